This is an optimization exercise on Yosys and OpenROAD, whose aim is small area, a short achievable clock period and few clock cycles per item, not a production implementation.
Where RTL was checked, it was by simulation tests only, not by an equivalence proof against the original.
Runs are listed by start time; runs that overlapped did not see each other's results, and the first one shown may already differ from the original design.
Not every run is shown, and edits may drop behaviour that the tests do not exercise.
Function not checked in run 1: the RTL went through the layout flow alone.

--- flow/constraint.sdc ---
create_clock -name core_clock -period 14.0 [get_ports {clk}]
set_input_delay 2.8000 -clock core_clock [delete_from_list [all_inputs] [get_ports {clk}]]
set_output_delay 2.8000 -clock core_clock [all_outputs]
set_load 0.01 [all_outputs]
--- flow/config.mk ---
export PLATFORM = sky130hd
export DESIGN_NAME = vector_alu_seq
export DESIGN_NICKNAME = vector_alu_seq
export VERILOG_FILES = /design/flow/design.v
export SDC_FILE = /design/flow/constraint.sdc
export NUM_CORES = 4
export LEC_CHECK = 0
export CAP_MARGIN = 20
export CORE_MARGIN = 2
export CORE_UTILIZATION = 60
export SLEW_MARGIN = 20
--- flow/design.v ---
package vec_alu_pkg;
    typedef enum logic [2:0] {
        OP_ADD = 3'b000,
        OP_SUB = 3'b001,
        OP_MUL = 3'b010,
        OP_CMP = 3'b011,
        OP_AND = 3'b100,
        OP_OR  = 3'b101,
        OP_XOR = 3'b110,
        OP_NOT = 3'b111
    } op_e;
    typedef enum logic [1:0] {
        IDLE = 2'd0,
        RUN  = 2'd1,
        DONE = 2'd2
    } state_e;
    function automatic integer beat_count(input integer n, input integer lanes);
        beat_count = n / lanes;
    endfunction
endpackage
module vec_lane_fast (
    input  logic [7:0] a,
    input  logic [7:0] b,
    input  logic       forced,    
    input  logic [7:0] g,         
    input  logic       sub,       
    input  logic       kill,      
    input  logic       arith,     
    input  logic       cmp,       
    input  logic       ks,        
    input  logic       kg,        
    output logic [7:0] out,
    output logic       sat
);
    logic [7:0] y, s, co;
    logic [8:0] c;
    assign c[0] = sub;
    generate
        for (genvar j = 0; j < 8; j++) begin : g_bit
            assign y[j]     = (b[j] & ~forced) ^ g[j];
            assign s[j]     = a[j] ^ y[j] ^ c[j];
            assign co[j]    = (a[j] & y[j]) | (a[j] & c[j]) | (y[j] & c[j]);
            assign c[j+1]   = co[j] & ~kill;
        end
    endgenerate
    logic ov, lt, eq, pass_s, sat_hi, sat_lo;
    assign ov     = c[7] ^ co[7];
    assign lt     = s[7] ^ ov;
    assign eq     = (s == 8'h00);
    assign sat    = arith & ov;
    assign pass_s = ks | (arith & ~ov);
    assign sat_lo = (sat & ~a[7]) | (cmp & lt);
    assign sat_hi = (sat &  a[7]) | (cmp & lt);
    always_comb begin
        for (int j = 0; j < 8; j++) out[j] = (s[j] & pass_s) | (co[j] & kg);
        out[0] = out[0] | (sat & ~a[7]) | (cmp & ~eq);
        for (int j = 1; j < 7; j++) out[j] = out[j] | sat_lo;
        out[7] = out[7] | sat_hi;
    end
endmodule
module vec_lane_mul (
    input  logic [7:0] a,
    input  logic [7:0] b,
    output logic [7:0] y,
    output logic       sat
);
    logic signed [15:0] p;
    assign p   = $signed(a) * $signed(b);
    assign sat = !((&p[15:7]) || !(|p[15:7]));
    assign y   = sat ? {p[15], {7{~p[15]}}} : p[7:0];
endmodule
module vector_alu_seq
#(
    parameter int BITS = 8,
    parameter int N    = 64,
    parameter int ML   = 8
) (
    input  logic                     clk,
    input  logic                     rst_n,
    input  logic [N*BITS-1:0]        A,
    input  logic [N*BITS-1:0]        B,
    input  logic [BITS-1:0]          scalar,
    input  logic                     scalar_sel,
    input  logic [2:0]               op_sel,
    input  logic                     start,
    output logic                     busy,
    output logic                     done,
    output logic [N*BITS-1:0]        S,
    output logic [BITS-1:0]          red_out,
    output logic                     sat
);
    localparam int G  = N / ML;                        
    localparam int KW = (G > 1) ? $clog2(G) : 1;
    logic            busy_q, done_q;
    logic [KW-1:0]   k_q;
    logic            ssel_q;
    logic [BITS-1:0] scalar_q;
    logic            sat_q;
    logic [N*BITS-1:0] s_q;
    logic idle, accept, is_mul, mul_mode, last;
    assign idle     = !busy_q && !done_q;
    assign is_mul   = (op_sel == vec_alu_pkg::OP_MUL);
    assign accept   = idle && start;
    assign mul_mode = busy_q || is_mul;
    assign last     = (k_q == KW'(G-1));
    logic            c_sub, c_not, c_forced, c_kill, c_arith, c_cmp, c_ks, c_kg;
    logic [BITS-1:0] c_g;
    always_comb begin
        c_sub    = (op_sel == vec_alu_pkg::OP_SUB) || (op_sel == vec_alu_pkg::OP_CMP);
        c_not    = (op_sel == vec_alu_pkg::OP_NOT);
        c_forced = scalar_sel || c_not;
        c_g      = c_not ? '1 : (scalar_sel ? (scalar ^ {BITS{c_sub}}) : {BITS{c_sub}});
        c_kill   = op_sel[2];
        c_arith  = !busy_q && ((op_sel == vec_alu_pkg::OP_ADD) || (op_sel == vec_alu_pkg::OP_SUB));
        c_cmp    = !busy_q && (op_sel == vec_alu_pkg::OP_CMP);
        c_ks     = !busy_q && op_sel[2] && (op_sel[1:0] != 2'b00);
        c_kg     = !busy_q && ((op_sel == vec_alu_pkg::OP_AND) || (op_sel == vec_alu_pkg::OP_OR));
    end
    logic [N*BITS-1:0] f_y;
    logic [N-1:0]      f_sat;
    generate
        for (genvar i = 0; i < N; i++) begin : g_fast
            vec_lane_fast u_f (
                .a      (A[i*BITS +: BITS]),
                .b      (B[i*BITS +: BITS]),
                .forced (c_forced),
                .g      (c_g),
                .sub    (c_sub),
                .kill   (c_kill),
                .arith  (c_arith),
                .cmp    (c_cmp),
                .ks     (c_ks),
                .kg     (c_kg),
                .out    (f_y[i*BITS +: BITS]),
                .sat    (f_sat[i])
            );
        end
    endgenerate
    logic            m_ssel;
    logic [BITS-1:0] m_scalar;
    assign m_ssel   = busy_q ? ssel_q   : scalar_sel;
    assign m_scalar = busy_q ? scalar_q : scalar;
    logic [ML*BITS-1:0] m_y;
    logic [ML-1:0]      m_sat;
    generate
        for (genvar l = 0; l < ML; l++) begin : g_mul
            logic [BITS-1:0] ma, mb;
            always_comb begin
                ma = '0;
                mb = '0;
                for (int g = 0; g < G; g++) begin
                    if (k_q == KW'(g)) begin
                        ma = A[(g*ML+l)*BITS +: BITS];
                        mb = B[(g*ML+l)*BITS +: BITS];
                    end
                end
                if (m_ssel) mb = m_scalar;
            end
            vec_lane_mul u_m (
                .a   (ma),
                .b   (mb),
                .y   (m_y[l*BITS +: BITS]),
                .sat (m_sat[l])
            );
        end
    endgenerate
    always_ff @(posedge clk or negedge rst_n) begin
        if (!rst_n) begin
            busy_q <= 1'b0;
            done_q <= 1'b0;
            k_q    <= '0;
        end else begin
            busy_q <= (accept && is_mul && G > 1) || (busy_q && !last);
            done_q <= (accept && !(is_mul && G > 1)) || (busy_q && last);
            if ((accept && is_mul) || busy_q) k_q <= k_q + 1'b1;
            else                              k_q <= '0;
        end
    end
    always_ff @(posedge clk) begin
        if (idle) begin
            ssel_q   <= scalar_sel;
            scalar_q <= scalar;
        end
    end
    logic [N*BITS-1:0] sh;
    assign sh = {m_y, s_q[N*BITS-1:ML*BITS]};
    always_ff @(posedge clk) begin
        s_q   <= f_y | (sh & {(N*BITS){mul_mode}});
        sat_q <= mul_mode ? ((busy_q && sat_q) || (|m_sat)) : (|f_sat);
    end
    always_comb begin
        red_out = '0;
        for (int i = 0; i < N; i++) red_out = red_out + s_q[i*BITS +: BITS];
    end
    assign busy = busy_q;
    assign done = done_q;
    assign S    = s_q;
    assign sat  = sat_q;
endmodule
--- flow/run.sh ---
#!/bin/bash
# synth_recipe.tcl (not shown) runs the flow's synth.tcl, then flattens the netlist and writes it again
# the make line also repeats each setting of config.mk as NAME=value (left out here)
make -C /OpenROAD-flow-scripts/flow DESIGN_CONFIG=/design/flow/config.mk WORK_HOME=/design/flow/orfs CLKGATE_MAP_FILE= SYNTH_SCRIPT=/design/flow/synth_recipe.tcl finish
==> summary.md, run 1 <==
| Metric | Value |
|---|---|
| Post-Syn Nets | between 10000 and 15000 |
| Post-Syn Instances | about 9800 |
| Post-synth top flop | dfxtp_1 |
| Syn_area_per_cell | approximately 8.6 um^2 |
| Synthesized flop and latch total | ~530 |
| Error msg | [ERROR PPL-0024] Number of IO pins (1562) exceeds maximum number of available positions (1370). Increase the die perimeter from 1514.96um to 2124.32um. |
| Mapped cell area | between 80000 and 90000 um^2 |
| Synth async-reset ratio | 0.009488 |
| Post-synthesis sequential area ratio | 0.1266 |
| Synthesis Warnings | 2 |
| Post-synth top area cell | fa_1 |
| Area contributors post-synth | fa_1 (32%), dfxtp_1 (12%), xnor2_1 (8.2%), nand2_1 (6.8%), inv_1 (5.2%) |
| Outcome | did not finish |
| Initial core utilization | 0.6039 |
| Synth unique cells | 91 |
| Die Span Y | between 300 and 400 um |
| Number of flops mapped to enable cells by yosys | 9 |
| Halt Stage | I/O pin placement (3_2_place_iop) |
| Die Span X | between 300 and 400 um |
| Row cnt | between 100 and 150 |
| Synth top area share | 0.3165 |
cells by family after synthesis:
| group | count (synthesis) | synth area share |
|---|---|---|
| buffers and inverters | 1729 | 0.07787 |
| and+or+nand+nor | 3209 | 0.1711 |
| adders and majority gates | 1672 | 0.3670 |
| DFF | 527 | 0.1266 |
| xor gates and xnor gates | 894 | 0.09293 |
| muxes | 12 | 0.001455 |
| AOI/OAI and AO/OA | 1780 | 0.1632 |
cell usage after synthesis, types with 131 or more instances:
master    number
nand2_1     1532
fa_1        1332
inv_1       1177
xnor2_1      785
nor2_1       657
dfxtp_1      513
nor2b_1      444
clkbuf_1     424
a222oi_1     399
ha_1         340
a21oi_1      311
a221oi_1     186
o211ai_1     161
o311ai_0     131
==> inputs of run 2 (changes only) <==
--- a/flow/design.v
+++ b/flow/design.v
@@ -64,11 +64,1012 @@
     output logic [7:0] y,
     output logic       sat
 );
-    logic signed [15:0] p;
-    assign p   = $signed(a) * $signed(b);
+    logic t1, t2, t3, t4, t5, t6, t7, t8, t9, t10, t11, t12, t13, t14, t15, t16, t17, t18, t19, t20, t21, t22, t23, t24, t25, t26, t27, t28, t29, t30, t31, t32, t33, t34, t35, t36, t37, t38, t39, t40, t41, t42, t43, t44, t45, t46, t47, t48, t49, t50, t51, t52, t53, t54, t55, t56, t57, t58, t59, t60, t61, t62, t63, t64, t65, t66, t67, t68, t69, t70, t71, t72, t73, t74, t75, t76, t77, t78, t79, t80, t81, t82, t83, t84, t85, t86, t87, t88, t89, t90, t91, t92, t93, t94, t95, t96, t97, t98, t99, t100, t101, t102, t103, t104, t105, t106, t107, t108, t109, t110, t111, t112, t113, t114, t115, t116, t117, t118, t119, t120, t121, t122, t123, t124, t125, t126, t127, t128, t129, t130, t131, t132, t133, t134, t135, t136, t137, t138, t139, t140, t141, t142, t143, t144, t145, t146, t147, t148;
+    assign t1 = (a[0] & b[0]);
+    assign t2 = (a[0] & b[1]);
+    assign t3 = (a[1] & b[0]);
+    assign t4 = (a[0] & b[2]);
+    assign t5 = (a[1] & b[1]);
+    assign t6 = (a[2] & b[0]);
+    assign t7 = (a[0] & b[3]);
+    assign t8 = (a[1] & b[2]);
+    assign t9 = (a[2] & b[1]);
+    assign t10 = (a[3] & b[0]);
+    assign t11 = (a[0] & b[4]);
+    assign t12 = (a[1] & b[3]);
+    assign t13 = (a[2] & b[2]);
+    assign t14 = (a[3] & b[1]);
+    assign t15 = (a[4] & b[0]);
+    assign t16 = (a[0] & b[5]);
+    assign t17 = (a[1] & b[4]);
+    assign t18 = (a[2] & b[3]);
+    assign t19 = (a[3] & b[2]);
+    assign t20 = (a[4] & b[1]);
+    assign t21 = (a[5] & b[0]);
+    assign t22 = (a[0] & b[6]);
+    assign t23 = (a[1] & b[5]);
+    assign t24 = (a[2] & b[4]);
+    assign t25 = (a[3] & b[3]);
+    assign t26 = (a[4] & b[2]);
+    assign t27 = (a[5] & b[1]);
+    assign t28 = (a[6] & b[0]);
+    assign t29 = ~(a[0] & b[7]);
+    assign t30 = (a[1] & b[6]);
+    assign t31 = (a[2] & b[5]);
+    assign t32 = (a[3] & b[4]);
+    assign t33 = (a[4] & b[3]);
+    assign t34 = (a[5] & b[2]);
+    assign t35 = (a[6] & b[1]);
+    assign t36 = ~(a[7] & b[0]);
+    assign t37 = ~(a[1] & b[7]);
+    assign t38 = (a[2] & b[6]);
+    assign t39 = (a[3] & b[5]);
+    assign t40 = (a[4] & b[4]);
+    assign t41 = (a[5] & b[3]);
+    assign t42 = (a[6] & b[2]);
+    assign t43 = ~(a[7] & b[1]);
+    assign t44 = ~(a[2] & b[7]);
+    assign t45 = (a[3] & b[6]);
+    assign t46 = (a[4] & b[5]);
+    assign t47 = (a[5] & b[4]);
+    assign t48 = (a[6] & b[3]);
+    assign t49 = ~(a[7] & b[2]);
+    assign t50 = ~(a[3] & b[7]);
+    assign t51 = (a[4] & b[6]);
+    assign t52 = (a[5] & b[5]);
+    assign t53 = (a[6] & b[4]);
+    assign t54 = ~(a[7] & b[3]);
+    assign t55 = ~(a[4] & b[7]);
+    assign t56 = (a[5] & b[6]);
+    assign t57 = (a[6] & b[5]);
+    assign t58 = ~(a[7] & b[4]);
+    assign t59 = ~(a[5] & b[7]);
+    assign t60 = (a[6] & b[6]);
+    assign t61 = ~(a[7] & b[5]);
+    assign t62 = ~(a[6] & b[7]);
+    assign t63 = ~(a[7] & b[6]);
+    assign t64 = (a[7] & b[7]);
+    assign t65 = t22 ^ t23;
+    assign t66 = t22 & t23;
+    assign t67 = t29 ^ t30 ^ t31;
+    assign t68 = (t29 & t30) | (t31 & (t29 ^ t30));
+    assign t69 = t32 ^ t33;
+    assign t70 = t32 & t33;
+    assign t71 = t37 ^ t38 ^ t39;
+    assign t72 = (t37 & t38) | (t39 & (t37 ^ t38));
+    assign t73 = t40 ^ t41 ^ t42;
+    assign t74 = (t40 & t41) | (t42 & (t40 ^ t41));
+    assign t75 = t44 ^ t45 ^ t46;
+    assign t76 = (t44 & t45) | (t46 & (t44 ^ t45));
+    assign t77 = t11 ^ t12;
+    assign t78 = t11 & t12;
+    assign t79 = t16 ^ t17 ^ t18;
+    assign t80 = (t16 & t17) | (t18 & (t16 ^ t17));
+    assign t81 = t19 ^ t20;
+    assign t82 = t19 & t20;
+    assign t83 = t24 ^ t25 ^ t26;
+    assign t84 = (t24 & t25) | (t26 & (t24 ^ t25));
+    assign t85 = t27 ^ t28 ^ t65;
+    assign t86 = (t27 & t28) | (t65 & (t27 ^ t28));
+    assign t87 = t34 ^ t35 ^ t36;
+    assign t88 = (t34 & t35) | (t36 & (t34 ^ t35));
+    assign t89 = t67 ^ t69 ^ t66;
+    assign t90 = (t67 & t69) | (t66 & (t67 ^ t69));
+    assign t91 = t43 ^ 1'b1 ^ t71;
+    assign t92 = (t43 & 1'b1) | (t71 & (t43 ^ 1'b1));
+    assign t93 = t73 ^ t68 ^ t70;
+    assign t94 = (t73 & t68) | (t70 & (t73 ^ t68));
+    assign t95 = t47 ^ t48 ^ t49;
+    assign t96 = (t47 & t48) | (t49 & (t47 ^ t48));
+    assign t97 = t75 ^ t72 ^ t74;
+    assign t98 = (t75 & t72) | (t74 & (t75 ^ t72));
+    assign t99 = t50 ^ t51 ^ t52;
+    assign t100 = (t50 & t51) | (t52 & (t50 ^ t51));
+    assign t101 = t53 ^ t54 ^ t76;
+    assign t102 = (t53 & t54) | (t76 & (t53 ^ t54));
+    assign t103 = t55 ^ t56 ^ t57;
+    assign t104 = (t55 & t56) | (t57 & (t55 ^ t56));
+    assign t105 = t7 ^ t8;
+    assign t106 = t7 & t8;
+    assign t107 = t13 ^ t14 ^ t15;
+    assign t108 = (t13 & t14) | (t15 & (t13 ^ t14));
+    assign t109 = t21 ^ t79 ^ t81;
+    assign t110 = (t21 & t79) | (t81 & (t21 ^ t79));
+    assign t111 = t83 ^ t85 ^ t80;
+    assign t112 = (t83 & t85) | (t80 & (t83 ^ t85));
+    assign t113 = t87 ^ t89 ^ t84;
+    assign t114 = (t87 & t89) | (t84 & (t87 ^ t89));
+    assign t115 = t91 ^ t93 ^ t88;
+    assign t116 = (t91 & t93) | (t88 & (t91 ^ t93));
+    assign t117 = t95 ^ t97 ^ t92;
+    assign t118 = (t95 & t97) | (t92 & (t95 ^ t97));
+    assign t119 = t99 ^ t101 ^ t96;
+    assign t120 = (t99 & t101) | (t96 & (t99 ^ t101));
+    assign t121 = t58 ^ t103 ^ t100;
+    assign t122 = (t58 & t103) | (t100 & (t58 ^ t103));
+    assign t123 = t59 ^ t60 ^ t61;
+    assign t124 = (t59 & t60) | (t61 & (t59 ^ t60));
+    assign t125 = t4 ^ t5;
+    assign t126 = t4 & t5;
+    assign t127 = t9 ^ t10 ^ t105;
+    assign t128 = (t9 & t10) | (t105 & (t9 ^ t10));
+    assign t129 = t77 ^ t107 ^ t106;
+    assign t130 = (t77 & t107) | (t106 & (t77 ^ t107));
+    assign t131 = t78 ^ t109 ^ t108;
+    assign t132 = (t78 & t109) | (t108 & (t78 ^ t109));
+    assign t133 = t82 ^ t111 ^ t110;
+    assign t134 = (t82 & t111) | (t110 & (t82 ^ t111));
+    assign t135 = t86 ^ t113 ^ t112;
+    assign t136 = (t86 & t113) | (t112 & (t86 ^ t113));
+    assign t137 = t90 ^ t115 ^ t114;
+    assign t138 = (t90 & t115) | (t114 & (t90 ^ t115));
+    assign t139 = t94 ^ t117 ^ t116;
+    assign t140 = (t94 & t117) | (t116 & (t94 ^ t117));
+    assign t141 = t98 ^ t119 ^ t118;
+    assign t142 = (t98 & t119) | (t118 & (t98 ^ t119));
+    assign t143 = t102 ^ t121 ^ t120;
+    assign t144 = (t102 & t121) | (t120 & (t102 ^ t121));
+    assign t145 = t104 ^ t123 ^ t122;
+    assign t146 = (t104 & t123) | (t122 & (t104 ^ t123));
+    assign t147 = t62 ^ t63 ^ t124;
+    assign t148 = (t62 & t63) | (t124 & (t62 ^ t63));
+    logic [15:0] r0, r1, p;
+    assign r0 = {1'b1, t64, t147, t145, t143, t141, t139, t137, t135, t133, t131, t129, t127, t6, t2, t1};
+    assign r1 = {1'b0, t148, t146, t144, t142, t140, t138, t136, t134, t132, t130, t128, t126, t125, t3, 1'b0};
+    assign p   = r0 + r1;
     assign sat = !((&p[15:7]) || !(|p[15:7]));
     assign y   = sat ? {p[15], {7{~p[15]}}} : p[7:0];
 endmodule
+module vec_red_tree (
+    input  logic [511:0] s,
+    output logic [7:0] y
+);
+    logic t1, t2, t3, t4, t5, t6, t7, t8, t9, t10, t11, t12, t13, t14, t15, t16, t17, t18, t19, t20, t21, t22, t23, t24, t25, t26, t27, t28, t29, t30, t31, t32, t33, t34, t35, t36, t37, t38, t39, t40, t41, t42, t43, t44, t45, t46, t47, t48, t49, t50, t51, t52, t53, t54, t55, t56, t57, t58, t59, t60, t61, t62, t63, t64, t65, t66, t67, t68, t69, t70, t71, t72, t73, t74, t75, t76, t77, t78, t79, t80, t81, t82, t83, t84, t85, t86, t87, t88, t89, t90, t91, t92, t93, t94, t95, t96, t97, t98, t99, t100, t101, t102, t103, t104, t105, t106, t107, t108, t109, t110, t111, t112, t113, t114, t115, t116, t117, t118, t119, t120, t121, t122, t123, t124, t125, t126, t127, t128, t129, t130, t131, t132, t133, t134, t135, t136, t137, t138, t139, t140, t141, t142, t143, t144, t145, t146, t147, t148, t149, t150, t151, t152, t153, t154, t155, t156, t157, t158, t159, t160, t161, t162, t163, t164, t165, t166, t167, t168, t169, t170, t171, t172, t173, t174, t175, t176, t177, t178, t179, t180, t181, t182, t183, t184, t185, t186, t187, t188, t189, t190, t191, t192, t193, t194, t195, t196, t197, t198, t199, t200, t201, t202, t203, t204, t205, t206, t207, t208, t209, t210, t211, t212, t213, t214, t215, t216, t217, t218, t219, t220, t221, t222, t223, t224, t225, t226, t227, t228, t229, t230, t231, t232, t233, t234, t235, t236, t237, t238, t239, t240, t241, t242, t243, t244, t245, t246, t247, t248, t249, t250, t251, t252, t253, t254, t255, t256, t257, t258, t259, t260, t261, t262, t263, t264, t265, t266, t267, t268, t269, t270, t271, t272, t273, t274, t275, t276, t277, t278, t279, t280, t281, t282, t283, t284, t285, t286, t287, t288, t289, t290, t291, t292, t293, t294, t295, t296, t297, t298, t299, t300, t301, t302, t303, t304, t305, t306, t307, t308, t309, t310, t311, t312, t313, t314, t315, t316, t317, t318, t319, t320, t321, t322, t323, t324, t325, t326, t327, t328, t329, t330, t331, t332, t333, t334, t335, t336, t337, t338, t339, t340, t341, t342, t343, t344, t345, t346, t347, t348, t349, t350, t351, t352, t353, t354, t355, t356, t357, t358, t359, t360, t361, t362, t363, t364, t365, t366, t367, t368, t369, t370, t371, t372, t373, t374, t375, t376, t377, t378, t379, t380, t381, t382, t383, t384, t385, t386, t387, t388, t389, t390, t391, t392, t393, t394, t395, t396, t397, t398, t399, t400, t401, t402, t403, t404, t405, t406, t407, t408, t409, t410, t411, t412, t413, t414, t415, t416, t417, t418, t419, t420, t421, t422, t423, t424, t425, t426, t427, t428, t429, t430, t431, t432, t433, t434, t435, t436, t437, t438, t439, t440, t441, t442, t443, t444, t445, t446, t447, t448, t449, t450, t451, t452, t453, t454, t455, t456, t457, t458, t459, t460, t461, t462, t463, t464, t465, t466, t467, t468, t469, t470, t471, t472, t473, t474, t475, t476, t477, t478, t479, t480, t481, t482, t483, t484, t485, t486, t487, t488, t489, t490, t491, t492, t493, t494, t495, t496, t497, t498, t499, t500, t501, t502, t503, t504, t505, t506, t507, t508, t509, t510, t511, t512, t513, t514, t515, t516, t517, t518, t519, t520, t521, t522, t523, t524, t525, t526, t527, t528, t529, t530, t531, t532, t533, t534, t535, t536, t537, t538, t539, t540, t541, t542, t543, t544, t545, t546, t547, t548, t549, t550, t551, t552, t553, t554, t555, t556, t557, t558, t559, t560, t561, t562, t563, t564, t565, t566, t567, t568, t569, t570, t571, t572, t573, t574, t575, t576, t577, t578, t579, t580, t581, t582, t583, t584, t585, t586, t587, t588, t589, t590, t591, t592, t593, t594, t595, t596, t597, t598, t599, t600, t601, t602, t603, t604, t605, t606, t607, t608, t609, t610, t611, t612, t613, t614, t615, t616, t617, t618, t619, t620, t621, t622, t623, t624, t625, t626, t627, t628, t629, t630, t631, t632, t633, t634, t635, t636, t637, t638, t639, t640, t641, t642, t643, t644, t645, t646, t647, t648, t649, t650, t651, t652, t653, t654, t655, t656, t657, t658, t659, t660, t661, t662, t663, t664, t665, t666, t667, t668, t669, t670, t671, t672, t673, t674, t675, t676, t677, t678, t679, t680, t681, t682, t683, t684, t685, t686, t687, t688, t689, t690, t691, t692, t693, t694, t695, t696, t697, t698, t699, t700, t701, t702, t703, t704, t705, t706, t707, t708, t709, t710, t711, t712, t713, t714, t715, t716, t717, t718, t719, t720, t721, t722, t723, t724, t725, t726, t727, t728, t729, t730, t731, t732, t733, t734, t735, t736, t737, t738, t739, t740, t741, t742, t743, t744, t745, t746, t747, t748, t749, t750, t751, t752, t753, t754, t755, t756, t757, t758, t759, t760, t761, t762, t763, t764, t765, t766, t767, t768, t769, t770, t771, t772, t773, t774, t775, t776, t777, t778, t779, t780, t781, t782, t783, t784, t785, t786, t787, t788, t789, t790, t791, t792, t793, t794, t795, t796, t797, t798, t799, t800, t801, t802, t803, t804, t805, t806, t807, t808, t809, t810, t811, t812, t813, t814, t815, t816, t817, t818, t819, t820, t821, t822, t823, t824, t825, t826, t827, t828, t829, t830, t831, t832, t833, t834, t835, t836, t837, t838, t839, t840, t841, t842, t843, t844, t845, t846, t847, t848, t849, t850, t851, t852, t853, t854, t855, t856, t857, t858, t859, t860, t861, t862, t863, t864, t865, t866, t867, t868, t869, t870, t871, t872, t873, t874, t875, t876, t877, t878, t879, t880, t881, t882, t883, t884, t885, t886, t887, t888, t889, t890, t891, t892, t893, t894, t895, t896, t897, t898, t899, t900, t901, t902;
+    assign t1 = s[0] ^ s[8];
+    assign t2 = s[0] & s[8];
+    assign t3 = s[1] ^ s[9] ^ s[17];
+    assign t4 = (s[1] & s[9]) | (s[17] & (s[1] ^ s[9]));
+    assign t5 = s[2] ^ s[10] ^ s[18];
+    assign t6 = (s[2] & s[10]) | (s[18] & (s[2] ^ s[10]));
+    assign t7 = s[3] ^ s[11] ^ s[19];
+    assign t8 = (s[3] & s[11]) | (s[19] & (s[3] ^ s[11]));
+    assign t9 = s[4] ^ s[12] ^ s[20];
+    assign t10 = (s[4] & s[12]) | (s[20] & (s[4] ^ s[12]));
+    assign t11 = s[5] ^ s[13] ^ s[21];
+    assign t12 = (s[5] & s[13]) | (s[21] & (s[5] ^ s[13]));
+    assign t13 = s[6] ^ s[14] ^ s[22];
+    assign t14 = (s[6] & s[14]) | (s[22] & (s[6] ^ s[14]));
+    assign t15 = s[7] ^ s[15] ^ s[23];
+    assign t17 = s[16] ^ s[24] ^ s[32];
+    assign t18 = (s[16] & s[24]) | (s[32] & (s[16] ^ s[24]));
+    assign t19 = s[40] ^ s[48] ^ s[56];
+    assign t20 = (s[40] & s[48]) | (s[56] & (s[40] ^ s[48]));
+    assign t21 = s[64] ^ s[72] ^ s[80];
+    assign t22 = (s[64] & s[72]) | (s[80] & (s[64] ^ s[72]));
+    assign t23 = s[88] ^ s[96] ^ s[104];
+    assign t24 = (s[88] & s[96]) | (s[104] & (s[88] ^ s[96]));
+    assign t25 = s[112] ^ s[120] ^ s[128];
+    assign t26 = (s[112] & s[120]) | (s[128] & (s[112] ^ s[120]));
+    assign t27 = s[136] ^ s[144] ^ s[152];
+    assign t28 = (s[136] & s[144]) | (s[152] & (s[136] ^ s[144]));
+    assign t29 = s[160] ^ s[168] ^ s[176];
+    assign t30 = (s[160] & s[168]) | (s[176] & (s[160] ^ s[168]));
+    assign t31 = s[184] ^ s[192] ^ s[200];
+    assign t32 = (s[184] & s[192]) | (s[200] & (s[184] ^ s[192]));
+    assign t33 = s[208] ^ s[216] ^ s[224];
+    assign t34 = (s[208] & s[216]) | (s[224] & (s[208] ^ s[216]));
+    assign t35 = s[232] ^ s[240] ^ s[248];
+    assign t36 = (s[232] & s[240]) | (s[248] & (s[232] ^ s[240]));
+    assign t37 = s[256] ^ s[264];
+    assign t38 = s[256] & s[264];
+    assign t39 = s[25] ^ s[33] ^ s[41];
+    assign t40 = (s[25] & s[33]) | (s[41] & (s[25] ^ s[33]));
+    assign t41 = s[49] ^ s[57] ^ s[65];
+    assign t42 = (s[49] & s[57]) | (s[65] & (s[49] ^ s[57]));
+    assign t43 = s[73] ^ s[81] ^ s[89];
+    assign t44 = (s[73] & s[81]) | (s[89] & (s[73] ^ s[81]));
+    assign t45 = s[97] ^ s[105] ^ s[113];
+    assign t46 = (s[97] & s[105]) | (s[113] & (s[97] ^ s[105]));
+    assign t47 = s[121] ^ s[129] ^ s[137];
+    assign t48 = (s[121] & s[129]) | (s[137] & (s[121] ^ s[129]));
+    assign t49 = s[145] ^ s[153] ^ s[161];
+    assign t50 = (s[145] & s[153]) | (s[161] & (s[145] ^ s[153]));
+    assign t51 = s[169] ^ s[177] ^ s[185];
+    assign t52 = (s[169] & s[177]) | (s[185] & (s[169] ^ s[177]));
+    assign t53 = s[193] ^ s[201] ^ s[209];
+    assign t54 = (s[193] & s[201]) | (s[209] & (s[193] ^ s[201]));
+    assign t55 = s[217] ^ s[225] ^ s[233];
+    assign t56 = (s[217] & s[225]) | (s[233] & (s[217] ^ s[225]));
+    assign t57 = s[241] ^ s[249] ^ s[257];
+    assign t58 = (s[241] & s[249]) | (s[257] & (s[241] ^ s[249]));
+    assign t59 = s[265] ^ s[273] ^ s[281];
+    assign t60 = (s[265] & s[273]) | (s[281] & (s[265] ^ s[273]));
+    assign t61 = s[289] ^ s[297] ^ s[305];
+    assign t62 = (s[289] & s[297]) | (s[305] & (s[289] ^ s[297]));
+    assign t63 = s[313] ^ s[321] ^ s[329];
+    assign t64 = (s[313] & s[321]) | (s[329] & (s[313] ^ s[321]));
+    assign t65 = s[337] ^ s[345] ^ s[353];
+    assign t66 = (s[337] & s[345]) | (s[353] & (s[337] ^ s[345]));
+    assign t67 = s[361] ^ s[369] ^ s[377];
+    assign t68 = (s[361] & s[369]) | (s[377] & (s[361] ^ s[369]));
+    assign t69 = s[385] ^ s[393] ^ s[401];
+    assign t70 = (s[385] & s[393]) | (s[401] & (s[385] ^ s[393]));
+    assign t71 = s[26] ^ s[34] ^ s[42];
+    assign t72 = (s[26] & s[34]) | (s[42] & (s[26] ^ s[34]));
+    assign t73 = s[50] ^ s[58] ^ s[66];
+    assign t74 = (s[50] & s[58]) | (s[66] & (s[50] ^ s[58]));
+    assign t75 = s[74] ^ s[82] ^ s[90];
+    assign t76 = (s[74] & s[82]) | (s[90] & (s[74] ^ s[82]));
+    assign t77 = s[98] ^ s[106] ^ s[114];
+    assign t78 = (s[98] & s[106]) | (s[114] & (s[98] ^ s[106]));
+    assign t79 = s[122] ^ s[130] ^ s[138];
+    assign t80 = (s[122] & s[130]) | (s[138] & (s[122] ^ s[130]));
+    assign t81 = s[146] ^ s[154] ^ s[162];
+    assign t82 = (s[146] & s[154]) | (s[162] & (s[146] ^ s[154]));
+    assign t83 = s[170] ^ s[178] ^ s[186];
+    assign t84 = (s[170] & s[178]) | (s[186] & (s[170] ^ s[178]));
+    assign t85 = s[194] ^ s[202] ^ s[210];
+    assign t86 = (s[194] & s[202]) | (s[210] & (s[194] ^ s[202]));
+    assign t87 = s[218] ^ s[226] ^ s[234];
+    assign t88 = (s[218] & s[226]) | (s[234] & (s[218] ^ s[226]));
+    assign t89 = s[242] ^ s[250] ^ s[258];
+    assign t90 = (s[242] & s[250]) | (s[258] & (s[242] ^ s[250]));
+    assign t91 = s[266] ^ s[274] ^ s[282];
+    assign t92 = (s[266] & s[274]) | (s[282] & (s[266] ^ s[274]));
+    assign t93 = s[290] ^ s[298] ^ s[306];
+    assign t94 = (s[290] & s[298]) | (s[306] & (s[290] ^ s[298]));
+    assign t95 = s[314] ^ s[322] ^ s[330];
+    assign t96 = (s[314] & s[322]) | (s[330] & (s[314] ^ s[322]));
+    assign t97 = s[338] ^ s[346] ^ s[354];
+    assign t98 = (s[338] & s[346]) | (s[354] & (s[338] ^ s[346]));
+    assign t99 = s[362] ^ s[370] ^ s[378];
+    assign t100 = (s[362] & s[370]) | (s[378] & (s[362] ^ s[370]));
+    assign t101 = s[386] ^ s[394] ^ s[402];
+    assign t102 = (s[386] & s[394]) | (s[402] & (s[386] ^ s[394]));
+    assign t103 = s[410] ^ s[418] ^ s[426];
+    assign t104 = (s[410] & s[418]) | (s[426] & (s[410] ^ s[418]));
+    assign t105 = s[434] ^ s[442] ^ s[450];
+    assign t106 = (s[434] & s[442]) | (s[450] & (s[434] ^ s[442]));
+    assign t107 = s[458] ^ s[466];
+    assign t108 = s[458] & s[466];
+    assign t109 = s[27] ^ s[35] ^ s[43];
+    assign t110 = (s[27] & s[35]) | (s[43] & (s[27] ^ s[35]));
+    assign t111 = s[51] ^ s[59] ^ s[67];
+    assign t112 = (s[51] & s[59]) | (s[67] & (s[51] ^ s[59]));
+    assign t113 = s[75] ^ s[83] ^ s[91];
+    assign t114 = (s[75] & s[83]) | (s[91] & (s[75] ^ s[83]));
+    assign t115 = s[99] ^ s[107] ^ s[115];
+    assign t116 = (s[99] & s[107]) | (s[115] & (s[99] ^ s[107]));
+    assign t117 = s[123] ^ s[131] ^ s[139];
+    assign t118 = (s[123] & s[131]) | (s[139] & (s[123] ^ s[131]));
+    assign t119 = s[147] ^ s[155] ^ s[163];
+    assign t120 = (s[147] & s[155]) | (s[163] & (s[147] ^ s[155]));
+    assign t121 = s[171] ^ s[179] ^ s[187];
+    assign t122 = (s[171] & s[179]) | (s[187] & (s[171] ^ s[179]));
+    assign t123 = s[195] ^ s[203] ^ s[211];
+    assign t124 = (s[195] & s[203]) | (s[211] & (s[195] ^ s[203]));
+    assign t125 = s[219] ^ s[227] ^ s[235];
+    assign t126 = (s[219] & s[227]) | (s[235] & (s[219] ^ s[227]));
+    assign t127 = s[243] ^ s[251] ^ s[259];
+    assign t128 = (s[243] & s[251]) | (s[259] & (s[243] ^ s[251]));
+    assign t129 = s[267] ^ s[275] ^ s[283];
+    assign t130 = (s[267] & s[275]) | (s[283] & (s[267] ^ s[275]));
+    assign t131 = s[291] ^ s[299] ^ s[307];
+    assign t132 = (s[291] & s[299]) | (s[307] & (s[291] ^ s[299]));
+    assign t133 = s[315] ^ s[323] ^ s[331];
+    assign t134 = (s[315] & s[323]) | (s[331] & (s[315] ^ s[323]));
+    assign t135 = s[339] ^ s[347] ^ s[355];
+    assign t136 = (s[339] & s[347]) | (s[355] & (s[339] ^ s[347]));
+    assign t137 = s[363] ^ s[371] ^ s[379];
+    assign t138 = (s[363] & s[371]) | (s[379] & (s[363] ^ s[371]));
+    assign t139 = s[387] ^ s[395] ^ s[403];
+    assign t140 = (s[387] & s[395]) | (s[403] & (s[387] ^ s[395]));
+    assign t141 = s[411] ^ s[419] ^ s[427];
+    assign t142 = (s[411] & s[419]) | (s[427] & (s[411] ^ s[419]));
+    assign t143 = s[435] ^ s[443] ^ s[451];
+    assign t144 = (s[435] & s[443]) | (s[451] & (s[435] ^ s[443]));
+    assign t145 = s[459] ^ s[467] ^ s[475];
+    assign t146 = (s[459] & s[467]) | (s[475] & (s[459] ^ s[467]));
+    assign t147 = s[483] ^ s[491] ^ s[499];
+    assign t148 = (s[483] & s[491]) | (s[499] & (s[483] ^ s[491]));
+    assign t149 = s[28] ^ s[36] ^ s[44];
+    assign t150 = (s[28] & s[36]) | (s[44] & (s[28] ^ s[36]));
+    assign t151 = s[52] ^ s[60] ^ s[68];
+    assign t152 = (s[52] & s[60]) | (s[68] & (s[52] ^ s[60]));
+    assign t153 = s[76] ^ s[84] ^ s[92];
+    assign t154 = (s[76] & s[84]) | (s[92] & (s[76] ^ s[84]));
+    assign t155 = s[100] ^ s[108] ^ s[116];
+    assign t156 = (s[100] & s[108]) | (s[116] & (s[100] ^ s[108]));
+    assign t157 = s[124] ^ s[132] ^ s[140];
+    assign t158 = (s[124] & s[132]) | (s[140] & (s[124] ^ s[132]));
+    assign t159 = s[148] ^ s[156] ^ s[164];
+    assign t160 = (s[148] & s[156]) | (s[164] & (s[148] ^ s[156]));
+    assign t161 = s[172] ^ s[180] ^ s[188];
+    assign t162 = (s[172] & s[180]) | (s[188] & (s[172] ^ s[180]));
+    assign t163 = s[196] ^ s[204] ^ s[212];
+    assign t164 = (s[196] & s[204]) | (s[212] & (s[196] ^ s[204]));
+    assign t165 = s[220] ^ s[228] ^ s[236];
+    assign t166 = (s[220] & s[228]) | (s[236] & (s[220] ^ s[228]));
+    assign t167 = s[244] ^ s[252] ^ s[260];
+    assign t168 = (s[244] & s[252]) | (s[260] & (s[244] ^ s[252]));
+    assign t169 = s[268] ^ s[276] ^ s[284];
+    assign t170 = (s[268] & s[276]) | (s[284] & (s[268] ^ s[276]));
+    assign t171 = s[292] ^ s[300] ^ s[308];
+    assign t172 = (s[292] & s[300]) | (s[308] & (s[292] ^ s[300]));
+    assign t173 = s[316] ^ s[324] ^ s[332];
+    assign t174 = (s[316] & s[324]) | (s[332] & (s[316] ^ s[324]));
+    assign t175 = s[340] ^ s[348] ^ s[356];
+    assign t176 = (s[340] & s[348]) | (s[356] & (s[340] ^ s[348]));
+    assign t177 = s[364] ^ s[372] ^ s[380];
+    assign t178 = (s[364] & s[372]) | (s[380] & (s[364] ^ s[372]));
+    assign t179 = s[388] ^ s[396] ^ s[404];
+    assign t180 = (s[388] & s[396]) | (s[404] & (s[388] ^ s[396]));
+    assign t181 = s[412] ^ s[420] ^ s[428];
+    assign t182 = (s[412] & s[420]) | (s[428] & (s[412] ^ s[420]));
+    assign t183 = s[436] ^ s[444] ^ s[452];
+    assign t184 = (s[436] & s[444]) | (s[452] & (s[436] ^ s[444]));
+    assign t185 = s[460] ^ s[468] ^ s[476];
+    assign t186 = (s[460] & s[468]) | (s[476] & (s[460] ^ s[468]));
+    assign t187 = s[484] ^ s[492] ^ s[500];
+    assign t188 = (s[484] & s[492]) | (s[500] & (s[484] ^ s[492]));
+    assign t189 = s[508] ^ t9;
+    assign t190 = s[508] & t9;
+    assign t191 = s[29] ^ s[37] ^ s[45];
+    assign t192 = (s[29] & s[37]) | (s[45] & (s[29] ^ s[37]));
+    assign t193 = s[53] ^ s[61] ^ s[69];
+    assign t194 = (s[53] & s[61]) | (s[69] & (s[53] ^ s[61]));
+    assign t195 = s[77] ^ s[85] ^ s[93];
+    assign t196 = (s[77] & s[85]) | (s[93] & (s[77] ^ s[85]));
+    assign t197 = s[101] ^ s[109] ^ s[117];
+    assign t198 = (s[101] & s[109]) | (s[117] & (s[101] ^ s[109]));
+    assign t199 = s[125] ^ s[133] ^ s[141];
+    assign t200 = (s[125] & s[133]) | (s[141] & (s[125] ^ s[133]));
+    assign t201 = s[149] ^ s[157] ^ s[165];
+    assign t202 = (s[149] & s[157]) | (s[165] & (s[149] ^ s[157]));
+    assign t203 = s[173] ^ s[181] ^ s[189];
+    assign t204 = (s[173] & s[181]) | (s[189] & (s[173] ^ s[181]));
+    assign t205 = s[197] ^ s[205] ^ s[213];
+    assign t206 = (s[197] & s[205]) | (s[213] & (s[197] ^ s[205]));
+    assign t207 = s[221] ^ s[229] ^ s[237];
+    assign t208 = (s[221] & s[229]) | (s[237] & (s[221] ^ s[229]));
+    assign t209 = s[245] ^ s[253] ^ s[261];
+    assign t210 = (s[245] & s[253]) | (s[261] & (s[245] ^ s[253]));
+    assign t211 = s[269] ^ s[277] ^ s[285];
+    assign t212 = (s[269] & s[277]) | (s[285] & (s[269] ^ s[277]));
+    assign t213 = s[293] ^ s[301] ^ s[309];
+    assign t214 = (s[293] & s[301]) | (s[309] & (s[293] ^ s[301]));
+    assign t215 = s[317] ^ s[325] ^ s[333];
+    assign t216 = (s[317] & s[325]) | (s[333] & (s[317] ^ s[325]));
+    assign t217 = s[341] ^ s[349] ^ s[357];
+    assign t218 = (s[341] & s[349]) | (s[357] & (s[341] ^ s[349]));
+    assign t219 = s[365] ^ s[373] ^ s[381];
+    assign t220 = (s[365] & s[373]) | (s[381] & (s[365] ^ s[373]));
+    assign t221 = s[389] ^ s[397] ^ s[405];
+    assign t222 = (s[389] & s[397]) | (s[405] & (s[389] ^ s[397]));
+    assign t223 = s[413] ^ s[421] ^ s[429];
+    assign t224 = (s[413] & s[421]) | (s[429] & (s[413] ^ s[421]));
+    assign t225 = s[437] ^ s[445] ^ s[453];
+    assign t226 = (s[437] & s[445]) | (s[453] & (s[437] ^ s[445]));
+    assign t227 = s[461] ^ s[469] ^ s[477];
+    assign t228 = (s[461] & s[469]) | (s[477] & (s[461] ^ s[469]));
+    assign t229 = s[485] ^ s[493] ^ s[501];
+    assign t230 = (s[485] & s[493]) | (s[501] & (s[485] ^ s[493]));
+    assign t231 = s[509] ^ t11 ^ t10;
+    assign t232 = (s[509] & t11) | (t10 & (s[509] ^ t11));
+    assign t233 = s[30] ^ s[38] ^ s[46];
+    assign t234 = (s[30] & s[38]) | (s[46] & (s[30] ^ s[38]));
+    assign t235 = s[54] ^ s[62] ^ s[70];
+    assign t236 = (s[54] & s[62]) | (s[70] & (s[54] ^ s[62]));
+    assign t237 = s[78] ^ s[86] ^ s[94];
+    assign t238 = (s[78] & s[86]) | (s[94] & (s[78] ^ s[86]));
+    assign t239 = s[102] ^ s[110] ^ s[118];
+    assign t240 = (s[102] & s[110]) | (s[118] & (s[102] ^ s[110]));
+    assign t241 = s[126] ^ s[134] ^ s[142];
+    assign t242 = (s[126] & s[134]) | (s[142] & (s[126] ^ s[134]));
+    assign t243 = s[150] ^ s[158] ^ s[166];
+    assign t244 = (s[150] & s[158]) | (s[166] & (s[150] ^ s[158]));
+    assign t245 = s[174] ^ s[182] ^ s[190];
+    assign t246 = (s[174] & s[182]) | (s[190] & (s[174] ^ s[182]));
+    assign t247 = s[198] ^ s[206] ^ s[214];
+    assign t248 = (s[198] & s[206]) | (s[214] & (s[198] ^ s[206]));
+    assign t249 = s[222] ^ s[230] ^ s[238];
+    assign t250 = (s[222] & s[230]) | (s[238] & (s[222] ^ s[230]));
+    assign t251 = s[246] ^ s[254] ^ s[262];
+    assign t252 = (s[246] & s[254]) | (s[262] & (s[246] ^ s[254]));
+    assign t253 = s[270] ^ s[278] ^ s[286];
+    assign t254 = (s[270] & s[278]) | (s[286] & (s[270] ^ s[278]));
+    assign t255 = s[294] ^ s[302] ^ s[310];
+    assign t256 = (s[294] & s[302]) | (s[310] & (s[294] ^ s[302]));
+    assign t257 = s[318] ^ s[326] ^ s[334];
+    assign t258 = (s[318] & s[326]) | (s[334] & (s[318] ^ s[326]));
+    assign t259 = s[342] ^ s[350] ^ s[358];
+    assign t260 = (s[342] & s[350]) | (s[358] & (s[342] ^ s[350]));
+    assign t261 = s[366] ^ s[374] ^ s[382];
+    assign t262 = (s[366] & s[374]) | (s[382] & (s[366] ^ s[374]));
+    assign t263 = s[390] ^ s[398] ^ s[406];
+    assign t264 = (s[390] & s[398]) | (s[406] & (s[390] ^ s[398]));
+    assign t265 = s[414] ^ s[422] ^ s[430];
+    assign t266 = (s[414] & s[422]) | (s[430] & (s[414] ^ s[422]));
+    assign t267 = s[438] ^ s[446] ^ s[454];
+    assign t268 = (s[438] & s[446]) | (s[454] & (s[438] ^ s[446]));
+    assign t269 = s[462] ^ s[470] ^ s[478];
+    assign t270 = (s[462] & s[470]) | (s[478] & (s[462] ^ s[470]));
+    assign t271 = s[486] ^ s[494] ^ s[502];
+    assign t272 = (s[486] & s[494]) | (s[502] & (s[486] ^ s[494]));
+    assign t273 = s[510] ^ t13 ^ t12;
+    assign t274 = (s[510] & t13) | (t12 & (s[510] ^ t13));
+    assign t275 = s[31] ^ s[39] ^ s[47];
+    assign t277 = s[55] ^ s[63] ^ s[71];
+    assign t279 = s[79] ^ s[87] ^ s[95];
+    assign t281 = s[103] ^ s[111] ^ s[119];
+    assign t283 = s[127] ^ s[135] ^ s[143];
+    assign t285 = s[151] ^ s[159] ^ s[167];
+    assign t287 = s[175] ^ s[183] ^ s[191];
+    assign t289 = s[199] ^ s[207] ^ s[215];
+    assign t291 = s[223] ^ s[231] ^ s[239];
+    assign t293 = s[247] ^ s[255] ^ s[263];
+    assign t295 = s[271] ^ s[279] ^ s[287];
+    assign t297 = s[295] ^ s[303] ^ s[311];
+    assign t299 = s[319] ^ s[327] ^ s[335];
+    assign t301 = s[343] ^ s[351] ^ s[359];
+    assign t303 = s[367] ^ s[375] ^ s[383];
+    assign t305 = s[391] ^ s[399] ^ s[407];
+    assign t307 = s[415] ^ s[423] ^ s[431];
+    assign t309 = s[439] ^ s[447] ^ s[455];
+    assign t311 = s[463] ^ s[471] ^ s[479];
+    assign t313 = s[487] ^ s[495] ^ s[503];
+    assign t315 = s[511] ^ t15 ^ t14;
+    assign t317 = s[272] ^ s[280] ^ s[288];
+    assign t318 = (s[272] & s[280]) | (s[288] & (s[272] ^ s[280]));
+    assign t319 = s[296] ^ s[304] ^ s[312];
+    assign t320 = (s[296] & s[304]) | (s[312] & (s[296] ^ s[304]));
+    assign t321 = s[320] ^ s[328] ^ s[336];
+    assign t322 = (s[320] & s[328]) | (s[336] & (s[320] ^ s[328]));
+    assign t323 = s[344] ^ s[352] ^ s[360];
+    assign t324 = (s[344] & s[352]) | (s[360] & (s[344] ^ s[352]));
+    assign t325 = s[368] ^ s[376] ^ s[384];
+    assign t326 = (s[368] & s[376]) | (s[384] & (s[368] ^ s[376]));
+    assign t327 = s[392] ^ s[400] ^ s[408];
+    assign t328 = (s[392] & s[400]) | (s[408] & (s[392] ^ s[400]));
+    assign t329 = s[416] ^ s[424] ^ s[432];
+    assign t330 = (s[416] & s[424]) | (s[432] & (s[416] ^ s[424]));
+    assign t331 = s[409] ^ s[417] ^ s[425];
+    assign t332 = (s[409] & s[417]) | (s[425] & (s[409] ^ s[417]));
+    assign t333 = s[433] ^ s[441] ^ s[449];
+    assign t334 = (s[433] & s[441]) | (s[449] & (s[433] ^ s[441]));
+    assign t335 = s[457] ^ s[465] ^ s[473];
+    assign t336 = (s[457] & s[465]) | (s[473] & (s[457] ^ s[465]));
+    assign t337 = s[481] ^ s[489] ^ s[497];
+    assign t338 = (s[481] & s[489]) | (s[497] & (s[481] ^ s[489]));
+    assign t339 = s[505] ^ t3 ^ t2;
+    assign t340 = (s[505] & t3) | (t2 & (s[505] ^ t3));
+    assign t341 = t39 ^ t41 ^ t43;
+    assign t342 = (t39 & t41) | (t43 & (t39 ^ t41));
+    assign t343 = t45 ^ t47 ^ t49;
+    assign t344 = (t45 & t47) | (t49 & (t45 ^ t47));
+    assign t345 = t51 ^ t53 ^ t55;
+    assign t346 = (t51 & t53) | (t55 & (t51 ^ t53));
+    assign t347 = t57 ^ t59 ^ t61;
+    assign t348 = (t57 & t59) | (t61 & (t57 ^ t59));
+    assign t349 = t63 ^ t65 ^ t67;
+    assign t350 = (t63 & t65) | (t67 & (t63 ^ t65));
+    assign t351 = t69 ^ t18;
+    assign t352 = t69 & t18;
+    assign t353 = s[474] ^ s[482] ^ s[490];
+    assign t354 = (s[474] & s[482]) | (s[490] & (s[474] ^ s[482]));
+    assign t355 = s[498] ^ s[506] ^ t5;
+    assign t356 = (s[498] & s[506]) | (t5 & (s[498] ^ s[506]));
+    assign t357 = t4 ^ t71 ^ t73;
+    assign t358 = (t4 & t71) | (t73 & (t4 ^ t71));
+    assign t359 = t75 ^ t77 ^ t79;
+    assign t360 = (t75 & t77) | (t79 & (t75 ^ t77));
+    assign t361 = t81 ^ t83 ^ t85;
+    assign t362 = (t81 & t83) | (t85 & (t81 ^ t83));
+    assign t363 = t87 ^ t89 ^ t91;
+    assign t364 = (t87 & t89) | (t91 & (t87 ^ t89));
+    assign t365 = t93 ^ t95 ^ t97;
+    assign t366 = (t93 & t95) | (t97 & (t93 ^ t95));
+    assign t367 = t99 ^ t101 ^ t103;
+    assign t368 = (t99 & t101) | (t103 & (t99 ^ t101));
+    assign t369 = t105 ^ t107 ^ t40;
+    assign t370 = (t105 & t107) | (t40 & (t105 ^ t107));
+    assign t371 = t42 ^ t44 ^ t46;
+    assign t372 = (t42 & t44) | (t46 & (t42 ^ t44));
+    assign t373 = t48 ^ t50 ^ t52;
+    assign t374 = (t48 & t50) | (t52 & (t48 ^ t50));
+    assign t375 = t54 ^ t56 ^ t58;
+    assign t376 = (t54 & t56) | (t58 & (t54 ^ t56));
+    assign t377 = t60 ^ t62;
+    assign t378 = t60 & t62;
+    assign t379 = s[507] ^ t7 ^ t6;
+    assign t380 = (s[507] & t7) | (t6 & (s[507] ^ t7));
+    assign t381 = t109 ^ t111 ^ t113;
+    assign t382 = (t109 & t111) | (t113 & (t109 ^ t111));
+    assign t383 = t115 ^ t117 ^ t119;
+    assign t384 = (t115 & t117) | (t119 & (t115 ^ t117));
+    assign t385 = t121 ^ t123 ^ t125;
+    assign t386 = (t121 & t123) | (t125 & (t121 ^ t123));
+    assign t387 = t127 ^ t129 ^ t131;
+    assign t388 = (t127 & t129) | (t131 & (t127 ^ t129));
+    assign t389 = t133 ^ t135 ^ t137;
+    assign t390 = (t133 & t135) | (t137 & (t133 ^ t135));
+    assign t391 = t139 ^ t141 ^ t143;
+    assign t392 = (t139 & t141) | (t143 & (t139 ^ t141));
+    assign t393 = t145 ^ t147 ^ t72;
+    assign t394 = (t145 & t147) | (t72 & (t145 ^ t147));
+    assign t395 = t74 ^ t76 ^ t78;
+    assign t396 = (t74 & t76) | (t78 & (t74 ^ t76));
+    assign t397 = t80 ^ t82 ^ t84;
+    assign t398 = (t80 & t82) | (t84 & (t80 ^ t82));
+    assign t399 = t86 ^ t88 ^ t90;
+    assign t400 = (t86 & t88) | (t90 & (t86 ^ t88));
+    assign t401 = t92 ^ t94 ^ t96;
+    assign t402 = (t92 & t94) | (t96 & (t92 ^ t94));
+    assign t403 = t98 ^ t100 ^ t102;
+    assign t404 = (t98 & t100) | (t102 & (t98 ^ t100));
+    assign t405 = t104 ^ t106;
+    assign t406 = t104 & t106;
+    assign t407 = t8 ^ t149 ^ t151;
+    assign t408 = (t8 & t149) | (t151 & (t8 ^ t149));
+    assign t409 = t153 ^ t155 ^ t157;
+    assign t410 = (t153 & t155) | (t157 & (t153 ^ t155));
+    assign t411 = t159 ^ t161 ^ t163;
+    assign t412 = (t159 & t161) | (t163 & (t159 ^ t161));
+    assign t413 = t165 ^ t167 ^ t169;
+    assign t414 = (t165 & t167) | (t169 & (t165 ^ t167));
+    assign t415 = t171 ^ t173 ^ t175;
+    assign t416 = (t171 & t173) | (t175 & (t171 ^ t173));
+    assign t417 = t177 ^ t179 ^ t181;
+    assign t418 = (t177 & t179) | (t181 & (t177 ^ t179));
+    assign t419 = t183 ^ t185 ^ t187;
+    assign t420 = (t183 & t185) | (t187 & (t183 ^ t185));
+    assign t421 = t189 ^ t110 ^ t112;
+    assign t422 = (t189 & t110) | (t112 & (t189 ^ t110));
+    assign t423 = t114 ^ t116 ^ t118;
+    assign t424 = (t114 & t116) | (t118 & (t114 ^ t116));
+    assign t425 = t120 ^ t122 ^ t124;
+    assign t426 = (t120 & t122) | (t124 & (t120 ^ t122));
+    assign t427 = t126 ^ t128 ^ t130;
+    assign t428 = (t126 & t128) | (t130 & (t126 ^ t128));
+    assign t429 = t132 ^ t134 ^ t136;
+    assign t430 = (t132 & t134) | (t136 & (t132 ^ t134));
+    assign t431 = t138 ^ t140 ^ t142;
+    assign t432 = (t138 & t140) | (t142 & (t138 ^ t140));
+    assign t433 = t144 ^ t146 ^ t148;
+    assign t434 = (t144 & t146) | (t148 & (t144 ^ t146));
+    assign t435 = t191 ^ t193 ^ t195;
+    assign t436 = (t191 & t193) | (t195 & (t191 ^ t193));
+    assign t437 = t197 ^ t199 ^ t201;
+    assign t438 = (t197 & t199) | (t201 & (t197 ^ t199));
+    assign t439 = t203 ^ t205 ^ t207;
+    assign t440 = (t203 & t205) | (t207 & (t203 ^ t205));
+    assign t441 = t209 ^ t211 ^ t213;
+    assign t442 = (t209 & t211) | (t213 & (t209 ^ t211));
+    assign t443 = t215 ^ t217 ^ t219;
+    assign t444 = (t215 & t217) | (t219 & (t215 ^ t217));
+    assign t445 = t221 ^ t223 ^ t225;
+    assign t446 = (t221 & t223) | (t225 & (t221 ^ t223));
+    assign t447 = t227 ^ t229 ^ t231;
+    assign t448 = (t227 & t229) | (t231 & (t227 ^ t229));
+    assign t449 = t150 ^ t152 ^ t154;
+    assign t450 = (t150 & t152) | (t154 & (t150 ^ t152));
+    assign t451 = t156 ^ t158 ^ t160;
+    assign t452 = (t156 & t158) | (t160 & (t156 ^ t158));
+    assign t453 = t162 ^ t164 ^ t166;
+    assign t454 = (t162 & t164) | (t166 & (t162 ^ t164));
+    assign t455 = t168 ^ t170 ^ t172;
+    assign t456 = (t168 & t170) | (t172 & (t168 ^ t170));
+    assign t457 = t174 ^ t176 ^ t178;
+    assign t458 = (t174 & t176) | (t178 & (t174 ^ t176));
+    assign t459 = t180 ^ t182 ^ t184;
+    assign t460 = (t180 & t182) | (t184 & (t180 ^ t182));
+    assign t461 = t186 ^ t188 ^ t190;
+    assign t462 = (t186 & t188) | (t190 & (t186 ^ t188));
+    assign t463 = t233 ^ t235 ^ t237;
+    assign t464 = (t233 & t235) | (t237 & (t233 ^ t235));
+    assign t465 = t239 ^ t241 ^ t243;
+    assign t466 = (t239 & t241) | (t243 & (t239 ^ t241));
+    assign t467 = t245 ^ t247 ^ t249;
+    assign t468 = (t245 & t247) | (t249 & (t245 ^ t247));
+    assign t469 = t251 ^ t253 ^ t255;
+    assign t470 = (t251 & t253) | (t255 & (t251 ^ t253));
+    assign t471 = t257 ^ t259 ^ t261;
+    assign t472 = (t257 & t259) | (t261 & (t257 ^ t259));
+    assign t473 = t263 ^ t265 ^ t267;
+    assign t474 = (t263 & t265) | (t267 & (t263 ^ t265));
+    assign t475 = t269 ^ t271 ^ t273;
+    assign t476 = (t269 & t271) | (t273 & (t269 ^ t271));
+    assign t477 = t192 ^ t194 ^ t196;
+    assign t478 = (t192 & t194) | (t196 & (t192 ^ t194));
+    assign t479 = t198 ^ t200 ^ t202;
+    assign t480 = (t198 & t200) | (t202 & (t198 ^ t200));
+    assign t481 = t204 ^ t206 ^ t208;
+    assign t482 = (t204 & t206) | (t208 & (t204 ^ t206));
+    assign t483 = t210 ^ t212 ^ t214;
+    assign t484 = (t210 & t212) | (t214 & (t210 ^ t212));
+    assign t485 = t216 ^ t218 ^ t220;
+    assign t486 = (t216 & t218) | (t220 & (t216 ^ t218));
+    assign t487 = t222 ^ t224 ^ t226;
+    assign t488 = (t222 & t224) | (t226 & (t222 ^ t224));
+    assign t489 = t228 ^ t230 ^ t232;
+    assign t490 = (t228 & t230) | (t232 & (t228 ^ t230));
+    assign t491 = t275 ^ t277 ^ t279;
+    assign t493 = t281 ^ t283 ^ t285;
+    assign t495 = t287 ^ t289 ^ t291;
+    assign t497 = t293 ^ t295 ^ t297;
+    assign t499 = t299 ^ t301 ^ t303;
+    assign t501 = t305 ^ t307 ^ t309;
+    assign t503 = t311 ^ t313 ^ t315;
+    assign t505 = t234 ^ t236 ^ t238;
+    assign t507 = t240 ^ t242 ^ t244;
+    assign t509 = t246 ^ t248 ^ t250;
+    assign t511 = t252 ^ t254 ^ t256;
+    assign t513 = t258 ^ t260 ^ t262;
+    assign t515 = t264 ^ t266 ^ t268;
+    assign t517 = t270 ^ t272 ^ t274;
+    assign t519 = s[440] ^ s[448] ^ s[456];
+    assign t520 = (s[440] & s[448]) | (s[456] & (s[440] ^ s[448]));
+    assign t521 = s[464] ^ s[472] ^ s[480];
+    assign t522 = (s[464] & s[472]) | (s[480] & (s[464] ^ s[472]));
+    assign t523 = s[488] ^ s[496] ^ s[504];
+    assign t524 = (s[488] & s[496]) | (s[504] & (s[488] ^ s[496]));
+    assign t525 = t1 ^ t17 ^ t19;
+    assign t526 = (t1 & t17) | (t19 & (t1 ^ t17));
+    assign t527 = t21 ^ t23;
+    assign t528 = t21 & t23;
+    assign t529 = t20 ^ t22 ^ t24;
+    assign t530 = (t20 & t22) | (t24 & (t20 ^ t22));
+    assign t531 = t26 ^ t28 ^ t30;
+    assign t532 = (t26 & t28) | (t30 & (t26 ^ t28));
+    assign t533 = t32 ^ t34 ^ t36;
+    assign t534 = (t32 & t34) | (t36 & (t32 ^ t34));
+    assign t535 = t38 ^ t331 ^ t333;
+    assign t536 = (t38 & t331) | (t333 & (t38 ^ t331));
+    assign t537 = t335 ^ t337 ^ t339;
+    assign t538 = (t335 & t337) | (t339 & (t335 ^ t337));
+    assign t539 = t341 ^ t343 ^ t345;
+    assign t540 = (t341 & t343) | (t345 & (t341 ^ t343));
+    assign t541 = t347 ^ t349 ^ t351;
+    assign t542 = (t347 & t349) | (t351 & (t347 ^ t349));
+    assign t543 = t64 ^ t66 ^ t68;
+    assign t544 = (t64 & t66) | (t68 & (t64 ^ t66));
+    assign t545 = t70 ^ t353 ^ t355;
+    assign t546 = (t70 & t353) | (t355 & (t70 ^ t353));
+    assign t547 = t357 ^ t359 ^ t361;
+    assign t548 = (t357 & t359) | (t361 & (t357 ^ t359));
+    assign t549 = t363 ^ t365 ^ t367;
+    assign t550 = (t363 & t365) | (t367 & (t363 ^ t365));
+    assign t551 = t369 ^ t371 ^ t373;
+    assign t552 = (t369 & t371) | (t373 & (t369 ^ t371));
+    assign t553 = t375 ^ t377 ^ t332;
+    assign t554 = (t375 & t377) | (t332 & (t375 ^ t377));
+    assign t555 = t334 ^ t336 ^ t338;
+    assign t556 = (t334 & t336) | (t338 & (t334 ^ t336));
+    assign t557 = t340 ^ t342 ^ t344;
+    assign t558 = (t340 & t342) | (t344 & (t340 ^ t342));
+    assign t559 = t108 ^ t379 ^ t381;
+    assign t560 = (t108 & t379) | (t381 & (t108 ^ t379));
+    assign t561 = t383 ^ t385 ^ t387;
+    assign t562 = (t383 & t385) | (t387 & (t383 ^ t385));
+    assign t563 = t389 ^ t391 ^ t393;
+    assign t564 = (t389 & t391) | (t393 & (t389 ^ t391));
+    assign t565 = t395 ^ t397 ^ t399;
+    assign t566 = (t395 & t397) | (t399 & (t395 ^ t397));
+    assign t567 = t401 ^ t403 ^ t405;
+    assign t568 = (t401 & t403) | (t405 & (t401 ^ t403));
+    assign t569 = t354 ^ t356 ^ t358;
+    assign t570 = (t354 & t356) | (t358 & (t354 ^ t356));
+    assign t571 = t360 ^ t362 ^ t364;
+    assign t572 = (t360 & t362) | (t364 & (t360 ^ t362));
+    assign t573 = t366 ^ t368 ^ t370;
+    assign t574 = (t366 & t368) | (t370 & (t366 ^ t368));
+    assign t575 = t372 ^ t374;
+    assign t576 = t372 & t374;
+    assign t577 = t407 ^ t409 ^ t411;
+    assign t578 = (t407 & t409) | (t411 & (t407 ^ t409));
+    assign t579 = t413 ^ t415 ^ t417;
+    assign t580 = (t413 & t415) | (t417 & (t413 ^ t415));
+    assign t581 = t419 ^ t421 ^ t423;
+    assign t582 = (t419 & t421) | (t423 & (t419 ^ t421));
+    assign t583 = t425 ^ t427 ^ t429;
+    assign t584 = (t425 & t427) | (t429 & (t425 ^ t427));
+    assign t585 = t431 ^ t433 ^ t380;
+    assign t586 = (t431 & t433) | (t380 & (t431 ^ t433));
+    assign t587 = t382 ^ t384 ^ t386;
+    assign t588 = (t382 & t384) | (t386 & (t382 ^ t384));
+    assign t589 = t388 ^ t390 ^ t392;
+    assign t590 = (t388 & t390) | (t392 & (t388 ^ t390));
+    assign t591 = t394 ^ t396 ^ t398;
+    assign t592 = (t394 & t396) | (t398 & (t394 ^ t396));
+    assign t593 = t400 ^ t402 ^ t404;
+    assign t594 = (t400 & t402) | (t404 & (t400 ^ t402));
+    assign t595 = t435 ^ t437 ^ t439;
+    assign t596 = (t435 & t437) | (t439 & (t435 ^ t437));
+    assign t597 = t441 ^ t443 ^ t445;
+    assign t598 = (t441 & t443) | (t445 & (t441 ^ t443));
+    assign t599 = t447 ^ t449 ^ t451;
+    assign t600 = (t447 & t449) | (t451 & (t447 ^ t449));
+    assign t601 = t453 ^ t455 ^ t457;
+    assign t602 = (t453 & t455) | (t457 & (t453 ^ t455));
+    assign t603 = t459 ^ t461 ^ t408;
+    assign t604 = (t459 & t461) | (t408 & (t459 ^ t461));
+    assign t605 = t410 ^ t412 ^ t414;
+    assign t606 = (t410 & t412) | (t414 & (t410 ^ t412));
+    assign t607 = t416 ^ t418 ^ t420;
+    assign t608 = (t416 & t418) | (t420 & (t416 ^ t418));
+    assign t609 = t422 ^ t424 ^ t426;
+    assign t610 = (t422 & t424) | (t426 & (t422 ^ t424));
+    assign t611 = t428 ^ t430 ^ t432;
+    assign t612 = (t428 & t430) | (t432 & (t428 ^ t430));
+    assign t613 = t463 ^ t465 ^ t467;
+    assign t614 = (t463 & t465) | (t467 & (t463 ^ t465));
+    assign t615 = t469 ^ t471 ^ t473;
+    assign t616 = (t469 & t471) | (t473 & (t469 ^ t471));
+    assign t617 = t475 ^ t477 ^ t479;
+    assign t618 = (t475 & t477) | (t479 & (t475 ^ t477));
+    assign t619 = t481 ^ t483 ^ t485;
+    assign t620 = (t481 & t483) | (t485 & (t481 ^ t483));
+    assign t621 = t487 ^ t489 ^ t436;
+    assign t622 = (t487 & t489) | (t436 & (t487 ^ t489));
+    assign t623 = t438 ^ t440 ^ t442;
+    assign t624 = (t438 & t440) | (t442 & (t438 ^ t440));
+    assign t625 = t444 ^ t446 ^ t448;
+    assign t626 = (t444 & t446) | (t448 & (t444 ^ t446));
+    assign t627 = t450 ^ t452 ^ t454;
+    assign t628 = (t450 & t452) | (t454 & (t450 ^ t452));
+    assign t629 = t456 ^ t458 ^ t460;
+    assign t630 = (t456 & t458) | (t460 & (t456 ^ t458));
+    assign t631 = t491 ^ t493 ^ t495;
+    assign t633 = t497 ^ t499 ^ t501;
+    assign t635 = t503 ^ t505 ^ t507;
+    assign t637 = t509 ^ t511 ^ t513;
+    assign t639 = t515 ^ t517 ^ t464;
+    assign t641 = t466 ^ t468 ^ t470;
+    assign t643 = t472 ^ t474 ^ t476;
+    assign t645 = t478 ^ t480 ^ t482;
+    assign t647 = t484 ^ t486 ^ t488;
+    assign t649 = t25 ^ t27 ^ t29;
+    assign t650 = (t25 & t27) | (t29 & (t25 ^ t27));
+    assign t651 = t31 ^ t33 ^ t35;
+    assign t652 = (t31 & t33) | (t35 & (t31 ^ t33));
+    assign t653 = t37 ^ t317 ^ t319;
+    assign t654 = (t37 & t317) | (t319 & (t37 ^ t317));
+    assign t655 = t318 ^ t320 ^ t322;
+    assign t656 = (t318 & t320) | (t322 & (t318 ^ t320));
+    assign t657 = t324 ^ t326 ^ t328;
+    assign t658 = (t324 & t326) | (t328 & (t324 ^ t326));
+    assign t659 = t330 ^ t529 ^ t531;
+    assign t660 = (t330 & t529) | (t531 & (t330 ^ t529));
+    assign t661 = t533 ^ t535 ^ t537;
+    assign t662 = (t533 & t535) | (t537 & (t533 ^ t535));
+    assign t663 = t539 ^ t541;
+    assign t664 = t539 & t541;
+    assign t665 = t346 ^ t348 ^ t350;
+    assign t666 = (t346 & t348) | (t350 & (t346 ^ t348));
+    assign t667 = t352 ^ t543 ^ t545;
+    assign t668 = (t352 & t543) | (t545 & (t352 ^ t543));
+    assign t669 = t547 ^ t549 ^ t551;
+    assign t670 = (t547 & t549) | (t551 & (t547 ^ t549));
+    assign t671 = t553 ^ t555 ^ t557;
+    assign t672 = (t553 & t555) | (t557 & (t553 ^ t555));
+    assign t673 = t530 ^ t532 ^ t534;
+    assign t674 = (t530 & t532) | (t534 & (t530 ^ t532));
+    assign t675 = t536 ^ t538;
+    assign t676 = t536 & t538;
+    assign t677 = t376 ^ t378 ^ t559;
+    assign t678 = (t376 & t378) | (t559 & (t376 ^ t378));
+    assign t679 = t561 ^ t563 ^ t565;
+    assign t680 = (t561 & t563) | (t565 & (t561 ^ t563));
+    assign t681 = t567 ^ t569 ^ t571;
+    assign t682 = (t567 & t569) | (t571 & (t567 ^ t569));
+    assign t683 = t573 ^ t575 ^ t544;
+    assign t684 = (t573 & t575) | (t544 & (t573 ^ t575));
+    assign t685 = t546 ^ t548 ^ t550;
+    assign t686 = (t546 & t548) | (t550 & (t546 ^ t548));
+    assign t687 = t552 ^ t554 ^ t556;
+    assign t688 = (t552 & t554) | (t556 & (t552 ^ t554));
+    assign t689 = t406 ^ t577 ^ t579;
+    assign t690 = (t406 & t577) | (t579 & (t406 ^ t577));
+    assign t691 = t581 ^ t583 ^ t585;
+    assign t692 = (t581 & t583) | (t585 & (t581 ^ t583));
+    assign t693 = t587 ^ t589 ^ t591;
+    assign t694 = (t587 & t589) | (t591 & (t587 ^ t589));
+    assign t695 = t593 ^ t560 ^ t562;
+    assign t696 = (t593 & t560) | (t562 & (t593 ^ t560));
+    assign t697 = t564 ^ t566 ^ t568;
+    assign t698 = (t564 & t566) | (t568 & (t564 ^ t566));
+    assign t699 = t570 ^ t572 ^ t574;
+    assign t700 = (t570 & t572) | (t574 & (t570 ^ t572));
+    assign t701 = t434 ^ t595 ^ t597;
+    assign t702 = (t434 & t595) | (t597 & (t434 ^ t595));
+    assign t703 = t599 ^ t601 ^ t603;
+    assign t704 = (t599 & t601) | (t603 & (t599 ^ t601));
+    assign t705 = t605 ^ t607 ^ t609;
+    assign t706 = (t605 & t607) | (t609 & (t605 ^ t607));
+    assign t707 = t611 ^ t578 ^ t580;
+    assign t708 = (t611 & t578) | (t580 & (t611 ^ t578));
+    assign t709 = t582 ^ t584 ^ t586;
+    assign t710 = (t582 & t584) | (t586 & (t582 ^ t584));
+    assign t711 = t588 ^ t590 ^ t592;
+    assign t712 = (t588 & t590) | (t592 & (t588 ^ t590));
+    assign t713 = t462 ^ t613 ^ t615;
+    assign t714 = (t462 & t613) | (t615 & (t462 ^ t613));
+    assign t715 = t617 ^ t619 ^ t621;
+    assign t716 = (t617 & t619) | (t621 & (t617 ^ t619));
+    assign t717 = t623 ^ t625 ^ t627;
+    assign t718 = (t623 & t625) | (t627 & (t623 ^ t625));
+    assign t719 = t629 ^ t596 ^ t598;
+    assign t720 = (t629 & t596) | (t598 & (t629 ^ t596));
+    assign t721 = t600 ^ t602 ^ t604;
+    assign t722 = (t600 & t602) | (t604 & (t600 ^ t602));
+    assign t723 = t606 ^ t608 ^ t610;
+    assign t724 = (t606 & t608) | (t610 & (t606 ^ t608));
+    assign t725 = t490 ^ t631 ^ t633;
+    assign t727 = t635 ^ t637 ^ t639;
+    assign t729 = t641 ^ t643 ^ t645;
+    assign t731 = t647 ^ t614 ^ t616;
+    assign t733 = t618 ^ t620 ^ t622;
+    assign t735 = t624 ^ t626 ^ t628;
+    assign t737 = t321 ^ t323 ^ t325;
+    assign t738 = (t321 & t323) | (t325 & (t321 ^ t323));
+    assign t739 = t327 ^ t329 ^ t519;
+    assign t740 = (t327 & t329) | (t519 & (t327 ^ t329));
+    assign t741 = t520 ^ t522 ^ t524;
+    assign t742 = (t520 & t522) | (t524 & (t520 ^ t522));
+    assign t743 = t526 ^ t528 ^ t655;
+    assign t744 = (t526 & t528) | (t655 & (t526 ^ t528));
+    assign t745 = t657 ^ t659 ^ t661;
+    assign t746 = (t657 & t659) | (t661 & (t657 ^ t659));
+    assign t747 = t540 ^ t542 ^ t665;
+    assign t748 = (t540 & t542) | (t665 & (t540 ^ t542));
+    assign t749 = t667 ^ t669 ^ t671;
+    assign t750 = (t667 & t669) | (t671 & (t667 ^ t669));
+    assign t751 = t673 ^ t675 ^ t656;
+    assign t752 = (t673 & t675) | (t656 & (t673 ^ t675));
+    assign t753 = t658 ^ t660;
+    assign t754 = t658 & t660;
+    assign t755 = t558 ^ t677 ^ t679;
+    assign t756 = (t558 & t677) | (t679 & (t558 ^ t677));
+    assign t757 = t681 ^ t683 ^ t685;
+    assign t758 = (t681 & t683) | (t685 & (t681 ^ t683));
+    assign t759 = t687 ^ t666 ^ t668;
+    assign t760 = (t687 & t666) | (t668 & (t687 ^ t666));
+    assign t761 = t670 ^ t672 ^ t674;
+    assign t762 = (t670 & t672) | (t674 & (t670 ^ t672));
+    assign t763 = t576 ^ t689 ^ t691;
+    assign t764 = (t576 & t689) | (t691 & (t576 ^ t689));
+    assign t765 = t693 ^ t695 ^ t697;
+    assign t766 = (t693 & t695) | (t697 & (t693 ^ t695));
+    assign t767 = t699 ^ t678 ^ t680;
+    assign t768 = (t699 & t678) | (t680 & (t699 ^ t678));
+    assign t769 = t682 ^ t684 ^ t686;
+    assign t770 = (t682 & t684) | (t686 & (t682 ^ t684));
+    assign t771 = t594 ^ t701 ^ t703;
+    assign t772 = (t594 & t701) | (t703 & (t594 ^ t701));
+    assign t773 = t705 ^ t707 ^ t709;
+    assign t774 = (t705 & t707) | (t709 & (t705 ^ t707));
+    assign t775 = t711 ^ t690 ^ t692;
+    assign t776 = (t711 & t690) | (t692 & (t711 ^ t690));
+    assign t777 = t694 ^ t696 ^ t698;
+    assign t778 = (t694 & t696) | (t698 & (t694 ^ t696));
+    assign t779 = t612 ^ t713 ^ t715;
+    assign t780 = (t612 & t713) | (t715 & (t612 ^ t713));
+    assign t781 = t717 ^ t719 ^ t721;
+    assign t782 = (t717 & t719) | (t721 & (t717 ^ t719));
+    assign t783 = t723 ^ t702 ^ t704;
+    assign t784 = (t723 & t702) | (t704 & (t723 ^ t702));
+    assign t785 = t706 ^ t708 ^ t710;
+    assign t786 = (t706 & t708) | (t710 & (t706 ^ t708));
+    assign t787 = t630 ^ t725 ^ t727;
+    assign t789 = t729 ^ t731 ^ t733;
+    assign t791 = t735 ^ t714 ^ t716;
+    assign t793 = t718 ^ t720 ^ t722;
+    assign t795 = t521 ^ t523 ^ t525;
+    assign t796 = (t521 & t523) | (t525 & (t521 ^ t523));
+    assign t797 = t527 ^ t649;
+    assign t798 = t527 & t649;
+    assign t799 = t663 ^ t650 ^ t652;
+    assign t800 = (t663 & t650) | (t652 & (t663 ^ t650));
+    assign t801 = t654 ^ t741 ^ t743;
+    assign t802 = (t654 & t741) | (t743 & (t654 ^ t741));
+    assign t803 = t745 ^ t738;
+    assign t804 = t745 & t738;
+    assign t805 = t662 ^ t664 ^ t747;
+    assign t806 = (t662 & t664) | (t747 & (t662 ^ t664));
+    assign t807 = t749 ^ t751 ^ t753;
+    assign t808 = (t749 & t751) | (t753 & (t749 ^ t751));
+    assign t809 = t742 ^ t744 ^ t746;
+    assign t810 = (t742 & t744) | (t746 & (t742 ^ t744));
+    assign t811 = t676 ^ t755 ^ t757;
+    assign t812 = (t676 & t755) | (t757 & (t676 ^ t755));
+    assign t813 = t759 ^ t761 ^ t748;
+    assign t814 = (t759 & t761) | (t748 & (t759 ^ t761));
+    assign t815 = t750 ^ t752 ^ t754;
+    assign t816 = (t750 & t752) | (t754 & (t750 ^ t752));
+    assign t817 = t688 ^ t763 ^ t765;
+    assign t818 = (t688 & t763) | (t765 & (t688 ^ t763));
+    assign t819 = t767 ^ t769 ^ t756;
+    assign t820 = (t767 & t769) | (t756 & (t767 ^ t769));
+    assign t821 = t758 ^ t760 ^ t762;
+    assign t822 = (t758 & t760) | (t762 & (t758 ^ t760));
+    assign t823 = t700 ^ t771 ^ t773;
+    assign t824 = (t700 & t771) | (t773 & (t700 ^ t771));
+    assign t825 = t775 ^ t777 ^ t764;
+    assign t826 = (t775 & t777) | (t764 & (t775 ^ t777));
+    assign t827 = t766 ^ t768 ^ t770;
+    assign t828 = (t766 & t768) | (t770 & (t766 ^ t768));
+    assign t829 = t712 ^ t779 ^ t781;
+    assign t830 = (t712 & t779) | (t781 & (t712 ^ t779));
+    assign t831 = t783 ^ t785 ^ t772;
+    assign t832 = (t783 & t785) | (t772 & (t783 ^ t785));
+    assign t833 = t774 ^ t776 ^ t778;
+    assign t834 = (t774 & t776) | (t778 & (t774 ^ t776));
+    assign t835 = t724 ^ t787 ^ t789;
+    assign t837 = t791 ^ t793 ^ t780;
+    assign t839 = t782 ^ t784 ^ t786;
+    assign t841 = t651 ^ t653 ^ t737;
+    assign t842 = (t651 & t653) | (t737 & (t651 ^ t653));
+    assign t843 = t740 ^ t799 ^ t801;
+    assign t844 = (t740 & t799) | (t801 & (t740 ^ t799));
+    assign t845 = t803 ^ t796;
+    assign t846 = t803 & t796;
+    assign t847 = t805 ^ t807 ^ t809;
+    assign t848 = (t805 & t807) | (t809 & (t805 ^ t807));
+    assign t849 = t800 ^ t802 ^ t804;
+    assign t850 = (t800 & t802) | (t804 & (t800 ^ t802));
+    assign t851 = t811 ^ t813 ^ t815;
+    assign t852 = (t811 & t813) | (t815 & (t811 ^ t813));
+    assign t853 = t806 ^ t808 ^ t810;
+    assign t854 = (t806 & t808) | (t810 & (t806 ^ t808));
+    assign t855 = t817 ^ t819 ^ t821;
+    assign t856 = (t817 & t819) | (t821 & (t817 ^ t819));
+    assign t857 = t812 ^ t814 ^ t816;
+    assign t858 = (t812 & t814) | (t816 & (t812 ^ t814));
+    assign t859 = t823 ^ t825 ^ t827;
+    assign t860 = (t823 & t825) | (t827 & (t823 ^ t825));
+    assign t861 = t818 ^ t820 ^ t822;
+    assign t862 = (t818 & t820) | (t822 & (t818 ^ t820));
+    assign t863 = t829 ^ t831 ^ t833;
+    assign t864 = (t829 & t831) | (t833 & (t829 ^ t831));
+    assign t865 = t824 ^ t826 ^ t828;
+    assign t866 = (t824 & t826) | (t828 & (t824 ^ t826));
+    assign t867 = t835 ^ t837 ^ t839;
+    assign t869 = t830 ^ t832 ^ t834;
+    assign t871 = t739 ^ t795;
+    assign t872 = t739 & t795;
+    assign t873 = t798 ^ t843 ^ t845;
+    assign t874 = (t798 & t843) | (t845 & (t798 ^ t843));
+    assign t875 = t847 ^ t849 ^ t844;
+    assign t876 = (t847 & t849) | (t844 & (t847 ^ t849));
+    assign t877 = t851 ^ t853 ^ t848;
+    assign t878 = (t851 & t853) | (t848 & (t851 ^ t853));
+    assign t879 = t855 ^ t857 ^ t852;
+    assign t880 = (t855 & t857) | (t852 & (t855 ^ t857));
+    assign t881 = t859 ^ t861 ^ t856;
+    assign t882 = (t859 & t861) | (t856 & (t859 ^ t861));
+    assign t883 = t863 ^ t865 ^ t860;
+    assign t884 = (t863 & t865) | (t860 & (t863 ^ t865));
+    assign t885 = t867 ^ t869 ^ t864;
+    assign t887 = t797 ^ t841;
+    assign t888 = t797 & t841;
+    assign t889 = t842 ^ t873 ^ t872;
+    assign t890 = (t842 & t873) | (t872 & (t842 ^ t873));
+    assign t891 = t846 ^ t875 ^ t874;
+    assign t892 = (t846 & t875) | (t874 & (t846 ^ t875));
+    assign t893 = t850 ^ t877 ^ t876;
+    assign t894 = (t850 & t877) | (t876 & (t850 ^ t877));
+    assign t895 = t854 ^ t879 ^ t878;
+    assign t896 = (t854 & t879) | (t878 & (t854 ^ t879));
+    assign t897 = t858 ^ t881 ^ t880;
+    assign t898 = (t858 & t881) | (t880 & (t858 ^ t881));
+    assign t899 = t862 ^ t883 ^ t882;
+    assign t900 = (t862 & t883) | (t882 & (t862 ^ t883));
+    assign t901 = t866 ^ t885 ^ t884;
+    logic [7:0] r0, r1;
+    assign r0 = {t901, t899, t897, t895, t893, t891, t889, t871};
+    assign r1 = {t900, t898, t896, t894, t892, t890, t888, t887};
+    assign y = r0 + r1;
+endmodule
 module vector_alu_seq
 #(
     parameter int BITS = 8,
@@ -188,10 +1189,10 @@
         s_q   <= f_y | (sh & {(N*BITS){mul_mode}});
         sat_q <= mul_mode ? ((busy_q && sat_q) || (|m_sat)) : (|f_sat);
     end
-    always_comb begin
-        red_out = '0;
-        for (int i = 0; i < N; i++) red_out = red_out + s_q[i*BITS +: BITS];
-    end
+    vec_red_tree u_red (
+        .s (s_q),
+        .y (red_out)
+    );
     assign busy = busy_q;
     assign done = done_q;
     assign S    = s_q;
==> flow/flow/run.sh (new file) <==
#!/bin/bash
# Standard layout, except that the port buffers use a plain buffer cell
# instead of the delay cell that buffer_ports picks by default.
set -euo pipefail
export BUFFER_PORTS_ARGS="-buffer_cell sky130_fd_sc_hd__buf_1"
bash standard.sh > standard.log 2>&1
==> flow/standard.sh (new file) <==
#!/bin/bash
# synth_recipe.tcl (not shown) runs the flow's synth.tcl, then flattens the netlist and writes it again
# the make line also repeats each setting of config.mk as NAME=value (left out here)
make -C /OpenROAD-flow-scripts/flow DESIGN_CONFIG=/design/flow/config.mk WORK_HOME=/design/flow/orfs CLKGATE_MAP_FILE= SYNTH_SCRIPT=/design/flow/synth_recipe.tcl "${@:-finish}"
--- a/flow/config.mk
+++ b/flow/config.mk
@@ -6,6 +6,6 @@
 export NUM_CORES = 4
 export LEC_CHECK = 0
 export CAP_MARGIN = 20
-export CORE_MARGIN = 2
-export CORE_UTILIZATION = 60
+export CORE_AREA = 10 10 550 550
+export DIE_AREA = 0 0 560 560
 export SLEW_MARGIN = 20
removed: flow/run.sh
==> run 2 against run 1 <==
  * Now clean on timing, DRC and antenna
  * Area after synthesis down 4.1%
  * Synthesized cell count down 1.6%
==> summary.md, run 2 <==
| Metric | Value |
|---|---|
| Outcome | timing/DRC/antenna clean |
| HP Class | register to register |
| Clock latency on the worst-skew pair | between 0.7 and 0.8 ns |
| Port bufs | between 1500 and 2000 |
| Maximum clock insertion buffer count | 3 |
| Post-Syn Nets | 12140 (-3.2%) |
| MaxCap Viol Count | 0 |
| Clock Skews | ~0.053 ns |
| Die ar. | approximately 310000 um^2 |
| Kind of critical path | primary input to register |
| CP required | 14.61 ns |
| Filler instances | around 32000 |
| Final-stage net count | between 10000 and 15000 |
| Synth async-reset ratio | 0.009488 (unchanged) |
| RSZ-0062 raised after global routing | false |
| First-pass GRT wire length | 1052000 um |
| Core area | approximately 290000 um^2 |
| Most common cell in the netlist | nand2_1 |
| I/O Pins | around 1600 |
| Final core utilization | 0.3314 |
| Synth top area share | 0.2902 (-0.02624) |
| Final WL | ~860000 um |
| Post-synth top flop | dfxtp_1 |
| All-Layer GR Usage | 0.5177 |
| Worst path slowest cell | nor4_1 |
| Via count | between 90000 and 100k |
| Syn_area_per_cell | 8.360 um^2 (-2.5%) |
| DR iter-0 viols | ~21000 |
| Final period util | 0.8814 |
| Vias in the first global route | 90750 |
| Clock sink count | around 530 |
| Endpoints failing setup | 0 |
| Hold_buf cts | 0 |
| Post-synth top area cell | fa_1 |
| CP Max Fanout | 10 |
| Synth unique cells | 91 (unchanged) |
| Setup TNS | 0 ns |
| Hold path start | k_q[0]$_DFF_PN0_ |
| Final Slew Violations | 0 |
| Worst r2r src | k_q[1]$_DFF_PN0_ |
| Max FFs per register | 512 |
| ANT nets after route | 0 |
| Most common cell after layout, fill and taps aside | nand2_1 |
| F_max | around 80 MHz |
| Top Registers | s_q (512), scalar_q (8), k_q (3) |
| Drt pass-1 iters | 13 |
| Final HPWL DP | 730000 um |
| Gates resized, CTS repair | 0 |
| Placer Congestion | between 1 and 1.5 |
| Crit path launch type | primary input |
| Initial core utilization | 0.2779 (-0.3259) |
| Row cnt | 198 (+45%) |
| Synthesis Warnings | 2 (unchanged) |
| Pin count of the biggest net entering global routing | 154 |
| Root Buffer | clkbuf_16 |
| Routed wire length per instance | approximately 56 um |
| Mapped cell area | 80770 um^2 (-4.1%) |
| CP bufs+invs | 5 |
| Layout Area Growth over Synthesis | 19.25% |
| Max-slew headroom | 0.04523 |
| H-tree depth | 3 |
| CTS tree | built |
| Worst-path clk slew | roughly 0.070 ns |
| DRC viols | 0 |
| CP Capture Type | register |
| Post-Syn Instances | 9662 (-1.6%) |
| Total CTS buffers | a little over 80 |
| Area contributors post-synth | fa_1 (29%), dfxtp_1 (13%), xnor2_1 (8.0%), nand2_1 (7.6%), a222oi_1 (4.9%) |
| Initial antenna violation count | 357 |
| Layout cell share with drive strength beyond 1 | 0.05962 |
| Fin. Hold Viols | 0 |
| Die Span X | 560 um (+48%) |
| Post-synthesis sequential area ratio | 0.1320 (+0.005467) |
| Kind of cell adding the most delay to the critical path | simple AND/OR/NAND/NOR gates |
| Synthesized flop and latch total | 527 (unchanged) |
| Most frequent cells in the layout | nand2_1 (1627), buf_1 (1556), fa_1 (1171), inv_1 (942), xnor2_1 (724) |
| Biggest register | s_q |
| CP arrival | roughly 13 ns |
| Vias per std cell | between 6 and 7 |
| Most Frequent Cell on Critical Path | fa_1 |
| Worst slew pin tran | 1.432 ns |
| Postcts setup bufs | 0 |
| Fin crit period | ~12 ns |
| CP peak stage delay | ~0.84 ns |
| Top cells by count, synth | nand2_1 (1633), fa_1 (1171), inv_1 (943), xnor2_1 (742), nor2_1 (556) |
| WHS | approximately 0.5 ns |
| Total gr overflow | 0 |
| Die Span Y | 560 um (+48%) |
| Critical Path Start | op_sel[1] |
| Number of flops mapped to enable cells by yosys | 9 (unchanged) |
[run 2: cell count changes after synthesis, sizes merged, moves of 66 or more]
cell / before / now
fa: 1332 / 1171
a21oi: 312 / 402
nor2b: 444 / 510
o21ai: 187 / 289
nor2: 657 / 556
nand2: 1532 / 1633
inv: 1178 / 943
ha: 340 / 263
[run 2: stage by stage]
step	instance area (um^2)	cells	worst slack [ns]
after floorplan	80770	9662	4.205
after global placement	92590	14860	0.9669
after detailed placement	92620	14860	1.445
after CTS	95520	15020	2.212
after global routing	95960	15110	1.772
final	96320	15250	1.660
[run 2: layout make-up]
| type | count | area (um^2) | area share |
|---|---|---|---|
| inverter | 943 | 3542 | 0.03678 |
| clock buffer | 116 | 2424 | 0.02516 |
| antenna | 232 | 580.6 | 0.006028 |
| timing repair buffer | 1871 | 8635 | 0.08965 |
| tap | 3900 | 4880 | 0.05066 |
| multi-input combinational | 7628 | 65110 | 0.6760 |
| sequential | 527 | 10670 | 0.1107 |
| clock inverter | 36 | 478.0 | 0.004962 |
[run 2: cell families (layout without fill, tap and decap cells)]
| group | Yosys count | in the layout | share of synthesized area |
|---|---|---|---|
| buffers and inverters | 1507 | 2966 | 0.07042 |
| AND/OR/NAND/NOR | 3343 | 3343 | 0.1891 |
| adder cells (fa/ha/maj) | 1434 | 1434 | 0.3310 |
| AO/OA/AOI/OAI | 1992 | 1992 | 0.1841 |
| flip-flops | 527 | 527 | 0.1320 |
| XOR/XNOR | 841 | 841 | 0.09119 |
| other | 0 | 232 | 0 |
| multiplexers | 18 | 18 | 0.002246 |
[run 2: routing by layer]
layer,vias up,track usage,share of wire
li1,35980,-,-
met1,50880,0.6256,0.37
met2,10550,0.6295,0.35
met3,2433,0.3461,0.18
met4,150,0.3879,0.093
met5,-,0.003505,0.0016
[run 2: path summary, 6_finish.rpt]
check                           slack (ns)          endpoint  depth (start not counted)
worst max-delay path                  1.66     sat_q$_DFF_P_                         31
worst min-delay path                  0.50  k_q[0]$_DFF_PN0_                          1
worst max register to register        3.09     sat_q$_DFF_P_                         26
worst min register to register        0.50  k_q[0]$_DFF_PN0_                          1
max in group asynchronous            11.82  k_q[0]$_DFF_PN0_                          1
min in group asynchronous             1.93  k_q[1]$_DFF_PN0_                          1
[run 2: worst register-to-register path: cells and delay by family, from the launching register on]
kind	cells	cell delay (ns)
fa+ha+maj	6	2.57
xor+xnor	1	0.17
compound gates	10	4.29
buf+inv	5	0.94
simple gates	4	2.45
flops	1	0.38
Testbench counts for the RTL of run 2, summed over its fixed seeds: cycles 4,670, items 1,600.
Power of run 2 is left out: the tool's default activity adds up to more than one toggle a clock period on the data nets, which glitch-free logic cannot reach.
==> inputs of run 3 (changes only) <==
==> flow/design.v (replaced) <==
package vec_alu_pkg;
    typedef enum logic [2:0] {
        OP_ADD = 3'b000,
        OP_SUB = 3'b001,
        OP_MUL = 3'b010,
        OP_CMP = 3'b011,
        OP_AND = 3'b100,
        OP_OR  = 3'b101,
        OP_XOR = 3'b110,
        OP_NOT = 3'b111
    } op_e;
    typedef enum logic [1:0] {
        IDLE = 2'd0,
        RUN  = 2'd1,
        DONE = 2'd2
    } state_e;
    function automatic integer beat_count(input integer n, input integer lanes);
        beat_count = n / lanes;
    endfunction
endpackage
module vec_lane_fast (
    input  logic [7:0] a,
    input  logic [7:0] b,
    input  logic       forced,    
    input  logic [7:0] g,         
    input  logic       sub,       
    input  logic       arith,     
    input  logic       cmp,       
    input  logic       kp,        
    input  logic       kg,        
    input  logic [7:0] sh,        
    input  logic       mm,        
    output logic [7:0] out,
    output logic       sat
);
    logic [7:0] y, s, p, gn;
    logic [8:0] c;
    assign c[0] = sub;
    generate
        for (genvar j = 0; j < 8; j++) begin : g_bit
            assign y[j]   = (b[j] & ~forced) ^ g[j];
            assign p[j]   = a[j] ^ y[j];
            assign s[j]   = p[j] ^ c[j];
            assign c[j+1] = p[j] ? c[j] : a[j];
        end
    endgenerate
    assign gn = a & y;
    logic ov, lt, eq, pass_s, sat_lo, sat_hi;
    assign ov     = c[7] ^ c[8];
    assign lt     = s[7] ^ ov;
    assign eq     = (s == 8'h00);
    assign sat    = arith & ov;
    assign pass_s = arith & ~ov;
    assign sat_lo = (sat & ~a[7]) | (cmp & lt);
    assign sat_hi = (sat &  a[7]) | (cmp & lt);
    always_comb begin
        for (int j = 0; j < 8; j++) out[j] = (s[j] & pass_s) | (p[j] & kp) | (gn[j] & kg) | (sh[j] & mm);
        out[0] = out[0] | (sat & ~a[7]) | (cmp & ~eq);
        for (int j = 1; j < 7; j++) out[j] = out[j] | sat_lo;
        out[7] = out[7] | sat_hi;
    end
endmodule
module vec_lane_mul (
    input  logic [7:0] a,
    input  logic [7:0] b,
    output logic [7:0] y,
    output logic       sat
);
    logic t1, t2, t3, t4, t5, t6, t7, t8, t9, t10, t11, t12, t13, t14, t15, t16, t17, t18, t19, t20, t21, t22, t23, t24, t25, t26, t27, t28, t29, t30, t31, t32, t33, t34, t35, t36, t37, t38, t39, t40, t41, t42, t43, t44, t45, t46, t47, t48, t49, t50, t51, t52, t53, t54, t55, t56, t57, t58, t59, t60, t61, t62, t63, t64, t65, t66, t67, t68, t69, t70, t71, t72, t73, t74, t75, t76, t77, t78, t79, t80, t81, t82, t83, t84, t85, t86, t87, t88, t89, t90, t91, t92, t93, t94, t95, t96, t97, t98, t99, t100, t101, t102, t103, t104, t105, t106, t107, t108, t109, t110, t111, t112, t113, t114, t115, t116, t117, t118, t119, t120, t121, t122, t123, t124, t125, t126, t127, t128, t129, t130, t131, t132, t133, t134, t135, t136, t137, t138, t139, t140, t141, t142, t143, t144, t145, t146, t147, t148;
    assign t1 = (a[0] & b[0]);
    assign t2 = (a[0] & b[1]);
    assign t3 = (a[1] & b[0]);
    assign t4 = (a[0] & b[2]);
    assign t5 = (a[1] & b[1]);
    assign t6 = (a[2] & b[0]);
    assign t7 = (a[0] & b[3]);
    assign t8 = (a[1] & b[2]);
    assign t9 = (a[2] & b[1]);
    assign t10 = (a[3] & b[0]);
    assign t11 = (a[0] & b[4]);
    assign t12 = (a[1] & b[3]);
    assign t13 = (a[2] & b[2]);
    assign t14 = (a[3] & b[1]);
    assign t15 = (a[4] & b[0]);
    assign t16 = (a[0] & b[5]);
    assign t17 = (a[1] & b[4]);
    assign t18 = (a[2] & b[3]);
    assign t19 = (a[3] & b[2]);
    assign t20 = (a[4] & b[1]);
    assign t21 = (a[5] & b[0]);
    assign t22 = (a[0] & b[6]);
    assign t23 = (a[1] & b[5]);
    assign t24 = (a[2] & b[4]);
    assign t25 = (a[3] & b[3]);
    assign t26 = (a[4] & b[2]);
    assign t27 = (a[5] & b[1]);
    assign t28 = (a[6] & b[0]);
    assign t29 = ~(a[0] & b[7]);
    assign t30 = (a[1] & b[6]);
    assign t31 = (a[2] & b[5]);
    assign t32 = (a[3] & b[4]);
    assign t33 = (a[4] & b[3]);
    assign t34 = (a[5] & b[2]);
    assign t35 = (a[6] & b[1]);
    assign t36 = ~(a[7] & b[0]);
    assign t37 = ~(a[1] & b[7]);
    assign t38 = (a[2] & b[6]);
    assign t39 = (a[3] & b[5]);
    assign t40 = (a[4] & b[4]);
    assign t41 = (a[5] & b[3]);
    assign t42 = (a[6] & b[2]);
    assign t43 = ~(a[7] & b[1]);
    assign t44 = ~(a[2] & b[7]);
    assign t45 = (a[3] & b[6]);
    assign t46 = (a[4] & b[5]);
    assign t47 = (a[5] & b[4]);
    assign t48 = (a[6] & b[3]);
    assign t49 = ~(a[7] & b[2]);
    assign t50 = ~(a[3] & b[7]);
    assign t51 = (a[4] & b[6]);
    assign t52 = (a[5] & b[5]);
    assign t53 = (a[6] & b[4]);
    assign t54 = ~(a[7] & b[3]);
    assign t55 = ~(a[4] & b[7]);
    assign t56 = (a[5] & b[6]);
    assign t57 = (a[6] & b[5]);
    assign t58 = ~(a[7] & b[4]);
    assign t59 = ~(a[5] & b[7]);
    assign t60 = (a[6] & b[6]);
    assign t61 = ~(a[7] & b[5]);
    assign t62 = ~(a[6] & b[7]);
    assign t63 = ~(a[7] & b[6]);
    assign t64 = (a[7] & b[7]);
    assign t65 = t22 ^ t23;
    assign t66 = t22 & t23;
    assign t67 = t29 ^ t30 ^ t31;
    assign t68 = (t29 & t30) | (t31 & (t29 ^ t30));
    assign t69 = t32 ^ t33;
    assign t70 = t32 & t33;
    assign t71 = t37 ^ t38 ^ t39;
    assign t72 = (t37 & t38) | (t39 & (t37 ^ t38));
    assign t73 = t40 ^ t41 ^ t42;
    assign t74 = (t40 & t41) | (t42 & (t40 ^ t41));
    assign t75 = t44 ^ t45 ^ t46;
    assign t76 = (t44 & t45) | (t46 & (t44 ^ t45));
    assign t77 = t11 ^ t12;
    assign t78 = t11 & t12;
    assign t79 = t16 ^ t17 ^ t18;
    assign t80 = (t16 & t17) | (t18 & (t16 ^ t17));
    assign t81 = t19 ^ t20;
    assign t82 = t19 & t20;
    assign t83 = t24 ^ t25 ^ t26;
    assign t84 = (t24 & t25) | (t26 & (t24 ^ t25));
    assign t85 = t27 ^ t28 ^ t65;
    assign t86 = (t27 & t28) | (t65 & (t27 ^ t28));
    assign t87 = t34 ^ t35 ^ t36;
    assign t88 = (t34 & t35) | (t36 & (t34 ^ t35));
    assign t89 = t67 ^ t69 ^ t66;
    assign t90 = (t67 & t69) | (t66 & (t67 ^ t69));
    assign t91 = t43 ^ 1'b1 ^ t71;
    assign t92 = (t43 & 1'b1) | (t71 & (t43 ^ 1'b1));
    assign t93 = t73 ^ t68 ^ t70;
    assign t94 = (t73 & t68) | (t70 & (t73 ^ t68));
    assign t95 = t47 ^ t48 ^ t49;
    assign t96 = (t47 & t48) | (t49 & (t47 ^ t48));
    assign t97 = t75 ^ t72 ^ t74;
    assign t98 = (t75 & t72) | (t74 & (t75 ^ t72));
    assign t99 = t50 ^ t51 ^ t52;
    assign t100 = (t50 & t51) | (t52 & (t50 ^ t51));
    assign t101 = t53 ^ t54 ^ t76;
    assign t102 = (t53 & t54) | (t76 & (t53 ^ t54));
    assign t103 = t55 ^ t56 ^ t57;
    assign t104 = (t55 & t56) | (t57 & (t55 ^ t56));
    assign t105 = t7 ^ t8;
    assign t106 = t7 & t8;
    assign t107 = t13 ^ t14 ^ t15;
    assign t108 = (t13 & t14) | (t15 & (t13 ^ t14));
    assign t109 = t21 ^ t79 ^ t81;
    assign t110 = (t21 & t79) | (t81 & (t21 ^ t79));
    assign t111 = t83 ^ t85 ^ t80;
    assign t112 = (t83 & t85) | (t80 & (t83 ^ t85));
    assign t113 = t87 ^ t89 ^ t84;
    assign t114 = (t87 & t89) | (t84 & (t87 ^ t89));
    assign t115 = t91 ^ t93 ^ t88;
    assign t116 = (t91 & t93) | (t88 & (t91 ^ t93));
    assign t117 = t95 ^ t97 ^ t92;
    assign t118 = (t95 & t97) | (t92 & (t95 ^ t97));
    assign t119 = t99 ^ t101 ^ t96;
    assign t120 = (t99 & t101) | (t96 & (t99 ^ t101));
    assign t121 = t58 ^ t103 ^ t100;
    assign t122 = (t58 & t103) | (t100 & (t58 ^ t103));
    assign t123 = t59 ^ t60 ^ t61;
    assign t124 = (t59 & t60) | (t61 & (t59 ^ t60));
    assign t125 = t4 ^ t5;
    assign t126 = t4 & t5;
    assign t127 = t9 ^ t10 ^ t105;
    assign t128 = (t9 & t10) | (t105 & (t9 ^ t10));
    assign t129 = t77 ^ t107 ^ t106;
    assign t130 = (t77 & t107) | (t106 & (t77 ^ t107));
    assign t131 = t78 ^ t109 ^ t108;
    assign t132 = (t78 & t109) | (t108 & (t78 ^ t109));
    assign t133 = t82 ^ t111 ^ t110;
    assign t134 = (t82 & t111) | (t110 & (t82 ^ t111));
    assign t135 = t86 ^ t113 ^ t112;
    assign t136 = (t86 & t113) | (t112 & (t86 ^ t113));
    assign t137 = t90 ^ t115 ^ t114;
    assign t138 = (t90 & t115) | (t114 & (t90 ^ t115));
    assign t139 = t94 ^ t117 ^ t116;
    assign t140 = (t94 & t117) | (t116 & (t94 ^ t117));
    assign t141 = t98 ^ t119 ^ t118;
    assign t142 = (t98 & t119) | (t118 & (t98 ^ t119));
    assign t143 = t102 ^ t121 ^ t120;
    assign t144 = (t102 & t121) | (t120 & (t102 ^ t121));
    assign t145 = t104 ^ t123 ^ t122;
    assign t146 = (t104 & t123) | (t122 & (t104 ^ t123));
    assign t147 = t62 ^ t63 ^ t124;
    assign t148 = (t62 & t63) | (t124 & (t62 ^ t63));
    logic [15:0] r0, r1, p;
    assign r0 = {1'b1, t64, t147, t145, t143, t141, t139, t137, t135, t133, t131, t129, t127, t6, t2, t1};
    assign r1 = {1'b0, t148, t146, t144, t142, t140, t138, t136, t134, t132, t130, t128, t126, t125, t3, 1'b0};
    assign p   = r0 + r1;
    assign sat = !((&p[15:7]) || !(|p[15:7]));
    assign y   = sat ? {p[15], {7{~p[15]}}} : p[7:0];
endmodule
module vec_red_tree (
    input  logic [511:0] s,
    output logic [7:0] y
);
    logic t1, t2, t3, t4, t5, t6, t7, t8, t9, t10, t11, t12, t13, t14, t15, t16;
    logic t17, t18, t19, t20, t21, t22, t23, t24, t25, t26, t27, t28, t29, t30, t31, t32;
    logic t33, t34, t35, t36, t37, t38, t39, t40, t41, t42, t43, t44, t45, t46, t47, t48;
    logic t49, t50, t51, t52, t53, t54, t55, t56, t57, t58, t59, t60, t61, t62, t63, t64;
    logic t65, t66, t67, t68, t69, t70, t71, t72, t73, t74, t75, t76, t77, t78, t79, t80;
    logic t81, t82, t83, t84, t85, t86, t87, t88, t89, t90, t91, t92, t93, t94, t95, t96;
    logic t97, t98, t99, t100, t101, t102, t103, t104, t105, t106, t107, t108, t109, t110, t111, t112;
    logic t113, t114, t115, t116, t117, t118, t119, t120, t121, t122, t123, t124, t125, t126, t127, t128;
    logic t129, t130, t131, t132, t133, t134, t135, t136, t137, t138, t139, t140, t141, t142, t143, t144;
    logic t145, t146, t147, t148, t149, t150, t151, t152, t153, t154, t155, t156, t157, t158, t159, t160;
    logic t161, t162, t163, t164, t165, t166, t167, t168, t169, t170, t171, t172, t173, t174, t175, t176;
    logic t177, t178, t179, t180, t181, t182, t183, t184, t185, t186, t187, t188, t189, t190, t191, t192;
    logic t193, t194, t195, t196, t197, t198, t199, t200, t201, t202, t203, t204, t205, t206, t207, t208;
    logic t209, t210, t211, t212, t213, t214, t215, t216, t217, t218, t219, t220, t221, t222, t223, t224;
    logic t225, t226, t227, t228, t229, t230, t231, t232, t233, t234, t235, t236, t237, t238, t239, t240;
    logic t241, t242, t243, t244, t245, t246, t247, t248, t249, t250, t251, t252, t253, t254, t255, t256;
    logic t257, t258, t259, t260, t261, t262, t263, t264, t265, t266, t267, t268, t269, t270, t271, t272;
    logic t273, t274, t275, t276, t277, t278, t279, t280, t281, t282, t283, t284, t285, t286, t287, t288;
    logic t289, t290, t291, t292, t293, t294, t295, t296, t297, t298, t299, t300, t301, t302, t303, t304;
    logic t305, t306, t307, t308, t309, t310, t311, t312, t313, t314, t315, t316, t317, t318, t319, t320;
    logic t321, t322, t323, t324, t325, t326, t327, t328, t329, t330, t331, t332, t333, t334, t335, t336;
    logic t337, t338, t339, t340, t341, t342, t343, t344, t345, t346, t347, t348, t349, t350, t351, t352;
    logic t353, t354, t355, t356, t357, t358, t359, t360, t361, t362, t363, t364, t365, t366, t367, t368;
    logic t369, t370, t371, t372, t373, t374, t375, t376, t377, t378, t379, t380, t381, t382, t383, t384;
    logic t385, t386, t387, t388, t389, t390, t391, t392, t393, t394, t395, t396, t397, t398, t399, t400;
    logic t401, t402, t403, t404, t405, t406, t407, t408, t409, t410, t411, t412, t413, t414, t415, t416;
    logic t417, t418, t419, t420, t421, t422, t423, t424, t425, t426, t427, t428, t429, t430, t431, t432;
    logic t433, t434, t435, t436, t437, t438, t439, t440, t441, t442, t443, t444, t445, t446, t447, t448;
    logic t449, t450, t451, t452, t453, t454, t455, t456, t457, t458, t459, t460, t461, t462, t463, t464;
    logic t465, t466, t467, t468, t469, t470, t471, t472, t473, t474, t475, t476, t477, t478, t479, t480;
    logic t481, t482, t483, t484, t485, t486, t487, t488, t489, t490, t491, t492, t493, t494, t495, t496;
    logic t497, t498, t499, t500, t501, t502, t503, t504, t505, t506, t507, t508, t509, t510, t511, t512;
    logic t513, t514, t515, t516, t517, t518, t519, t520, t521, t522, t523, t524, t525, t526, t527, t528;
    logic t529, t530, t531, t532, t533, t534, t535, t536, t537, t538, t539, t540, t541, t542, t543, t544;
    logic t545, t546, t547, t548, t549, t550, t551, t552, t553, t554, t555, t556, t557, t558, t559, t560;
    logic t561, t562, t563, t564, t565, t566, t567, t568, t569, t570, t571, t572, t573, t574, t575, t576;
    logic t577, t578, t579, t580, t581, t582, t583, t584, t585, t586, t587, t588, t589, t590, t591, t592;
    logic t593, t594, t595, t596, t597, t598, t599, t600, t601, t602, t603, t604, t605, t606, t607, t608;
    logic t609, t610, t611, t612, t613, t614, t615, t616, t617, t618, t619, t620, t621, t622, t623, t624;
    logic t625, t626, t627, t628, t629, t630, t631, t632, t633, t634, t635, t636, t637, t638, t639, t640;
    logic t641, t642, t643, t644, t645, t646, t647, t648, t649, t650, t651, t652, t653, t654, t655, t656;
    logic t657, t658, t659, t660, t661, t662, t663, t664, t665, t666, t667, t668, t669, t670, t671, t672;
    logic t673, t674, t675, t676, t677, t678, t679, t680, t681, t682, t683, t684, t685, t686, t687, t688;
    logic t689, t690, t691, t692, t693, t694, t695, t696, t697, t698, t699, t700, t701, t702, t703, t704;
    logic t705, t706, t707, t708, t709, t710, t711, t712, t713, t714, t715, t716, t717, t718, t719, t720;
    logic t721, t722, t723, t724, t725, t726, t727, t728, t729, t730, t731, t732, t733, t734, t735, t736;
    logic t737, t738, t739, t740, t741, t742, t743, t744, t745, t746, t747, t748, t749, t750, t751, t752;
    logic t753, t754, t755, t756, t757, t758, t759, t760, t761, t762, t763, t764, t765, t766, t767, t768;
    logic t769, t770, t771, t772, t773, t774, t775, t776, t777, t778, t779, t780, t781, t782, t783, t784;
    logic t785, t786, t787, t788, t789, t790, t791, t792, t793, t794, t795, t796, t797, t798, t799, t800;
    logic t801, t802, t803, t804, t805, t806, t807, t808, t809, t810, t811, t812, t813, t814, t815, t816;
    logic t817, t818, t819, t820, t821, t822, t823, t824, t825, t826, t827, t828, t829, t830, t831, t832;
    logic t833, t834, t835, t836, t837, t838, t839, t840, t841, t842;
    assign t1 = s[0] ^ s[8] ^ s[16];
    assign t2 = (s[0] ^ s[8]) ? s[16] : s[8];
    assign t3 = s[24] ^ s[32] ^ s[40];
    assign t4 = (s[24] ^ s[32]) ? s[40] : s[32];
    assign t5 = s[48] ^ s[56] ^ s[64];
    assign t6 = (s[48] ^ s[56]) ? s[64] : s[56];
    assign t7 = s[72] ^ s[80] ^ s[88];
    assign t8 = (s[72] ^ s[80]) ? s[88] : s[80];
    assign t9 = s[96] ^ s[104] ^ s[112];
    assign t10 = (s[96] ^ s[104]) ? s[112] : s[104];
    assign t11 = s[120] ^ s[128] ^ s[136];
    assign t12 = (s[120] ^ s[128]) ? s[136] : s[128];
    assign t13 = s[144] ^ s[152] ^ s[160];
    assign t14 = (s[144] ^ s[152]) ? s[160] : s[152];
    assign t15 = s[168] ^ s[176] ^ s[184];
    assign t16 = (s[168] ^ s[176]) ? s[184] : s[176];
    assign t17 = s[192] ^ s[200] ^ s[208];
    assign t18 = (s[192] ^ s[200]) ? s[208] : s[200];
    assign t19 = s[216] ^ s[224] ^ s[232];
    assign t20 = (s[216] ^ s[224]) ? s[232] : s[224];
    assign t21 = s[240] ^ s[248] ^ s[256];
    assign t22 = (s[240] ^ s[248]) ? s[256] : s[248];
    assign t23 = s[264] ^ s[272] ^ s[280];
    assign t24 = (s[264] ^ s[272]) ? s[280] : s[272];
    assign t25 = s[288] ^ s[296] ^ s[304];
    assign t26 = (s[288] ^ s[296]) ? s[304] : s[296];
    assign t27 = s[312] ^ s[320] ^ s[328];
    assign t28 = (s[312] ^ s[320]) ? s[328] : s[320];
    assign t29 = s[336] ^ s[344] ^ s[352];
    assign t30 = (s[336] ^ s[344]) ? s[352] : s[344];
    assign t31 = s[360] ^ s[368] ^ s[376];
    assign t32 = (s[360] ^ s[368]) ? s[376] : s[368];
    assign t33 = s[384] ^ s[392] ^ s[400];
    assign t34 = (s[384] ^ s[392]) ? s[400] : s[392];
    assign t35 = s[408] ^ s[416] ^ s[424];
    assign t36 = (s[408] ^ s[416]) ? s[424] : s[416];
    assign t37 = s[432] ^ s[440] ^ s[448];
    assign t38 = (s[432] ^ s[440]) ? s[448] : s[440];
    assign t39 = s[456] ^ s[464] ^ s[472];
    assign t40 = (s[456] ^ s[464]) ? s[472] : s[464];
    assign t41 = s[480] ^ s[488] ^ s[496];
    assign t42 = (s[480] ^ s[488]) ? s[496] : s[488];
    assign t43 = s[1] ^ s[9] ^ s[17];
    assign t44 = (s[1] ^ s[9]) ? s[17] : s[9];
    assign t45 = s[25] ^ s[33] ^ s[41];
    assign t46 = (s[25] ^ s[33]) ? s[41] : s[33];
    assign t47 = s[49] ^ s[57] ^ s[65];
    assign t48 = (s[49] ^ s[57]) ? s[65] : s[57];
    assign t49 = s[73] ^ s[81] ^ s[89];
    assign t50 = (s[73] ^ s[81]) ? s[89] : s[81];
    assign t51 = s[97] ^ s[105] ^ s[113];
    assign t52 = (s[97] ^ s[105]) ? s[113] : s[105];
    assign t53 = s[121] ^ s[129] ^ s[137];
    assign t54 = (s[121] ^ s[129]) ? s[137] : s[129];
    assign t55 = s[145] ^ s[153] ^ s[161];
    assign t56 = (s[145] ^ s[153]) ? s[161] : s[153];
    assign t57 = s[169] ^ s[177] ^ s[185];
    assign t58 = (s[169] ^ s[177]) ? s[185] : s[177];
    assign t59 = s[193] ^ s[201] ^ s[209];
    assign t60 = (s[193] ^ s[201]) ? s[209] : s[201];
    assign t61 = s[217] ^ s[225] ^ s[233];
    assign t62 = (s[217] ^ s[225]) ? s[233] : s[225];
    assign t63 = s[241] ^ s[249] ^ s[257];
    assign t64 = (s[241] ^ s[249]) ? s[257] : s[249];
    assign t65 = s[265] ^ s[273] ^ s[281];
    assign t66 = (s[265] ^ s[273]) ? s[281] : s[273];
    assign t67 = s[289] ^ s[297] ^ s[305];
    assign t68 = (s[289] ^ s[297]) ? s[305] : s[297];
    assign t69 = s[313] ^ s[321] ^ s[329];
    assign t70 = (s[313] ^ s[321]) ? s[329] : s[321];
    assign t71 = s[337] ^ s[345] ^ s[353];
    assign t72 = (s[337] ^ s[345]) ? s[353] : s[345];
    assign t73 = s[361] ^ s[369] ^ s[377];
    assign t74 = (s[361] ^ s[369]) ? s[377] : s[369];
    assign t75 = s[385] ^ s[393] ^ s[401];
    assign t76 = (s[385] ^ s[393]) ? s[401] : s[393];
    assign t77 = s[409] ^ s[417] ^ s[425];
    assign t78 = (s[409] ^ s[417]) ? s[425] : s[417];
    assign t79 = s[433] ^ s[441] ^ s[449];
    assign t80 = (s[433] ^ s[441]) ? s[449] : s[441];
    assign t81 = s[457] ^ s[465] ^ s[473];
    assign t82 = (s[457] ^ s[465]) ? s[473] : s[465];
    assign t83 = s[481] ^ s[489] ^ s[497];
    assign t84 = (s[481] ^ s[489]) ? s[497] : s[489];
    assign t85 = s[2] ^ s[10] ^ s[18];
    assign t86 = (s[2] ^ s[10]) ? s[18] : s[10];
    assign t87 = s[26] ^ s[34] ^ s[42];
    assign t88 = (s[26] ^ s[34]) ? s[42] : s[34];
    assign t89 = s[50] ^ s[58] ^ s[66];
    assign t90 = (s[50] ^ s[58]) ? s[66] : s[58];
    assign t91 = s[74] ^ s[82] ^ s[90];
    assign t92 = (s[74] ^ s[82]) ? s[90] : s[82];
    assign t93 = s[98] ^ s[106] ^ s[114];
    assign t94 = (s[98] ^ s[106]) ? s[114] : s[106];
    assign t95 = s[122] ^ s[130] ^ s[138];
    assign t96 = (s[122] ^ s[130]) ? s[138] : s[130];
    assign t97 = s[146] ^ s[154] ^ s[162];
    assign t98 = (s[146] ^ s[154]) ? s[162] : s[154];
    assign t99 = s[170] ^ s[178] ^ s[186];
    assign t100 = (s[170] ^ s[178]) ? s[186] : s[178];
    assign t101 = s[194] ^ s[202] ^ s[210];
    assign t102 = (s[194] ^ s[202]) ? s[210] : s[202];
    assign t103 = s[218] ^ s[226] ^ s[234];
    assign t104 = (s[218] ^ s[226]) ? s[234] : s[226];
    assign t105 = s[242] ^ s[250] ^ s[258];
    assign t106 = (s[242] ^ s[250]) ? s[258] : s[250];
    assign t107 = s[266] ^ s[274] ^ s[282];
    assign t108 = (s[266] ^ s[274]) ? s[282] : s[274];
    assign t109 = s[290] ^ s[298] ^ s[306];
    assign t110 = (s[290] ^ s[298]) ? s[306] : s[298];
    assign t111 = s[314] ^ s[322] ^ s[330];
    assign t112 = (s[314] ^ s[322]) ? s[330] : s[322];
    assign t113 = s[338] ^ s[346] ^ s[354];
    assign t114 = (s[338] ^ s[346]) ? s[354] : s[346];
    assign t115 = s[362] ^ s[370] ^ s[378];
    assign t116 = (s[362] ^ s[370]) ? s[378] : s[370];
    assign t117 = s[386] ^ s[394] ^ s[402];
    assign t118 = (s[386] ^ s[394]) ? s[402] : s[394];
    assign t119 = s[410] ^ s[418] ^ s[426];
    assign t120 = (s[410] ^ s[418]) ? s[426] : s[418];
    assign t121 = s[434] ^ s[442] ^ s[450];
    assign t122 = (s[434] ^ s[442]) ? s[450] : s[442];
    assign t123 = s[458] ^ s[466] ^ s[474];
    assign t124 = (s[458] ^ s[466]) ? s[474] : s[466];
    assign t125 = s[482] ^ s[490] ^ s[498];
    assign t126 = (s[482] ^ s[490]) ? s[498] : s[490];
    assign t127 = s[3] ^ s[11] ^ s[19];
    assign t128 = (s[3] ^ s[11]) ? s[19] : s[11];
    assign t129 = s[27] ^ s[35] ^ s[43];
    assign t130 = (s[27] ^ s[35]) ? s[43] : s[35];
    assign t131 = s[51] ^ s[59] ^ s[67];
    assign t132 = (s[51] ^ s[59]) ? s[67] : s[59];
    assign t133 = s[75] ^ s[83] ^ s[91];
    assign t134 = (s[75] ^ s[83]) ? s[91] : s[83];
    assign t135 = s[99] ^ s[107] ^ s[115];
    assign t136 = (s[99] ^ s[107]) ? s[115] : s[107];
    assign t137 = s[123] ^ s[131] ^ s[139];
    assign t138 = (s[123] ^ s[131]) ? s[139] : s[131];
    assign t139 = s[147] ^ s[155] ^ s[163];
    assign t140 = (s[147] ^ s[155]) ? s[163] : s[155];
    assign t141 = s[171] ^ s[179] ^ s[187];
    assign t142 = (s[171] ^ s[179]) ? s[187] : s[179];
    assign t143 = s[195] ^ s[203] ^ s[211];
    assign t144 = (s[195] ^ s[203]) ? s[211] : s[203];
    assign t145 = s[219] ^ s[227] ^ s[235];
    assign t146 = (s[219] ^ s[227]) ? s[235] : s[227];
    assign t147 = s[243] ^ s[251] ^ s[259];
    assign t148 = (s[243] ^ s[251]) ? s[259] : s[251];
    assign t149 = s[267] ^ s[275] ^ s[283];
    assign t150 = (s[267] ^ s[275]) ? s[283] : s[275];
    assign t151 = s[291] ^ s[299] ^ s[307];
    assign t152 = (s[291] ^ s[299]) ? s[307] : s[299];
    assign t153 = s[315] ^ s[323] ^ s[331];
    assign t154 = (s[315] ^ s[323]) ? s[331] : s[323];
    assign t155 = s[339] ^ s[347] ^ s[355];
    assign t156 = (s[339] ^ s[347]) ? s[355] : s[347];
    assign t157 = s[363] ^ s[371] ^ s[379];
    assign t158 = (s[363] ^ s[371]) ? s[379] : s[371];
    assign t159 = s[387] ^ s[395] ^ s[403];
    assign t160 = (s[387] ^ s[395]) ? s[403] : s[395];
    assign t161 = s[411] ^ s[419] ^ s[427];
    assign t162 = (s[411] ^ s[419]) ? s[427] : s[419];
    assign t163 = s[435] ^ s[443] ^ s[451];
    assign t164 = (s[435] ^ s[443]) ? s[451] : s[443];
    assign t165 = s[459] ^ s[467] ^ s[475];
    assign t166 = (s[459] ^ s[467]) ? s[475] : s[467];
    assign t167 = s[483] ^ s[491] ^ s[499];
    assign t168 = (s[483] ^ s[491]) ? s[499] : s[491];
    assign t169 = s[4] ^ s[12] ^ s[20];
    assign t170 = (s[4] ^ s[12]) ? s[20] : s[12];
    assign t171 = s[28] ^ s[36] ^ s[44];
    assign t172 = (s[28] ^ s[36]) ? s[44] : s[36];
    assign t173 = s[52] ^ s[60] ^ s[68];
    assign t174 = (s[52] ^ s[60]) ? s[68] : s[60];
    assign t175 = s[76] ^ s[84] ^ s[92];
    assign t176 = (s[76] ^ s[84]) ? s[92] : s[84];
    assign t177 = s[100] ^ s[108] ^ s[116];
    assign t178 = (s[100] ^ s[108]) ? s[116] : s[108];
    assign t179 = s[124] ^ s[132] ^ s[140];
    assign t180 = (s[124] ^ s[132]) ? s[140] : s[132];
    assign t181 = s[148] ^ s[156] ^ s[164];
    assign t182 = (s[148] ^ s[156]) ? s[164] : s[156];
    assign t183 = s[172] ^ s[180] ^ s[188];
    assign t184 = (s[172] ^ s[180]) ? s[188] : s[180];
    assign t185 = s[196] ^ s[204] ^ s[212];
    assign t186 = (s[196] ^ s[204]) ? s[212] : s[204];
    assign t187 = s[220] ^ s[228] ^ s[236];
    assign t188 = (s[220] ^ s[228]) ? s[236] : s[228];
    assign t189 = s[244] ^ s[252] ^ s[260];
    assign t190 = (s[244] ^ s[252]) ? s[260] : s[252];
    assign t191 = s[268] ^ s[276] ^ s[284];
    assign t192 = (s[268] ^ s[276]) ? s[284] : s[276];
    assign t193 = s[292] ^ s[300] ^ s[308];
    assign t194 = (s[292] ^ s[300]) ? s[308] : s[300];
    assign t195 = s[316] ^ s[324] ^ s[332];
    assign t196 = (s[316] ^ s[324]) ? s[332] : s[324];
    assign t197 = s[340] ^ s[348] ^ s[356];
    assign t198 = (s[340] ^ s[348]) ? s[356] : s[348];
    assign t199 = s[364] ^ s[372] ^ s[380];
    assign t200 = (s[364] ^ s[372]) ? s[380] : s[372];
    assign t201 = s[388] ^ s[396] ^ s[404];
    assign t202 = (s[388] ^ s[396]) ? s[404] : s[396];
    assign t203 = s[412] ^ s[420] ^ s[428];
    assign t204 = (s[412] ^ s[420]) ? s[428] : s[420];
    assign t205 = s[436] ^ s[444] ^ s[452];
    assign t206 = (s[436] ^ s[444]) ? s[452] : s[444];
    assign t207 = s[460] ^ s[468] ^ s[476];
    assign t208 = (s[460] ^ s[468]) ? s[476] : s[468];
    assign t209 = s[484] ^ s[492] ^ s[500];
    assign t210 = (s[484] ^ s[492]) ? s[500] : s[492];
    assign t211 = s[5] ^ s[13] ^ s[21];
    assign t212 = (s[5] ^ s[13]) ? s[21] : s[13];
    assign t213 = s[29] ^ s[37] ^ s[45];
    assign t214 = (s[29] ^ s[37]) ? s[45] : s[37];
    assign t215 = s[53] ^ s[61] ^ s[69];
    assign t216 = (s[53] ^ s[61]) ? s[69] : s[61];
    assign t217 = s[77] ^ s[85] ^ s[93];
    assign t218 = (s[77] ^ s[85]) ? s[93] : s[85];
    assign t219 = s[101] ^ s[109] ^ s[117];
    assign t220 = (s[101] ^ s[109]) ? s[117] : s[109];
    assign t221 = s[125] ^ s[133] ^ s[141];
    assign t222 = (s[125] ^ s[133]) ? s[141] : s[133];
    assign t223 = s[149] ^ s[157] ^ s[165];
    assign t224 = (s[149] ^ s[157]) ? s[165] : s[157];
    assign t225 = s[173] ^ s[181] ^ s[189];
    assign t226 = (s[173] ^ s[181]) ? s[189] : s[181];
    assign t227 = s[197] ^ s[205] ^ s[213];
    assign t228 = (s[197] ^ s[205]) ? s[213] : s[205];
    assign t229 = s[221] ^ s[229] ^ s[237];
    assign t230 = (s[221] ^ s[229]) ? s[237] : s[229];
    assign t231 = s[245] ^ s[253] ^ s[261];
    assign t232 = (s[245] ^ s[253]) ? s[261] : s[253];
    assign t233 = s[269] ^ s[277] ^ s[285];
    assign t234 = (s[269] ^ s[277]) ? s[285] : s[277];
    assign t235 = s[293] ^ s[301] ^ s[309];
    assign t236 = (s[293] ^ s[301]) ? s[309] : s[301];
    assign t237 = s[317] ^ s[325] ^ s[333];
    assign t238 = (s[317] ^ s[325]) ? s[333] : s[325];
    assign t239 = s[341] ^ s[349] ^ s[357];
    assign t240 = (s[341] ^ s[349]) ? s[357] : s[349];
    assign t241 = s[365] ^ s[373] ^ s[381];
    assign t242 = (s[365] ^ s[373]) ? s[381] : s[373];
    assign t243 = s[389] ^ s[397] ^ s[405];
    assign t244 = (s[389] ^ s[397]) ? s[405] : s[397];
    assign t245 = s[413] ^ s[421] ^ s[429];
    assign t246 = (s[413] ^ s[421]) ? s[429] : s[421];
    assign t247 = s[437] ^ s[445] ^ s[453];
    assign t248 = (s[437] ^ s[445]) ? s[453] : s[445];
    assign t249 = s[461] ^ s[469] ^ s[477];
    assign t250 = (s[461] ^ s[469]) ? s[477] : s[469];
    assign t251 = s[485] ^ s[493] ^ s[501];
    assign t252 = (s[485] ^ s[493]) ? s[501] : s[493];
    assign t253 = s[6] ^ s[14] ^ s[22];
    assign t254 = (s[6] ^ s[14]) ? s[22] : s[14];
    assign t255 = s[30] ^ s[38] ^ s[46];
    assign t256 = (s[30] ^ s[38]) ? s[46] : s[38];
    assign t257 = s[54] ^ s[62] ^ s[70];
    assign t258 = (s[54] ^ s[62]) ? s[70] : s[62];
    assign t259 = s[78] ^ s[86] ^ s[94];
    assign t260 = (s[78] ^ s[86]) ? s[94] : s[86];
    assign t261 = s[102] ^ s[110] ^ s[118];
    assign t262 = (s[102] ^ s[110]) ? s[118] : s[110];
    assign t263 = s[126] ^ s[134] ^ s[142];
    assign t264 = (s[126] ^ s[134]) ? s[142] : s[134];
    assign t265 = s[150] ^ s[158] ^ s[166];
    assign t266 = (s[150] ^ s[158]) ? s[166] : s[158];
    assign t267 = s[174] ^ s[182] ^ s[190];
    assign t268 = (s[174] ^ s[182]) ? s[190] : s[182];
    assign t269 = s[198] ^ s[206] ^ s[214];
    assign t270 = (s[198] ^ s[206]) ? s[214] : s[206];
    assign t271 = s[222] ^ s[230] ^ s[238];
    assign t272 = (s[222] ^ s[230]) ? s[238] : s[230];
    assign t273 = s[246] ^ s[254] ^ s[262];
    assign t274 = (s[246] ^ s[254]) ? s[262] : s[254];
    assign t275 = s[270] ^ s[278] ^ s[286];
    assign t276 = (s[270] ^ s[278]) ? s[286] : s[278];
    assign t277 = s[294] ^ s[302] ^ s[310];
    assign t278 = (s[294] ^ s[302]) ? s[310] : s[302];
    assign t279 = s[318] ^ s[326] ^ s[334];
    assign t280 = (s[318] ^ s[326]) ? s[334] : s[326];
    assign t281 = s[342] ^ s[350] ^ s[358];
    assign t282 = (s[342] ^ s[350]) ? s[358] : s[350];
    assign t283 = s[366] ^ s[374] ^ s[382];
    assign t284 = (s[366] ^ s[374]) ? s[382] : s[374];
    assign t285 = s[390] ^ s[398] ^ s[406];
    assign t286 = (s[390] ^ s[398]) ? s[406] : s[398];
    assign t287 = s[414] ^ s[422] ^ s[430];
    assign t288 = (s[414] ^ s[422]) ? s[430] : s[422];
    assign t289 = s[438] ^ s[446] ^ s[454];
    assign t290 = (s[438] ^ s[446]) ? s[454] : s[446];
    assign t291 = s[462] ^ s[470] ^ s[478];
    assign t292 = (s[462] ^ s[470]) ? s[478] : s[470];
    assign t293 = s[486] ^ s[494] ^ s[502];
    assign t294 = (s[486] ^ s[494]) ? s[502] : s[494];
    assign t295 = s[7] ^ s[15] ^ s[23];
    assign t296 = s[31] ^ s[39] ^ s[47];
    assign t297 = s[55] ^ s[63] ^ s[71];
    assign t298 = s[79] ^ s[87] ^ s[95];
    assign t299 = s[103] ^ s[111] ^ s[119];
    assign t300 = s[127] ^ s[135] ^ s[143];
    assign t301 = s[151] ^ s[159] ^ s[167];
    assign t302 = s[175] ^ s[183] ^ s[191];
    assign t303 = s[199] ^ s[207] ^ s[215];
    assign t304 = s[223] ^ s[231] ^ s[239];
    assign t305 = s[247] ^ s[255] ^ s[263];
    assign t306 = s[271] ^ s[279] ^ s[287];
    assign t307 = s[295] ^ s[303] ^ s[311];
    assign t308 = s[319] ^ s[327] ^ s[335];
    assign t309 = s[343] ^ s[351] ^ s[359];
    assign t310 = s[367] ^ s[375] ^ s[383];
    assign t311 = s[391] ^ s[399] ^ s[407];
    assign t312 = s[415] ^ s[423] ^ s[431];
    assign t313 = s[439] ^ s[447] ^ s[455];
    assign t314 = s[463] ^ s[471] ^ s[479];
    assign t315 = s[487] ^ s[495] ^ s[503];
    assign t316 = t1 ^ t3 ^ t5;
    assign t317 = (t1 ^ t3) ? t5 : t3;
    assign t318 = t7 ^ t9 ^ t11;
    assign t319 = (t7 ^ t9) ? t11 : t9;
    assign t320 = t13 ^ t15 ^ t17;
    assign t321 = (t13 ^ t15) ? t17 : t15;
    assign t322 = t19 ^ t21 ^ t23;
    assign t323 = (t19 ^ t21) ? t23 : t21;
    assign t324 = t25 ^ t27 ^ t29;
    assign t325 = (t25 ^ t27) ? t29 : t27;
    assign t326 = t31 ^ t33 ^ t35;
    assign t327 = (t31 ^ t33) ? t35 : t33;
    assign t328 = t37 ^ t39 ^ t41;
    assign t329 = (t37 ^ t39) ? t41 : t39;
    assign t330 = t2 ^ t4 ^ t6;
    assign t331 = (t2 ^ t4) ? t6 : t4;
    assign t332 = t8 ^ t10 ^ t12;
    assign t333 = (t8 ^ t10) ? t12 : t10;
    assign t334 = t14 ^ t16 ^ t18;
    assign t335 = (t14 ^ t16) ? t18 : t16;
    assign t336 = t20 ^ t22 ^ t24;
    assign t337 = (t20 ^ t22) ? t24 : t22;
    assign t338 = t26 ^ t28 ^ t30;
    assign t339 = (t26 ^ t28) ? t30 : t28;
    assign t340 = t32 ^ t34 ^ t36;
    assign t341 = (t32 ^ t34) ? t36 : t34;
    assign t342 = t38 ^ t40 ^ t42;
    assign t343 = (t38 ^ t40) ? t42 : t40;
    assign t344 = t43 ^ t45 ^ t47;
    assign t345 = (t43 ^ t45) ? t47 : t45;
    assign t346 = t49 ^ t51 ^ t53;
    assign t347 = (t49 ^ t51) ? t53 : t51;
    assign t348 = t55 ^ t57 ^ t59;
    assign t349 = (t55 ^ t57) ? t59 : t57;
    assign t350 = t61 ^ t63 ^ t65;
    assign t351 = (t61 ^ t63) ? t65 : t63;
    assign t352 = t67 ^ t69 ^ t71;
    assign t353 = (t67 ^ t69) ? t71 : t69;
    assign t354 = t73 ^ t75 ^ t77;
    assign t355 = (t73 ^ t75) ? t77 : t75;
    assign t356 = t79 ^ t81 ^ t83;
    assign t357 = (t79 ^ t81) ? t83 : t81;
    assign t358 = t44 ^ t46 ^ t48;
    assign t359 = (t44 ^ t46) ? t48 : t46;
    assign t360 = t50 ^ t52 ^ t54;
    assign t361 = (t50 ^ t52) ? t54 : t52;
    assign t362 = t56 ^ t58 ^ t60;
    assign t363 = (t56 ^ t58) ? t60 : t58;
    assign t364 = t62 ^ t64 ^ t66;
    assign t365 = (t62 ^ t64) ? t66 : t64;
    assign t366 = t68 ^ t70 ^ t72;
    assign t367 = (t68 ^ t70) ? t72 : t70;
    assign t368 = t74 ^ t76 ^ t78;
    assign t369 = (t74 ^ t76) ? t78 : t76;
    assign t370 = t80 ^ t82 ^ t84;
    assign t371 = (t80 ^ t82) ? t84 : t82;
    assign t372 = t85 ^ t87 ^ t89;
    assign t373 = (t85 ^ t87) ? t89 : t87;
    assign t374 = t91 ^ t93 ^ t95;
    assign t375 = (t91 ^ t93) ? t95 : t93;
    assign t376 = t97 ^ t99 ^ t101;
    assign t377 = (t97 ^ t99) ? t101 : t99;
    assign t378 = t103 ^ t105 ^ t107;
    assign t379 = (t103 ^ t105) ? t107 : t105;
    assign t380 = t109 ^ t111 ^ t113;
    assign t381 = (t109 ^ t111) ? t113 : t111;
    assign t382 = t115 ^ t117 ^ t119;
    assign t383 = (t115 ^ t117) ? t119 : t117;
    assign t384 = t121 ^ t123 ^ t125;
    assign t385 = (t121 ^ t123) ? t125 : t123;
    assign t386 = t86 ^ t88 ^ t90;
    assign t387 = (t86 ^ t88) ? t90 : t88;
    assign t388 = t92 ^ t94 ^ t96;
    assign t389 = (t92 ^ t94) ? t96 : t94;
    assign t390 = t98 ^ t100 ^ t102;
    assign t391 = (t98 ^ t100) ? t102 : t100;
    assign t392 = t104 ^ t106 ^ t108;
    assign t393 = (t104 ^ t106) ? t108 : t106;
    assign t394 = t110 ^ t112 ^ t114;
    assign t395 = (t110 ^ t112) ? t114 : t112;
    assign t396 = t116 ^ t118 ^ t120;
    assign t397 = (t116 ^ t118) ? t120 : t118;
    assign t398 = t122 ^ t124 ^ t126;
    assign t399 = (t122 ^ t124) ? t126 : t124;
    assign t400 = t127 ^ t129 ^ t131;
    assign t401 = (t127 ^ t129) ? t131 : t129;
    assign t402 = t133 ^ t135 ^ t137;
    assign t403 = (t133 ^ t135) ? t137 : t135;
    assign t404 = t139 ^ t141 ^ t143;
    assign t405 = (t139 ^ t141) ? t143 : t141;
    assign t406 = t145 ^ t147 ^ t149;
    assign t407 = (t145 ^ t147) ? t149 : t147;
    assign t408 = t151 ^ t153 ^ t155;
    assign t409 = (t151 ^ t153) ? t155 : t153;
    assign t410 = t157 ^ t159 ^ t161;
    assign t411 = (t157 ^ t159) ? t161 : t159;
    assign t412 = t163 ^ t165 ^ t167;
    assign t413 = (t163 ^ t165) ? t167 : t165;
    assign t414 = t128 ^ t130 ^ t132;
    assign t415 = (t128 ^ t130) ? t132 : t130;
    assign t416 = t134 ^ t136 ^ t138;
    assign t417 = (t134 ^ t136) ? t138 : t136;
    assign t418 = t140 ^ t142 ^ t144;
    assign t419 = (t140 ^ t142) ? t144 : t142;
    assign t420 = t146 ^ t148 ^ t150;
    assign t421 = (t146 ^ t148) ? t150 : t148;
    assign t422 = t152 ^ t154 ^ t156;
    assign t423 = (t152 ^ t154) ? t156 : t154;
    assign t424 = t158 ^ t160 ^ t162;
    assign t425 = (t158 ^ t160) ? t162 : t160;
    assign t426 = t164 ^ t166 ^ t168;
    assign t427 = (t164 ^ t166) ? t168 : t166;
    assign t428 = t169 ^ t171 ^ t173;
    assign t429 = (t169 ^ t171) ? t173 : t171;
    assign t430 = t175 ^ t177 ^ t179;
    assign t431 = (t175 ^ t177) ? t179 : t177;
    assign t432 = t181 ^ t183 ^ t185;
    assign t433 = (t181 ^ t183) ? t185 : t183;
    assign t434 = t187 ^ t189 ^ t191;
    assign t435 = (t187 ^ t189) ? t191 : t189;
    assign t436 = t193 ^ t195 ^ t197;
    assign t437 = (t193 ^ t195) ? t197 : t195;
    assign t438 = t199 ^ t201 ^ t203;
    assign t439 = (t199 ^ t201) ? t203 : t201;
    assign t440 = t205 ^ t207 ^ t209;
    assign t441 = (t205 ^ t207) ? t209 : t207;
    assign t442 = t170 ^ t172 ^ t174;
    assign t443 = (t170 ^ t172) ? t174 : t172;
    assign t444 = t176 ^ t178 ^ t180;
    assign t445 = (t176 ^ t178) ? t180 : t178;
    assign t446 = t182 ^ t184 ^ t186;
    assign t447 = (t182 ^ t184) ? t186 : t184;
    assign t448 = t188 ^ t190 ^ t192;
    assign t449 = (t188 ^ t190) ? t192 : t190;
    assign t450 = t194 ^ t196 ^ t198;
    assign t451 = (t194 ^ t196) ? t198 : t196;
    assign t452 = t200 ^ t202 ^ t204;
    assign t453 = (t200 ^ t202) ? t204 : t202;
    assign t454 = t206 ^ t208 ^ t210;
    assign t455 = (t206 ^ t208) ? t210 : t208;
    assign t456 = t211 ^ t213 ^ t215;
    assign t457 = (t211 ^ t213) ? t215 : t213;
    assign t458 = t217 ^ t219 ^ t221;
    assign t459 = (t217 ^ t219) ? t221 : t219;
    assign t460 = t223 ^ t225 ^ t227;
    assign t461 = (t223 ^ t225) ? t227 : t225;
    assign t462 = t229 ^ t231 ^ t233;
    assign t463 = (t229 ^ t231) ? t233 : t231;
    assign t464 = t235 ^ t237 ^ t239;
    assign t465 = (t235 ^ t237) ? t239 : t237;
    assign t466 = t241 ^ t243 ^ t245;
    assign t467 = (t241 ^ t243) ? t245 : t243;
    assign t468 = t247 ^ t249 ^ t251;
    assign t469 = (t247 ^ t249) ? t251 : t249;
    assign t470 = t212 ^ t214 ^ t216;
    assign t471 = (t212 ^ t214) ? t216 : t214;
    assign t472 = t218 ^ t220 ^ t222;
    assign t473 = (t218 ^ t220) ? t222 : t220;
    assign t474 = t224 ^ t226 ^ t228;
    assign t475 = (t224 ^ t226) ? t228 : t226;
    assign t476 = t230 ^ t232 ^ t234;
    assign t477 = (t230 ^ t232) ? t234 : t232;
    assign t478 = t236 ^ t238 ^ t240;
    assign t479 = (t236 ^ t238) ? t240 : t238;
    assign t480 = t242 ^ t244 ^ t246;
    assign t481 = (t242 ^ t244) ? t246 : t244;
    assign t482 = t248 ^ t250 ^ t252;
    assign t483 = (t248 ^ t250) ? t252 : t250;
    assign t484 = t253 ^ t255 ^ t257;
    assign t485 = (t253 ^ t255) ? t257 : t255;
    assign t486 = t259 ^ t261 ^ t263;
    assign t487 = (t259 ^ t261) ? t263 : t261;
    assign t488 = t265 ^ t267 ^ t269;
    assign t489 = (t265 ^ t267) ? t269 : t267;
    assign t490 = t271 ^ t273 ^ t275;
    assign t491 = (t271 ^ t273) ? t275 : t273;
    assign t492 = t277 ^ t279 ^ t281;
    assign t493 = (t277 ^ t279) ? t281 : t279;
    assign t494 = t283 ^ t285 ^ t287;
    assign t495 = (t283 ^ t285) ? t287 : t285;
    assign t496 = t289 ^ t291 ^ t293;
    assign t497 = (t289 ^ t291) ? t293 : t291;
    assign t498 = t254 ^ t256 ^ t258;
    assign t499 = t260 ^ t262 ^ t264;
    assign t500 = t266 ^ t268 ^ t270;
    assign t501 = t272 ^ t274 ^ t276;
    assign t502 = t278 ^ t280 ^ t282;
    assign t503 = t284 ^ t286 ^ t288;
    assign t504 = t290 ^ t292 ^ t294;
    assign t505 = t295 ^ t296 ^ t297;
    assign t506 = t298 ^ t299 ^ t300;
    assign t507 = t301 ^ t302 ^ t303;
    assign t508 = t304 ^ t305 ^ t306;
    assign t509 = t307 ^ t308 ^ t309;
    assign t510 = t310 ^ t311 ^ t312;
    assign t511 = t313 ^ t314 ^ t315;
    assign t512 = t316 ^ t318 ^ t320;
    assign t513 = (t316 ^ t318) ? t320 : t318;
    assign t514 = t322 ^ t324 ^ t326;
    assign t515 = (t322 ^ t324) ? t326 : t324;
    assign t516 = t317 ^ t319 ^ t321;
    assign t517 = (t317 ^ t319) ? t321 : t319;
    assign t518 = t323 ^ t325 ^ t327;
    assign t519 = (t323 ^ t325) ? t327 : t325;
    assign t520 = t329 ^ t330 ^ t332;
    assign t521 = (t329 ^ t330) ? t332 : t330;
    assign t522 = t334 ^ t336 ^ t338;
    assign t523 = (t334 ^ t336) ? t338 : t336;
    assign t524 = t340 ^ t342 ^ t344;
    assign t525 = (t340 ^ t342) ? t344 : t342;
    assign t526 = t346 ^ t348 ^ t350;
    assign t527 = (t346 ^ t348) ? t350 : t348;
    assign t528 = t352 ^ t354 ^ t356;
    assign t529 = (t352 ^ t354) ? t356 : t354;
    assign t530 = t331 ^ t333 ^ t335;
    assign t531 = (t331 ^ t333) ? t335 : t333;
    assign t532 = t337 ^ t339 ^ t341;
    assign t533 = (t337 ^ t339) ? t341 : t339;
    assign t534 = t343 ^ t345 ^ t347;
    assign t535 = (t343 ^ t345) ? t347 : t345;
    assign t536 = t349 ^ t351 ^ t353;
    assign t537 = (t349 ^ t351) ? t353 : t351;
    assign t538 = t355 ^ t357 ^ t358;
    assign t539 = (t355 ^ t357) ? t358 : t357;
    assign t540 = t360 ^ t362 ^ t364;
    assign t541 = (t360 ^ t362) ? t364 : t362;
    assign t542 = t366 ^ t368 ^ t370;
    assign t543 = (t366 ^ t368) ? t370 : t368;
    assign t544 = t372 ^ t374 ^ t376;
    assign t545 = (t372 ^ t374) ? t376 : t374;
    assign t546 = t378 ^ t380 ^ t382;
    assign t547 = (t378 ^ t380) ? t382 : t380;
    assign t548 = t359 ^ t361 ^ t363;
    assign t549 = (t359 ^ t361) ? t363 : t361;
    assign t550 = t365 ^ t367 ^ t369;
    assign t551 = (t365 ^ t367) ? t369 : t367;
    assign t552 = t371 ^ t373 ^ t375;
    assign t553 = (t371 ^ t373) ? t375 : t373;
    assign t554 = t377 ^ t379 ^ t381;
    assign t555 = (t377 ^ t379) ? t381 : t379;
    assign t556 = t383 ^ t385 ^ t386;
    assign t557 = (t383 ^ t385) ? t386 : t385;
    assign t558 = t388 ^ t390 ^ t392;
    assign t559 = (t388 ^ t390) ? t392 : t390;
    assign t560 = t394 ^ t396 ^ t398;
    assign t561 = (t394 ^ t396) ? t398 : t396;
    assign t562 = t400 ^ t402 ^ t404;
    assign t563 = (t400 ^ t402) ? t404 : t402;
    assign t564 = t406 ^ t408 ^ t410;
    assign t565 = (t406 ^ t408) ? t410 : t408;
    assign t566 = t387 ^ t389 ^ t391;
    assign t567 = (t387 ^ t389) ? t391 : t389;
    assign t568 = t393 ^ t395 ^ t397;
    assign t569 = (t393 ^ t395) ? t397 : t395;
    assign t570 = t399 ^ t401 ^ t403;
    assign t571 = (t399 ^ t401) ? t403 : t401;
    assign t572 = t405 ^ t407 ^ t409;
    assign t573 = (t405 ^ t407) ? t409 : t407;
    assign t574 = t411 ^ t413 ^ t414;
    assign t575 = (t411 ^ t413) ? t414 : t413;
    assign t576 = t416 ^ t418 ^ t420;
    assign t577 = (t416 ^ t418) ? t420 : t418;
    assign t578 = t422 ^ t424 ^ t426;
    assign t579 = (t422 ^ t424) ? t426 : t424;
    assign t580 = t428 ^ t430 ^ t432;
    assign t581 = (t428 ^ t430) ? t432 : t430;
    assign t582 = t434 ^ t436 ^ t438;
    assign t583 = (t434 ^ t436) ? t438 : t436;
    assign t584 = t415 ^ t417 ^ t419;
    assign t585 = (t415 ^ t417) ? t419 : t417;
    assign t586 = t421 ^ t423 ^ t425;
    assign t587 = (t421 ^ t423) ? t425 : t423;
    assign t588 = t427 ^ t429 ^ t431;
    assign t589 = (t427 ^ t429) ? t431 : t429;
    assign t590 = t433 ^ t435 ^ t437;
    assign t591 = (t433 ^ t435) ? t437 : t435;
    assign t592 = t439 ^ t441 ^ t442;
    assign t593 = (t439 ^ t441) ? t442 : t441;
    assign t594 = t444 ^ t446 ^ t448;
    assign t595 = (t444 ^ t446) ? t448 : t446;
    assign t596 = t450 ^ t452 ^ t454;
    assign t597 = (t450 ^ t452) ? t454 : t452;
    assign t598 = t456 ^ t458 ^ t460;
    assign t599 = (t456 ^ t458) ? t460 : t458;
    assign t600 = t462 ^ t464 ^ t466;
    assign t601 = (t462 ^ t464) ? t466 : t464;
    assign t602 = t443 ^ t445 ^ t447;
    assign t603 = (t443 ^ t445) ? t447 : t445;
    assign t604 = t449 ^ t451 ^ t453;
    assign t605 = (t449 ^ t451) ? t453 : t451;
    assign t606 = t455 ^ t457 ^ t459;
    assign t607 = (t455 ^ t457) ? t459 : t457;
    assign t608 = t461 ^ t463 ^ t465;
    assign t609 = (t461 ^ t463) ? t465 : t463;
    assign t610 = t467 ^ t469 ^ t470;
    assign t611 = (t467 ^ t469) ? t470 : t469;
    assign t612 = t472 ^ t474 ^ t476;
    assign t613 = (t472 ^ t474) ? t476 : t474;
    assign t614 = t478 ^ t480 ^ t482;
    assign t615 = (t478 ^ t480) ? t482 : t480;
    assign t616 = t484 ^ t486 ^ t488;
    assign t617 = (t484 ^ t486) ? t488 : t486;
    assign t618 = t490 ^ t492 ^ t494;
    assign t619 = (t490 ^ t492) ? t494 : t492;
    assign t620 = t471 ^ t473 ^ t475;
    assign t621 = t477 ^ t479 ^ t481;
    assign t622 = t483 ^ t485 ^ t487;
    assign t623 = t489 ^ t491 ^ t493;
    assign t624 = t495 ^ t497 ^ t498;
    assign t625 = t499 ^ t500 ^ t501;
    assign t626 = t502 ^ t503 ^ t504;
    assign t627 = t505 ^ t506 ^ t507;
    assign t628 = t508 ^ t509 ^ t510;
    assign t629 = t512 ^ t514 ^ t328;
    assign t630 = (t512 ^ t514) ? t328 : t514;
    assign t631 = t513 ^ t515 ^ t516;
    assign t632 = (t513 ^ t515) ? t516 : t515;
    assign t633 = t518 ^ t520 ^ t522;
    assign t634 = (t518 ^ t520) ? t522 : t520;
    assign t635 = t524 ^ t526 ^ t528;
    assign t636 = (t524 ^ t526) ? t528 : t526;
    assign t637 = t517 ^ t519 ^ t521;
    assign t638 = (t517 ^ t519) ? t521 : t519;
    assign t639 = t523 ^ t525 ^ t527;
    assign t640 = (t523 ^ t525) ? t527 : t525;
    assign t641 = t529 ^ t530 ^ t532;
    assign t642 = (t529 ^ t530) ? t532 : t530;
    assign t643 = t534 ^ t536 ^ t538;
    assign t644 = (t534 ^ t536) ? t538 : t536;
    assign t645 = t540 ^ t542 ^ t544;
    assign t646 = (t540 ^ t542) ? t544 : t542;
    assign t647 = t546 ^ t384 ^ s[506];
    assign t648 = (t546 ^ t384) ? s[506] : t384;
    assign t649 = t531 ^ t533 ^ t535;
    assign t650 = (t531 ^ t533) ? t535 : t533;
    assign t651 = t537 ^ t539 ^ t541;
    assign t652 = (t537 ^ t539) ? t541 : t539;
    assign t653 = t543 ^ t545 ^ t547;
    assign t654 = (t543 ^ t545) ? t547 : t545;
    assign t655 = t548 ^ t550 ^ t552;
    assign t656 = (t548 ^ t550) ? t552 : t550;
    assign t657 = t554 ^ t556 ^ t558;
    assign t658 = (t554 ^ t556) ? t558 : t556;
    assign t659 = t560 ^ t562 ^ t564;
    assign t660 = (t560 ^ t562) ? t564 : t562;
    assign t661 = t549 ^ t551 ^ t553;
    assign t662 = (t549 ^ t551) ? t553 : t551;
    assign t663 = t555 ^ t557 ^ t559;
    assign t664 = (t555 ^ t557) ? t559 : t557;
    assign t665 = t561 ^ t563 ^ t565;
    assign t666 = (t561 ^ t563) ? t565 : t563;
    assign t667 = t566 ^ t568 ^ t570;
    assign t668 = (t566 ^ t568) ? t570 : t568;
    assign t669 = t572 ^ t574 ^ t576;
    assign t670 = (t572 ^ t574) ? t576 : t574;
    assign t671 = t578 ^ t580 ^ t582;
    assign t672 = (t578 ^ t580) ? t582 : t580;
    assign t673 = t567 ^ t569 ^ t571;
    assign t674 = (t567 ^ t569) ? t571 : t569;
    assign t675 = t573 ^ t575 ^ t577;
    assign t676 = (t573 ^ t575) ? t577 : t575;
    assign t677 = t579 ^ t581 ^ t583;
    assign t678 = (t579 ^ t581) ? t583 : t581;
    assign t679 = t584 ^ t586 ^ t588;
    assign t680 = (t584 ^ t586) ? t588 : t586;
    assign t681 = t590 ^ t592 ^ t594;
    assign t682 = (t590 ^ t592) ? t594 : t592;
    assign t683 = t596 ^ t598 ^ t600;
    assign t684 = (t596 ^ t598) ? t600 : t598;
    assign t685 = t585 ^ t587 ^ t589;
    assign t686 = (t585 ^ t587) ? t589 : t587;
    assign t687 = t591 ^ t593 ^ t595;
    assign t688 = (t591 ^ t593) ? t595 : t593;
    assign t689 = t597 ^ t599 ^ t601;
    assign t690 = (t597 ^ t599) ? t601 : t599;
    assign t691 = t602 ^ t604 ^ t606;
    assign t692 = (t602 ^ t604) ? t606 : t604;
    assign t693 = t608 ^ t610 ^ t612;
    assign t694 = (t608 ^ t610) ? t612 : t610;
    assign t695 = t614 ^ t616 ^ t618;
    assign t696 = (t614 ^ t616) ? t618 : t616;
    assign t697 = t603 ^ t605 ^ t607;
    assign t698 = t609 ^ t611 ^ t613;
    assign t699 = t615 ^ t617 ^ t619;
    assign t700 = t620 ^ t621 ^ t622;
    assign t701 = t623 ^ t624 ^ t625;
    assign t702 = t626 ^ t627 ^ t628;
    assign t703 = t630 ^ t631 ^ t633;
    assign t704 = (t630 ^ t631) ? t633 : t631;
    assign t705 = t632 ^ t634 ^ t636;
    assign t706 = (t632 ^ t634) ? t636 : t634;
    assign t707 = t637 ^ t639 ^ t641;
    assign t708 = (t637 ^ t639) ? t641 : t639;
    assign t709 = t643 ^ t645 ^ t647;
    assign t710 = (t643 ^ t645) ? t647 : t645;
    assign t711 = t638 ^ t640 ^ t642;
    assign t712 = (t638 ^ t640) ? t642 : t640;
    assign t713 = t644 ^ t646 ^ t648;
    assign t714 = (t644 ^ t646) ? t648 : t646;
    assign t715 = t649 ^ t651 ^ t653;
    assign t716 = (t649 ^ t651) ? t653 : t651;
    assign t717 = t655 ^ t657 ^ t659;
    assign t718 = (t655 ^ t657) ? t659 : t657;
    assign t719 = t650 ^ t652 ^ t654;
    assign t720 = (t650 ^ t652) ? t654 : t652;
    assign t721 = t656 ^ t658 ^ t660;
    assign t722 = (t656 ^ t658) ? t660 : t658;
    assign t723 = t661 ^ t663 ^ t665;
    assign t724 = (t661 ^ t663) ? t665 : t663;
    assign t725 = t667 ^ t669 ^ t671;
    assign t726 = (t667 ^ t669) ? t671 : t669;
    assign t727 = t662 ^ t664 ^ t666;
    assign t728 = (t662 ^ t664) ? t666 : t664;
    assign t729 = t668 ^ t670 ^ t672;
    assign t730 = (t668 ^ t670) ? t672 : t670;
    assign t731 = t673 ^ t675 ^ t677;
    assign t732 = (t673 ^ t675) ? t677 : t675;
    assign t733 = t679 ^ t681 ^ t683;
    assign t734 = (t679 ^ t681) ? t683 : t681;
    assign t735 = t674 ^ t676 ^ t678;
    assign t736 = (t674 ^ t676) ? t678 : t676;
    assign t737 = t680 ^ t682 ^ t684;
    assign t738 = (t680 ^ t682) ? t684 : t682;
    assign t739 = t685 ^ t687 ^ t689;
    assign t740 = (t685 ^ t687) ? t689 : t687;
    assign t741 = t691 ^ t693 ^ t695;
    assign t742 = (t691 ^ t693) ? t695 : t693;
    assign t743 = t686 ^ t688 ^ t690;
    assign t744 = t692 ^ t694 ^ t696;
    assign t745 = t697 ^ t698 ^ t699;
    assign t746 = t700 ^ t701 ^ t702;
    assign t747 = t703 ^ t635 ^ s[505];
    assign t748 = (t703 ^ t635) ? s[505] : t635;
    assign t749 = t704 ^ t705 ^ t707;
    assign t750 = (t704 ^ t705) ? t707 : t705;
    assign t751 = t706 ^ t708 ^ t710;
    assign t752 = (t706 ^ t708) ? t710 : t708;
    assign t753 = t711 ^ t713 ^ t715;
    assign t754 = (t711 ^ t713) ? t715 : t713;
    assign t755 = t717 ^ t412 ^ s[507];
    assign t756 = (t717 ^ t412) ? s[507] : t412;
    assign t757 = t712 ^ t714 ^ t716;
    assign t758 = (t712 ^ t714) ? t716 : t714;
    assign t759 = t718 ^ t719 ^ t721;
    assign t760 = (t718 ^ t719) ? t721 : t719;
    assign t761 = t723 ^ t725 ^ t440;
    assign t762 = (t723 ^ t725) ? t440 : t725;
    assign t763 = t720 ^ t722 ^ t724;
    assign t764 = (t720 ^ t722) ? t724 : t722;
    assign t765 = t726 ^ t727 ^ t729;
    assign t766 = (t726 ^ t727) ? t729 : t727;
    assign t767 = t731 ^ t733 ^ t468;
    assign t768 = (t731 ^ t733) ? t468 : t733;
    assign t769 = t728 ^ t730 ^ t732;
    assign t770 = (t728 ^ t730) ? t732 : t730;
    assign t771 = t734 ^ t735 ^ t737;
    assign t772 = (t734 ^ t735) ? t737 : t735;
    assign t773 = t739 ^ t741 ^ t496;
    assign t774 = (t739 ^ t741) ? t496 : t741;
    assign t775 = t736 ^ t738 ^ t740;
    assign t776 = t742 ^ t743 ^ t744;
    assign t777 = t745 ^ t746 ^ t511;
    assign t778 = t748 ^ t749 ^ t709;
    assign t779 = (t748 ^ t749) ? t709 : t749;
    assign t780 = t750 ^ t751 ^ t753;
    assign t781 = (t750 ^ t751) ? t753 : t751;
    assign t782 = t752 ^ t754 ^ t756;
    assign t783 = (t752 ^ t754) ? t756 : t754;
    assign t784 = t757 ^ t759 ^ t761;
    assign t785 = (t757 ^ t759) ? t761 : t759;
    assign t786 = t758 ^ t760 ^ t762;
    assign t787 = (t758 ^ t760) ? t762 : t760;
    assign t788 = t763 ^ t765 ^ t767;
    assign t789 = (t763 ^ t765) ? t767 : t765;
    assign t790 = t764 ^ t766 ^ t768;
    assign t791 = (t764 ^ t766) ? t768 : t766;
    assign t792 = t769 ^ t771 ^ t773;
    assign t793 = (t769 ^ t771) ? t773 : t771;
    assign t794 = t770 ^ t772 ^ t774;
    assign t795 = t775 ^ t776 ^ t777;
    assign t796 = t779 ^ t780 ^ t755;
    assign t797 = (t779 ^ t780) ? t755 : t780;
    assign t798 = t781 ^ t782 ^ t784;
    assign t799 = (t781 ^ t782) ? t784 : t782;
    assign t800 = t783 ^ t785 ^ t786;
    assign t801 = (t783 ^ t785) ? t786 : t785;
    assign t802 = t787 ^ t789 ^ t790;
    assign t803 = (t787 ^ t789) ? t790 : t789;
    assign t804 = t791 ^ t793 ^ t794;
    assign t805 = t797 ^ t798 ^ s[508];
    assign t806 = (t797 ^ t798) ? s[508] : t798;
    assign t807 = t799 ^ t800 ^ t788;
    assign t808 = (t799 ^ t800) ? t788 : t800;
    assign t809 = t801 ^ t802 ^ t792;
    assign t810 = (t801 ^ t802) ? t792 : t802;
    assign t811 = t803 ^ t804 ^ t795;
    assign t812 = t806 ^ t807 ^ s[509];
    assign t813 = (t806 ^ t807) ? s[509] : t807;
    assign t814 = t808 ^ t809 ^ s[510];
    assign t815 = (t808 ^ t809) ? s[510] : t809;
    assign t816 = t810 ^ t811 ^ s[511];
    assign t817 = t629 ^ s[504];
    assign t818 = t747 ^ 1'b0;
    assign t819 = t778 ^ 1'b0;
    assign t820 = t796 ^ 1'b0;
    assign t821 = t805 ^ 1'b0;
    assign t822 = t812 ^ 1'b0;
    assign t823 = t813 ^ t814;
    assign t824 = t815 ^ t816;
    assign t825 = t817 ? 1'b0 : t629;
    assign t826 = t818 ? t825 : t747;
    assign t827 = t820 ? t778 : t796;
    assign t828 = t820 & t819;
    assign t829 = t822 ? t805 : t812;
    assign t830 = t822 & t821;
    assign t831 = t824 ? t813 : t815;
    assign t832 = t824 & t823;
    assign t833 = t819 ? t826 : t778;
    assign t834 = t828 ? t826 : t827;
    assign t835 = t823 ? t829 : t813;
    assign t836 = t823 & t830;
    assign t837 = t832 ? t829 : t831;
    assign t838 = t832 & t830;
    assign t839 = t821 ? t834 : t805;
    assign t840 = t830 ? t834 : t829;
    assign t841 = t836 ? t834 : t835;
    assign t842 = t838 ? t834 : t837;
    assign y[0] = t817;
    assign y[1] = (t818 ^ t825);
    assign y[2] = (t819 ^ t826);
    assign y[3] = (t820 ^ t833);
    assign y[4] = (t821 ^ t834);
    assign y[5] = (t822 ^ t839);
    assign y[6] = (t823 ^ t840);
    assign y[7] = (t824 ^ t841);
endmodule
module vector_alu_seq
#(
    parameter int BITS = 8,
    parameter int N    = 64,
    parameter int ML   = 8
) (
    input  logic                     clk,
    input  logic                     rst_n,
    input  logic [N*BITS-1:0]        A,
    input  logic [N*BITS-1:0]        B,
    input  logic [BITS-1:0]          scalar,
    input  logic                     scalar_sel,
    input  logic [2:0]               op_sel,
    input  logic                     start,
    output logic                     busy,
    output logic                     done,
    output logic [N*BITS-1:0]        S,
    output logic [BITS-1:0]          red_out,
    output logic                     sat
);
    localparam int G  = N / ML;                        
    localparam int KW = (G > 1) ? $clog2(G) : 1;
    logic            busy_q, done_q;
    logic [KW-1:0]   k_q;
    logic            ssel_q;
    logic [BITS-1:0] scalar_q;
    logic [ML-1:0]   sat_q;           
    logic [N*BITS-1:0] s_q;
    logic idle, accept, is_mul, mul_mode, last;
    assign idle     = !busy_q && !done_q;
    assign is_mul   = (op_sel == vec_alu_pkg::OP_MUL);
    assign accept   = idle && start;
    assign mul_mode = busy_q || is_mul;
    assign last     = (k_q == KW'(G-1));
    logic            c_sub, c_not, c_forced, c_arith, c_cmp, c_kp, c_kg;
    logic [BITS-1:0] c_g;
    always_comb begin
        c_sub    = (op_sel == vec_alu_pkg::OP_SUB) || (op_sel == vec_alu_pkg::OP_CMP);
        c_not    = (op_sel == vec_alu_pkg::OP_NOT);
        c_forced = scalar_sel || c_not;
        c_g      = c_not ? '1 : (scalar_sel ? (scalar ^ {BITS{c_sub}}) : {BITS{c_sub}});
        c_arith  = !busy_q && ((op_sel == vec_alu_pkg::OP_ADD) || (op_sel == vec_alu_pkg::OP_SUB));
        c_cmp    = !busy_q && (op_sel == vec_alu_pkg::OP_CMP);
        c_kp     = !busy_q && op_sel[2] && (op_sel[1:0] != 2'b00);
        c_kg     = !busy_q && ((op_sel == vec_alu_pkg::OP_AND) || (op_sel == vec_alu_pkg::OP_OR));
    end
    logic [N*BITS-1:0] sh;
    always_comb begin
        for (int l = 0; l < ML; l++) begin
            for (int g = 0; g < G - 1; g++)
                sh[(l*G+g)*BITS +: BITS] = s_q[(l*G+g+1)*BITS +: BITS];
            sh[(l*G+G-1)*BITS +: BITS] = m_y[l*BITS +: BITS];
        end
    end
    logic [N*BITS-1:0] f_y;
    logic [N-1:0]      f_sat;
    generate
        for (genvar i = 0; i < N; i++) begin : g_fast
            vec_lane_fast u_f (
                .a      (A[i*BITS +: BITS]),
                .b      (B[i*BITS +: BITS]),
                .forced (c_forced),
                .g      (c_g),
                .sub    (c_sub),
                .arith  (c_arith),
                .cmp    (c_cmp),
                .kp     (c_kp),
                .kg     (c_kg),
                .sh     (sh[i*BITS +: BITS]),
                .mm     (mul_mode),
                .out    (f_y[i*BITS +: BITS]),
                .sat    (f_sat[i])
            );
        end
    endgenerate
    logic            m_ssel;
    logic [BITS-1:0] m_scalar;
    assign m_ssel   = busy_q ? ssel_q   : scalar_sel;
    assign m_scalar = busy_q ? scalar_q : scalar;
    logic [G-1:0] k_sel;
    always_comb
        for (int g = 0; g < G; g++) k_sel[g] = (k_q == KW'(g));
    logic [ML*BITS-1:0] m_y;
    logic [ML-1:0]      m_sat;
    generate
        for (genvar l = 0; l < ML; l++) begin : g_mul
            logic [BITS-1:0] ma, mb;
            logic [BITS-1:0] bv;
            always_comb begin
                ma = '0;
                bv = '0;
                for (int g = 0; g < G; g++) begin
                    ma = ma | (A[(l*G+g)*BITS +: BITS] & {BITS{k_sel[g]}});
                    bv = bv | (B[(l*G+g)*BITS +: BITS] & {BITS{k_sel[g]}});
                end
                mb = m_ssel ? m_scalar : bv;
            end
            vec_lane_mul u_m (
                .a   (ma),
                .b   (mb),
                .y   (m_y[l*BITS +: BITS]),
                .sat (m_sat[l])
            );
        end
    endgenerate
    always_ff @(posedge clk or negedge rst_n) begin
        if (!rst_n) begin
            busy_q <= 1'b0;
            done_q <= 1'b0;
            k_q    <= '0;
        end else begin
            busy_q <= (accept && is_mul && G > 1) || (busy_q && !last);
            done_q <= (accept && !(is_mul && G > 1)) || (busy_q && last);
            if ((accept && is_mul) || busy_q) k_q <= k_q + 1'b1;
            else                              k_q <= '0;
        end
    end
    always_ff @(posedge clk) begin
        if (idle) begin
            ssel_q   <= scalar_sel;
            scalar_q <= scalar;
        end
    end
    always_ff @(posedge clk) begin
        s_q   <= f_y;
        for (int l = 0; l < ML; l++)
            sat_q[l] <= mul_mode ? ((busy_q && sat_q[l]) || m_sat[l])
                                 : (|f_sat[l*G +: G]);
    end
    vec_red_tree u_red (
        .s (s_q),
        .y (red_out)
    );
    assign busy = busy_q;
    assign done = done_q;
    assign S    = s_q;
    assign sat  = |sat_q;
endmodule
--- a/flow/config.mk
+++ b/flow/config.mk
@@ -6,6 +6,9 @@
 export NUM_CORES = 4
 export LEC_CHECK = 0
 export CAP_MARGIN = 20
+export CELL_PAD_IN_SITES_DETAIL_PLACEMENT = 1
+export CELL_PAD_IN_SITES_GLOBAL_PLACEMENT = 2
 export CORE_AREA = 10 10 550 550
 export DIE_AREA = 0 0 560 560
+export SETUP_SLACK_MARGIN = 4
 export SLEW_MARGIN = 20
==> run 3 against run 2 <==
  * Critical path type is now register to output port
  * Area after synthesis rose by 7.6%
  * Critical path depth fell by 14
  * Count of clock-buffer cells in the layout rose by 17
  * Global-route usage fell by 11 points
==> summary.md, run 3 <==
| Metric | Value |
|---|---|
| Synth async-reset ratio | 0.009363 (-0.0001244) |
| Final HPWL DP | 550800 um (-25%) |
| CP Capture Type | output port |
| Outcome | timing/DRC/antenna clean |
| Max-slew headroom | 0.1412 (+0.09600) |
| Fin crit period | 9.843 ns (-2.497 ns) |
| Clock Skews | 0.04889 ns (-0.003660 ns) |
| Port bufs | 1561 (unchanged) |
| Total gr overflow | 0 (unchanged) |
| Kind of cell adding the most delay to the critical path | adder cells |
| Biggest register | s_q |
| Critical Path Start | s_q[192]$_DFF_P_ |
| Fin. Hold Viols | 0 (unchanged) |
| Post-synth top flop | dfxtp_1 |
| Initial antenna violation count | 151 (-58%) |
| Worst slew pin tran | 1.286 ns (-0.1458 ns) |
| Most common cell in the netlist | nand2_1 |
| Via count | 98250 (-1.7%) |
| Filler instances | 35050 (+10%) |
| Synthesis Warnings | 2 (unchanged) |
| I/O Pins | 1562 (unchanged) |
| Final period util | 0.7031 (-0.1783) |
| Synth top area share | 0.1197 (-0.1705) |
| Post-synth top area cell | dfxtp_1 |
| CP bufs+invs | 1 (-4) |
| Worst path slowest cell | xnor3_2 |
| Layout Area Growth over Synthesis | 16.25% |
| RSZ-0062 raised after global routing | false |
| Initial core utilization | 0.2992 (+0.02122) |
| Top Registers | s_q (512), sat_q (8), scalar_q (8) |
| Mapped cell area | 86940 um^2 (+7.6%) |
| Core area | 290600 um^2 (unchanged) |
| Die Span X | 560 um (unchanged) |
| Vias in the first global route | 97680 (+7.6%) |
| Pin count of the biggest net entering global routing | 110 (-29%) |
| Drt pass-1 iters | 14 (+1) |
| Layout cell share with drive strength beyond 1 | 0.07534 (+0.01572) |
| Hold_buf cts | 0 (unchanged) |
| Endpoints failing setup | 0 (unchanged) |
| Most common cell after layout, fill and taps aside | buf_1 |
| Setup TNS | 0 ns (unchanged) |
| DRC viols | 0 (unchanged) |
| Kind of critical path | register to output port |
| Hold path start | k_q[0]$_DFF_PN0_ |
| Final Slew Violations | 0 (unchanged) |
| Syn_area_per_cell | 8.238 um^2 (-1.5%) |
| Placer Congestion | 0.9949 (-14%) |
| MaxCap Viol Count | 0 (unchanged) |
| Most Frequent Cell on Critical Path | maj3_1 |
| H-tree depth | 3 (unchanged) |
| Area contributors post-synth | dfxtp_1 (12%), xnor2_1 (11%), ha_1 (9.9%), a222oi_1 (7.5%), fa_1 (6.6%) |
| Vias per std cell | 6.201 (-5.4%) |
| Post-Syn Nets | 12570 (+3.6%) |
| Post-synthesis sequential area ratio | 0.1243 (-0.007753) |
| CP Max Fanout | 3 (-7) |
| CP peak stage delay | 0.62 ns (-0.22 ns) |
| Worst r2r src | k_q[2]$_DFF_PN0_ |
| Dpl cell area | 97430 um^2 (+5.2%) |
| DR iter-0 viols | 13720 (-35%) |
| ANT nets after route | 0 (unchanged) |
| F_max | 101.6 MHz (+25%) |
| Most frequent cells in the layout | buf_1 (1560), nand2_1 (1111), xnor2_1 (1078), nor2_1 (868), ha_1 (686) |
| Final WL | 673900 um (-21%) |
| Total CTS buffers | 90 (+8.4%) |
| HP Class | register to register |
| All-Layer GR Usage | 0.4051 (-0.1127) |
| Worst-path clk slew | 0.06 ns (about the same) |
| Routed wire length per instance | 42.53 um (-24%) |
| Final-stage net count | 13800 (+2.0%) |
| CTS tree | built |
| CP arrival | 7.04 ns (-5.91 ns) |
| First-pass GRT wire length | 889900 um (-15%) |
| CP required | 11.20 ns (-3.41 ns) |
| Root Buffer | clkbuf_16 |
| Clock sink count | 534 (+1.3%) |
| Final instance area | 101100 um^2 (+4.9%) |
| Number of flops mapped to enable cells by yosys | 9 (unchanged) |
| Die Span Y | 560 um (unchanged) |
| Synthesized flop and latch total | 534 (+1.3%) |
| Top cells by count, synth | nand2_1 (1113), xnor2_1 (1097), nor2_1 (871), ha_1 (691), a222oi_1 (653) |
| Synth unique cells | 75 (-18%) |
| Crit path cell chain | xnor3_2, xnor3_2, xnor3_1, maj3_1, maj3_1, xor2_1, xnor2_1, maj3_1, maj3_2, maj3_1, maj3_1, ha_1, nand2_1, nor2_1, mux2i_2, xnor2_4, buf_1 |
| Max FFs per register | 512 (unchanged) |
| Maximum clock insertion buffer count | 3 (unchanged) |
| Crit path launch type | register |
| Post-Syn Instances | 10550 (+9.2%) |
| Row cnt | 198 (unchanged) |
| Clock latency on the worst-skew pair | 0.78 ns (about the same) |
| Die ar. | 313600 um^2 (unchanged) |
run 3: cells by family (layout without fill, tap and decap cells):
kind of cell / count (synthesis) / in the layout / synth area share
XOR/XNOR: 1822 / 1822 / 0.2211
other: 0 / 92 / 0
buffers and inverters: 1153 / 2453 / 0.04983
multiplexers: 467 / 467 / 0.05620
flip-flops: 534 / 534 / 0.1243
AO/OA/AOI/OAI: 2090 / 2090 / 0.1779
AND/OR/NAND/NOR: 3159 / 3159 / 0.1644
adder cells (fa/ha/maj): 1328 / 1328 / 0.2063
run 3: layout make-up:
type / instances / area [um^2] / area share
Inverter: 514 / 1932 / 0.01912
Tap cell: 3900 / 4880 / 0.04829
Clock inverter: 33 / 392.9 / 0.003888
Antenna cell: 92 / 230.2 / 0.002278
Multi-Input combinational cell: 8866 / 72500 / 0.7174
Sequential cell: 534 / 10850 / 0.1074
Clock buffer: 133 / 2656 / 0.02628
Timing Repair Buffer: 1773 / 7615 / 0.07535
run 3: final timing paths:
check	end	slack, ns	depth (start not counted)
setup / recovery	red_out[7]	4.16	17
hold / removal	k_q[0]$_DFF_PN0_	0.58	1
setup reg to reg	s_q[254]$_DFF_P_	4.51	27
hold reg to reg	k_q[0]$_DFF_PN0_	0.58	1
max in group asynchronous	k_q[2]$_DFF_PN0_	11.55	1
min in group asynchronous	done_q$_DFF_PN0_	2.02	1
run 3: what timing repair did:
| item | 4_1_cts | 5_1_grt |
|---|---|---|
| pin swaps | 0 | 14 |
| gates resized for setup | 23 | 102 |
| setup endpoints to repair | 2 | 40 |
| setup buffers | 0 | 6 |
run 3: routing by layer:
metal | GRT usage | share of wire | vias up
li1 | - | - | 40890
met5 | 0 | 0.00054 | -
met4 | 0.2252 | 0.066 | 54
met3 | 0.1163 | 0.099 | 1197
met2 | 0.6246 | 0.43 | 5720
met1 | 0.5061 | 0.40 | 50390
run 3: through the flow:
step                setup WS (ns)  utilization  hold slack, ns  std cells
floorplan                   5.290            -          0.4602      10550
global placement            3.324       0.3353          0.5374      15580
detailed placement          3.248       0.3353          0.5683      15580
CTS                         4.002       0.3461          0.5781      15750
global route                3.998       0.3474          0.6076      15800
finish                      4.157       0.3478          0.5802      15850
Testbench counts for the RTL of run 3, summed over its fixed seeds: cycles 4,670, items 1,600.
Power of run 3 is left out for the same reason.
==> inputs of run 4 (changes only) <==
--- a/flow/config.mk
+++ b/flow/config.mk
@@ -10,5 +10,5 @@
 export CELL_PAD_IN_SITES_GLOBAL_PLACEMENT = 2
 export CORE_AREA = 10 10 550 550
 export DIE_AREA = 0 0 560 560
-export SETUP_SLACK_MARGIN = 4
+export SETUP_SLACK_MARGIN = 5
 export SLEW_MARGIN = 20
==> run 4 against run 3 <==
  * Count of clock-buffer cells in the layout did not move
  * Non-clock buffer count rose by 91
  * Core utilization rose by 0.77 points
  * Global-route usage rose by 0.18 points
  * Fmax rose by 4.8%
  * Routed wire length rose by 0.50%
  * Final cell count rose by 0.52%
  * Worst hold slack got worse by 0.034 ns
  * Synthesized cell count did not move
  * Register-to-register slack improved by 0.85 ns
  * Area after synthesis did not move
  * Die area did not move
  * Critical path type unchanged
  * Critical endpoint unchanged
==> summary.md, run 4 <==
| Metric | Value |
|---|---|
| Outcome | timing/DRC/antenna clean |
| HP Class | register to register |
| F_max | 106.5 MHz (+4.8%) |
| H-tree depth | 3 (unchanged) |
| Post-synthesis sequential area ratio | 0.1243 (unchanged) |
| RSZ-0062 raised after global routing | true |
| Post-Syn Nets | 12570 (unchanged) |
| Hold path start | s_q[49]$_DFF_P_ |
| CP peak stage delay | 0.52 ns (-0.10 ns) |
| Syn_area_per_cell | 8.238 um^2 (unchanged) |
| CP Capture Type | output port |
| R2r setup slk | 5.36 ns (+0.85 ns) |
| Fin. Hold Viols | 0 (unchanged) |
| Placed cell count | 15580 (unchanged) |
| Synthesis Warnings | 2 (unchanged) |
| Post-synth top flop | dfxtp_1 |
| CP arrival | 6.59 ns (-0.45 ns) |
| Clock Skews | 0.04663 ns (-0.002252 ns) |
| CTS tree | built |
| Total gr overflow | 0 (unchanged) |
| Endpoints failing setup | 0 (unchanged) |
| Pin count of the biggest net entering global routing | 110 (unchanged) |
| Biggest register | s_q |
| Clock sink count | 534 (unchanged) |
| DR iter-0 viols | 13890 (+1.2%) |
| Synth top area share | 0.1197 (unchanged) |
| All-Layer GR Usage | 0.4068 (+0.001774) |
| Worst r2r src | k_q[2]$_DFF_PN0_ |
| Layout Area Growth over Synthesis | 18.80% |
| Final HPWL DP | 550800 um (unchanged) |
| CP required | 11.20 ns (about the same) |
| First-pass GRT wire length | 893100 um (+0.36%) |
| Drt pass-1 iters | 11 (-3) |
| Placer Congestion | 0.9949 (unchanged) |
| Die Span Y | 560 um (unchanged) |
| Maximum clock insertion buffer count | 3 (unchanged) |
| Die Span X | 560 um (unchanged) |
| Total CTS buffers | 90 (unchanged) |
| Most Frequent Cell on Critical Path | xnor2_2 |
| WHS | 0.5460 ns (-0.03415 ns) |
| Fin crit period | 9.389 ns (-0.4539 ns) |
| Via count | 98680 (+0.44%) |
| Top cells by count, synth | nand2_1 (1113), xnor2_1 (1097), nor2_1 (871), ha_1 (691), a222oi_1 (653) |
| Max FFs per register | 512 (unchanged) |
| Final period util | 0.6707 (-0.03242) |
| Synth async-reset ratio | 0.009363 (unchanged) |
| ANT nets after route | 0 (unchanged) |
| Area contributors post-synth | dfxtp_1 (12%), xnor2_1 (11%), ha_1 (9.9%), a222oi_1 (7.5%), fa_1 (6.6%) |
| Post-synth top area cell | dfxtp_1 |
| Port bufs | 1561 (unchanged) |
| MaxCap Viol Count | 0 (unchanged) |
| Root Buffer | clkbuf_16 |
| Max-slew headroom | 0.1571 (+0.01584) |
| I/O Pins | 1562 (unchanged) |
| CP Max Fanout | 4 (+1) |
| Synthesized flop and latch total | 534 (unchanged) |
| Most common cell after layout, fill and taps aside | buf_1 |
| Final-stage net count | 13890 (+0.67%) |
| Most common cell in the netlist | nand2_1 |
| Worst path slowest cell | xnor2_4 |
| Vias per std cell | 6.196 (about the same) |
| Setup TNS | 0 ns (unchanged) |
| Worst slew pin tran | 1.263 ns (-0.02373 ns) |
| Die ar. | 313600 um^2 (unchanged) |
| Synth unique cells | 75 (unchanged) |
| Initial antenna violation count | 147 (-2.6%) |
| Top Registers | s_q (512), sat_q (8), scalar_q (8) |
| Cell Count, Final, Fillers Out | 15930 (+0.52%) |
| Final Slew Violations | 0 (unchanged) |
| Worst-path clk slew | 0.06 ns (about the same) |
| Crit path launch type | register |
| Most frequent cells in the layout | buf_1 (1556), nand2_1 (1109), xnor2_1 (1027), nor2_1 (866), ha_1 (685) |
| Final core utilization | 0.3554 (+0.007655) |
| Crit path cell chain | xnor3_2, maj3_4, maj3_2, xnor2_2, xnor2_2, xnor3_2, xnor2_2, xnor2_2, xor3_2, maj3_2, xor2_2, xnor2_2, maj3_2, ha_4, nand2_4, nor2_4, mux2i_4, xnor2_4, buf_6 |
| Post-Syn Instances | 10550 (unchanged) |
| Layout cell share with drive strength beyond 1 | 0.1175 (+0.04220) |
| Final WL | 677300 um (+0.50%) |
| Routed wire length per instance | 42.52 um (about the same) |
| Initial core utilization | 0.2992 (unchanged) |
| DRC viols | 0 (unchanged) |
| Vias in the first global route | 98040 (+0.37%) |
| Clock latency on the worst-skew pair | 0.78 ns (about the same) |
| Core area | 290600 um^2 (unchanged) |
| Critical Path Start | s_q[338]$_DFF_P_ |
| Row cnt | 198 (unchanged) |
| Mapped cell area | 86940 um^2 (unchanged) |
| Kind of critical path | register to output port |
| Number of flops mapped to enable cells by yosys | 9 (unchanged) |
-- run 4: changes by cell type in the layout (fill, tap and decap cells not counted), moves of 34 or more --
| cell | change |
|---|---|
| xnor2_2 | +50 |
| xnor3_2 | +49 |
| xnor2_1 | -51 |
| maj3_2 | +77 |
| buf_4 | +67 |
| dfxtp_4 | +34 |
| dfxtp_2 | +119 |
| maj3_1 | -86 |
| xnor3_1 | -49 |
| dfxtp_1 | -153 |
-- run 4: critical path: cells and delay by family (launching register included) --
family | cells | cell delay, ns
xor gates and xnor gates | 10 | 3.02
adders and majority gates | 5 | 1.87
buffers and inverters | 1 | 0.19
DFF | 1 | 0.39
muxes | 1 | 0.21
and+or+nand+nor | 2 | 0.10
-- run 4: logic make-up after synthesis --
kind of cell,count (synthesis),synth area share
buffers and inverters,1153,0.04983
adder cells (fa/ha/maj),1328,0.2063
flip-flops,534,0.1243
AND/OR/NAND/NOR,3159,0.1644
multiplexers,467,0.05620
XOR/XNOR,1822,0.2211
AO/OA/AOI/OAI,2090,0.1779
-- run 4: layout make-up --
class / count / area (um^2)
fill: 34890 / 187300
inverter: 514 / 1934
tap: 3900 / 4880
antenna: 82 / 205.2
timing repair buffer: 1864 / 8532
multi-input combinational: 8867 / 73560
clock buffer: 133 / 2656
sequential: 534 / 11130
clock inverter: 33 / 392.9
-- run 4: per-layer routing --
| layer | up-vias | global-route usage | share of wire |
|---|---|---|---|
| met1 | 50620 | 0.5091 | 0.40 |
| met4 | 48 | 0.2328 | 0.070 |
| met5 | - | 0 | 0.00048 |
| li1 | 41070 | - | - |
| met3 | 1281 | 0.1150 | 0.10 |
| met2 | 5667 | 0.6245 | 0.43 |
-- run 4: worst paths after layout --
check                              endpoint  depth (start not counted)
setup / recovery                 red_out[7]                         19
hold / removal              s_q[41]$_DFF_P_                          2
setup reg to reg           s_q[184]$_DFF_P_                         30
hold reg to reg             s_q[41]$_DFF_P_                          2
max in group asynchronous  k_q[2]$_DFF_PN0_                          1
min in group asynchronous  done_q$_DFF_PN0_                          1
-- run 4: per-stage QoR --
stage / setup slack (ns) / instance area, um^2
after floorplan: 5.290 / 86940
after global placement: 3.324 / 97420
after detailed placement: 3.248 / 97430
after CTS: 4.650 / 102100
after global routing: 4.527 / 103200
final: 4.611 / 103300
-- run 4: timing repair --
item	CTS	global route
cloned	1	0
pin swaps	143	134
endpoints found under the setup margin	73	78
hold buffers	0	0
resized for setup	437	221
setup buffers	55	42
Power of run 4 is left out for the same reason.

-- static timing again, ports no longer ideal --
How much do the figures lean on ideal ports? The routed layouts below were timed once more, with nothing changed but the port constraints. Step 1: set_driving_cell puts a clkbuf_16 on clk and a buf_2 on each other input, an assumption about the parent block. Step 2 moves the port delays by t, midway between the first and last clock arrival at a register: inputs arrive t later, outputs are due t later. That takes back most of the time a late clock gives input paths. Three values: ideal, step 1, step 2; two values: the first two.
run	t (ns)	setup WS [ns]	cell pins on the clock port's net
run 2	0.867	1.660 / 1.721 / 0.853	1
run 3	0.869	4.157 / 4.044 / 3.655	1
run 4	0.873	4.611 / 4.496 / 4.313	1
After both steps setup and hold are still met in every run listed. The setup slack of run 2, which loses most, moves by +0.061 ns with the drivers and by -0.807 ns with both steps.
